From an optimization exercise on the open Yosys and OpenROAD flow, aimed at small area, a short achievable clock period and few clock cycles; shortcuts taken in it are not production practice. At most, simulation tests tie the RTL to the original design; equivalence was not proved. Order is by start time. A run may have started before the one above it ended, and the first run may already hold edits. Not every run is shown, and edits may drop behaviour that the tests do not exercise. For runs 1, 6 and 7, only the layout was checked, not whether the RTL still works. No activity file was given, so power comes from the tool's default toggle rates.

## flow/design.v

```verilog
package row_accum_pkg;
    localparam int VAL_W      = 32;
    localparam int ROW_W      = 16;
    localparam int COL_W      = 5;
    localparam int NBANK      = 4;
    localparam int BANK_DEPTH = 8;
    localparam int BANK_W     = 2;
    localparam int SLOT_W     = 3;
    localparam int NCOL       = NBANK * BANK_DEPTH;
    typedef logic [VAL_W-1:0]  val_t;
    typedef logic [ROW_W-1:0]  row_t;
    typedef logic [COL_W-1:0]  col_t;
    typedef logic [BANK_W-1:0] bank_t;
    typedef logic [SLOT_W-1:0] slot_t;
    typedef logic [BANK_DEPTH-1:0] bitmap_t;
    typedef enum logic [1:0] {
        FILL  = 2'd0,
        START = 2'd1,
        MERGE = 2'd2
    } fill_state_t;
endpackage
module row_accum_top (
    input  logic                 clk,
    input  logic                 rst_n,
    input  logic                 in_valid,
    output logic                 in_ready,
    input  row_accum_pkg::val_t  in_val,
    input  row_accum_pkg::row_t  in_row,
    input  row_accum_pkg::col_t  in_col,
    input  logic                 in_last,
    output logic                 out_valid,
    input  logic                 out_ready,
    output row_accum_pkg::val_t  out_val,
    output row_accum_pkg::col_t  out_col,
    output logic                 out_last,
    output logic                 row_done
);
    localparam int NCOL = row_accum_pkg::NCOL;
    localparam int NQ   = 3;    
    localparam int NSD  = 3;    
    typedef logic [NCOL-1:0] bmap_t;
    row_accum_pkg::val_t mem [NCOL];
    logic                first_q;
    row_accum_pkg::row_t cur_row_q;
    logic                rdy_q;
    logic                acc;
    logic                in_new;    
    logic                in_chg;    
    assign in_ready = rdy_q;
    assign acc      = in_valid && rdy_q;
    assign in_new   = first_q || (in_row != cur_row_q);
    assign in_chg   = !first_q && (in_row != cur_row_q);
    always_ff @(posedge clk or negedge rst_n) begin
        if (!rst_n) begin
            first_q   <= 1'b1;
            cur_row_q <= '0;
        end else if (acc) begin
            first_q   <= in_last;
            cur_row_q <= in_row;
        end
    end
    logic                a_v, a_last, a_new, a_chg;
    row_accum_pkg::col_t a_col;
    row_accum_pkg::val_t a_val;
    logic                s_v, s_last, s_new, s_chg;
    row_accum_pkg::col_t s_col;
    row_accum_pkg::val_t s_val;
    logic                b_v, b_last, b_fwd;
    row_accum_pkg::col_t b_col;
    row_accum_pkg::val_t b_val, b_op, last_sum, sum;
    bmap_t               bm_open;
    bmap_t               q [NQ];
    logic [2:0]          qcnt;
    logic                e0_v, e0_last;
    row_accum_pkg::col_t e0_col;
    bmap_t               ml;        
    logic [NSD-1:0]      sd_v;
    row_accum_pkg::col_t sd_col [NSD];
    row_accum_pkg::val_t sd_val [NSD];
    logic                sd_has_a, sd_any_free, move_a, lock_a;
    logic [NSD-1:0]      sd_alloc;
    bmap_t               b_bit;
    bmap_t               push_bits;
    logic                b_hit, closing_a, push_now, conflict, stall_a, adv_a, a_free;
    logic                q_space, q_space2;
    always_comb begin
        sd_has_a    = 1'b0;
        sd_any_free = 1'b0;
        sd_alloc    = '0;
        for (int k = 0; k < NSD; k++) begin
            if (sd_v[k] && (sd_col[k] == a_col)) sd_has_a = 1'b1;
            if (!sd_v[k] && !sd_any_free) sd_alloc[k] = 1'b1;
            if (!sd_v[k]) sd_any_free = 1'b1;
        end
    end
    assign move_a = adv_a && lock_a;
    always_comb begin
        b_bit = '0;
        if (b_v) b_bit[b_col] = 1'b1;
    end
    assign push_bits = bm_open | b_bit;
    assign b_hit     = b_v && (b_col == a_col);
    assign q_space   = (qcnt < 3'(NQ));
    assign q_space2  = (qcnt < 3'(NQ - 1));
    assign closing_a = a_v && a_chg && q_space;
    assign push_now  = closing_a || (b_v && b_last);
    assign lock_a    = ml[a_col] || (push_now && (bm_open[a_col] || b_hit));
    assign conflict  = lock_a && !(sd_any_free && !sd_has_a);
    assign stall_a   = conflict ||
                       (a_chg && !q_space) ||
                       (a_last && (push_now ? !q_space2 : !q_space));
    assign adv_a     = a_v && !stall_a;
    assign a_free    = !a_v || adv_a;
    always_ff @(posedge clk or negedge rst_n) begin
        if (!rst_n) begin
            a_v   <= 1'b0;
            s_v   <= 1'b0;
            rdy_q <= 1'b1;
        end else begin
            if (a_free) begin
                a_v <= s_v || acc;
                s_v <= s_v && acc;
                rdy_q <= !(s_v && acc);
            end else begin
                s_v <= s_v || acc;
                rdy_q <= !(s_v || acc);
            end
        end
    end
    always_ff @(posedge clk) begin
        if (a_free) begin
            if (s_v) begin
                a_col <= s_col; a_val <= s_val; a_last <= s_last;
                a_new <= s_new; a_chg <= s_chg;
            end else begin
                a_col <= in_col; a_val <= in_val; a_last <= in_last;
                a_new <= in_new; a_chg <= in_chg;
            end
        end else if (closing_a) begin
            a_chg <= 1'b0;
        end
        if ((a_free && s_v) || (!a_free && !s_v)) begin
            s_col <= in_col; s_val <= in_val; s_last <= in_last;
            s_new <= in_new; s_chg <= in_chg;
        end
    end
    always_ff @(posedge clk or negedge rst_n) begin
        if (!rst_n) begin
            b_v <= 1'b0;
        end else begin
            b_v <= adv_a;
        end
    end
    always_ff @(posedge clk) begin
        b_col  <= a_col;
        b_val  <= a_val;
        b_last <= a_last;
        b_fwd  <= !a_new && b_hit;
        b_op   <= (!a_new && bm_open[a_col]) ? mem[a_col] : '0;
    end
    assign sum = (b_fwd ? last_sum : b_op) + b_val;
    always_ff @(posedge clk) begin
        if (b_v) begin
            mem[b_col] <= sum;
        end
    end
    always_ff @(posedge clk) begin
        last_sum <= sum;
    end
    always_ff @(posedge clk or negedge rst_n) begin
        if (!rst_n) begin
            bm_open <= '0;
        end else if (push_now) begin
            bm_open <= '0;
        end else if (b_v) begin
            bm_open <= bm_open | b_bit;
        end
    end
    bmap_t               q0_low, q0_rest;
    logic                pick, pop, e0_adv, e1_load;
    row_accum_pkg::col_t q0_col;
    assign q0_low  = q[0] & (~q[0] + bmap_t'(1));
    assign q0_rest = q[0] & ~q0_low;
    always_comb begin
        q0_col = '0;
        for (int i = 0; i < NCOL; i++) begin
            if (q0_low[i]) q0_col = q0_col | row_accum_pkg::col_t'(i);
        end
    end
    assign e1_load = e0_v && (!out_valid || out_ready);
    assign e0_adv  = !e0_v || e1_load;
    assign pick    = (qcnt != 3'd0) && e0_adv;
    assign pop     = pick && (q0_rest == '0);
    always_ff @(posedge clk or negedge rst_n) begin
        if (!rst_n) begin
            for (int i = 0; i < NQ; i++) q[i] <= '0;
            qcnt <= '0;
        end else begin
            for (int i = 0; i < NQ; i++) begin
                if (pop) begin
                    if (push_now && (3'(i) == qcnt - 3'd1)) q[i] <= push_bits;
                    else if (i < NQ - 1) q[i] <= q[i+1];
                    else q[i] <= '0;
                end else begin
                    if (push_now && (3'(i) == qcnt)) q[i] <= push_bits;
                    else if (pick && i == 0) q[i] <= q0_rest;
                end
            end
            qcnt <= qcnt + 3'(push_now) - 3'(pop);
        end
    end
    always_ff @(posedge clk or negedge rst_n) begin
        if (!rst_n) begin
            e0_v <= 1'b0;
        end else if (e0_adv) begin
            e0_v <= pick;
        end
    end
    always_ff @(posedge clk) begin
        if (pick) begin
            e0_col  <= q0_col;
            e0_last <= pop;
        end
    end
    always_ff @(posedge clk or negedge rst_n) begin
        if (!rst_n) begin
            out_valid <= 1'b0;
            row_done  <= 1'b0;
        end else begin
            if (e1_load) out_valid <= 1'b1;
            else if (out_ready) out_valid <= 1'b0;
            row_done <= out_valid && out_ready && out_last;
        end
    end
    logic [NSD-1:0]      sd_hit_e;
    logic                sd_any_hit_e;
    row_accum_pkg::val_t sd_val_e;
    always_comb begin
        sd_hit_e     = '0;
        sd_any_hit_e = 1'b0;
        sd_val_e     = '0;
        for (int k = 0; k < NSD; k++) begin
            if (sd_v[k] && (sd_col[k] == e0_col)) begin
                sd_hit_e[k]  = 1'b1;
                sd_any_hit_e = 1'b1;
                sd_val_e     = sd_val_e | sd_val[k];
            end
        end
    end
    always_ff @(posedge clk) begin
        if (e1_load) begin
            out_col  <= e0_col;
            out_val  <= sd_any_hit_e ? sd_val_e : mem[e0_col];
            out_last <= e0_last;
        end
    end
    bmap_t ml_next;
    always_comb begin
        ml_next = ml;
        if (push_now) ml_next = ml_next | push_bits;
        if (e1_load && !sd_any_hit_e) ml_next[e0_col] = 1'b0;
        if (move_a) ml_next[a_col] = 1'b0;
    end
    always_ff @(posedge clk or negedge rst_n) begin
        if (!rst_n) begin
            sd_v <= '0;
            ml   <= '0;
        end else begin
            for (int k = 0; k < NSD; k++) begin
                if (e1_load && sd_hit_e[k]) sd_v[k] <= 1'b0;
                if (move_a && sd_alloc[k] && !(e1_load && (e0_col == a_col)))
                    sd_v[k] <= 1'b1;
            end
            ml <= ml_next;
        end
    end
    always_ff @(posedge clk) begin
        for (int k = 0; k < NSD; k++) begin
            if (move_a && sd_alloc[k]) begin
                sd_col[k] <= a_col;
                sd_val[k] <= b_hit ? sum : mem[a_col];
            end
        end
    end
endmodule
```

## flow/run.sh

```bash
#!/bin/bash
# synth_recipe.tcl (not shown) runs the flow's synth.tcl, then flattens the netlist and writes it again
# the make line also repeats each setting of config.mk as NAME=value (left out here)
make -C /OpenROAD-flow-scripts/flow DESIGN_CONFIG=/design/flow/config.mk WORK_HOME=/design/flow/orfs CLKGATE_MAP_FILE= SYNTH_SCRIPT=/design/flow/synth_recipe.tcl finish
```

## flow/config.mk

```make
export PLATFORM = sky130hd
export DESIGN_NAME = row_accum_top
export DESIGN_NICKNAME = row_accum_top
export VERILOG_FILES = /design/flow/design.v
export SDC_FILE = /design/flow/constraint.sdc
export NUM_CORES = 4
export LEC_CHECK = 0
export CAP_MARGIN = 20
export CELL_PAD_IN_SITES_DETAIL_PLACEMENT = 1
export CELL_PAD_IN_SITES_GLOBAL_PLACEMENT = 2
export CORE_MARGIN = 2
export CORE_UTILIZATION = 30
export PLACE_DENSITY = 0.4
export SLEW_MARGIN = 20
```

## flow/constraint.sdc

```tcl
create_clock -name core_clock -period 10.0 [get_ports {clk}]
set_input_delay 2.0000 -clock core_clock [delete_from_list [all_inputs] [get_ports {clk}]]
set_output_delay 2.0000 -clock core_clock [all_outputs]
set_load 0.01 [all_outputs]
```

==> results of run 1 <==
==> worst max-delay path: stages <==
cell and delay (ps):
clkdlybuf4s50_1 510, nand3b_1 190, o31ai_2 90, buf_4 250
clkinv_1 290, nand3_1 120, a21oi_1 230, nand4b_4 650
buf_12 490, or4b_1 580, nand3_1 100
==> synth_stat cells (26+ instances only) <==
master / number
edfxtp_1: 1259
a211oi_1: 39
ha_1: 45
inv_1: 37
dfrtp_1: 188
a222oi_1: 34
a21oi_1: 321
xnor2_1: 52
mux2_2: 155
o221ai_1: 82
o21ai_0: 125
clkbuf_1: 244
dfxtp_1: 108
nand3_1: 59
nor3_1: 64
o22ai_1: 103
nand2_1: 143
o311ai_0: 26
mux4_2: 467
mux2i_1: 251
buf_1: 80
o211ai_1: 31
nor2_1: 307
xor2_1: 48
a21o_1: 44
==> state kept, by name (all words and copies together) (netlist names), 3 cells and up, named ones only <==
signal,flops
bm_open,32
out_col,5
ml,32
mem,1024
qcnt,3
a_col,5
a_val,32
cur_row_q,16
q,96
sd_val,96
s_col,5
e0_col,5
out_val,32
s_val,32
b_val,32
sd_v,3
sd_col,15
b_col,5
last_sum,32
b_op,32
==> cells by family after synthesis <==
kind of cell	Yosys count	synth area share, %
buffers and inverters	373	1.98
DFF	1557	62.5
AOI/OAI and AO/OA	901	8.14
xor gates and xnor gates	100	1.22
muxes	873	20.7
and+or+nand+nor	711	4.59
adders and majority gates	48	0.857
==> layout make-up <==
cell class              instances  area, sq um
repair buffers                254         2290
well taps                    3167         3960
clock inverters                72          561
inverters                      39          149
multi-input cells            2633        25900
diodes                          2         5.00
flip-flops and latches       1557        44700
fillers                     24000       154000
clock buffers                 267         5330
==> power breakdown <==
group / switching (mW) / internal (mW) / total, mW / leakage (nW)
sequential: 0.830 / 9.17 / 10.0 / 14.6
clock: 2.82 / 3.86 / 6.68 / 2.90
combinational: 7.60 / 4.29 / 11.9 / 10.7
==> through the flow <==
step / hold slack, ps / setup slack, ps
final: 339 / 5030
after global routing: 345 / 4700
after CTS: 342 / 4980
after detailed placement: 329 / 4260
after global placement: 328 / 4270
after floorplan: 323 / 4630
==> routing by layer <==
metal  share of wire, %  routed length, um  vias up  track usage, %
li1                   -                  -    18700               -
met1                 44             125000    24000            31.1
met2                 49             139000      907            39.2
met3                3.5               9770      367            2.94
met4                3.3               9490        0            7.24
met5                  0                  0        -               0
==> how the worst max path moves through the flow <==
stage	from	endpoint	slack, ps
3_3_place_gp	out_ready	q[2][25]	4270
4_1_cts	qcnt[0]	sd_val[2][21]	4980
3_5_place_dp	out_ready	q[2][25]	4260
5_1_grt	qcnt[0]	sd_val[2][25]	4700
2_1_floorplan	a_col[0]	s_chg	4630
6_report	out_ready	q[2][19]	5030
==> flow_summary_export.csv, run 1 <==
group,metric,value,unit
outcome,status,"finished clean",
sta,fin_tns_setup,0,ps
power,ir_drop,0.000208,V
worst_hold_path,min_to,"b_val[22]",
global_route,grt_use_total,23.2,%
worst_setup_path,worstPathArrival,5720,ps
sta,hold_viol_final,0,
clock_tree,cts_tree,"done",
sta,setup_viol,0,
route,drtIter0Drc,3385,
clock_tree,clkSinkCount,1557,
worst_setup_path,path_max_fanout,125,
power,power,28.6,mW
logic_synthesis,ys.flop_type,"edfxtp_1",
route,drtAntennaViolNets,0,
worst_hold_path,hold_class,"reg -> reg",
die,fp.dieH,492,um
worst_setup_path,reg2reg_slack,5060,ps
logic_synthesis,synth-edff-count,1259,
logic_synthesis,ys_seq_area_share,62.5,%
route,vias,44000,
power,p_per_area,344,nW/um^2
global_route,antenna_found_initial,7,
die,rows,179,
logic_synthesis,yosys_warnings,4,
final_layout,instances_no_fill,7991,
final_layout,fin_nets,4777,
logic_synthesis,ys_ff_latch,1557,
logic_synthesis,postSynthAreaPerCell,15.7,sq um
worst_hold_path,hold_start,"a_val[22]",
clock_tree,hold_buffers,0,
route,drt-pass1-iter-count,6,
power,power.leakage,28.2,nW
final_layout,final_util,35.0,%
clock_tree,clk_pin_slew,60,ps
route,vias_per_cell,5.50,
route,wl_per_cell,35.4,um
logic_synthesis,yosys.area.top_type,"edfxtp_1",
final_layout,drive_gt1_share,23.9,%
clock_tree,cts_max_level,4,
sta,worst_clock_skew,30.0,ps
clock_tree,clk_latency,830,ps
global_route,grt-ovfl-total,0,
sta,rsz0062_at_grt,"false",
die,core_area,237000,sq um
sta,worst_pin_slew,1150,ps
clock_tree,cts_resized,0,
worst_setup_path,crit_path_start_kind,"input port",
global_route,grt_max_degree,126,
place,dpl.hpwl,164000,um
clock_tree,cts-buffers-inserted,187,
sta,maxSlewHeadroom,23.4,%
worst_setup_path,worstReg2RegStart,"qcnt[0]",
logic_synthesis,netlist_instances,4563,
sta,fmax,201,MHz
final_layout,finalInstanceArea,83000,sq um
place,placed_area,77100,sq um
logic_synthesis,synthTopCellsByArea,"edfxtp_1, mux4_2, dfrtp_1, mux2i_1, dfxtp_1",
worst_hold_path,hold_depth,0,
place,place_inst,7650,
logic_synthesis,synth_nets,4668,
worst_setup_path,r2r.worst_path.cells,11,
die,die_w,492,um
worst_setup_path,cp-end-kind,"flip-flop",
die,dieArea,242000,sq um
logic_synthesis,synth_cell_type_count,83,
worst_setup_path,worstPathRequired,10740,ps
final_layout,most-common-layout-cells,"edfxtp_1, mux4_2, a21oi_1",
sta,timing.final.crit_period,4970,ps
route,route.detailed.drc,0,
sta,finalMaxSlewViolations,0,
clock_tree,cts_buffer_depth,3,
final_layout,area_growth,16.0,%
die,io_pins,99,
place,place_congestion,0.758,
clock_tree,postCtsSetupBuffers,0,
route,wirelength,283000,um
logic_synthesis,yosys.area.top_type_share,52.9,%
job,drv_cap,0,
logic_synthesis,synthArstFlopShare,12.2,%
clock_tree,cts_root_buf,"clkbuf_16",
place,io_buffers,98,
global_route,grt_pass1_vias,47300,
logic_synthesis,syn_area,71500,sq um
die,initial_utilization,30.1,%
worst_setup_path,r2r_end,"sd_val[2][27]",
sta,min_period_over_period,49.7,%
final_layout,final_common_cell,"edfxtp_1",
worst_setup_path,crit_type,"in -> reg",
global_route,grt_pass1_wl,392000,um
==> run 2, diff against run 1 <==
==> flow/design.v (replaced) <==
package row_accum_pkg;
    localparam int VAL_W      = 32;
    localparam int ROW_W      = 16;
    localparam int COL_W      = 5;
    localparam int NBANK      = 4;
    localparam int BANK_DEPTH = 8;
    localparam int BANK_W     = 2;
    localparam int SLOT_W     = 3;
    localparam int NCOL       = NBANK * BANK_DEPTH;
    typedef logic [VAL_W-1:0]  val_t;
    typedef logic [ROW_W-1:0]  row_t;
    typedef logic [COL_W-1:0]  col_t;
    typedef logic [BANK_W-1:0] bank_t;
    typedef logic [SLOT_W-1:0] slot_t;
    typedef logic [BANK_DEPTH-1:0] bitmap_t;
    typedef enum logic [1:0] {
        FILL  = 2'd0,
        START = 2'd1,
        MERGE = 2'd2
    } fill_state_t;
endpackage
module row_accum_top (
    input  logic                 clk,
    input  logic                 rst_n,
    input  logic                 in_valid,
    output logic                 in_ready,
    input  row_accum_pkg::val_t  in_val,
    input  row_accum_pkg::row_t  in_row,
    input  row_accum_pkg::col_t  in_col,
    input  logic                 in_last,
    output logic                 out_valid,
    input  logic                 out_ready,
    output row_accum_pkg::val_t  out_val,
    output row_accum_pkg::col_t  out_col,
    output logic                 out_last,
    output logic                 row_done
);
    localparam int NCOL = row_accum_pkg::NCOL;
    localparam int VW   = row_accum_pkg::VAL_W;
    localparam int NQ   = 3;    
    localparam int NSD  = 3;    
    typedef logic [NCOL-1:0]     bmap_t;
    typedef row_accum_pkg::col_t col_t;
    typedef row_accum_pkg::val_t val_t;
    val_t mem [NCOL];
    logic                first_q;
    row_accum_pkg::row_t cur_row_q;
    logic                rdy_q;
    logic                acc;
    logic                in_new;    
    logic                in_chg;    
    assign in_ready = rdy_q;
    assign acc      = in_valid && rdy_q;
    assign in_new   = first_q || (in_row != cur_row_q);
    assign in_chg   = !first_q && (in_row != cur_row_q);
    always_ff @(posedge clk or negedge rst_n) begin
        if (!rst_n) begin
            first_q   <= 1'b1;
            cur_row_q <= '0;
        end else if (acc) begin
            first_q   <= in_last;
            cur_row_q <= in_row;
        end
    end
    logic   a_v, a_last, a_new, a_chg;
    col_t   a_col;
    val_t   a_val;
    logic   s_v, s_last, s_new, s_chg;
    col_t   s_col;
    val_t   s_val;
    logic   b_v, b_last;
    col_t   b_col;
    val_t   b_val, b_op, sum;
    bmap_t  bm_open;                  
    bmap_t  q [NQ];                   
    logic [2:0] qcnt;
    logic   qsp1_q, qsp2_q;           
    bmap_t  ml;                       
    logic [NSD-1:0] sd_v;
    col_t   sd_col [NSD];
    val_t   sd_val [NSD];
    logic [1:0] ecnt;
    col_t   e0_col, e1_col;
    logic   e0_last, e1_last;
    logic   e_load;
    bmap_t  dec_a, dec_e;
    val_t   rd_a, rd_e;
    always_comb begin
        dec_a = '0;
        dec_e = '0;
        dec_a[a_col]  = 1'b1;
        dec_e[e0_col] = 1'b1;
        rd_a = '0;
        rd_e = '0;
        for (int i = 0; i < NCOL; i++) begin
            rd_a = rd_a | (mem[i] & {VW{dec_a[i]}});
            rd_e = rd_e | (mem[i] & {VW{dec_e[i]}});
        end
    end
    logic           sd_has_a, sd_any_free, lock_a, move_a;
    logic [NSD-1:0] sd_alloc;
    bmap_t          b_bit, push_bits;
    logic           b_hit, fwd_a, closing_a, push_now, stall_a, adv_a, a_free;
    always_comb begin
        sd_has_a    = 1'b0;
        sd_any_free = 1'b0;
        sd_alloc    = '0;
        for (int k = 0; k < NSD; k++) begin
            if (sd_v[k] && (sd_col[k] == a_col)) sd_has_a = 1'b1;
            if (!sd_v[k] && !sd_any_free) sd_alloc[k] = 1'b1;
            if (!sd_v[k]) sd_any_free = 1'b1;
        end
    end
    always_comb begin
        b_bit = '0;
        if (b_v) b_bit[b_col] = 1'b1;
    end
    assign push_bits = bm_open | b_bit;
    assign b_hit     = b_v && (b_col == a_col);
    assign fwd_a     = !a_new && b_hit;
    assign closing_a = a_v && a_chg && qsp1_q;
    assign push_now  = closing_a || (b_v && b_last);
    assign lock_a    = ml[a_col] || (push_now && (bm_open[a_col] || b_hit));
    assign stall_a   = (lock_a && !(sd_any_free && !sd_has_a)) ||
                       (a_chg && !qsp1_q) ||
                       (a_last && (push_now ? !qsp2_q : !qsp1_q));
    assign adv_a     = a_v && !stall_a;
    assign a_free    = !a_v || adv_a;
    assign move_a    = adv_a && lock_a;
    always_ff @(posedge clk or negedge rst_n) begin
        if (!rst_n) begin
            a_v   <= 1'b0;
            s_v   <= 1'b0;
            rdy_q <= 1'b1;
        end else begin
            if (a_free) begin
                a_v   <= s_v || acc;
                s_v   <= s_v && acc;
                rdy_q <= !(s_v && acc);
            end else begin
                s_v   <= s_v || acc;
                rdy_q <= !(s_v || acc);
            end
        end
    end
    always_ff @(posedge clk) begin
        if (a_free) begin
            if (s_v) begin
                a_col <= s_col; a_val <= s_val; a_last <= s_last;
                a_new <= s_new; a_chg <= s_chg;
            end else begin
                a_col <= in_col; a_val <= in_val; a_last <= in_last;
                a_new <= in_new; a_chg <= in_chg;
            end
        end else if (closing_a) begin
            a_chg <= 1'b0;
        end
        if (a_free ? s_v : !s_v) begin
            s_col <= in_col; s_val <= in_val; s_last <= in_last;
            s_new <= in_new; s_chg <= in_chg;
        end
    end
    always_ff @(posedge clk or negedge rst_n) begin
        if (!rst_n) begin
            b_v <= 1'b0;
        end else begin
            b_v <= adv_a;
        end
    end
    always_ff @(posedge clk) begin
        b_col  <= a_col;
        b_val  <= a_val;
        b_last <= a_last;
        if (fwd_a) begin
            b_op <= sum;
        end else if (!a_new && bm_open[a_col]) begin
            b_op <= rd_a;
        end else begin
            b_op <= '0;
        end
    end
    assign sum = b_op + b_val;
    always_ff @(posedge clk) begin
        if (b_v) begin
            mem[b_col] <= sum;
        end
    end
    always_ff @(posedge clk or negedge rst_n) begin
        if (!rst_n) begin
            bm_open <= '0;
        end else if (push_now) begin
            bm_open <= '0;
        end else begin
            bm_open <= push_bits;
        end
    end
    bmap_t  q0_low, q0_rest;
    logic   pick, pop;
    col_t   q0_col;
    logic [2:0] qcnt_next;
    assign q0_low  = q[0] & (~q[0] + bmap_t'(1));
    assign q0_rest = q[0] & ~q0_low;
    always_comb begin
        q0_col = '0;
        for (int i = 0; i < NCOL; i++) begin
            if (q0_low[i]) q0_col = q0_col | col_t'(i);
        end
    end
    assign pick      = (qcnt != 3'd0) && (ecnt != 2'd2);
    assign pop       = pick && (q0_rest == '0);
    assign qcnt_next = qcnt + 3'(push_now) - 3'(pop);
    always_ff @(posedge clk or negedge rst_n) begin
        if (!rst_n) begin
            for (int i = 0; i < NQ; i++) q[i] <= '0;
            qcnt   <= '0;
            qsp1_q <= 1'b1;
            qsp2_q <= 1'b1;
        end else begin
            for (int i = 0; i < NQ; i++) begin
                if (pop) begin
                    if (push_now && (3'(i) == qcnt - 3'd1)) q[i] <= push_bits;
                    else if (i < NQ - 1) q[i] <= q[i+1];
                    else q[i] <= '0;
                end else begin
                    if (push_now && (3'(i) == qcnt)) q[i] <= push_bits;
                    else if (pick && i == 0) q[i] <= q0_rest;
                end
            end
            qcnt   <= qcnt_next;
            qsp1_q <= (qcnt_next < 3'(NQ));
            qsp2_q <= (qcnt_next < 3'(NQ - 1));
        end
    end
    assign e_load = (ecnt != 2'd0) && (!out_valid || out_ready);
    always_ff @(posedge clk or negedge rst_n) begin
        if (!rst_n) begin
            ecnt <= '0;
        end else begin
            ecnt <= ecnt + 2'(pick) - 2'(e_load);
        end
    end
    always_ff @(posedge clk) begin
        if (e_load ? (ecnt == 2'd2) : (pick && ecnt == 2'd0)) begin
            e0_col  <= (ecnt == 2'd2) ? e1_col : q0_col;
            e0_last <= (ecnt == 2'd2) ? e1_last : pop;
        end else if (e_load && pick) begin
            e0_col  <= q0_col;
            e0_last <= pop;
        end
        if (pick) begin
            e1_col  <= q0_col;
            e1_last <= pop;
        end
    end
    logic [NSD-1:0] sd_hit_e;
    logic           sd_any_hit_e;
    val_t           sd_val_e;
    always_comb begin
        sd_hit_e     = '0;
        sd_any_hit_e = 1'b0;
        sd_val_e     = '0;
        for (int k = 0; k < NSD; k++) begin
            if (sd_v[k] && (sd_col[k] == e0_col)) begin
                sd_hit_e[k]  = 1'b1;
                sd_any_hit_e = 1'b1;
                sd_val_e     = sd_val_e | sd_val[k];
            end
        end
    end
    always_ff @(posedge clk or negedge rst_n) begin
        if (!rst_n) begin
            out_valid <= 1'b0;
            row_done  <= 1'b0;
        end else begin
            if (e_load) out_valid <= 1'b1;
            else if (out_ready) out_valid <= 1'b0;
            row_done <= out_valid && out_ready && out_last;
        end
    end
    always_ff @(posedge clk) begin
        if (e_load) begin
            out_col  <= e0_col;
            out_val  <= sd_any_hit_e ? sd_val_e : rd_e;
            out_last <= e0_last;
        end
    end
    bmap_t ml_next;
    always_comb begin
        ml_next = ml;
        if (push_now) ml_next = ml_next | push_bits;
        if (e_load && !sd_any_hit_e) ml_next[e0_col] = 1'b0;
        if (move_a) ml_next[a_col] = 1'b0;
    end
    always_ff @(posedge clk or negedge rst_n) begin
        if (!rst_n) begin
            sd_v <= '0;
            ml   <= '0;
        end else begin
            for (int k = 0; k < NSD; k++) begin
                if (e_load && sd_hit_e[k]) sd_v[k] <= 1'b0;
                if (move_a && sd_alloc[k] && !(e_load && (e0_col == a_col)))
                    sd_v[k] <= 1'b1;
            end
            ml <= ml_next;
        end
    end
    always_ff @(posedge clk) begin
        for (int k = 0; k < NSD; k++) begin
            if (move_a && sd_alloc[k]) begin
                sd_col[k] <= a_col;
                sd_val[k] <= b_hit ? sum : rd_a;
            end
        end
    end
endmodule
==> run 2 against run 1 <==
Still clean on timing, DRC and antenna; die area down 4.8%; combinational power rose by 29%; hold slack about the same; fmax decreased by 19%; power increased by 13%; critical endpoint is now sd_val[0][21].
==> flow_summary_export.csv, run 2 <==
group,metric,value,unit
logic_synthesis,synth-edff-count,1265,
route,drtAntennaViolNets,0,
sta,worst_pin_slew,1300,ps
power,power.leakage,26.6,nW
final_layout,finalInstanceArea,81000,sq um
final_layout,largest_reg_flops,1024,
clock_tree,clkSinkCount,1528,
final_layout,final-seq-area,44200,sq um
clock_tree,cts_max_level,4,
place,placed_area,74600,sq um
final_layout,fillers,23400,
worst_setup_path,path_max_fanout,34,
logic_synthesis,ys.flop_type,"edfxtp_1",
logic_synthesis,yosys_warnings,4,
route,drt-pass1-iter-count,9,
sta,min_period_over_period,61.2,%
sta,rsz0062_at_grt,"false",
logic_synthesis,postSynthAreaPerCell,13.1,sq um
final_layout,drive_gt1_share,15.9,%
worst_setup_path,cp-end-kind,"flip-flop",
final_layout,top_regs,"mem (1024), q (96), sd_val (96)",
route,vias_per_cell,6.69,
place,pre_cts_slack,4170,ps
worst_hold_path,hold_start,"a_val[15]",
worst_setup_path,r2r.worst_path.cells,14,
global_route,grt_max_degree,98,
logic_synthesis,netlist_instances,5203,
place,place_congestion,0.885,
logic_synthesis,yosys.area.top_type,"edfxtp_1",
die,dieArea,231000,sq um
logic_synthesis,ys_seq_area_share,65.0,%
worst_setup_path,worstReg2RegStart,"a_col[1]",
final_layout,instances_no_fill,8537,
worst_setup_path,r2r_end,"sd_val[0][21]",
clock_tree,postCtsSetupBuffers,0,
final_layout,area_growth,19.1,%
global_route,grt_use_total,36.6,%
sta,finalMaxSlewViolations,0,
die,initial_utilization,30.2,%
worst_setup_path,crit_type,"reg -> reg",
clock_tree,hold_buffers,0,
worst_hold_path,min_to,"b_val[15]",
die,io_pins,99,
place,io_buffers,98,
worst_hold_path,hold_class,"reg -> reg",
clock_tree,clk_latency,870,ps
sta,timing.final.crit_period,6120,ps
final_layout,top_register,"mem",
worst_hold_path,hold_depth,0,
logic_synthesis,synthArstFlopShare,12.6,%
clock_tree,cts_root_buf,"clkbuf_16",
route,wl_per_cell,50.5,um
sta,maxSlewHeadroom,12.9,%
die,fp.dieH,480,um
sta,fin_tns_setup,0,ps
global_route,grt_pass1_vias,55200,
final_layout,fin_nets,5472,
place,place_inst,8169,
logic_synthesis,synth_nets,5309,
global_route,grt_pass1_wl,560000,um
sta,fmax,163,MHz
sta,worst_clock_skew,45.6,ps
logic_synthesis,yosys-top-cells-count,"edfxtp_1, a22oi_1, nand2_1, clkbuf_1, nor2_1",
final_layout,multi_input_area,23500,sq um
die,rows,174,
sta,setup_viol,0,
place,dpl.hpwl,265000,um
worst_setup_path,reg2reg_slack,3880,ps
route,wirelength,431000,um
clock_tree,clk_pin_slew,60,ps
global_route,grt-ovfl-total,0,
logic_synthesis,yosys.area.top_type_share,55.8,%
worst_setup_path,worstPathArrival,6720,ps
route,vias,57100,
outcome,status,"finished clean",
clock_tree,cts_resized,0,
logic_synthesis,synth.most_common_cell,"edfxtp_1",
sta,fin_ws,3880,ps
logic_synthesis,ys_ff_latch,1528,
clock_tree,cts-buffers-inserted,184,
clock_tree,cts_tree,"done",
die,core_area,225000,sq um
final_layout,final_common_cell,"edfxtp_1",
power,p_per_area,398,nW/um^2
job,drv_cap,0,
global_route,antenna_found_initial,51,
die,die_w,480,um
clock_tree,cts_buffer_depth,3,
route,route.detailed.drc,0,
worst_setup_path,worstPathRequired,10600,ps
logic_synthesis,synthTopCellsByArea,"edfxtp_1, dfrtp_1, a22oi_1, nand2_1, dfxtp_1",
logic_synthesis,synth_cell_type_count,95,
sta,hold_viol_final,0,
final_layout,most-common-layout-cells,"edfxtp_1, a22oi_1, nand2_1",
route,drtIter0Drc,9784,
logic_synthesis,syn_area,68000,sq um
power,ir_drop,0.000358,V
worst_setup_path,crit_path_start_kind,"flip-flop",
## run 2: final cells by class
class                   count  share of cell area, %
diodes                     16                 0.0494
clock buffers             240                   6.22
clock inverters           109                   1.56
inverters                  55                  0.255
multi-input cells        3238                   29.0
flip-flops and latches   1528                   54.6
well taps                2992                   4.62
repair buffers            359                   3.73
## run 2: stage by stage
stage / power [mW] / util (%) / hold WS (ps)
after floorplan: 16.6 / - / 323
after global placement: 24.7 / 33.1 / 331
after detailed placement: 24.7 / 33.1 / 330
after global routing: 32.8 / 36.0 / 349
after CTS: 31.8 / 35.9 / 342
final: 32.2 / 36.0 / 339
## run 2: logic make-up (layout without fill, tap and decap cells)
logic type                 count (synthesis)  in the layout  share of synthesized area [%]
AOI/OAI and AO/OA                       1697           1697                           18.5
adders and majority gates                 53             53                          0.979
xor gates and xnor gates                 101            101                           1.30
other                                      0             16                              0
muxes                                    139            139                           2.50
buffers and inverters                    437            763                           2.57
DFF                                     1528           1528                           65.0
and+or+nand+nor                         1248           1248                           9.10
## run 2: worst max-delay path by stage
stage	cells after the start	start	to	slack, ps
final	14	a_col[1]	sd_val[0][21]	3880
after global routing	14	a_col[1]	sd_val[2][21]	3990
after CTS	14	a_col[1]	sd_val[1][21]	4120
after detailed placement	14	a_col[1]	sd_val[1][21]	4170
after global placement	14	a_col[1]	sd_val[0][21]	4120
after floorplan	9	a_col[0]	s_chg	3360
## run 2: worst max-delay path: stages (launching register included)
cell      delay (ps)
edfxtp_1         330
buf_4            500
inv_1            150
ha_1             440
xnor2_2          210
buf_4            710
buf_4            590
nor2_4           250
buf_4            340
a222oi_1         510
o22ai_1          160
a211oi_1         290
o221ai_1         330
or3_1            500
mux2_2           310
## run 2: routing by layer
metal / track usage [%] / share of wire, % / wire [um]
met1: 49.4 / 41 / 175000
met2: 55.9 / 44 / 191000
met3: 7.42 / 9.5 / 41100
met4: 17.7 / 5.7 / 24400
met5: 0 / 0.027 / 117
## run 2: report_power, final
| part | total, mW | switching [mW] | leakage [nW] | internal, mW |
|---|---|---|---|---|
| Sequential | 9.79 | 0.620 | 14.5 | 9.17 |
| Clock | 7.12 | 3.03 | 3.08 | 4.10 |
| Combinational | 15.3 | 11.4 | 9.09 | 3.86 |
Testbench counts for the RTL of run 2, summed over its fixed seeds: cycles 12,303.
==> run 3, diff against run 2 <==
--- a/flow/config.mk
+++ b/flow/config.mk
@@ -5,10 +5,12 @@
 export SDC_FILE = /design/flow/constraint.sdc
 export NUM_CORES = 4
 export LEC_CHECK = 0
+export ABC_CLOCK_PERIOD_IN_PS = 3500
 export CAP_MARGIN = 20
 export CELL_PAD_IN_SITES_DETAIL_PLACEMENT = 1
 export CELL_PAD_IN_SITES_GLOBAL_PLACEMENT = 2
 export CORE_MARGIN = 2
 export CORE_UTILIZATION = 30
 export PLACE_DENSITY = 0.4
+export SETUP_SLACK_MARGIN = 5
 export SLEW_MARGIN = 20
==> run 3 against run 2 <==
Clock power about the same; global-route usage down 0.16 points; non-clock buffer count is 47 higher; sequential cell count did not move; sequential power about the same; via count decreased by 0.52%; sequential share of layout area is 0.35 points lower; hold slack worse by 4.5 ps; critical endpoint is now out_val[5].
==> flow_summary_export.csv, run 3 <==
group,metric,value,unit
logic_synthesis,synth-compound-area-share,18.5,%
logic_synthesis,ys.flop_type,"edfxtp_1",
worst_setup_path,worstPathRequired,10590,ps
power,power.leakage,26.9,nW
clock_tree,cts_tree,"done",
global_route,grt_pass1_vias,55500,
power,p_per_area,397,nW/um^2
sta,finalMaxSlewViolations,0,
worst_setup_path,cp-end-kind,"flip-flop",
final_layout,top_register,"mem",
die,die_w,480,um
route,wl_per_cell,50.0,um
worst_hold_path,min_to,"b_val[5]",
die,rows,174,
final_layout,drive_gt1_share,16.7,%
worst_hold_path,hold_depth,0,
logic_synthesis,synth_nets,5309,
die,initial_utilization,30.2,%
clock_tree,clk_latency,870,ps
final_layout,final_common_cell,"edfxtp_1",
global_route,grt_use_total,36.4,%
final_layout,finalInstanceArea,81500,sq um
logic_synthesis,syn_area,68000,sq um
logic_synthesis,yosys_warnings,4,
logic_synthesis,yosys-top-cells-count,"edfxtp_1, a22oi_1, nand2_1, clkbuf_1, nor2_1",
worst_hold_path,hold_start,"a_val[5]",
die,fp.dieH,480,um
clock_tree,cts_root_buf,"clkbuf_16",
power,ir_drop,0.000292,V
job,drv_cap,0,
worst_setup_path,worstReg2RegStart,"e0_col[1]",
sta,worst_clock_skew,42.7,ps
route,drt-pass1-iter-count,7,
route,wirelength,429000,um
power,power,32.3,mW
route,drtIter0Drc,9113,
worst_hold_path,hold_class,"reg -> reg",
logic_synthesis,yosys.area.top_type_share,55.8,%
sta,timing.final.crit_period,5130,ps
route,drtAntennaViolNets,0,
clock_tree,clkSinkCount,1528,
logic_synthesis,ys_ff_latch,1528,
logic_synthesis,synthArstFlopShare,12.6,%
worst_setup_path,reg2reg_slack,4870,ps
global_route,grt_max_degree,80,
logic_synthesis,synthMuxAreaShare,2.50,%
logic_synthesis,synth_fa_ha_area_share,0.979,%
logic_synthesis,ys_seq_area_share,65.0,%
worst_setup_path,r2r.worst_path.cells,10,
outcome,status,"finished clean",
place,place_congestion,0.911,
sta,setup_viol,0,
final_layout,fin_nets,5520,
route,vias_per_cell,6.63,
logic_synthesis,postSynthAreaPerCell,13.1,sq um
logic_synthesis,synth_cell_type_count,95,
logic_synthesis,yosys.area.top_type,"edfxtp_1",
final_layout,largest_reg_flops,1024,
global_route,grt_pass1_wl,558000,um
worst_setup_path,worstPathArrival,5730,ps
place,io_buffers,98,
final_layout,area_growth,19.9,%
die,core_area,225000,sq um
sta,maxSlewHeadroom,14.6,%
global_route,grt-ovfl-total,0,
sta,rsz0062_at_grt,"false",
sta,fmax,195,MHz
worst_setup_path,crit_type,"reg -> reg",
logic_synthesis,synth.most_common_cell,"edfxtp_1",
final_layout,most-common-layout-cells,"edfxtp_1, a22oi_1, nand2_1",
global_route,antenna_found_initial,50,
die,dieArea,231000,sq um
die,io_pins,99,
clock_tree,clk_pin_slew,60,ps
logic_synthesis,synth_comb_area_leader,"compound AO/OA/AOI/OAI gates",
place,pre_cts_slack,4220,ps
clock_tree,cts_max_level,4,
clock_tree,cts-buffers-inserted,182,
place,dpl.hpwl,271000,um
sta,min_period_over_period,51.3,%
sta,fin_tns_setup,0,ps
sta,worst_pin_slew,1280,ps
route,route.detailed.drc,0,
logic_synthesis,synthTopCellsByArea,"edfxtp_1, dfrtp_1, a22oi_1, nand2_1, dfxtp_1",
route,vias,56800,
worst_setup_path,crit_path_start_kind,"flip-flop",
worst_setup_path,r2r_end,"out_val[5]",
sta,fin_ws,4870,ps
logic_synthesis,synth-xor-area-share,1.30,%
logic_synthesis,yosys.area_share.simple,9.10,%
place,placed_area,74800,sq um
worst_setup_path,path_max_fanout,25,
logic_synthesis,synth-edff-count,1265,
sta,hold_viol_final,0,
clock_tree,cts_buffer_depth,3,
final_layout,top_regs,"mem (1024), q (96), sd_val (96)",
logic_synthesis,netlist_instances,5203,
## run 3: worst max-delay path by stage
stage	start	end	slack, ps	depth (start not counted)
6_report	e0_col[1]	out_val[5]	4870	10
2_1_floorplan	a_col[0]	sd_col[0][0]	5310	11
3_3_place_gp	a_col[1]	sd_val[0][15]	4350	13
3_5_place_dp	a_col[0]	sd_val[0][2]	4220	11
4_1_cts	e0_col[1]	out_val[18]	4870	11
5_1_grt	e0_col[1]	out_val[5]	5000	10
## run 3: timing repair
item                       CTS  global route
setup endpoints to repair  269           139
gates cloned                 2             1
hold buffers                 0             0
resized for setup           27            12
setup buffers               23            11
pin swaps                    4             3
## run 3: routing by layer
| layer | global-route usage [%] | wire [um] |
|---|---|---|
| met1 | 48.0 | 172000 |
| met2 | 56.4 | 190000 |
| met3 | 7.72 | 39600 |
| met4 | 18.5 | 26800 |
| met5 | 0 | 118 |
## run 3: area by class of cell
cell class	count	area (sq um)
fillers	23400	144000
flip-flops and latches	1528	44200
multi-input cells	3240	23600
clock buffers	244	5000
well taps	2992	3740
repair buffers	406	3470
clock inverters	97	1210
inverters	55	214
diodes	13	32.5
repair inverters	1	7.51
## run 3: logic make-up after synthesis
logic type,count (synthesis)
AO/OA/AOI/OAI,1697
flip-flops,1528
AND/OR/NAND/NOR,1248
buffers and inverters,437
multiplexers,139
XOR/XNOR,101
adder cells (fa/ha/maj),53
## run 3: critical path: stages, from the launching register on
cell and delay [ps]:
edfxtp_1 760, inv_1 180, ha_1 360, xnor2_2 170, buf_4 600, nand2_1 600
nor2_4 750, buf_6 530, a22oi_1 140, nand4_1 140, a2bb2oi_1 500
## run 3: where the power goes
group	leakage (nW)	internal, mW	switching, mW	total (mW)
sequential	14.5	9.16	0.649	9.81
combinational	9.41	3.96	11.5	15.4
clock	3.03	4.16	2.93	7.09
## run 3: through the flow
step	cells	hold WS, ps	util (%)
2_1_floorplan	5203	323	-
3_3_place_gp	8179	326	33.2
3_5_place_dp	8185	328	33.2
4_1_cts	8551	340	36.1
5_1_grt	8564	349	36.2
6_report	8576	335	36.2
==> run 4, diff against run 3 <==
==> flow/flow/run.sh (new file) <==
#!/bin/bash
set -euo pipefail
bash standard.sh SETUP_SLACK_MARGIN=6.7 finish > make_finish.log 2>&1
==> flow/standard.sh (new file) <==
#!/bin/bash
# synth_recipe.tcl (not shown) runs the flow's synth.tcl, then flattens the netlist and writes it again
# the make line also repeats each setting of config.mk as NAME=value (left out here)
make -C /OpenROAD-flow-scripts/flow DESIGN_CONFIG=/design/flow/config.mk WORK_HOME=/design/flow/orfs CLKGATE_MAP_FILE= SYNTH_SCRIPT=/design/flow/synth_recipe.tcl "${@:-finish}"
removed: flow/run.sh
==> run 4 against run 3 <==
Core utilization is 7.9 points higher; setup slack better by 1300 ps; synthesized cell count stayed put; cell count is 11% higher; register-to-register slack better by 1300 ps; sequential cell count stayed put; sequential share of layout area is 9.6 points lower; first-iteration DRC count is 33% higher; clock skew is 2.5 ps lower; non-clock buffer count is 937 higher; critical path depth is 6 higher; cell area is 22% higher.
==> flow_summary_export.csv, run 4 <==
group,metric,value,unit
sta,rsz0062_at_grt,"true",
route,top_layer_used,"met5",
global_route,grt_max_degree,133,
logic_synthesis,netlist_instances,5203,
route,vias,65600,
logic_synthesis,ys.flop_type,"edfxtp_1",
die,io_pins,99,
final_layout,fin_nets,6470,
die,rows,174,
route,vias_per_cell,6.87,
logic_synthesis,yosys.area.top_type,"edfxtp_1",
place,place_congestion,0.892,
final_layout,top_regs,"mem (1024), q (96), sd_val (96)",
worst_hold_path,hold_class,"reg -> reg",
final_layout,most-common-layout-cells,"edfxtp_1, buf_4, a22oi_1",
final_layout,final_common_cell,"edfxtp_1",
logic_synthesis,synth-edff-count,1265,
route,wirelength,502000,um
clock_tree,clkSinkCount,1528,
die,die_w,480,um
clock_tree,clk_pin_slew,60,ps
worst_setup_path,crit_path_start_kind,"flip-flop",
sta,maxSlewHeadroom,10.8,%
worst_setup_path,cp-end-kind,"flip-flop",
global_route,grt-ovfl-total,0,
die,core_area,225000,sq um
final_layout,final-seq-area,44300,sq um
worst_setup_path,worstPathRequired,10620,ps
worst_setup_path,reg2reg_slack,6180,ps
power,internal_power,23.0,mW
worst_setup_path,path_cells,"buf_6 > buf_12 > buf_16 > buf_12 > ha_4 > buf_12 > buf_16 > clkinvlp_4 > buf_4 > buf_12 > buf_16 > o21ai_0 > a222oi_1 > o211ai_1 > or4_4 > mux2_4",
clock_tree,cts_buffer_depth,3,
worst_setup_path,cp_slowest_cell,"a222oi_1",
power,ir_drop,0.000239,V
route,wl_per_cell,52.6,um
route,drtIter0Drc,12100,
sta,hold_viol_final,0,
global_route,grt_pass1_vias,60200,
final_layout,largest_reg_flops,1024,
logic_synthesis,synth.most_common_cell,"edfxtp_1",
sta,worst_clock_skew,40.2,ps
final_layout,drive_gt1_share,37.9,%
sta,worst_pin_slew,1340,ps
worst_setup_path,crit_top_cell,"buf_12",
clock_tree,cts-buffers-inserted,184,
route,drtAntennaViolNets,0,
worst_setup_path,critical_path.startpoint,"a_col[0]",
sta,finalMaxSlewViolations,0,
power,swShare,45.8,%
clock_tree,cts_tree,"done",
clock_tree,hold_buffers,0,
worst_setup_path,worstReg2RegStart,"a_col[0]",
power,power.leakage,34.7,nW
final_layout,area_growth,46.0,%
logic_synthesis,yosys_warnings,4,
logic_synthesis,synthArstFlopShare,12.6,%
global_route,grt_pass1_wl,617000,um
power,power.share.sequential,23.3,%
sta,setup_viol,0,
die,fp.dieH,480,um
place,io_buffers,98,
power,p_per_area,427,nW/um^2
logic_synthesis,synth_cell_type_count,95,
clock_tree,cts_root_buf,"clkbuf_16",
logic_synthesis,postSynthAreaPerCell,13.1,sq um
logic_synthesis,ys_ff_latch,1528,
place,dpl.hpwl,265000,um
global_route,antenna_found_initial,50,
logic_synthesis,synth_nets,5309,
sta,timing.final.crit_period,3820,ps
logic_synthesis,synthTopCellsByArea,"edfxtp_1, dfrtp_1, a22oi_1, nand2_1, dfxtp_1",
worst_setup_path,path_max_fanout,4,
route,wl_met3,68900,um
power,comb_power_share,60.6,%
route,dr_wl_met2,194000,um
logic_synthesis,yosys.area.top_type_share,55.8,%
logic_synthesis,yosys-top-cells-count,"edfxtp_1, a22oi_1, nand2_1, clkbuf_1, nor2_1",
sta,fin_tns_setup,0,ps
power,p_sw,19.4,mW
logic_synthesis,syn_area,68000,sq um
worst_setup_path,crit_type,"reg -> reg",
worst_setup_path,slowest_delay,540,ps
final_layout,fillers,22500,
route,route.detailed.drc,0,
clock_tree,cts_max_level,4,
die,initial_utilization,30.2,%
final_layout,multi_input_area,27600,sq um
worst_setup_path,worstPathArrival,4450,ps
final_layout,top_register,"mem",
power,p_clk_share,16.1,%
job,drv_cap,0,
global_route,grt_use_total,40.8,%
sta,min_period_over_period,38.2,%
sta,fmax,262,MHz
route,drt-pass1-iter-count,7,
sta,whs,339,ps
die,dieArea,231000,sq um
clock_tree,clk_latency,880,ps
worst_hold_path,hold_start,"a_val[19]",
logic_synthesis,ys_seq_area_share,65.0,%
outcome,status,"finished clean",
route,m1WireLength,195000,um
[run 4: cell counts after synthesis]
No cell type changed its count.
[run 4: layout make-up]
type	instances	share of cell area, %
antenna	35	0.0882
clock buffer	249	5.12
clock inverter	94	0.857
inverter	55	0.266
multi-input combinational	3243	27.8
sequential	1528	44.6
tap	2992	3.77
timing repair buffer	1343	17.4
timing repair inverter	9	0.0630
[run 4: kinds of logic after synthesis]
logic type | after synthesis | synth area share [%]
muxes | 139 | 2.50
adders and majority gates | 53 | 0.979
xor gates and xnor gates | 101 | 1.30
and+or+nand+nor | 1248 | 9.10
DFF | 1528 | 65.0
AOI/OAI and AO/OA | 1697 | 18.5
buffers and inverters | 437 | 2.57
[run 4: final timing paths]
check                                     end  cells after the start
worst max register to register  sd_val[0][25]                     16
worst min register to register      b_val[19]                      0
max in group asynchronous            q[0][14]                      2
worst max-delay path            sd_val[0][25]                     16
min in group asynchronous       cur_row_q[15]                      1
worst min-delay path                b_val[19]                      0
[run 4: what timing repair did]
| item | 4_1_cts | 5_1_grt |
|---|---|---|
| cloned | 72 | 34 |
| hold endpoints to repair | 0 | 0 |
| pin swaps | 308 | 295 |
| endpoints found under the setup margin | 1720 | 1071 |
| gates resized for setup | 1286 | 518 |
| setup buffers | 614 | 267 |
[run 4: power by group through the flow]
stage          combinational [mW]  clock, mW  sequential [mW]
2_1_floorplan                7.39          0             9.64
3_3_place_gp                 14.7          0             10.1
3_5_place_dp                 14.8          0             10.0
4_1_cts                      21.7       6.86             9.85
5_1_grt                      25.5       7.09             9.97
6_report                     25.7       6.82             9.88
[run 4: per-layer routing]
metal  GRT usage (%)  vias to the layer above
met3            14.7                     1720
met2            55.3                     5835
met1            54.3                    34400
li1                -                    23600
met5               0                        -
met4            26.6                       40
[run 4: through the flow]
stage                     setup slack (ps)  cell area (sq um)  util, %  total power [mW]  std cells
final                                 6180              99300     44.1              42.4       9548
after global routing                  6160              99200     44.1              42.6       9519
after CTS                             6260              93400     41.5              38.5       9211
after detailed placement              4570              75100     33.4              24.9       8182
after global placement                4060              75000     33.3              24.8       8177
after floorplan                       6260              68900        -              17.0       5203
[run 4: critical path, delay by kind of cell, from the launching register on]
kind,cells,cell delay (ps)
buffers and inverters,10,1330
adder cells (fa/ha/maj),1,180
AND/OR/NAND/NOR,1,520
AO/OA/AOI/OAI,3,850
flip-flops,1,380
multiplexers,1,300
==> run 5, diff against run 4 <==
==> flow/flow/run.sh (replaced) <==
#!/bin/bash
set -euo pipefail
bash standard.sh SETUP_SLACK_MARGIN=6.0 finish > make_finish.log 2>&1
==> run 5 against run 4 <==
Still clean on timing, DRC and antenna; largest cell class unchanged; via count down 9.6%; global-route usage down 2.5 points; sequential share of layout area up 7.2 points; sequential cell count unchanged; clock-buffer cell count up 7; clock power up 2%; fmax down 8.7%; hold slack worse by 0.68 ps; register-to-register slack worse by 360 ps.
==> flow_summary_export.csv, run 5 <==
group,metric,value,unit
place,io_buffers,98,
logic_synthesis,ys.flop_type,"edfxtp_1",
final_layout,fillers,23200,
worst_setup_path,slowest_delay,580,ps
worst_setup_path,reg2reg_slack,5810,ps
final_layout,finalInstanceArea,85300,sq um
final_layout,final_common_cell,"edfxtp_1",
logic_synthesis,syn_area,68000,sq um
sta,fin_tns_setup,0,ps
logic_synthesis,yosys_warnings,4,
sta,worst_clock_skew,64.4,ps
global_route,grt_max_degree,68,
sta,rsz0062_at_grt,"true",
worst_setup_path,path_max_fanout,14,
worst_setup_path,worstPathArrival,4870,ps
final_layout,final-seq-area,44200,sq um
sta,finalMaxSlewViolations,0,
clock_tree,cts_root_buf,"clkbuf_16",
global_route,grt_pass1_vias,56800,
power,comb_power_share,52.3,%
logic_synthesis,postSynthAreaPerCell,13.1,sq um
final_layout,largest_reg_flops,1024,
place,place_congestion,0.907,
clock_tree,clk_latency,880,ps
global_route,antenna_found_initial,52,
clock_tree,cts_max_level,4,
die,rows,174,
power,ir_drop,0.000272,V
worst_setup_path,path_cells,"buf_12 > inv_2 > ha_4 > buf_12 > xnor2_4 > buf_6 > nand2_4 > buf_12 > a21oi_2 > buf_4 > a22oi_1 > nand2_1 > nor4_2 > o22ai_2",
power,power.leakage,28.5,nW
logic_synthesis,synthTopCellsByArea,"edfxtp_1, dfrtp_1, a22oi_1, nand2_1, dfxtp_1",
worst_setup_path,cp-end-kind,"flip-flop",
sta,setup_viol,0,
worst_setup_path,crit_path_start_kind,"flip-flop",
worst_hold_path,min_to,"b_val[16]",
logic_synthesis,synth_nets,5309,
clock_tree,cts_buffer_depth,3,
die,core_area,225000,sq um
final_layout,top_register,"mem",
clock_tree,clk_pin_slew,60,ps
power,p_sw,16.5,mW
logic_synthesis,synth_cell_type_count,95,
worst_setup_path,r2r.worst_path.cells,14,
power,internal_power,18.6,mW
worst_setup_path,r2r_end,"b_op[2]",
sta,fmax,239,MHz
final_layout,drive_gt1_share,21.4,%
worst_hold_path,hold_start,"a_val[16]",
logic_synthesis,ys_ff_latch,1528,
route,wl_per_cell,51.3,um
logic_synthesis,netlist_instances,5203,
die,fp.dieH,480,um
power,swShare,46.9,%
global_route,grt_pass1_wl,581000,um
power,p_per_area,411,nW/um^2
worst_setup_path,worstReg2RegStart,"a_col[1]",
route,drt-pass1-iter-count,10,
worst_setup_path,crit_type,"reg -> reg",
logic_synthesis,synthArstFlopShare,12.6,%
final_layout,top_regs,"mem (1024), q (96), sd_val (96)",
logic_synthesis,yosys.area.top_type,"edfxtp_1",
power,p_clk_share,19.9,%
logic_synthesis,yosys.area.top_type_share,55.8,%
global_route,grt-ovfl-total,0,
die,initial_utilization,30.2,%
route,drtIter0Drc,10100,
sta,min_period_over_period,41.9,%
final_layout,multi_input_area,24400,sq um
worst_setup_path,crit_top_cell,"buf_12",
logic_synthesis,synth-edff-count,1265,
worst_setup_path,cp_slowest_cell,"o22ai_2",
route,vias_per_cell,6.73,
clock_tree,clkSinkCount,1528,
logic_synthesis,yosys-top-cells-count,"edfxtp_1, a22oi_1, nand2_1, clkbuf_1, nor2_1",
die,io_pins,99,
global_route,grt_use_total,38.2,%
clock_tree,cts_tree,"done",
die,die_w,480,um
final_layout,most-common-layout-cells,"edfxtp_1, a22oi_1, nand2_1",
sta,maxSlewHeadroom,13.9,%
final_layout,fin_nets,5736,
clock_tree,cts-buffers-inserted,181,
job,drv_cap,0,
final_layout,area_growth,25.4,%
logic_synthesis,ys_seq_area_share,65.0,%
worst_hold_path,hold_class,"reg -> reg",
outcome,status,"finished clean",
route,drtAntennaViolNets,0,
sta,hold_viol_final,0,
die,dieArea,231000,sq um
power,power.share.sequential,27.8,%
logic_synthesis,synth.most_common_cell,"edfxtp_1",
worst_hold_path,hold_depth,0,
place,dpl.hpwl,268000,um
route,route.detailed.drc,0,
clock_tree,hold_buffers,0,
sta,worst_pin_slew,1290,ps
worst_setup_path,worstPathRequired,10680,ps
place,placed_area,74800,sq um
route,wirelength,453000,um
route,vias,59300,
sta,timing.final.crit_period,4190,ps
-- run 5: cell counts after synthesis --
No cell type changed its count.
-- run 5: area by class of cell --
cell class | count | share of cell area [%]
Sequential cell | 1528 | 51.8
Multi-Input combinational cell | 3240 | 28.5
Timing Repair Buffer | 618 | 7.60
Clock buffer | 256 | 5.98
Tap cell | 2992 | 4.39
Clock inverter | 83 | 1.19
Inverter | 55 | 0.273
Antenna cell | 44 | 0.129
Timing Repair inverter | 6 | 0.0469
-- run 5: per-stage QoR --
| stage | util (%) | setup slack, ps | std cells | power [mW] | hold WS [ps] |
|---|---|---|---|---|---|
| final | 37.9 | 5810 | 8822 | 35.1 | 338 |
| after global routing | 37.9 | 5980 | 8794 | 35.6 | 348 |
| after CTS | 37.3 | 5920 | 8710 | 33.8 | 341 |
| after detailed placement | 33.2 | 3820 | 8191 | 25.1 | 328 |
| after global placement | 33.2 | 3460 | 8184 | 25.0 | 326 |
| after floorplan | - | 6010 | 5203 | 16.6 | 323 |
-- run 5: timing repair --
item,CTS,global route
pin swaps,58,38
endpoints found under the setup margin,852,331
gates resized for setup,278,115
setup buffers,164,60
cloned,16,7
-- run 5: logic make-up after synthesis --
logic type | share of synthesized area [%]
compound gates | 18.5
xor+xnor | 1.30
fa+ha+maj | 0.979
buf+inv | 2.57
flops | 65.0
mux | 2.50
simple gates | 9.10
-- run 5: worst max path at each step --
stage / start / end / slack (ps) / depth (start not counted)
finish: a_col[1] / b_op[2] / 5810 / 14
global route: a_col[0] / sd_val[0][22] / 5980 / 14
CTS: a_col[1] / sd_val[2][28] / 5920 / 17
detailed placement: a_col[0] / b_op[2] / 3820 / 12
global placement: a_col[0] / b_op[0] / 3460 / 13
floorplan: a_col[0] / sd_val[0][30] / 6010 / 15
-- run 5: routing by layer --
layer	vias up	track usage, %	share of wire (%)
met4	24	21.6	6.7
met2	4571	54.8	42
met5	-	0	0.036
met1	31400	51.1	40
li1	22100	-	-
met3	1208	11.6	12
-- run 5: critical path, delay by kind of cell (launching register included) --
family | cells | cell delay (ps)
compound gates | 3 | 1290
xor+xnor | 1 | 310
fa+ha+maj | 1 | 190
buf+inv | 6 | 1320
flops | 1 | 420
simple gates | 3 | 360
-- run 5: power by group through the flow --
stage	Clock (mW)	Sequential [mW]	Combinational, mW
2_1_floorplan	0	9.64	7.00
3_3_place_gp	0	9.88	15.1
3_5_place_dp	0	9.89	15.2
4_1_cts	7.04	9.76	17.0
5_1_grt	7.24	9.87	18.5
6_report	6.97	9.77	18.4
==> run 6, diff against run 5 <==
--- a/flow/design.v
+++ b/flow/design.v
@@ -64,6 +64,7 @@
     end
     logic   a_v, a_last, a_new, a_chg;
     col_t   a_col;
+    bmap_t  a_oh;                     
     val_t   a_val;
     logic   s_v, s_last, s_new, s_chg;
     col_t   s_col;
@@ -81,15 +82,23 @@
     val_t   sd_val [NSD];
     logic [1:0] ecnt;
     col_t   e0_col, e1_col;
+    bmap_t  e0_oh;                    
     logic   e0_last, e1_last;
     logic   e_load;
     bmap_t  dec_a, dec_e;
     val_t   rd_a, rd_e;
+    bmap_t  dec_in, dec_s, dec_e1;
+    always_comb begin
+        dec_in = '0;
+        dec_s  = '0;
+        dec_e1 = '0;
+        dec_in[in_col] = 1'b1;
+        dec_s[s_col]   = 1'b1;
+        dec_e1[e1_col] = 1'b1;
+    end
+    assign dec_a = a_oh;
+    assign dec_e = e0_oh;
     always_comb begin
-        dec_a = '0;
-        dec_e = '0;
-        dec_a[a_col]  = 1'b1;
-        dec_e[e0_col] = 1'b1;
         rd_a = '0;
         rd_e = '0;
         for (int i = 0; i < NCOL; i++) begin
@@ -120,7 +129,7 @@
     assign fwd_a     = !a_new && b_hit;
     assign closing_a = a_v && a_chg && qsp1_q;
     assign push_now  = closing_a || (b_v && b_last);
-    assign lock_a    = ml[a_col] || (push_now && (bm_open[a_col] || b_hit));
+    assign lock_a    = (|(ml & a_oh)) || (push_now && ((|(bm_open & a_oh)) || b_hit));
     assign stall_a   = (lock_a && !(sd_any_free && !sd_has_a)) ||
                        (a_chg && !qsp1_q) ||
                        (a_last && (push_now ? !qsp2_q : !qsp1_q));
@@ -146,10 +155,10 @@
     always_ff @(posedge clk) begin
         if (a_free) begin
             if (s_v) begin
-                a_col <= s_col; a_val <= s_val; a_last <= s_last;
+                a_col <= s_col; a_oh <= dec_s; a_val <= s_val; a_last <= s_last;
                 a_new <= s_new; a_chg <= s_chg;
             end else begin
-                a_col <= in_col; a_val <= in_val; a_last <= in_last;
+                a_col <= in_col; a_oh <= dec_in; a_val <= in_val; a_last <= in_last;
                 a_new <= in_new; a_chg <= in_chg;
             end
         end else if (closing_a) begin
@@ -173,7 +182,7 @@
         b_last <= a_last;
         if (fwd_a) begin
             b_op <= sum;
-        end else if (!a_new && bm_open[a_col]) begin
+        end else if (!a_new && (|(bm_open & a_oh))) begin
             b_op <= rd_a;
         end else begin
             b_op <= '0;
@@ -242,9 +251,11 @@
     always_ff @(posedge clk) begin
         if (e_load ? (ecnt == 2'd2) : (pick && ecnt == 2'd0)) begin
             e0_col  <= (ecnt == 2'd2) ? e1_col : q0_col;
+            e0_oh   <= (ecnt == 2'd2) ? dec_e1 : q0_low;
             e0_last <= (ecnt == 2'd2) ? e1_last : pop;
         end else if (e_load && pick) begin
             e0_col  <= q0_col;
+            e0_oh   <= q0_low;
             e0_last <= pop;
         end
         if (pick) begin
==> flow/flow/run.sh (replaced) <==
#!/bin/bash
set -euo pipefail
bash standard.sh SETUP_SLACK_MARGIN=6.3 finish > make_finish.log 2>&1
==> run 6 against run 5 <==
Core utilization decreased by 1.3 points; sequential cell count grew 64; synthesized cell count down 2.2%; routed wire length is 15% lower; highest routed layer is now met4; sequential share of layout area grew 3.6 points; clock power barely moved; register-to-register slack improved by 160 ps.
==> flow_summary_export.csv, run 6 <==
group,metric,value,unit
outcome,status,"finished clean",
die,io_pins,99,
clock_tree,clk_latency,860,ps
place,io_buffers,98,
logic_synthesis,synth-edff-count,1329,
route,wirelength,387000,um
logic_synthesis,postSynthAreaPerCell,13.5,sq um
final_layout,top_regs,"mem (1024), q (96), sd_val (96)",
clock_tree,clkSinkCount,1592,
logic_synthesis,synth_nets,5203,
worst_setup_path,path_max_fanout,4,
clock_tree,cts_max_level,4,
worst_setup_path,worstPathArrival,4790,ps
sta,setup_viol,0,
worst_hold_path,hold_class,"reg -> reg",
route,drt-pass1-iter-count,7,
final_layout,final_common_cell,"edfxtp_1",
global_route,grt_max_degree,142,
clock_tree,cts_root_buf,"clkbuf_16",
worst_setup_path,r2r_end,"qsp1_q",
logic_synthesis,netlist_instances,5090,
worst_setup_path,cp-end-kind,"flip-flop",
sta,rsz0062_at_grt,"true",
route,route.detailed.drc,0,
sta,worst_pin_slew,1270,ps
route,vias,54500,
logic_synthesis,synthArstFlopShare,12.1,%
logic_synthesis,ys.flop_type,"edfxtp_1",
logic_synthesis,ys_seq_area_share,67.2,%
route,vias_per_cell,6.38,
global_route,grt_pass1_vias,54500,
final_layout,drive_gt1_share,17.1,%
worst_hold_path,min_to,"b_val[20]",
final_layout,most-common-layout-cells,"edfxtp_1, a22oi_1, nor2_1",
logic_synthesis,syn_area,68700,sq um
sta,maxSlewHeadroom,15.6,%
global_route,grt_pass1_wl,506000,um
sta,hold_viol_final,0,
clock_tree,cts_tree,"done",
die,fp.dieH,482,um
job,drv_cap,0,
worst_setup_path,reg2reg_slack,5970,ps
route,drtAntennaViolNets,0,
sta,finalMaxSlewViolations,0,
power,power.leakage,27.5,nW
worst_setup_path,worstReg2RegStart,"q[0][14]",
logic_synthesis,yosys_warnings,4,
global_route,antenna_found_initial,15,
final_layout,largest_reg_flops,1024,
worst_setup_path,crit_path_start_kind,"flip-flop",
final_layout,area_growth,21.2,%
logic_synthesis,synth.most_common_cell,"edfxtp_1",
global_route,grt-ovfl-total,0,
die,die_w,482,um
sta,worst_clock_skew,33.9,ps
place,dpl.hpwl,223000,um
place,place_congestion,0.833,
logic_synthesis,ys_ff_latch,1592,
power,ir_drop,0.000253,V
sta,whs,337,ps
clock_tree,hold_buffers,0,
final_layout,fin_nets,5474,
sta,timing.final.crit_period,4030,ps
clock_tree,cts_buffer_depth,3,
route,wl_per_cell,45.3,um
logic_synthesis,yosys-top-cells-count,"edfxtp_1, a22oi_1, nor2_1, clkbuf_1, a22o_1",
clock_tree,clk_pin_slew,60,ps
sta,min_period_over_period,40.3,%
global_route,grt_use_total,32.3,%
sta,fin_tns_setup,0,ps
worst_setup_path,r2r.worst_path.cells,15,
sta,fmax,248,MHz
logic_synthesis,yosys.area.top_type,"edfxtp_1",
route,drtIter0Drc,7015,
worst_setup_path,crit_type,"reg -> reg",
power,p_per_area,353,nW/um^2
logic_synthesis,synthTopCellsByArea,"edfxtp_1, a22oi_1, dfrtp_1, a22o_1, a221oi_1",
die,dieArea,233000,sq um
die,core_area,227000,sq um
clock_tree,cts-buffers-inserted,189,
logic_synthesis,yosys.area.top_type_share,58.1,%
final_layout,top_register,"mem",
die,initial_utilization,30.2,%
die,rows,175,
worst_hold_path,hold_depth,0,
worst_hold_path,hold_start,"a_val[20]",
worst_setup_path,worstPathRequired,10760,ps
logic_synthesis,synth_cell_type_count,77,
-- run 6: cell count changes in the layout (fill, tap and decap cells not counted), moves of 37 or more --
cell             before   now
a22o_1              146   213
a221oi_1            147   207
edfxtp_1           1265  1329
a21oi_4              42     3
a22oi_1             485   662
dlygate4sd2_1         1    39
nor2_1              238   323
clkdlybuf4s50_1      96    56
a222oi_1            105    33
nand4_1             119   182
buf_12               64    27
o21ai_0             174    83
buf_4               362   269
nand2_1             371   160
-- run 6: kinds of logic after synthesis --
group	count (synthesis)	share of synthesized area, %
compound gates	1664	18.0
flops	1592	67.2
mux	139	2.16
xor+xnor	101	1.29
fa+ha+maj	60	1.10
simple gates	1085	7.69
buf+inv	449	2.55
-- run 6: report_power, final --
group / internal [mW] / total [mW] / switching, mW
clock: 4.01 / 6.95 / 2.94
combinational: 3.15 / 12.5 / 9.33
sequential: 9.10 / 9.95 / 0.851
total: 16.3 / 29.4 / 13.1
-- run 6: worst max path at each step --
stage	endpoint	startpoint	slack [ps]
after global routing	qsp2_q	q[0][14]	5830
after detailed placement	q[2][11]	q[0][1]	5000
after CTS	qsp1_q	q[0][14]	5890
after global placement	q[2][8]	q[0][1]	5100
final	qsp1_q	q[0][14]	5970
after floorplan	qsp1_q	q[0][12]	6170
-- run 6: routing by layer --
layer | track usage [%] | wire (um) | vias to the layer above
met1 | 43.4 | 160000 | 29300
met2 | 50.2 | 172000 | 3046
met5 | 0 | 0 | -
li1 | - | - | 21300
met4 | 16.6 | 25500 | 0
met3 | 5.16 | 28800 | 809
-- run 6: layout make-up --
type	instances	area, sq um
Multi-Input combinational cell	3053	22300
Clock inverter	88	796
Inverter	67	258
Tap cell	3009	3760
Sequential cell	1592	46200
Fill cell	23300	144000
Clock buffer	253	5240
Timing Repair Buffer	458	4670
Antenna cell	9	22.5
-- run 6: critical path, stage by stage, from the launching register on --
cell and delay [ps]:
dfrtp_2 420, or4_4 540, or3_4 410, or4_4 590, o21ai_4 170, o31ai_4 110
nor4bb_4 320, buf_6 170, ha_4 210, inv_4 50, ha_4 110, inv_2 30
fa_2 340, xnor2_2 160, xnor2_2 160, a21oi_1 130
-- run 6: per-stage QoR --
step | cell area, sq um | setup slack, ps | power, mW | utilization [%] | instances
floorplan | 68900 | 6170 | 15.2 | - | 5090
global placement | 74500 | 5100 | 21.6 | 32.8 | 8051
detailed placement | 74700 | 5000 | 21.6 | 32.8 | 8056
CTS | 82000 | 5890 | 28.8 | 36.0 | 8468
global route | 83200 | 5830 | 30.0 | 36.6 | 8523
finish | 83200 | 5970 | 29.4 | 36.6 | 8529
-- run 6: timing repair --
action,in CTS,in global routing
endpoints found under the setup margin,834,605
hold endpoints to repair,0,0
gates resized for setup,157,139
setup buffers,56,39
gates cloned,15,11
pin swaps,26,37
==> run 7, diff against run 6 <==
--- a/flow/design.v
+++ b/flow/design.v
@@ -71,10 +71,11 @@
     val_t   s_val;
     logic   b_v, b_last;
     col_t   b_col;
+    bmap_t  b_oh;                     
     val_t   b_val, b_op, sum;
     bmap_t  bm_open;                  
     bmap_t  q [NQ];                   
-    logic [2:0] qcnt;
+    logic [NQ-1:0] qv;                
     logic   qsp1_q, qsp2_q;           
     bmap_t  ml;                       
     logic [NSD-1:0] sd_v;
@@ -121,8 +122,7 @@
         end
     end
     always_comb begin
-        b_bit = '0;
-        if (b_v) b_bit[b_col] = 1'b1;
+        b_bit = b_v ? b_oh : '0;
     end
     assign push_bits = bm_open | b_bit;
     assign b_hit     = b_v && (b_col == a_col);
@@ -178,6 +178,7 @@
     end
     always_ff @(posedge clk) begin
         b_col  <= a_col;
+        b_oh   <= a_oh;
         b_val  <= a_val;
         b_last <= a_last;
         if (fwd_a) begin
@@ -190,8 +191,8 @@
     end
     assign sum = b_op + b_val;
     always_ff @(posedge clk) begin
-        if (b_v) begin
-            mem[b_col] <= sum;
+        for (int i = 0; i < NCOL; i++) begin
+            if (b_bit[i]) mem[i] <= sum;
         end
     end
     always_ff @(posedge clk or negedge rst_n) begin
@@ -203,43 +204,63 @@
             bm_open <= push_bits;
         end
     end
-    bmap_t  q0_low, q0_rest;
-    logic   pick, pop;
+    bmap_t  q0_low, q0_rest, q0_below;
+    logic   q0_multi, pick, pop;
     col_t   q0_col;
-    logic [2:0] qcnt_next;
-    assign q0_low  = q[0] & (~q[0] + bmap_t'(1));
-    assign q0_rest = q[0] & ~q0_low;
+    bmap_t  pf [6];
+    always_comb begin
+        pf[0] = q[0];
+        for (int k = 1; k < 6; k++) begin
+            for (int i = 0; i < NCOL; i++) begin
+                pf[k][i] = pf[k-1][i] | ((i >= (1 << (k - 1))) ? pf[k-1][(i >= (1 << (k - 1))) ? i - (1 << (k - 1)) : 0] : 1'b0);
+            end
+        end
+        q0_below = {pf[5][NCOL-2:0], 1'b0};
+    end
+    assign q0_low   = q[0] & ~q0_below;
+    assign q0_rest  = q[0] & q0_below;
+    assign q0_multi = |q0_rest;
     always_comb begin
         q0_col = '0;
         for (int i = 0; i < NCOL; i++) begin
             if (q0_low[i]) q0_col = q0_col | col_t'(i);
         end
     end
-    assign pick      = (qcnt != 3'd0) && (ecnt != 2'd2);
-    assign pop       = pick && (q0_rest == '0);
-    assign qcnt_next = qcnt + 3'(push_now) - 3'(pop);
+    assign pick = qv[0] && (ecnt != 2'd2);
+    assign pop  = pick && !q0_multi;
+    bmap_t         qs [NQ];
+    logic [NQ-1:0] qvs;
+    logic          pushed;
+    always_comb begin
+        for (int i = 0; i < NQ; i++) begin
+            if (pop) begin
+                qs[i]  = (i < NQ - 1) ? q[(i < NQ - 1) ? i + 1 : i] : '0;
+                qvs[i] = (i < NQ - 1) ? qv[(i < NQ - 1) ? i + 1 : i] : 1'b0;
+            end else begin
+                qs[i]  = (pick && i == 0) ? q0_rest : q[i];
+                qvs[i] = qv[i];
+            end
+        end
+        pushed = 1'b0;
+        for (int i = 0; i < NQ; i++) begin
+            if (push_now && !pushed && !qvs[i]) begin
+                qs[i]  = push_bits;
+                qvs[i] = 1'b1;
+                pushed = 1'b1;
+            end
+        end
+    end
     always_ff @(posedge clk or negedge rst_n) begin
         if (!rst_n) begin
             for (int i = 0; i < NQ; i++) q[i] <= '0;
-            qcnt   <= '0;
-            qsp1_q <= 1'b1;
-            qsp2_q <= 1'b1;
+            qv <= '0;
         end else begin
-            for (int i = 0; i < NQ; i++) begin
-                if (pop) begin
-                    if (push_now && (3'(i) == qcnt - 3'd1)) q[i] <= push_bits;
-                    else if (i < NQ - 1) q[i] <= q[i+1];
-                    else q[i] <= '0;
-                end else begin
-                    if (push_now && (3'(i) == qcnt)) q[i] <= push_bits;
-                    else if (pick && i == 0) q[i] <= q0_rest;
-                end
-            end
-            qcnt   <= qcnt_next;
-            qsp1_q <= (qcnt_next < 3'(NQ));
-            qsp2_q <= (qcnt_next < 3'(NQ - 1));
+            for (int i = 0; i < NQ; i++) q[i] <= qs[i];
+            qv <= qvs;
         end
     end
+    assign qsp1_q = !qv[NQ-1];
+    assign qsp2_q = !qv[NQ-2];
     assign e_load = (ecnt != 2'd0) && (!out_valid || out_ready);
     always_ff @(posedge clk or negedge rst_n) begin
         if (!rst_n) begin
==> flow/flow/run.sh (replaced) <==
#!/bin/bash
set -euo pipefail
bash standard.sh SETUP_SLACK_MARGIN=6.4 finish > make_finish.log 2>&1
==> run 7 against run 6 <==
Hold slack worse by 6.5 ps; clock-buffer cell count is 29 higher; cell count is 3.3% lower.
==> flow_summary_export.csv, run 7 <==
group,metric,value,unit
sta,setup_viol,0,
global_route,grt_pass1_wl,507000,um
place,dpl.hpwl,224000,um
logic_synthesis,ys_ff_latch,1622,
sta,min_period_over_period,38.1,%
route,vias,52200,
logic_synthesis,synth_nets,4883,
final_layout,most-common-layout-cells,"edfxtp_1, a22oi_1, nor2_1",
global_route,grt-ovfl-total,0,
final_layout,final_common_cell,"edfxtp_1",
logic_synthesis,synth.most_common_cell,"edfxtp_1",
logic_synthesis,yosys.area.top_type,"edfxtp_1",
sta,timing.final.crit_period,3810,ps
die,core_area,225000,sq um
sta,fin_tns_setup,0,ps
route,wl_per_cell,46.9,um
clock_tree,clk_latency,860,ps
die,die_w,480,um
route,vias_per_cell,6.33,
sta,finalMaxSlewViolations,0,
die,initial_utilization,30.2,%
logic_synthesis,synth_cell_type_count,82,
logic_synthesis,yosys.area.top_type_share,58.7,%
clock_tree,cts-buffers-inserted,195,
logic_synthesis,netlist_instances,4777,
route,route.detailed.drc,0,
logic_synthesis,synthTopCellsByArea,"edfxtp_1, a22oi_1, dfrtp_1, dfxtp_1, a22o_1",
worst_setup_path,crit_type,"reg -> reg",
power,p_per_area,408,nW/um^2
route,wirelength,387000,um
global_route,grt_use_total,32.8,%
clock_tree,cts_tree,"done",
worst_hold_path,hold_class,"reg -> reg",
final_layout,top_register,"mem",
logic_synthesis,ys.flop_type,"edfxtp_1",
logic_synthesis,ys_seq_area_share,68.8,%
die,io_pins,99,
place,place_congestion,0.833,
global_route,antenna_found_initial,19,
route,drtAntennaViolNets,0,
global_route,grt_pass1_vias,52100,
clock_tree,cts_buffer_depth,3,
power,ir_drop,0.000208,V
logic_synthesis,postSynthAreaPerCell,14.2,sq um
clock_tree,cts_root_buf,"clkbuf_16",
worst_setup_path,path_max_fanout,24,
job,drv_cap,0,
die,dieArea,230000,sq um
logic_synthesis,synth-edff-count,1329,
worst_setup_path,worstPathArrival,4290,ps
logic_synthesis,yosys_warnings,7,
outcome,status,"finished clean",
sta,worst_clock_skew,45.9,ps
final_layout,top_regs,"mem (1024), q (96), sd_val (96)",
worst_setup_path,crit_path_start_kind,"flip-flop",
logic_synthesis,yosys-top-cells-count,"edfxtp_1, a22oi_1, nor2_1, clkbuf_1, a22o_1",
die,fp.dieH,480,um
sta,fmax,263,MHz
clock_tree,cts_max_level,4,
final_layout,final_util,36.6,%
route,drt-pass1-iter-count,7,
place,io_buffers,98,
sta,maxSlewHeadroom,18.8,%
final_layout,largest_reg_flops,1024,
route,drtIter0Drc,7429,
final_layout,drive_gt1_share,18.5,%
clock_tree,clkSinkCount,1622,
final_layout,fin_nets,5190,
worst_setup_path,worstPathRequired,10490,ps
worst_setup_path,cp-end-kind,"flip-flop",
global_route,grt_max_degree,93,
final_layout,area_growth,21.4,%
sta,rsz0062_at_grt,"true",
sta,hold_viol_final,0,
die,rows,174,
sta,worst_pin_slew,1210,ps
power,power.leakage,28.0,nW
clock_tree,clk_pin_slew,60,ps
logic_synthesis,syn_area,68000,sq um
logic_synthesis,synthArstFlopShare,11.8,%
## run 7: changes by cell type in the layout (fill, tap and decap cells not counted), sizes merged, moves of 24 or more
cell	change
dfxtp	+32
mux2i	+31
nor2	-71
o211ai	-40
clkbuf	+24
nand3	-24
o21ai	-43
a21oi	-55
o22ai	-48
inv	-25
nand2	-42
and2	+38
## run 7: final timing paths
kind                       cells past startpoint      from  slack (ps)     endpoint
max in group asynchronous                      2     rst_n        7210          s_v
hold reg to reg                                0  a_val[9]         330     b_val[9]
hold / removal                                 0  a_val[9]         330     b_val[9]
min in group asynchronous                      1     rst_n        1190     row_done
setup / recovery                               5  e0_oh[9]        6190  out_val[19]
setup reg to reg                               5  e0_oh[9]        6190  out_val[19]
## run 7: what timing repair did
action | CTS | global route
resized for setup | 232 | 84
setup buffers | 79 | 20
cloned | 17 | 5
endpoints found under the setup margin | 811 | 402
pin swaps | 40 | 21
hold buffers | 0 | 0
## run 7: per-layer routing
layer	up-vias	part of all wire, %	track usage, %
met1	28300	41	44.1
li1	20200	-	-
met2	2885	45	51.5
met5	-	0.0054	0
met3	757	7.3	5.03
met4	4	6.1	16.6
## run 7: worst max-delay path, stage by stage, from the launching register on
cell and delay, ps:
edfxtp_1 870, buf_4 630, a221oi_1 390, nand4_1 180
nor3_2 970, mux2i_1 380
## run 7: per-stage QoR
step / cell area, sq um / hold slack (ps) / power [mW] / cells / setup slack (ps)
after global placement: 73600 / 326 / 24.8 / 7757 / 4410
after CTS: 81900 / 330 / 33.1 / 8217 / 6210
after floorplan: 68100 / 323 / 17.1 / 4777 / 6180
final: 82500 / 330 / 33.6 / 8247 / 6190
after detailed placement: 73600 / 328 / 24.8 / 7758 / 4780
after global routing: 82500 / 341 / 34.4 / 8243 / 6140
## run 7: final cells by class
type,count,area (sq um)
multi-input cells,2778,21100
repair buffers,443,4320
diodes,5,12.5
clock inverters,81,856
fillers,23000,143000
well taps,2992,3740
flip-flops and latches,1622,46800
clock buffers,282,5570
repair inverters,2,15.0
inverters,42,169
## run 7: kinds of logic (layout without fill, tap and decap cells)
kind of cell               count (synthesis)  after routing  share of synthesized area (%)
DFF                                     1622           1622                           68.8
AOI/OAI and AO/OA                       1490           1490                           17.1
and+or+nand+nor                          969            973                           7.17
buffers and inverters                    382            850                           2.24
muxes                                    164            164                           2.53
xor gates and xnor gates                 101            102                           1.30
adders and majority gates                 49             49                          0.909
other                                      0              5                              0
## run 7: report_power, final
part | leakage [nW] | total (mW) | switching [mW] | internal [mW]
sequential | 15.2 | 11.2 | 1.06 | 10.1
combinational | 9.69 | 15.2 | 11.2 | 4.01
clock | 3.12 | 7.29 | 3.05 | 4.24
==> run 8, diff against run 7 <==
--- a/flow/design.v
+++ b/flow/design.v
@@ -76,6 +76,7 @@
     bmap_t  bm_open;                  
     bmap_t  q [NQ];                   
     logic [NQ-1:0] qv;                
+    logic [NQ-1:0] sg;                
     logic   qsp1_q, qsp2_q;           
     bmap_t  ml;                       
     logic [NSD-1:0] sd_v;
@@ -205,7 +206,7 @@
         end
     end
     bmap_t  q0_low, q0_rest, q0_below;
-    logic   q0_multi, pick, pop;
+    logic   pick, pop;
     col_t   q0_col;
     bmap_t  pf [6];
     always_comb begin
@@ -219,7 +220,40 @@
     end
     assign q0_low   = q[0] & ~q0_below;
     assign q0_rest  = q[0] & q0_below;
-    assign q0_multi = |q0_rest;
+    logic [NCOL-1:0] c1 [6], c2 [6], c3 [6];
+    logic            q0_two;
+    always_comb begin
+        c1[0] = q[0];
+        c2[0] = '0;
+        c3[0] = '0;
+        for (int k = 1; k < 6; k++) begin
+            c1[k] = '0;
+            c2[k] = '0;
+            c3[k] = '0;
+            for (int i = 0; i < (NCOL >> k); i++) begin
+                c1[k][i] = c1[k-1][2*i] | c1[k-1][2*i+1];
+                c2[k][i] = c2[k-1][2*i] | c2[k-1][2*i+1] | (c1[k-1][2*i] & c1[k-1][2*i+1]);
+                c3[k][i] = c3[k-1][2*i] | c3[k-1][2*i+1] |
+                           (c2[k-1][2*i] & c1[k-1][2*i+1]) | (c1[k-1][2*i] & c2[k-1][2*i+1]);
+            end
+        end
+        q0_two = c2[5][0] && !c3[5][0];
+    end
+    logic [NCOL-1:0] p1 [6], p2 [6];
+    logic            pb_one;
+    always_comb begin
+        p1[0] = push_bits;
+        p2[0] = '0;
+        for (int k = 1; k < 6; k++) begin
+            p1[k] = '0;
+            p2[k] = '0;
+            for (int i = 0; i < (NCOL >> k); i++) begin
+                p1[k][i] = p1[k-1][2*i] | p1[k-1][2*i+1];
+                p2[k][i] = p2[k-1][2*i] | p2[k-1][2*i+1] | (p1[k-1][2*i] & p1[k-1][2*i+1]);
+            end
+        end
+        pb_one = p1[5][0] && !p2[5][0];
+    end
     always_comb begin
         q0_col = '0;
         for (int i = 0; i < NCOL; i++) begin
@@ -227,18 +261,24 @@
         end
     end
     assign pick = qv[0] && (ecnt != 2'd2);
-    assign pop  = pick && !q0_multi;
+    assign pop  = pick && sg[0];
     bmap_t         qs [NQ];
-    logic [NQ-1:0] qvs;
+    logic [NQ-1:0] qvs, sgs;
     logic          pushed;
     always_comb begin
         for (int i = 0; i < NQ; i++) begin
             if (pop) begin
                 qs[i]  = (i < NQ - 1) ? q[(i < NQ - 1) ? i + 1 : i] : '0;
                 qvs[i] = (i < NQ - 1) ? qv[(i < NQ - 1) ? i + 1 : i] : 1'b0;
+                sgs[i] = (i < NQ - 1) ? sg[(i < NQ - 1) ? i + 1 : i] : 1'b0;
+            end else if (pick && i == 0) begin
+                qs[i]  = q0_rest;
+                qvs[i] = qv[i];
+                sgs[i] = q0_two;
             end else begin
-                qs[i]  = (pick && i == 0) ? q0_rest : q[i];
+                qs[i]  = q[i];
                 qvs[i] = qv[i];
+                sgs[i] = sg[i];
             end
         end
         pushed = 1'b0;
@@ -246,6 +286,7 @@
             if (push_now && !pushed && !qvs[i]) begin
                 qs[i]  = push_bits;
                 qvs[i] = 1'b1;
+                sgs[i] = pb_one;
                 pushed = 1'b1;
             end
         end
@@ -254,9 +295,11 @@
         if (!rst_n) begin
             for (int i = 0; i < NQ; i++) q[i] <= '0;
             qv <= '0;
+            sg <= '0;
         end else begin
             for (int i = 0; i < NQ; i++) q[i] <= qs[i];
             qv <= qvs;
+            sg <= sgs;
         end
     end
     assign qsp1_q = !qv[NQ-1];
--- a/flow/config.mk
+++ b/flow/config.mk
@@ -10,7 +10,9 @@
 export CELL_PAD_IN_SITES_DETAIL_PLACEMENT = 1
 export CELL_PAD_IN_SITES_GLOBAL_PLACEMENT = 2
 export CORE_MARGIN = 2
-export CORE_UTILIZATION = 30
-export PLACE_DENSITY = 0.4
+export CORE_UTILIZATION = 45
+export CTS_CLUSTER_DIAMETER = 80
+export CTS_CLUSTER_SIZE = 22
+export PLACE_DENSITY = 0.55
 export SETUP_SLACK_MARGIN = 5
 export SLEW_MARGIN = 20
==> run 8 against run 7 <==
Still clean; via count increased by 2.1%; die area is 32% lower; cell count is 12% lower; sequential power about the same; routed wire length decreased by 17%; hold slack improved by 13 ps; core utilization increased by 14 points; critical path depth stayed put; combinational power fell by 15%; non-clock buffer count down 111; setup slack improved by 140 ps; sequential share of layout area is 4.2 points higher; critical path type unchanged; critical endpoint is now out_val[16]; largest power group unchanged.
==> flow_summary_export.csv, run 8 <==
group,metric,value,unit
global_route,grt-ovfl-total,0,
global_route,grt_pass1_vias,52800,
logic_synthesis,syn_area,69000,sq um
global_route,antenna_found_initial,5,
logic_synthesis,synth-edff-count,1329,
route,wl_per_cell,44.1,um
die,die_w,395,um
worst_setup_path,critPathCapture,"out_val[16]",
logic_synthesis,yosys.area.top_type_share,57.9,%
worst_setup_path,cp-end-kind,"flip-flop",
logic_synthesis,netlist_instances,5070,
final_layout,most-common-layout-cells,"edfxtp_1, a22oi_1, nor2_1",
clock_tree,cts_root_buf,"clkbuf_16",
worst_setup_path,crit_path_start_kind,"flip-flop",
sta,worst_pin_slew,1240,ps
die,initial_utilization,45.3,%
sta,hold_viol_final,0,
logic_synthesis,synth_nets,5175,
logic_synthesis,synthTopCellsByArea,"edfxtp_1, a22oi_1, dfrtp_1, dfxtp_1, a221oi_1",
global_route,grt_use_total,40.2,%
final_layout,top_regs,"mem (1024), q (96), sd_val (96)",
logic_synthesis,yosys-top-cells-count,"edfxtp_1, a22oi_1, nor2_1, clkbuf_1, nand2_1",
final_layout,final_common_cell,"edfxtp_1",
sta,worst_clock_skew,58.7,ps
clock_tree,cts_max_level,3,
final_layout,area_growth,11.5,%
logic_synthesis,yosys.area.top_type,"edfxtp_1",
route,drtIter0Drc,8631,
final_layout,final-seq-area,46800,sq um
worst_hold_path,hold_start,"a_val[19]",
logic_synthesis,postSynthAreaPerCell,13.6,sq um
sta,rsz0062_at_grt,"true",
die,rows,143,
worst_setup_path,r2r.worst_path.cells,5,
logic_synthesis,ys.flop_type,"edfxtp_1",
clock_tree,cts-buffers-inserted,101,
place,dpl.hpwl,178000,um
final_layout,fillers,14900,
power,power.leakage,25.9,nW
global_route,grt_pass1_wl,437000,um
die,core_area,152000,sq um
worst_setup_path,r2r_end,"out_val[16]",
route,vias,53300,
outcome,status,"finished clean",
route,vias_per_cell,7.36,
die,fp.dieH,395,um
clock_tree,clkSinkCount,1625,
place,io_buffers,98,
worst_setup_path,critical_path.startpoint,"e0_oh[23]",
worst_setup_path,worstPathRequired,10390,ps
final_layout,largest_reg_flops,1024,
place,place_congestion,0.887,
job,drv_cap,0,
logic_synthesis,synth_cell_type_count,84,
worst_setup_path,reg2reg_slack,6330,ps
route,drt-pass1-iter-count,9,
sta,fmax,273,MHz
worst_setup_path,worstPathArrival,4060,ps
die,dieArea,156000,sq um
clock_tree,cts_buffer_depth,3,
power,ir_drop,0.000241,V
die,io_pins,99,
sta,whs,344,ps
final_layout,multi_input_area,21100,sq um
worst_setup_path,crit_type,"reg -> reg",
logic_synthesis,ys_ff_latch,1625,
logic_synthesis,synth.most_common_cell,"edfxtp_1",
sta,min_period_over_period,36.7,%
sta,finalMaxSlewViolations,0,
final_layout,drive_gt1_share,11.5,%
logic_synthesis,yosys_warnings,12,
final_layout,fin_nets,5236,
sta,fin_tns_setup,0,ps
logic_synthesis,ys_seq_area_share,67.9,%
clock_tree,clk_pin_slew,80,ps
clock_tree,clk_latency,790,ps
worst_hold_path,hold_class,"reg -> reg",
clock_tree,hold_buffers,0,
sta,setup_viol,0,
clock_tree,cts_tree,"done",
power,p_per_area,374,nW/um^2
worst_setup_path,worstReg2RegStart,"e0_oh[23]",
sta,timing.final.crit_period,3670,ps
global_route,grt_max_degree,68,
route,drtAntennaViolNets,0,
sta,maxSlewHeadroom,16.7,%
route,route.detailed.drc,0,
route,wirelength,320000,um
worst_setup_path,path_max_fanout,22,
final_layout,top_register,"mem",
logic_synthesis,synthArstFlopShare,11.9,%
==> run 8: changes by cell type after synthesis, moves of 20 or more <==
cell | previous run | this run
a221oi_1 | 210 | 230
mux2i_1 | 99 | 43
nand2_1 | 140 | 262
o21ai_0 | 78 | 123
a21oi_1 | 84 | 123
a21oi_2 | 28 | 1
o21ai_1 | 0 | 24
nand3_1 | 104 | 141
==> run 8: metrics by stage <==
stage	setup slack [ps]	power (mW)	cells	util [%]	area (sq um)
final	6330	28.8	7241	50.6	76900
after CTS	6400	28.1	7232	50.4	76700
after detailed placement	5180	23.4	7028	48.0	73000
after global routing	6320	29.3	7238	50.6	76900
after global placement	5220	23.2	7028	48.0	73000
after floorplan	6200	17.1	5070	-	69000
==> run 8: metal layers <==
metal	share of wire, %	global-route usage, %	vias up
met5	0.013	0	-
met4	8.3	25.6	6
met2	43	59.8	4098
li1	-	-	20600
met1	37	52.8	27500
met3	12	9.92	1080
==> run 8: timing repair <==
item / CTS / global route
cloned: 4 / 2
pin swaps: 4 / 1
endpoints found under the setup margin: 515 / 462
setup buffers: 20 / 3
gates resized for setup: 74 / 23
==> run 8: final cells by class <==
class / instances / share of cell area, %
Timing Repair inverter: 3 / 0.0293
Clock inverter: 53 / 0.919
Inverter: 57 / 0.294
Timing Repair Buffer: 332 / 3.70
Tap cell: 2030 / 3.30
Sequential cell: 1625 / 60.8
Clock buffer: 127 / 3.44
Antenna cell: 3 / 0.00976
Multi-Input combinational cell: 3011 / 27.5
==> run 8: cells by family (layout without fill, tap and decap cells) <==
family,after synthesis,in the layout,share of synthesized area (%)
muxes,107,107,1.67
adders and majority gates,55,55,0.980
DFF,1625,1625,67.9
xor gates and xnor gates,105,106,1.33
AOI/OAI and AO/OA,1595,1595,17.5
buffers and inverters,435,572,2.47
and+or+nand+nor,1148,1148,8.19
other,0,3,0
==> run 8: worst min-delay path by stage <==
stage / endpoint / slack [ps] / cells past startpoint
final: b_val[19] / 340 / 0
after global routing: b_val[7] / 350 / 0
after CTS: b_val[23] / 340 / 0
after detailed placement: b_val[7] / 330 / 0
after global placement: b_val[26] / 330 / 0
after floorplan: b_val[0] / 320 / 0
==> run 8: power by group <==
part           switching [mW]  internal, mW
clock                    2.56          2.11
sequential               1.07          10.1
combinational            9.63          3.26
total                    13.3          15.5
==> run 8: critical path, stage by stage (launching register included) <==
cell and delay [ps]:
edfxtp_1 820, buf_4 520, a221oi_1 410, nand4_1 150, nor3_2 960, mux2i_1 410
Testbench counts for the RTL of run 8, summed over its fixed seeds: cycles 12,303.
==> run 9, diff against run 8 <==
--- a/flow/design.v
+++ b/flow/design.v
@@ -55,10 +55,13 @@
     assign in_chg   = !first_q && (in_row != cur_row_q);
     always_ff @(posedge clk or negedge rst_n) begin
         if (!rst_n) begin
-            first_q   <= 1'b1;
-            cur_row_q <= '0;
+            first_q <= 1'b1;
         end else if (acc) begin
-            first_q   <= in_last;
+            first_q <= in_last;
+        end
+    end
+    always_ff @(posedge clk) begin
+        if (acc) begin
             cur_row_q <= in_row;
         end
     end
@@ -293,15 +296,16 @@
     end
     always_ff @(posedge clk or negedge rst_n) begin
         if (!rst_n) begin
-            for (int i = 0; i < NQ; i++) q[i] <= '0;
             qv <= '0;
             sg <= '0;
         end else begin
-            for (int i = 0; i < NQ; i++) q[i] <= qs[i];
             qv <= qvs;
             sg <= sgs;
         end
     end
+    always_ff @(posedge clk) begin
+        for (int i = 0; i < NQ; i++) q[i] <= qs[i];
+    end
     assign qsp1_q = !qv[NQ-1];
     assign qsp2_q = !qv[NQ-2];
     assign e_load = (ecnt != 2'd0) && (!out_valid || out_ready);
==> run 9 against run 8 <==
Critical path type unchanged; still clean on timing, DRC and antenna; critical path depth is 1 higher; sequential power about the same; routed wire length increased by 0.89%; largest power group unchanged; critical endpoint is now out_val[30].
==> flow_summary_export.csv, run 9 <==
group,metric,value,unit
place,place_congestion,0.877,
die,dieArea,155000,sq um
final_layout,final-seq-area,47400,sq um
route,top_layer_used,"met5",
worst_setup_path,cp-end-kind,"flip-flop",
route,m1WireLength,118000,um
clock_tree,hold_buffers,0,
logic_synthesis,synth_nets,4978,
route,drtIter0Drc,8694,
route,vias,52600,
die,fp.dieH,394,um
worst_setup_path,critPathCapture,"out_val[30]",
clock_tree,cts_tree,"done",
logic_synthesis,ys.flop_type,"edfxtp_1",
sta,hold_viol_final,0,
worst_setup_path,r2r.worst_path.cells,6,
clock_tree,clkSinkCount,1625,
route,wirelength,322000,um
place,dpl.hpwl,178000,um
logic_synthesis,synthArstFlopShare,5.05,%
route,wl_met3,41100,um
logic_synthesis,ys_seq_area_share,69.2,%
sta,maxSlewHeadroom,3.80,%
final_layout,area_growth,12.2,%
logic_synthesis,yosys.area.top_type,"edfxtp_1",
logic_synthesis,yosys.area_share.simple,7.82,%
route,vias_per_cell,7.43,
clock_tree,cts_max_level,3,
logic_synthesis,synth_fa_ha_area_share,0.998,%
power,power.leakage,25.1,nW
logic_synthesis,synth-xor-area-share,1.33,%
route,drtAntennaViolNets,0,
logic_synthesis,synth.most_common_cell,"edfxtp_1",
logic_synthesis,ys_ff_latch,1625,
final_layout,multi_input_area,20200,sq um
worst_setup_path,worstPathRequired,10470,ps
final_layout,fillers,14700,
die,rows,143,
logic_synthesis,yosys.area.top_type_share,63.2,%
sta,worst_clock_skew,46.1,ps
worst_setup_path,reg2reg_slack,6280,ps
power,ir_drop,0.000258,V
global_route,antenna_found_initial,9,
logic_synthesis,yosys-top-cells-count,"edfxtp_1, a22oi_1, nor2_1, clkbuf_1, a22o_1",
die,die_w,394,um
route,dr_wl_met2,137000,um
worst_setup_path,r2r_end,"out_val[30]",
place,io_buffers,98,
logic_synthesis,postSynthAreaPerCell,14.0,sq um
place,pre_cts_slack,5240,ps
final_layout,top_register,"mem",
final_layout,drive_gt1_share,11.7,%
logic_synthesis,synth-compound-area-share,17.0,%
final_layout,largest_reg_flops,1024,
worst_setup_path,crit_type,"reg -> reg",
sta,fin_tns_setup,0,ps
clock_tree,cts_buffer_depth,3,
worst_setup_path,critical_path.startpoint,"e0_oh[21]",
sta,finalMaxSlewViolations,0,
logic_synthesis,synthMuxAreaShare,1.42,%
clock_tree,clk_pin_slew,90,ps
final_layout,final_common_cell,"edfxtp_1",
logic_synthesis,netlist_instances,4874,
worst_hold_path,hold_class,"reg -> reg",
die,io_pins,99,
sta,rsz0062_at_grt,"false",
final_layout,final_util,50.6,%
route,route.detailed.drc,0,
logic_synthesis,yosys_warnings,12,
logic_synthesis,synth-edff-count,1441,
global_route,grt-ovfl-total,0,
global_route,grt_use_total,40.5,%
global_route,grt_pass1_vias,51400,
die,initial_utilization,45.2,%
sta,timing.final.crit_period,3720,ps
sta,fmax,269,MHz
final_layout,fin_nets,5062,
clock_tree,clk_latency,810,ps
route,wl_per_cell,45.5,um
outcome,status,"finished clean",
global_route,grt_pass1_wl,434000,um
clock_tree,cts-buffers-inserted,106,
logic_synthesis,syn_area,68400,sq um
sta,worst_pin_slew,1440,ps
logic_synthesis,synthTopCellsByArea,"edfxtp_1, a22oi_1, dfxtp_1, dfrtp_1, a22o_1",
die,core_area,152000,sq um
worst_setup_path,worstPathArrival,4190,ps
worst_setup_path,worstReg2RegStart,"e0_oh[21]",
route,drt-pass1-iter-count,8,
global_route,grt_max_degree,68,
logic_synthesis,synth_cell_type_count,79,
worst_setup_path,path_max_fanout,21,
final_layout,most-common-layout-cells,"edfxtp_1, a22oi_1, nor2_1",
logic_synthesis,synth_comb_area_leader,"compound AO/OA/AOI/OAI gates",
sta,fin_ws,6280,ps
worst_setup_path,crit_path_start_kind,"flip-flop",
worst_hold_path,hold_depth,0,
final_layout,top_regs,"mem (1024), q (96), sd_val (96)",
sta,setup_viol,0,
clock_tree,cts_root_buf,"clkbuf_16",
job,drv_cap,0,
power,p_per_area,360,nW/um^2
sta,min_period_over_period,37.2,%
run 9: worst min path at each step:
stage | from | to | slack, ps
6_report | a_val[9] | b_val[9] | 320
5_1_grt | a_val[9] | b_val[9] | 330
4_1_cts | a_val[9] | b_val[9] | 330
3_5_place_dp | a_val[3] | b_val[3] | 330
3_3_place_gp | a_val[26] | b_val[26] | 330
2_1_floorplan | a_val[0] | b_val[0] | 320
run 9: through the flow:
stage	hold WS (ps)	area (sq um)	power [mW]	cells
floorplan	323	68500	16.0	4874
global placement	326	72600	21.9	6853
detailed placement	329	72600	22.0	6853
CTS	326	76500	26.9	7062
global route	326	76800	28.0	7075
finish	325	76800	27.7	7077
run 9: metal layers:
layer	global-route usage (%)	up-vias
met5	0	-
met4	24.8	2
met3	9.85	1123
met2	59.7	4216
met1	54.2	27100
li1	-	20100
run 9: cell type report:
| cell class | count | area share, % |
|---|---|---|
| well taps | 2030 | 3.31 |
| multi-input cells | 2855 | 26.4 |
| repair buffers | 318 | 3.55 |
| inverters | 48 | 0.248 |
| flip-flops and latches | 1625 | 61.7 |
| clock inverters | 64 | 1.02 |
| repair inverters | 4 | 0.0391 |
| clock buffers | 131 | 3.74 |
| diodes | 2 | 0.00652 |
run 9: cells by family (layout without fill, tap and decap cells):
group	after synthesis	after routing
fa+ha+maj	56	56
other cells	0	2
mux	90	90
simple gates	1060	1060
compound gates	1542	1542
xor+xnor	104	107
buf+inv	397	565
flops	1625	1625
run 9: report_power, final:
| group | internal [mW] | switching (mW) |
|---|---|---|
| Combinational | 2.86 | 8.79 |
| Clock | 2.24 | 2.66 |
| Sequential | 9.95 | 1.18 |
| Total | 15.0 | 12.6 |
run 9: what timing repair did:
action | CTS | global route
setup endpoints to repair | 562 | 312
pin swaps | 6 | 5
cloned | 4 | 4
resized for setup | 76 | 33
hold endpoints to repair | 0 | 0
setup buffers | 10 | 9
run 9: critical path: stages (launching register included):
cell	delay, ps
edfxtp_1	890
buf_4	590
a22o_1	320
a221oi_1	290
nand4_1	170
nor3_2	810
mux2i_1	290
Testbench counts for the RTL of run 9, summed over its fixed seeds: cycles 12,303.
==> run 10, diff against run 9 <==
--- a/flow/config.mk
+++ b/flow/config.mk
@@ -10,9 +10,9 @@
 export CELL_PAD_IN_SITES_DETAIL_PLACEMENT = 1
 export CELL_PAD_IN_SITES_GLOBAL_PLACEMENT = 2
 export CORE_MARGIN = 2
-export CORE_UTILIZATION = 45
+export CORE_UTILIZATION = 55
 export CTS_CLUSTER_DIAMETER = 80
 export CTS_CLUSTER_SIZE = 22
-export PLACE_DENSITY = 0.55
+export PLACE_DENSITY = 0.65
 export SETUP_SLACK_MARGIN = 5
 export SLEW_MARGIN = 20
==> run 10 against run 9 <==
Non-clock buffer count grew 12; cell count down 6.1%; still clean; routed wire length is 5.5% lower; combinational power is essentially flat; clock skew is 12 ps lower; cell area is 1.9% lower; critical endpoint is now out_val[19]; via count up 1.5%.
==> flow_summary_export.csv, run 10 <==
group,metric,value,unit
die,rows,129,
logic_synthesis,ys_seq_area_share,69.2,%
logic_synthesis,ys_ff_latch,1625,
sta,timing.final.crit_period,3780,ps
place,io_buffers,98,
logic_synthesis,syn_area,68400,sq um
power,power.leakage,24.7,nW
worst_setup_path,worstPathRequired,10460,ps
worst_setup_path,path_buf_inv,1,
worst_setup_path,reg2reg_slack,6220,ps
worst_setup_path,worstReg2RegStart,"e0_oh[17]",
clock_tree,clk_pin_slew,90,ps
die,fp.dieH,357,um
sta,fin_tns_setup,0,ps
logic_synthesis,yosys-top-cells-count,"edfxtp_1, a22oi_1, nor2_1, clkbuf_1, a22o_1",
sta,worst_clock_skew,34.1,ps
worst_setup_path,path_max_fanout,25,
worst_setup_path,worstPathArrival,4240,ps
die,die_w,357,um
logic_synthesis,synth_nets,4978,
final_layout,final_common_cell,"edfxtp_1",
die,dieArea,127000,sq um
clock_tree,hold_buffers,0,
global_route,grt_pass1_vias,52700,
clock_tree,cts_max_level,3,
logic_synthesis,synth.most_common_cell,"edfxtp_1",
worst_setup_path,path_cells,"buf_4 > a22o_1 > a221oi_1 > nand4_1 > nor3_1 > mux2i_1",
global_route,grt_use_total,47.2,%
route,drt-pass1-iter-count,9,
worst_setup_path,critPathTopFamily,"simple AND/OR/NAND/NOR gates",
final_layout,area_growth,10.1,%
sta,finalMaxSlewViolations,0,
logic_synthesis,synth_cell_type_count,79,
sta,whs,340,ps
final_layout,fin_nets,5055,
worst_setup_path,cp_slowest_cell,"nor3_1",
worst_setup_path,critical_path.startpoint,"e0_oh[17]",
logic_synthesis,postSynthAreaPerCell,14.0,sq um
global_route,antenna_found_initial,11,
final_layout,top_regs,"mem (1024), q (96), sd_val (96)",
sta,hold_viol_final,0,
clock_tree,clk_latency,780,ps
route,route.detailed.drc,0,
sta,setup_viol,0,
route,drtIter0Drc,10700,
final_layout,most-common-layout-cells,"edfxtp_1, a22oi_1, nor2_1",
die,core_area,124000,sq um
clock_tree,cts-buffers-inserted,88,
place,place_congestion,0.926,
route,vias_per_cell,8.04,
worst_setup_path,crit_path_start_kind,"flip-flop",
final_layout,top_register,"mem",
clock_tree,cts_buffer_depth,3,
place,dpl.hpwl,166000,um
logic_synthesis,netlist_instances,4874,
global_route,grt-ovfl-total,0,
logic_synthesis,yosys.area.top_type,"edfxtp_1",
final_layout,finalInstanceArea,75300,sq um
logic_synthesis,yosys.area.top_type_share,63.2,%
logic_synthesis,yosys_warnings,12,
route,vias,53400,
logic_synthesis,ys.flop_type,"edfxtp_1",
sta,worst_pin_slew,1190,ps
die,io_pins,99,
sta,rsz0062_at_grt,"true",
final_layout,largest_reg_flops,1024,
power,p_per_area,356,nW/um^2
logic_synthesis,synth-edff-count,1441,
worst_setup_path,r2r_end,"out_val[19]",
worst_setup_path,crit_type,"reg -> reg",
worst_setup_path,cp-end-kind,"flip-flop",
logic_synthesis,synthTopCellsByArea,"edfxtp_1, a22oi_1, dfxtp_1, dfrtp_1, a22o_1",
clock_tree,cts_tree,"done",
outcome,status,"finished clean",
clock_tree,cts_root_buf,"clkbuf_16",
route,wl_per_cell,45.9,um
worst_setup_path,critPathCapture,"out_val[19]",
route,wirelength,305000,um
sta,min_period_over_period,37.8,%
worst_setup_path,r2r.worst_path.cells,6,
final_layout,fillers,11600,
worst_hold_path,hold_class,"reg -> reg",
worst_setup_path,slowest_delay,970,ps
die,initial_utilization,55.4,%
power,ir_drop,0.000219,V
sta,maxSlewHeadroom,20.3,%
place,placed_area,72100,sq um
worst_setup_path,path_depth,6,
logic_synthesis,synthArstFlopShare,5.05,%
global_route,grt_max_degree,74,
route,drtAntennaViolNets,0,
clock_tree,clkSinkCount,1625,
sta,fmax,265,MHz
final_layout,drive_gt1_share,10.8,%
job,drv_cap,0,
global_route,grt_pass1_wl,414000,um
## run 10: cell counts after synthesis
No cell type changed its count.
## run 10: logic make-up after synthesis
| family | count (synthesis) | synth area share, % |
|---|---|---|
| AOI/OAI and AO/OA | 1542 | 17.0 |
| and+or+nand+nor | 1060 | 7.82 |
| buffers and inverters | 397 | 2.24 |
| DFF | 1625 | 69.2 |
| muxes | 90 | 1.42 |
| adders and majority gates | 56 | 0.998 |
| xor gates and xnor gates | 104 | 1.33 |
## run 10: layer usage
layer	global-route usage [%]	routed length [um]
met5	0	86
met4	34.6	29100
met3	16.8	48900
met2	66.4	125000
met1	60.5	101000
## run 10: worst min-delay path by stage
stage | startpoint | endpoint | depth (start not counted)
after global placement | a_val[16] | b_val[16] | 0
final | a_val[27] | b_val[27] | 0
after global routing | a_val[8] | b_val[8] | 0
after detailed placement | a_val[8] | b_val[8] | 0
after CTS | a_val[27] | b_val[27] | 0
after floorplan | a_val[0] | b_val[0] | 0
## run 10: power breakdown
part	switching (mW)	leakage, nW	total, mW	internal, mW
registers	1.05	14.8	11.0	9.93
clock network	2.29	1.30	4.09	1.80
logic	8.81	8.65	11.7	2.92
total	12.2	24.7	26.8	14.6
## run 10: area by class of cell
class	instances	area, sq um	area share, %
antenna	6	15.0	0.0199
tap	1637	2050	2.72
timing repair buffer	330	2840	3.77
clock inverter	21	274	0.364
sequential	1625	47400	62.9
inverter	48	190	0.253
clock buffer	119	2380	3.17
timing repair inverter	3	22.5	0.0299
multi-input combinational	2855	20200	26.8
## run 10: per-stage QoR
stage | setup WS [ps] | cells | utilization (%) | power (mW)
finish | 6220 | 6644 | 60.9 | 26.8
global route | 6360 | 6638 | 60.9 | 26.9
detailed placement | 5210 | 6464 | 58.3 | 21.5
CTS | 6380 | 6622 | 60.6 | 25.6
global placement | 5340 | 6464 | 58.3 | 21.3
floorplan | 6330 | 4874 | - | 16.0
## run 10: worst reg2reg max path, delay by kind of cell, from the launching register on
| family | cells | cell delay, ps |
|---|---|---|
| buffers and inverters | 1 | 590 |
| DFF | 1 | 890 |
| AOI/OAI and AO/OA | 2 | 620 |
| and+or+nand+nor | 2 | 1140 |
| muxes | 1 | 220 |
## run 10: timing repair
item                       4_1_cts  5_1_grt
setup buffers                   14       10
setup endpoints to repair      417      447
resized for setup               65       34
gates cloned                     4        5
pin swaps                        3        4
==> run 11, diff against run 10 <==
--- a/flow/config.mk
+++ b/flow/config.mk
@@ -5,14 +5,15 @@
 export SDC_FILE = /design/flow/constraint.sdc
 export NUM_CORES = 4
 export LEC_CHECK = 0
+export ABC_AREA = 1
 export ABC_CLOCK_PERIOD_IN_PS = 3500
 export CAP_MARGIN = 20
 export CELL_PAD_IN_SITES_DETAIL_PLACEMENT = 1
 export CELL_PAD_IN_SITES_GLOBAL_PLACEMENT = 2
 export CORE_MARGIN = 2
-export CORE_UTILIZATION = 55
+export CORE_UTILIZATION = 45
 export CTS_CLUSTER_DIAMETER = 80
 export CTS_CLUSTER_SIZE = 22
-export PLACE_DENSITY = 0.65
+export PLACE_DENSITY = 0.55
 export SETUP_SLACK_MARGIN = 5
 export SLEW_MARGIN = 20
==> run 11 against run 10 <==
Sequential share of layout area decreased by 3.9 points; non-clock buffer count decreased by 31; largest cell class unchanged; register-to-register slack improved by 220 ps; cell count increased by 38%; largest power group unchanged; global-route usage decreased by 5.3 points; synthesized cell count increased by 42%; via count increased by 12%; core utilization decreased by 10 points.
==> flow_summary_export.csv, run 11 <==
group,metric,value,unit
worst_setup_path,r2r_end,"out_val[23]",
worst_setup_path,r2r.worst_path.cells,8,
final_layout,area_growth,11.3,%
worst_setup_path,worstReg2RegStart,"e0_col[4]",
die,io_pins,99,
route,drtIter0Drc,9339,
global_route,grt_use_total,41.9,%
logic_synthesis,postSynthAreaPerCell,10.4,sq um
place,dpl.hpwl,205000,um
clock_tree,cts_tree,"done",
worst_setup_path,worstPathArrival,4220,ps
sta,finalMaxSlewViolations,0,
logic_synthesis,synthTopCellsByArea,"edfxtp_1, nand2_1, dfxtp_1, dfrtp_1, nand4_1",
worst_hold_path,hold_start,"a_val[0]",
logic_synthesis,synth.most_common_cell,"nand2_1",
die,fp.dieH,405,um
sta,setup_viol,0,
logic_synthesis,yosys-top-cells-count,"nand2_1, edfxtp_1, nor2_1, inv_1, nand4_1",
die,dieArea,164000,sq um
die,rows,146,
sta,rsz0062_at_grt,"false",
worst_hold_path,hold_class,"reg -> reg",
die,die_w,405,um
route,vias_per_cell,6.51,
clock_tree,clkSinkCount,1625,
route,wl_per_cell,37.9,um
logic_synthesis,synth-edff-count,1441,
outcome,status,"finished clean",
logic_synthesis,yosys.area.top_type_share,59.9,%
logic_synthesis,netlist_instances,6919,
global_route,grt_max_degree,71,
worst_setup_path,crit_path_start_kind,"flip-flop",
final_layout,drive_gt1_share,7.61,%
logic_synthesis,ys_seq_area_share,65.6,%
sta,whs,340,ps
route,vias,59900,
die,initial_utilization,45.4,%
logic_synthesis,yosys_warnings,12,
route,route.detailed.drc,0,
final_layout,top_register,"mem",
power,power.leakage,30.0,nW
clock_tree,cts_buffer_depth,3,
sta,worst_clock_skew,49.7,ps
sta,maxSlewHeadroom,17.0,%
place,io_buffers,98,
worst_hold_path,min_to,"b_val[0]",
clock_tree,cts-buffers-inserted,111,
sta,hold_viol_final,0,
clock_tree,cts_max_level,3,
final_layout,most-common-layout-cells,"nand2_1, edfxtp_1, nor2_1",
final_layout,instances_no_fill,9193,
worst_setup_path,path_max_fanout,28,
worst_setup_path,critical_path.startpoint,"e0_col[4]",
logic_synthesis,yosys.area.top_type,"edfxtp_1",
place,place_congestion,0.906,
job,drv_cap,0,
route,drt-pass1-iter-count,6,
logic_synthesis,synth_cell_type_count,67,
logic_synthesis,syn_area,72200,sq um
sta,fin_tns_setup,0,ps
final_layout,top_regs,"mem (1024), q (96), sd_val (96)",
final_layout,final_util,50.6,%
clock_tree,clk_pin_slew,90,ps
logic_synthesis,synth_nets,7023,
clock_tree,cts_root_buf,"clkbuf_16",
route,drtAntennaViolNets,0,
sta,worst_pin_slew,1250,ps
global_route,grt_pass1_wl,471000,um
logic_synthesis,ys_ff_latch,1625,
worst_setup_path,cp-end-kind,"flip-flop",
logic_synthesis,ys.flop_type,"edfxtp_1",
global_route,grt_pass1_vias,58400,
final_layout,final_common_cell,"nand2_1",
sta,min_period_over_period,35.6,%
clock_tree,clk_latency,820,ps
global_route,antenna_found_initial,14,
power,ir_drop,0.000333,V
worst_setup_path,crit_type,"reg -> reg",
sta,timing.final.crit_period,3560,ps
final_layout,fillers,17200,
power,p_per_area,356,nW/um^2
die,core_area,159000,sq um
worst_setup_path,reg2reg_slack,6440,ps
worst_hold_path,hold_depth,0,
sta,fmax,281,MHz
final_layout,largest_reg_flops,1024,
global_route,grt-ovfl-total,0,
worst_setup_path,worstPathRequired,10660,ps
place,place_inst,8962,
route,wirelength,349000,um
logic_synthesis,synthArstFlopShare,5.05,%
final_layout,fin_nets,7133,
run 11: how the worst max path moves through the flow:
| stage | endpoint |
|---|---|
| finish | out_val[23] |
| global route | in_ready |
| CTS | out_val[7] |
| detailed placement | e0_oh[12] |
| global placement | e0_oh[0] |
| floorplan | e0_col[0] |
run 11: what timing repair did:
action	4_1_cts	5_1_grt
cloned	6	4
setup buffers	7	9
resized for setup	82	24
hold buffers	0	0
pin swaps	3	5
endpoints found under the setup margin	471	418
run 11: through the flow:
step                power (mW)  worst slack [ps]  instance area [sq um]
global placement          22.6              5350                  76100
floorplan                 16.5              6290                  72200
finish                    28.6              6440                  80300
CTS                       27.9              6400                  80100
detailed placement        22.7              5300                  76100
global route              29.1              6400                  80300
run 11: logic make-up (layout without fill, tap and decap cells):
kind of cell	count (synthesis)	after routing	synth area share, %
AO/OA/AOI/OAI	761	762	7.36
XOR/XNOR	58	59	0.761
adder cells (fa/ha/maj)	46	46	0.808
buffers and inverters	715	908	3.93
flip-flops	1625	1625	65.6
other	0	1	0
AND/OR/NAND/NOR	3714	3720	21.5
run 11: per-layer routing:
| layer | track usage, % | wire, um | vias to the layer above |
|---|---|---|---|
| met3 | 8.84 | 40300 | 1021 |
| li1 | - | - | 24500 |
| met2 | 63.4 | 151000 | 4062 |
| met1 | 55.8 | 131000 | 30300 |
| met4 | 24.5 | 26100 | 12 |
| met5 | 0 | 77 | - |
run 11: cell type report:
class	count	area, sq um	share of cell area [%]
repair buffers	299	2510	3.12
well taps	2072	2590	3.23
repair inverters	1	7.51	0.00934
multi-input cells	4587	22500	28.0
inverters	404	1550	1.92
flip-flops and latches	1625	47400	59.0
clock inverters	76	958	1.19
diodes	1	2.50	0.00311
clock buffers	128	2870	3.58
run 11: critical path, cell delays in order (launching register included):
cell and delay (ps):
edfxtp_1 860, inv_1 320, o22ai_1 190, nor2_1 60
nand3_1 410, nand3_4 340, inv_4 530, o21ai_0 500
nand3_1 190
run 11: power by group:
group | leakage, nW | total, mW | switching, mW | internal (mW)
sequential | 14.8 | 11.0 | 0.989 | 9.98
clock | 1.87 | 5.09 | 2.80 | 2.29
combinational | 13.3 | 12.5 | 9.90 | 2.62
total | 30.0 | 28.6 | 13.7 | 14.9
==> run 12, diff against run 11 <==
==> flow/flow/run.sh (replaced) <==
#!/bin/bash
set -euo pipefail
bash standard.sh SETUP_SLACK_MARGIN=6.5 finish > make_finish.log 2>&1
--- a/flow/config.mk
+++ b/flow/config.mk
@@ -5,7 +5,6 @@
 export SDC_FILE = /design/flow/constraint.sdc
 export NUM_CORES = 4
 export LEC_CHECK = 0
-export ABC_AREA = 1
 export ABC_CLOCK_PERIOD_IN_PS = 3500
 export CAP_MARGIN = 20
 export CELL_PAD_IN_SITES_DETAIL_PLACEMENT = 1
==> run 12 against run 11 <==
Sequential share of layout area grew 2.7 points; core utilization up 0.16 points; highest routed layer unchanged; register-to-register slack better by 70 ps; fmax grew 1.5%; setup slack gained 53 ps; largest power group unchanged; hold slack better by 5.2 ps; via count is 12% lower; synthesized area decreased by 5.2%; synthesized cell count decreased by 30%; clock skew decreased by 18 ps; critical path depth shrank 7; sequential cell count stayed put.
==> flow_summary_export.csv, run 12 <==
group,metric,value,unit
logic_synthesis,yosys.area.top_type,"edfxtp_1",
global_route,grt-ovfl-total,0,
sta,hold_viol_final,0,
final_layout,most-common-layout-cells,"edfxtp_1, a22oi_1, nor2_1",
worst_setup_path,slowest_delay,530,ps
place,place_inst,6855,
sta,maxSlewHeadroom,16.3,%
sta,fin_tns_setup,0,ps
clock_tree,cts_root_buf,"clkbuf_16",
worst_setup_path,crit_path_start_kind,"flip-flop",
global_route,grt_max_degree,75,
logic_synthesis,yosys.area.top_type_share,63.2,%
final_layout,top_regs,"mem (1024), q (96), sd_val (96)",
sta,min_period_over_period,35.1,%
final_layout,area_growth,12.3,%
worst_setup_path,crit_type,"reg -> out",
worst_setup_path,worstPathArrival,1510,ps
sta,timing.final.crit_period,3510,ps
place,dpl.hpwl,178000,um
worst_setup_path,path_buf_inv,1,
power,ir_drop,0.000287,V
clock_tree,clk_pin_slew,90,ps
logic_synthesis,yosys-top-cells-count,"edfxtp_1, a22oi_1, nor2_1, clkbuf_1, a22o_1",
place,io_buffers,98,
logic_synthesis,synth-edff-count,1441,
sta,worst_clock_skew,32.2,ps
clock_tree,cts_buffer_depth,3,
place,place_congestion,0.879,
sta,finalMaxSlewViolations,0,
sta,worst_pin_slew,1260,ps
die,fp.dieH,394,um
clock_tree,clkSinkCount,1625,
worst_setup_path,path_cells,"buf_2",
power,power,27.7,mW
logic_synthesis,postSynthAreaPerCell,14.0,sq um
route,vias_per_cell,7.45,
logic_synthesis,ys_seq_area_share,69.2,%
die,initial_utilization,45.2,%
clock_tree,cts_tree,"done",
route,wl_per_cell,45.9,um
final_layout,final_common_cell,"edfxtp_1",
route,vias,52900,
logic_synthesis,synth.most_common_cell,"edfxtp_1",
route,drtIter0Drc,9301,
worst_hold_path,hold_class,"reg -> reg",
logic_synthesis,netlist_instances,4874,
route,drtAntennaViolNets,0,
die,rows,143,
worst_setup_path,critPathTopFamily,"flip-flops",
clock_tree,hold_buffers,0,
die,die_w,394,um
route,route.detailed.drc,0,
worst_setup_path,path_max_fanout,3,
logic_synthesis,ys.flop_type,"edfxtp_1",
final_layout,largest_reg_flops,1024,
route,wirelength,326000,um
sta,fmax,285,MHz
global_route,antenna_found_initial,13,
die,dieArea,155000,sq um
logic_synthesis,ys_ff_latch,1625,
die,core_area,152000,sq um
global_route,grt_pass1_wl,438000,um
final_layout,fin_nets,5087,
logic_synthesis,synthTopCellsByArea,"edfxtp_1, a22oi_1, dfxtp_1, dfrtp_1, a22o_1",
global_route,grt_pass1_vias,51500,
job,drv_cap,0,
route,drt-pass1-iter-count,9,
outcome,status,"finished clean",
logic_synthesis,synth_cell_type_count,79,
clock_tree,cts-buffers-inserted,101,
power,p_per_area,360,nW/um^2
final_layout,top_register,"mem",
logic_synthesis,syn_area,68400,sq um
worst_setup_path,worstPathRequired,8000,ps
logic_synthesis,synth_nets,4978,
sta,rsz0062_at_grt,"true",
worst_setup_path,cp_slowest_cell,"edfxtp_1",
final_layout,instances_no_fill,7101,
final_layout,drive_gt1_share,12.6,%
global_route,grt_use_total,40.9,%
logic_synthesis,yosys_warnings,12,
clock_tree,cts_max_level,3,
power,power.leakage,25.2,nW
clock_tree,clk_latency,790,ps
logic_synthesis,synthArstFlopShare,5.05,%
worst_setup_path,cp-end-kind,"output pin",
die,io_pins,99,
sta,setup_viol,0,
-- run 12: cell count changes after synthesis, moves of 112 or more --
cell	previous run	this run
nand3_1	266	107
inv_1	390	46
nand4_1	304	192
nand2_1	2495	185
a22oi_1	20	678
nor2_1	473	309
-- run 12: what timing repair did --
action | in CTS | in global routing
setup buffers | 28 | 11
gates cloned | 7 | 7
resized for setup | 106 | 49
pin swaps | 7 | 12
setup endpoints to repair | 645 | 444
-- run 12: area by class of cell --
type | instances | area [sq um]
Antenna cell | 8 | 20.0
Clock buffer | 121 | 2660
Clock inverter | 62 | 634
Fill cell | 14800 | 74700
Inverter | 48 | 190
Multi-Input combinational cell | 2861 | 20400
Sequential cell | 1625 | 47400
Tap cell | 2030 | 2540
Timing Repair Buffer | 344 | 3010
Timing Repair inverter | 2 | 15.0
-- run 12: worst paths after layout --
path | from | endpoint | slack (ps) | cells after the start
worst max-delay path | out_last | out_last | 6490 | 1
worst min-delay path | a_val[7] | b_val[7] | 350 | 0
worst max register to register | b_op[12] | mem[25][19] | 6510 | 7
worst min register to register | a_val[7] | b_val[7] | 350 | 0
max in group asynchronous | rst_n | row_done | 7620 | 2
min in group asynchronous | rst_n | a_v | 1050 | 1
-- run 12: layer usage --
layer  up-vias  global-route usage (%)  wire length (um)
li1      20200                       -                 -
met1     27000                    54.3            119000
met2      4441                    59.9            138000
met3      1225                    10.2             41500
met4        14                    26.6             28000
met5         -                       0               115
-- run 12: through the flow --
| step | hold slack [ps] | setup WS, ps | cell area [sq um] | utilization, % |
|---|---|---|---|---|
| floorplan | 323 | 6340 | 68500 | - |
| global placement | 326 | 5200 | 72600 | 47.9 |
| detailed placement | 328 | 5180 | 72700 | 48.0 |
| CTS | 348 | 6430 | 76500 | 50.4 |
| global route | 357 | 6460 | 76800 | 50.7 |
| finish | 345 | 6490 | 76900 | 50.7 |
-- run 12: power breakdown --
group          leakage, nW  internal, mW  switching (mW)  total, mW
registers             14.8          9.93            1.07       11.0
logic                 8.83          3.02            9.04       12.1
clock network         1.59          2.02            2.59       4.61
-- run 12: cells by family after synthesis --
kind of cell,after synthesis,share of synthesized area (%)
AOI/OAI and AO/OA,1542,17.0
xor gates and xnor gates,104,1.33
adders and majority gates,56,0.998
buffers and inverters,397,2.24
DFF,1625,69.2
muxes,90,1.42
and+or+nand+nor,1060,7.82
==> run 13, diff against run 12 <==
--- a/flow/design.v
+++ b/flow/design.v
@@ -45,12 +45,12 @@
     val_t mem [NCOL];
     logic                first_q;
     row_accum_pkg::row_t cur_row_q;
-    logic                rdy_q;
+    logic                busy_q;    
     logic                acc;
     logic                in_new;    
     logic                in_chg;    
-    assign in_ready = rdy_q;
-    assign acc      = in_valid && rdy_q;
+    assign in_ready = !busy_q;
+    assign acc      = in_valid && !busy_q;
     assign in_new   = first_q || (in_row != cur_row_q);
     assign in_chg   = !first_q && (in_row != cur_row_q);
     always_ff @(posedge clk or negedge rst_n) begin
@@ -144,15 +144,15 @@
         if (!rst_n) begin
             a_v   <= 1'b0;
             s_v   <= 1'b0;
-            rdy_q <= 1'b1;
+            busy_q <= 1'b0;
         end else begin
             if (a_free) begin
                 a_v   <= s_v || acc;
                 s_v   <= s_v && acc;
-                rdy_q <= !(s_v && acc);
+                busy_q <= s_v && acc;
             end else begin
                 s_v   <= s_v || acc;
-                rdy_q <= !(s_v || acc);
+                busy_q <= s_v || acc;
             end
         end
     end
==> flow/flow/run.sh (replaced) <==
#!/bin/bash
set -euo pipefail
bash standard.sh SETUP_SLACK_MARGIN=6.4 finish > make_finish.log 2>&1
==> run 13 against run 12 <==
Via count decreased by 0.25%; fmax decreased by 6.1%; routed wire length about the same; power decreased by 7.8%.
==> flow_summary_export.csv, run 13 <==
group,metric,value,unit
sta,setup_viol,0,
final_layout,final-seq-area,47300,sq um
clock_tree,cts-buffers-inserted,103,
final_layout,finalInstanceArea,77000,sq um
sta,hold_viol_final,0,
place,io_buffers,98,
final_layout,drive_gt1_share,12.5,%
route,route.detailed.drc,0,
sta,min_period_over_period,37.3,%
worst_setup_path,crit_type,"reg -> reg",
die,rows,143,
final_layout,instances_no_fill,7105,
final_layout,fin_nets,5096,
logic_synthesis,synthTopCellsByArea,"edfxtp_1, a22oi_1, dfxtp_1, a221oi_1, dfrtp_1",
die,io_pins,99,
worst_setup_path,path_max_fanout,25,
logic_synthesis,synth_cell_type_count,78,
sta,worst_clock_skew,31.0,ps
clock_tree,cts_root_buf,"clkbuf_16",
global_route,grt_max_degree,68,
worst_setup_path,slowest_delay,940,ps
route,drtAntennaViolNets,0,
route,vias_per_cell,7.42,
logic_synthesis,ys_seq_area_share,69.2,%
worst_setup_path,crit_path_start_kind,"flip-flop",
global_route,grt_use_total,41.2,%
logic_synthesis,ys_ff_latch,1624,
sta,timing.final.crit_period,3730,ps
job,drv_cap,0,
final_layout,largest_reg_flops,1024,
final_layout,most-common-layout-cells,"edfxtp_1, a22oi_1, nor2_1",
die,dieArea,155000,sq um
route,wl_per_cell,46.0,um
sta,finalMaxSlewViolations,0,
worst_setup_path,worstPathRequired,10410,ps
worst_setup_path,critPathTopFamily,"simple AND/OR/NAND/NOR gates",
logic_synthesis,yosys_warnings,12,
logic_synthesis,netlist_instances,4881,
logic_synthesis,synthArstFlopShare,4.99,%
global_route,grt-ovfl-total,0,
sta,maxSlewHeadroom,18.7,%
route,drtIter0Drc,8399,
sta,rsz0062_at_grt,"false",
global_route,grt_pass1_wl,440000,um
logic_synthesis,yosys.area.top_type_share,63.2,%
outcome,status,"finished clean",
final_layout,multi_input_area,20400,sq um
global_route,grt_pass1_vias,52000,
power,power.leakage,25.2,nW
route,vias,52700,
route,drt-pass1-iter-count,9,
global_route,antenna_found_initial,6,
final_layout,top_regs,"mem (1024), q (96), sd_val (96)",
die,die_w,394,um
worst_setup_path,path_cells,"buf_4 > a221oi_1 > nand4_1 > nor3_1 > mux2i_1",
logic_synthesis,synth.most_common_cell,"edfxtp_1",
worst_setup_path,cp-end-kind,"flip-flop",
power,power,25.5,mW
clock_tree,cts_tree,"done",
worst_hold_path,hold_class,"reg -> reg",
clock_tree,clk_pin_slew,90,ps
die,core_area,151000,sq um
power,ir_drop,0.000177,V
place,place_inst,6862,
clock_tree,clkSinkCount,1624,
final_layout,area_growth,12.6,%
sta,whs,347,ps
clock_tree,cts_buffer_depth,3,
route,wirelength,327000,um
final_layout,top_register,"mem",
logic_synthesis,yosys.area.top_type,"edfxtp_1",
worst_setup_path,cp_slowest_cell,"nor3_1",
logic_synthesis,yosys-top-cells-count,"edfxtp_1, a22oi_1, nor2_1, clkbuf_1, a221oi_1",
sta,fmax,268,MHz
worst_setup_path,worstPathArrival,4150,ps
logic_synthesis,synth-edff-count,1441,
sta,fin_tns_setup,0,ps
power,p_per_area,331,nW/um^2
die,initial_utilization,45.2,%
place,dpl.hpwl,179000,um
logic_synthesis,syn_area,68400,sq um
logic_synthesis,synth_nets,4985,
final_layout,fillers,14700,
clock_tree,clk_latency,780,ps
final_layout,final_common_cell,"edfxtp_1",
place,place_congestion,0.882,
place,placed_area,72600,sq um
worst_setup_path,path_buf_inv,1,
clock_tree,cts_max_level,3,
die,fp.dieH,394,um
logic_synthesis,ys.flop_type,"edfxtp_1",
sta,worst_pin_slew,1220,ps
logic_synthesis,postSynthAreaPerCell,14.0,sq um
run 13: layout make-up:
cell class                 instances  area share (%)
timing repair buffer             349            4.05
inverter                          52           0.278
clock buffer                     126            3.55
antenna                            3         0.00975
clock inverter                    59           0.884
multi-input combinational       2857            26.4
sequential                      1624            61.5
tap                             2030            3.30
timing repair inverter             5          0.0487
run 13: report_power, final:
| group | switching [mW] | total, mW | internal, mW |
|---|---|---|---|
| Sequential | 1.02 | 10.5 | 9.45 |
| Clock | 2.56 | 4.71 | 2.15 |
| Combinational | 7.68 | 10.3 | 2.64 |
| Total | 11.3 | 25.5 | 14.2 |
run 13: final timing paths:
| kind | startpoint | endpoint | slack (ps) | depth (start not counted) |
|---|---|---|---|---|
| setup / recovery | e0_oh[0] | out_val[18] | 6270 | 5 |
| hold / removal | a_val[3] | b_val[3] | 350 | 0 |
| setup reg to reg | e0_oh[0] | out_val[18] | 6270 | 5 |
| hold reg to reg | a_val[3] | b_val[3] | 350 | 0 |
| max in group asynchronous | rst_n | bm_open[2] | 7670 | 2 |
| min in group asynchronous | rst_n | ml[14] | 1130 | 1 |
run 13: through the flow:
stage	utilization (%)	setup slack, ps
after global routing	50.9	6380
after global placement	48.0	5110
final	50.9	6270
after CTS	50.6	6380
after detailed placement	48.0	5020
after floorplan	-	6240
run 13: cell families (layout without fill, tap and decap cells):
family,Yosys count,after routing,share of synthesized area [%]
DFF,1624,1624,69.2
AOI/OAI and AO/OA,1525,1526,17.0
and+or+nand+nor,1080,1080,7.85
buffers and inverters,404,591,2.24
xor gates and xnor gates,106,109,1.36
muxes,89,89,1.40
adders and majority gates,53,53,0.955
other,0,3,0
run 13: routing by layer:
layer	vias up	part of all wire [%]	GRT usage, %
met5	-	0.0067	0
met4	4	8.8	27.5
met3	1150	12	10.2
met2	4278	43	61.7
li1	20200	-	-
met1	27100	36	53.2
run 13: timing repair:
action,CTS,global route
cloned,12,3
gates resized for setup,111,39
setup buffers,22,17
setup endpoints to repair,629,500
pin swaps,11,5
hold buffers,0,0
Testbench counts for the RTL of run 13, summed over its fixed seeds: cycles 12,303.
==> run 14, diff against run 13 <==
--- a/flow/design.v
+++ b/flow/design.v
@@ -45,12 +45,12 @@
     val_t mem [NCOL];
     logic                first_q;
     row_accum_pkg::row_t cur_row_q;
-    logic                busy_q;    
+    logic                rdy_q;
     logic                acc;
     logic                in_new;    
     logic                in_chg;    
-    assign in_ready = !busy_q;
-    assign acc      = in_valid && !busy_q;
+    assign in_ready = rdy_q;
+    assign acc      = in_valid && rdy_q;
     assign in_new   = first_q || (in_row != cur_row_q);
     assign in_chg   = !first_q && (in_row != cur_row_q);
     always_ff @(posedge clk or negedge rst_n) begin
@@ -144,15 +144,15 @@
         if (!rst_n) begin
             a_v   <= 1'b0;
             s_v   <= 1'b0;
-            busy_q <= 1'b0;
+            rdy_q <= 1'b1;
         end else begin
             if (a_free) begin
                 a_v   <= s_v || acc;
                 s_v   <= s_v && acc;
-                busy_q <= s_v && acc;
+                rdy_q <= !(s_v && acc);
             end else begin
                 s_v   <= s_v || acc;
-                busy_q <= s_v || acc;
+                rdy_q <= !(s_v || acc);
             end
         end
     end
==> flow/flow/run.sh (replaced) <==
#!/bin/bash
set -euo pipefail
bash standard.sh SETUP_SLACK_MARGIN=6.6 finish > make_finish.log 2>&1
==> run 14 against run 13 <==
Still clean on timing, DRC and antenna; synthesized cell count shrank 0.14%; clock skew rose by 5.1 ps; first-iteration DRC count grew 2.7%; non-clock buffer count increased by 1; sequential cell count up 1; critical endpoint is now out_last; largest power group is now combinational cells; highest routed layer unchanged.
==> flow_summary_export.csv, run 14 <==
group,metric,value,unit
die,io_pins,99,
worst_setup_path,slowest_delay,540,ps
place,io_buffers,98,
final_layout,area_growth,12.7,%
worst_setup_path,worstPathRequired,8000,ps
worst_setup_path,cp_slowest_cell,"edfxtp_1",
power,power.share.sequential,39.1,%
clock_tree,clkSinkCount,1625,
power,p_sw,12.8,mW
clock_tree,cts_max_level,3,
route,vias,53000,
clock_tree,cts_root_buf,"clkbuf_16",
global_route,grt_pass1_wl,435000,um
final_layout,final_util,50.9,%
logic_synthesis,synth.most_common_cell,"edfxtp_1",
worst_setup_path,path_max_fanout,2,
logic_synthesis,synthArstFlopShare,5.05,%
final_layout,top_regs,"mem (1024), q (96), sd_val (96)",
final_layout,final_common_cell,"edfxtp_1",
clock_tree,cts_buffer_depth,3,
sta,setup_viol,0,
job,drv_cap,0,
route,vias_per_cell,7.45,
clock_tree,clk_pin_slew,90,ps
route,drtAntennaViolNets,0,
global_route,grt_use_total,40.5,%
logic_synthesis,synthTopCellsByArea,"edfxtp_1, a22oi_1, dfxtp_1, dfrtp_1, a22o_1",
worst_setup_path,path_buf_inv,1,
global_route,grt_pass1_vias,51400,
worst_setup_path,critPathTopFamily,"flip-flops",
worst_hold_path,hold_class,"reg -> reg",
worst_setup_path,crit_path_start_kind,"flip-flop",
sta,timing.final.crit_period,3500,ps
logic_synthesis,yosys.area.top_type_share,63.2,%
logic_synthesis,postSynthAreaPerCell,14.0,sq um
sta,worst_clock_skew,36.1,ps
logic_synthesis,netlist_instances,4874,
clock_tree,hold_buffers,0,
clock_tree,cts-buffers-inserted,104,
power,internal_power,15.3,mW
global_route,grt-ovfl-total,0,
logic_synthesis,yosys.area.top_type,"edfxtp_1",
power,swShare,45.4,%
sta,finalMaxSlewViolations,0,
sta,maxSlewHeadroom,13.8,%
worst_setup_path,crit_type,"reg -> out",
final_layout,drive_gt1_share,13.5,%
sta,worst_pin_slew,1290,ps
final_layout,finalInstanceArea,77200,sq um
place,dpl.hpwl,177000,um
sta,fin_tns_setup,0,ps
global_route,grt_max_degree,73,
route,wl_per_cell,45.6,um
final_layout,largest_reg_flops,1024,
logic_synthesis,ys.flop_type,"edfxtp_1",
sta,hold_viol_final,0,
logic_synthesis,synth_cell_type_count,79,
final_layout,final-seq-area,47400,sq um
final_layout,most-common-layout-cells,"edfxtp_1, a22oi_1, nor2_1",
logic_synthesis,synth-edff-count,1441,
worst_setup_path,path_cells,"buf_2",
die,rows,143,
sta,fmax,285,MHz
clock_tree,clk_latency,780,ps
logic_synthesis,syn_area,68400,sq um
worst_setup_path,cp-end-kind,"output pin",
power,comb_power_share,43.6,%
global_route,antenna_found_initial,6,
final_layout,multi_input_area,20300,sq um
logic_synthesis,ys_ff_latch,1625,
die,die_w,394,um
power,p_per_area,364,nW/um^2
worst_setup_path,worstPathArrival,1500,ps
die,fp.dieH,394,um
place,placed_area,72600,sq um
route,drt-pass1-iter-count,7,
power,p_clk_share,17.4,%
die,dieArea,155000,sq um
power,ir_drop,0.000222,V
route,route.detailed.drc,0,
sta,min_period_over_period,35.0,%
final_layout,top_register,"mem",
power,power.leakage,25.4,nW
final_layout,fillers,14700,
sta,rsz0062_at_grt,"true",
final_layout,fin_nets,5090,
logic_synthesis,yosys-top-cells-count,"edfxtp_1, a22oi_1, nor2_1, clkbuf_1, a22o_1",
clock_tree,cts_tree,"done",
die,initial_utilization,45.2,%
outcome,status,"finished clean",
die,core_area,152000,sq um
route,wirelength,324000,um
place,place_congestion,0.898,
logic_synthesis,ys_seq_area_share,69.2,%
route,drtIter0Drc,8627,
logic_synthesis,synth_nets,4978,
logic_synthesis,yosys_warnings,12,
[run 14: final cells by class]
cell class / count / area share [%]
clock inverter: 67 / 1.12
sequential: 1625 / 61.4
timing repair buffer: 350 / 4.01
inverter: 48 / 0.255
timing repair inverter: 2 / 0.0195
multi-input combinational: 2855 / 26.3
clock buffer: 124 / 3.58
antenna: 8 / 0.0259
tap: 2030 / 3.29
[run 14: final timing paths]
kind / endpoint / from / depth (start not counted) / slack [ps]
worst min register to register: b_val[6] / a_val[6] / 0 / 350
min in group asynchronous: bm_open[7] / rst_n / 1 / 1110
worst max-delay path: out_last / out_last / 1 / 6500
worst min-delay path: b_val[6] / a_val[6] / 0 / 350
max in group asynchronous: row_done / rst_n / 2 / 7570
worst max register to register: out_val[24] / e0_oh[26] / 6 / 6500
[run 14: per-stage QoR]
step	power (mW)	worst slack (ps)	std cells	hold WS, ps
global placement	21.8	5430	6857	327
detailed placement	22.0	5400	6857	329
finish	28.1	6500	7109	347
global route	28.4	6460	7101	354
floorplan	16.1	6370	4874	323
CTS	27.0	6440	7081	350
[run 14: routing by layer]
metal	up-vias	track usage (%)	share of wire, %
li1	20200	-	-
met1	27300	53.7	37
met2	4393	60.2	43
met3	1080	9.65	12
met4	4	25.3	7.9
met5	-	0	0.013
[run 14: cell families after synthesis]
logic type / share of synthesized area (%)
flops: 69.2
compound gates: 17.0
simple gates: 7.82
buf+inv: 2.24
xor+xnor: 1.33
mux: 1.42
fa+ha+maj: 0.998
[run 14: power by group through the flow]
stage	Sequential [mW]	Clock [mW]	Combinational (mW)
after floorplan	10.6	0	5.45
after global placement	11.2	0	10.7
after detailed placement	11.2	0	10.8
after CTS	10.9	4.91	11.2
after global routing	11.1	5.12	12.2
final	11.0	4.89	12.2
[run 14: repair_timing]
action | in CTS | in global routing
gates cloned | 7 | 7
gates resized for setup | 218 | 59
pin swaps | 7 | 4
endpoints found under the setup margin | 788 | 348
setup buffers | 26 | 13
Testbench counts for the RTL of run 14, summed over its fixed seeds: cycles 12,303.
==> run 15, diff against run 14 <==
--- a/flow/design.v
+++ b/flow/design.v
@@ -45,12 +45,12 @@
     val_t mem [NCOL];
     logic                first_q;
     row_accum_pkg::row_t cur_row_q;
-    logic                rdy_q;
+    logic                busy_q;    
     logic                acc;
     logic                in_new;    
     logic                in_chg;    
-    assign in_ready = rdy_q;
-    assign acc      = in_valid && rdy_q;
+    assign in_ready = !busy_q;
+    assign acc      = in_valid && !busy_q;
     assign in_new   = first_q || (in_row != cur_row_q);
     assign in_chg   = !first_q && (in_row != cur_row_q);
     always_ff @(posedge clk or negedge rst_n) begin
@@ -144,15 +144,15 @@
         if (!rst_n) begin
             a_v   <= 1'b0;
             s_v   <= 1'b0;
-            rdy_q <= 1'b1;
+            busy_q <= 1'b0;
         end else begin
             if (a_free) begin
                 a_v   <= s_v || acc;
                 s_v   <= s_v && acc;
-                rdy_q <= !(s_v && acc);
+                busy_q <= s_v && acc;
             end else begin
                 s_v   <= s_v || acc;
-                rdy_q <= !(s_v || acc);
+                busy_q <= s_v || acc;
             end
         end
     end
==> flow/flow/run.sh (replaced) <==
#!/bin/bash
set -euo pipefail
bash standard.sh SETUP_SLACK_MARGIN=6.5 finish > make_finish.log 2>&1
==> run 15 against run 14 <==
Still clean; global-route usage grew 0.53 points; non-clock buffer count shrank 2; fmax shrank 3.8%; clock power shrank 5.1%; via count shrank 0.48%; core utilization is essentially flat; hold slack is essentially flat; largest cell class unchanged; highest routed layer unchanged.
==> flow_summary_export.csv, run 15 <==
group,metric,value,unit
outcome,status,"finished clean",
sta,maxSlewHeadroom,16.7,%
worst_hold_path,hold_start,"a_val[27]",
clock_tree,cts_buffer_depth,3,
logic_synthesis,yosys-top-cells-count,"edfxtp_1, a22oi_1, nor2_1, clkbuf_1, a221oi_1",
power,power.share.sequential,40.8,%
route,drtAntennaViolNets,0,
clock_tree,hold_buffers,0,
route,route.detailed.drc,0,
global_route,grt_pass1_wl,439000,um
worst_setup_path,cp_slowest_cell,"edfxtp_1",
worst_setup_path,worstPathRequired,10380,ps
place,pre_cts_slack,5050,ps
die,io_pins,99,
global_route,grt_use_total,41.1,%
clock_tree,cts_max_level,3,
sta,fin_tns_setup,0,ps
logic_synthesis,synth.most_common_cell,"edfxtp_1",
logic_synthesis,synth_nets,4985,
route,vias_per_cell,7.41,
clock_tree,cts-buffers-inserted,102,
sta,worst_pin_slew,1250,ps
sta,fin_ws,6360,ps
clock_tree,clkSinkCount,1624,
logic_synthesis,ys.flop_type,"edfxtp_1",
sta,worst_clock_skew,39.6,ps
final_layout,top_regs,"mem (1024), q (96), sd_val (96)",
worst_setup_path,cp-end-kind,"flip-flop",
worst_setup_path,path_cells,"buf_4 > a221oi_1 > nand4_1 > nor3_1 > mux2i_1",
route,drtIter0Drc,8268,
worst_setup_path,crit_type,"reg -> reg",
die,die_w,394,um
place,io_buffers,98,
logic_synthesis,synthArstFlopShare,4.99,%
power,p_clk_share,18.2,%
logic_synthesis,netlist_instances,4881,
sta,setup_viol,0,
sta,fmax,275,MHz
global_route,grt-ovfl-total,0,
final_layout,top_register,"mem",
logic_synthesis,syn_area,68400,sq um
sta,finalMaxSlewViolations,0,
power,power.leakage,25.2,nW
die,initial_utilization,45.2,%
global_route,grt_max_degree,68,
die,fp.dieH,394,um
power,p_sw,11.3,mW
die,core_area,151000,sq um
route,wirelength,325000,um
logic_synthesis,yosys_warnings,12,
logic_synthesis,ys_ff_latch,1624,
worst_hold_path,hold_class,"reg -> reg",
power,power,25.5,mW
final_layout,fillers,14700,
route,wl_per_cell,45.7,um
die,dieArea,155000,sq um
final_layout,drive_gt1_share,12.7,%
final_layout,most-common-layout-cells,"edfxtp_1, a22oi_1, nor2_1",
global_route,antenna_found_initial,13,
clock_tree,clk_pin_slew,90,ps
logic_synthesis,ys_seq_area_share,69.2,%
power,comb_power_share,41.0,%
worst_setup_path,path_max_fanout,26,
final_layout,largest_reg_flops,1024,
clock_tree,cts_root_buf,"clkbuf_16",
worst_setup_path,slowest_delay,770,ps
power,p_per_area,331,nW/um^2
job,drv_cap,0,
clock_tree,cts_tree,"done",
final_layout,final_common_cell,"edfxtp_1",
sta,hold_viol_final,0,
global_route,grt_pass1_vias,51900,
power,internal_power,14.2,mW
worst_setup_path,worstPathArrival,4020,ps
logic_synthesis,synthTopCellsByArea,"edfxtp_1, a22oi_1, dfxtp_1, a221oi_1, dfrtp_1",
final_layout,fin_nets,5095,
logic_synthesis,yosys.area.top_type,"edfxtp_1",
logic_synthesis,postSynthAreaPerCell,14.0,sq um
sta,min_period_over_period,36.4,%
die,rows,143,
clock_tree,clk_latency,780,ps
worst_setup_path,crit_path_start_kind,"flip-flop",
final_layout,area_growth,12.7,%
place,place_congestion,0.876,
power,ir_drop,0.000232,V
place,dpl.hpwl,178000,um
logic_synthesis,yosys.area.top_type_share,63.2,%
sta,rsz0062_at_grt,"true",
route,drt-pass1-iter-count,8,
logic_synthesis,synth_cell_type_count,78,
sta,timing.final.crit_period,3640,ps
worst_setup_path,critical_path.startpoint,"e0_oh[0]",
logic_synthesis,synth-edff-count,1441,
power,swShare,44.3,%
worst_setup_path,worstReg2RegStart,"e0_oh[0]",
route,vias,52700,
[run 15: critical path, delay by kind of cell, from the launching register on]
family                 cells  cell delay, ps
and+or+nand+nor            2             920
DFF                        1             770
buffers and inverters      1             540
muxes                      1             510
AOI/OAI and AO/OA          1             490
[run 15: area by class of cell]
cell class                      count  area (sq um)  share of cell area, %
Multi-Input combinational cell   2858         20400                   26.5
Timing Repair Buffer              348          3140                   4.07
Tap cell                         2030          2540                   3.29
Antenna cell                        8          20.0                 0.0260
Inverter                           52           214                  0.278
Clock inverter                     66           688                  0.893
Timing Repair inverter              5          37.5                 0.0487
Sequential cell                  1624         47300                   61.4
Clock buffer                      120          2680                   3.48
[run 15: worst paths after layout]
kind	cells past startpoint	end	slack, ps
max	5	out_val[18]	6360
min	0	b_val[27]	350
max reg2reg	5	out_val[18]	6360
min reg2reg	0	b_val[27]	350
max in group asynchronous	2	bm_open[25]	7650
min in group asynchronous	1	ml[23]	1200
[run 15: routing by layer]
layer  vias up  wire (um)  GRT usage (%)
met4        10      27100           26.4
met5         -         92          0.216
li1      20200          -              -
met2      4318     138000           60.1
met3      1072      40700           9.90
met1     27100     120000           54.8
[run 15: repair_timing]
| action | CTS | global route |
|---|---|---|
| cloned | 13 | 3 |
| pin swaps | 10 | 6 |
| endpoints found under the setup margin | 713 | 467 |
| setup buffers | 30 | 14 |
| resized for setup | 124 | 37 |
[run 15: kinds of logic (layout without fill, tap and decap cells)]
| group | count (synthesis) | after routing | synth area share (%) |
|---|---|---|---|
| XOR/XNOR | 106 | 109 | 1.36 |
| AND/OR/NAND/NOR | 1080 | 1082 | 7.85 |
| multiplexers | 89 | 89 | 1.40 |
| adder cells (fa/ha/maj) | 53 | 53 | 0.955 |
| AO/OA/AOI/OAI | 1525 | 1525 | 17.0 |
| buffers and inverters | 404 | 591 | 2.24 |
| other | 0 | 8 | 0 |
| flip-flops | 1624 | 1624 | 69.2 |
[run 15: metrics by stage]
step	std cells	cell area [sq um]	utilization (%)	hold WS [ps]
finish	7111	77100	50.9	347
global route	7103	77100	50.9	357
CTS	7086	76700	50.7	346
detailed placement	6857	72600	48.0	330
global placement	6856	72600	48.0	326
floorplan	4881	68500	-	323
[run 15: power by group through the flow]
stage               logic [mW]  clock network, mW  registers [mW]
floorplan                 4.75                  0            10.1
global placement          9.26                  0            10.6
detailed placement        9.33                  0            10.6
CTS                       9.72               4.66            10.4
global route              10.4               4.88            10.5
finish                    10.4               4.64            10.4
Testbench counts for the RTL of run 15, summed over its fixed seeds: cycles 12,303.
==> run 16, diff against run 15 <==
--- a/flow/design.v
+++ b/flow/design.v
@@ -45,12 +45,12 @@
     val_t mem [NCOL];
     logic                first_q;
     row_accum_pkg::row_t cur_row_q;
-    logic                busy_q;    
+    logic                rdy_q;
     logic                acc;
     logic                in_new;    
     logic                in_chg;    
-    assign in_ready = !busy_q;
-    assign acc      = in_valid && !busy_q;
+    assign in_ready = rdy_q;
+    assign acc      = in_valid && rdy_q;
     assign in_new   = first_q || (in_row != cur_row_q);
     assign in_chg   = !first_q && (in_row != cur_row_q);
     always_ff @(posedge clk or negedge rst_n) begin
@@ -144,15 +144,15 @@
         if (!rst_n) begin
             a_v   <= 1'b0;
             s_v   <= 1'b0;
-            busy_q <= 1'b0;
+            rdy_q <= 1'b1;
         end else begin
             if (a_free) begin
                 a_v   <= s_v || acc;
                 s_v   <= s_v && acc;
-                busy_q <= s_v && acc;
+                rdy_q <= !(s_v && acc);
             end else begin
                 s_v   <= s_v || acc;
-                busy_q <= s_v || acc;
+                rdy_q <= !(s_v || acc);
             end
         end
     end
==> flow/flow/run.sh (replaced) <==
#!/bin/bash
set -euo pipefail
bash standard.sh SETUP_SLACK_MARGIN=6.7 finish > make_finish.log 2>&1
==> run 16 against run 15 <==
Non-clock buffer count grew 13; sequential cell count is 1 higher; clock-buffer cell count up 2; cell count grew 0.21%; synthesized cell count shrank 0.14%; die area about the same; hold slack got worse by 24 ps; clock skew up 8.6 ps; largest cell class unchanged; largest power group is now combinational cells.
==> flow_summary_export.csv, run 16 <==
group,metric,value,unit
worst_setup_path,path_max_fanout,2,
worst_setup_path,r2r_end,"out_val[22]",
route,wl_per_cell,45.9,um
worst_hold_path,hold_depth,0,
logic_synthesis,ys_ff_latch,1625,
route,drtIter0Drc,8598,
power,ir_drop,0.000244,V
logic_synthesis,synth_cell_type_count,79,
global_route,grt_pass1_vias,51300,
worst_setup_path,crit_type,"reg -> out",
clock_tree,cts_max_level,3,
logic_synthesis,synthTopCellsByArea,"edfxtp_1, a22oi_1, dfxtp_1, dfrtp_1, a22o_1",
global_route,grt_max_degree,68,
final_layout,fin_nets,5104,
logic_synthesis,synth_nets,4978,
clock_tree,clkSinkCount,1625,
clock_tree,hold_buffers,0,
sta,min_period_over_period,34.9,%
final_layout,largest_reg_flops,1024,
place,io_buffers,98,
die,die_w,394,um
clock_tree,clk_pin_slew,100,ps
worst_hold_path,min_to,"b_val[2]",
logic_synthesis,ys_seq_area_share,69.2,%
logic_synthesis,yosys-top-cells-count,"edfxtp_1, a22oi_1, nor2_1, clkbuf_1, a22o_1",
job,drv_cap,0,
route,vias_per_cell,7.47,
clock_tree,cts_buffer_depth,3,
worst_setup_path,worstReg2RegStart,"e0_oh[24]",
logic_synthesis,netlist_instances,4874,
clock_tree,cts-buffers-inserted,103,
final_layout,area_growth,13.2,%
route,drtAntennaViolNets,0,
clock_tree,cts_tree,"done",
clock_tree,cts_root_buf,"clkbuf_16",
final_layout,top_regs,"mem (1024), q (96), sd_val (96)",
logic_synthesis,yosys.area.top_type,"edfxtp_1",
worst_setup_path,worstPathArrival,1490,ps
sta,worst_pin_slew,1240,ps
worst_setup_path,critPathTopFamily,"flip-flops",
final_layout,drive_gt1_share,14.6,%
worst_setup_path,crit_path_start_kind,"flip-flop",
sta,timing.final.crit_period,3490,ps
place,place_congestion,0.879,
route,wirelength,327000,um
worst_setup_path,slowest_delay,530,ps
route,drt-pass1-iter-count,8,
worst_hold_path,hold_class,"reg -> reg",
route,vias,53200,
logic_synthesis,ys.flop_type,"edfxtp_1",
logic_synthesis,yosys.area.top_type_share,63.2,%
sta,fin_ws,6510,ps
place,dpl.hpwl,176000,um
final_layout,final_common_cell,"edfxtp_1",
sta,fin_tns_setup,0,ps
worst_hold_path,hold_start,"a_val[2]",
worst_setup_path,worstPathRequired,8000,ps
route,route.detailed.drc,0,
place,pre_cts_slack,5360,ps
worst_setup_path,path_cells,"buf_2",
global_route,grt_pass1_wl,436000,um
power,power,28.1,mW
sta,maxSlewHeadroom,16.7,%
die,initial_utilization,45.2,%
sta,setup_viol,0,
logic_synthesis,yosys_warnings,12,
final_layout,most-common-layout-cells,"edfxtp_1, a22oi_1, nor2_1",
sta,hold_viol_final,0,
die,core_area,152000,sq um
power,power.leakage,25.5,nW
sta,whs,324,ps
logic_synthesis,syn_area,68400,sq um
power,p_per_area,363,nW/um^2
worst_setup_path,path_buf_inv,1,
global_route,grt-ovfl-total,0,
die,rows,143,
sta,fmax,287,MHz
clock_tree,clk_latency,800,ps
global_route,antenna_found_initial,8,
die,fp.dieH,394,um
worst_setup_path,r2r.worst_path.cells,6,
final_layout,top_register,"mem",
logic_synthesis,synth.most_common_cell,"edfxtp_1",
worst_setup_path,cp-end-kind,"output pin",
logic_synthesis,synthArstFlopShare,5.05,%
die,dieArea,155000,sq um
worst_setup_path,reg2reg_slack,6610,ps
worst_setup_path,cp_slowest_cell,"edfxtp_1",
sta,worst_clock_skew,48.2,ps
outcome,status,"finished clean",
sta,rsz0062_at_grt,"true",
sta,finalMaxSlewViolations,0,
logic_synthesis,synth-edff-count,1441,
global_route,grt_use_total,40.9,%
die,io_pins,99,
logic_synthesis,postSynthAreaPerCell,14.0,sq um
run 16: changes by cell type after synthesis, moves of 6 or more:
cell	delta
nand2_1	+7
nor2_1	-22
a221oi_1	-31
clkbuf_1	-11
and3_1	+6
o21a_1	-7
o22ai_1	+27
and2_1	-7
a21oi_1	+22
nand3_1	-6
xnor2_1	-6
buf_2	+7
run 16: where the power goes:
part           switching [mW]  leakage [nW]  internal, mW  total, mW
combinational            9.20          9.06          3.20       12.4
clock                    2.60          1.69          2.13       4.73
sequential               1.08          14.8          9.92       11.0
run 16: what timing repair did:
action | 4_1_cts | 5_1_grt
pin swaps | 14 | 17
setup endpoints to repair | 954 | 469
cloned | 13 | 6
hold endpoints to repair | 0 | 0
resized for setup | 274 | 98
setup buffers | 27 | 27
run 16: layer usage:
| metal | GRT usage, % | up-vias | wire length, um |
|---|---|---|---|
| li1 | - | 20200 | - |
| met1 | 54.2 | 27600 | 120000 |
| met2 | 59.6 | 4323 | 140000 |
| met3 | 10.6 | 1094 | 40400 |
| met4 | 26.6 | 6 | 26700 |
| met5 | 0 | - | 46 |
run 16: cell families after synthesis:
family	count (synthesis)	share of synthesized area, %
simple gates	1060	7.82
compound gates	1542	17.0
fa+ha+maj	56	0.998
mux	90	1.42
buf+inv	397	2.24
flops	1625	69.2
xor+xnor	104	1.33
run 16: worst max path at each step:
stage / from / end / slack, ps / depth (start not counted)
finish: out_last / out_last / 6510 / 1
global route: out_last / out_last / 6480 / 1
global placement: a_col[4] / sd_val[1][29] / 5350 / 8
detailed placement: a_col[4] / sd_val[1][26] / 5360 / 8
CTS: out_last / out_last / 6440 / 1
floorplan: a_col[4] / sd_col[1][0] / 6230 / 9
run 16: worst register-to-register path, cell delays in order (launching register included):
cell,delay (ps)
edfxtp_1,750
buf_4,570
a22o_1,300
a221oi_1,270
nand4_1,150
nor3_2,680
mux2i_1,350
run 16: through the flow:
| step | cells | area [sq um] | utilization [%] |
|---|---|---|---|
| 6_report | 7126 | 77500 | 51.1 |
| 5_1_grt | 7113 | 77400 | 51.1 |
| 4_1_cts | 7080 | 76700 | 50.6 |
| 3_5_place_dp | 6852 | 72600 | 47.9 |
| 3_3_place_gp | 6852 | 72600 | 47.9 |
| 2_1_floorplan | 4874 | 68600 | - |
run 16: area by class of cell:
class	count	area [sq um]
inverter	48	193
clock buffer	122	2720
tap	2030	2540
timing repair buffer	361	3300
antenna	13	32.5
fill	14700	74100
timing repair inverter	2	15.0
clock inverter	66	712
sequential	1625	47400
multi-input combinational	2859	20600
Testbench counts for the RTL of run 16, summed over its fixed seeds: cycles 12,303.

port drivers added, routing unchanged:
In the flow no input, the clock included, has a driving cell. The finished layouts below were timed again as built, in two steps. Step 1 sets driving cells, clkbuf_16 on the clock port and buf_2 on the other inputs (assumed; they add their load-dependent delay and slew). Step 2 adds t to the input delays and takes it off the output delays; t is the mean of the earliest and latest rising clock arrival at the registers after step 1. Input paths then give back, and output paths get back, about the clock's delay inside the block. a / b / c = ideal / step 1 / step 2; a / b = the first two.
run | t, ns | setup WS [ns] | clock arrival spread, ns | worst data-port slew with drivers (ns)
run 1 | 0.901 | 5.027 / 5.059 / 4.192 | 0.030 / 0.031 | 0.05
run 2 | 0.941 | 3.880 / 3.880 / 3.880 | 0.049 / 0.049 | 0.14
run 3 | 0.954 | 4.865 / 4.865 / 4.865 | 0.043 / 0.044 | 0.12
run 4 | 0.964 | 6.176 / 6.162 / 5.874 | 0.045 / 0.045 | 0.06
run 5 | 0.946 | 5.812 / 5.812 / 5.273 | 0.067 / 0.068 | 0.08
run 6 | 0.936 | 5.970 / 5.970 / 5.621 | 0.039 / 0.040 | 0.05
run 7 | 0.924 | 6.194 / 6.194 / 5.719 | 0.047 / 0.047 | 0.05
run 8 | 0.849 | 6.330 / 6.330 / 5.712 | 0.060 / 0.059 | 0.05
run 9 | 0.871 | 6.285 / 6.285 / 5.715 | 0.051 / 0.051 | 0.06
run 10 | 0.841 | 6.220 / 6.220 / 5.743 | 0.040 / 0.041 | 0.06
run 11 | 0.887 | 6.440 / 6.366 / 5.703 | 0.062 / 0.062 | 0.07
run 12 | 0.855 | 6.493 / 6.411 / 5.817 | 0.040 / 0.041 | 0.06
run 13 | 0.846 | 6.267 / 6.267 / 5.665 | 0.036 / 0.036 | 0.07
run 14 | 0.855 | 6.496 / 6.404 / 5.881 | 0.042 / 0.041 | 0.06
run 15 | 0.851 | 6.358 / 6.358 / 5.817 | 0.051 / 0.051 | 0.05
run 16 | 0.851 | 6.511 / 6.431 / 5.977 | 0.055 / 0.056 | 0.06
After both steps setup and hold are still met in every run listed. For run 1, which loses most, drivers alone change the setup slack by +0.032 ns; drivers and shift together by -0.835 ns.
